Source: an optimization exercise on an open RTL-to-GDS flow (aim: small area). Production flows keep margins and buffers that such runs may drop.
At most, simulation tests tie the RTL to the original design; equivalence was not proved.
Order is by start time. A run may have started before the one above it ended, and the first run may already hold edits.
The series may have gaps, and a smaller design here may also do less where the tests do not look.
Function not checked in runs 1, 3 and 11: the RTL went through the layout flow alone.

`flow/design.v`:
```
`default_nettype none
`timescale 1ns/10ps
package la_pkg;
  localparam int CNT_WIDTH = 8;
  typedef enum logic [1:0] {
    OP_NOP     = 2'd0,   
    OP_SET_CNT = 2'd1,   
    OP_RUN     = 2'd2    
  } la_op_e;
  typedef struct packed {
    la_op_e                 op;        
    logic [CNT_WIDTH-1:0]   dly_cnt;   
    logic [CNT_WIDTH-1:0]   rd_cnt;    
  } la_cmd_t;
endpackage
`default_nettype wire
`default_nettype none
`timescale 1ns/10ps
module la_cmd_decoder (
  input  logic            clk_i,
  input  logic            rst_in,      
  input  logic            cmd_req_i,   
  input  la_pkg::la_cmd_t cmd_i,       
  output logic            cmd_ack_o,
  output logic            set_cnt_o,   
  output logic            run_o        
);
  logic new_cmd;
  assign new_cmd = cmd_req_i && !cmd_ack_o;
  always_ff @(posedge clk_i) begin
    if (!rst_in) begin
      cmd_ack_o <= 1'b0;
      set_cnt_o <= 1'b0;
      run_o     <= 1'b0;
    end else begin
      set_cnt_o <= new_cmd && (cmd_i.op == la_pkg::OP_SET_CNT);
      run_o     <= new_cmd && (cmd_i.op == la_pkg::OP_RUN);
      if (new_cmd) begin
        cmd_ack_o <= 1'b1;
      end else if (!cmd_req_i) begin
        cmd_ack_o <= 1'b0;   
      end
    end
  end
endmodule
`default_nettype wire
`default_nettype none
`timescale 1ns/10ps
module la_sample_buf #(
  parameter int SMPL_WIDTH = 16,
  parameter int DEPTH_LOG2 = 8
) (
  input  logic                         clk_i,
  input  logic                         rst_in,
  input  logic                         wrt_i,      
  input  logic [SMPL_WIDTH-1:0]        d_i,
  input  logic                         rewind_i,   
  input  logic [la_pkg::CNT_WIDTH-1:0] rd_cnt_i,
  input  logic                         read_i,     
  output logic [SMPL_WIDTH-1:0]        q_o
);
  localparam int DEPTH = 2 ** DEPTH_LOG2;
  logic [SMPL_WIDTH-1:0] mem [DEPTH];
  logic [DEPTH_LOG2-1:0] wr_ptr;
  logic [DEPTH_LOG2-1:0] rd_ptr;
  always_ff @(posedge clk_i) begin
    if (!rst_in) begin
      wr_ptr <= '0;
      rd_ptr <= '0;
    end else begin
      if (wrt_i) begin
        wr_ptr <= wr_ptr + 1'b1;
      end
      if (rewind_i) begin
        rd_ptr <= wr_ptr - DEPTH_LOG2'(rd_cnt_i);
      end else if (read_i) begin
        rd_ptr <= rd_ptr + 1'b1;
      end
    end
  end
  always_ff @(posedge clk_i) begin
    if (wrt_i) begin
      mem[wr_ptr] <= d_i;
    end
  end
  always_ff @(posedge clk_i) begin
    if (read_i) begin
      q_o <= mem[rd_ptr];
    end
  end
endmodule
`default_nettype wire
`default_nettype none
`timescale 1ns/10ps
module la_ctrl (
  input  logic                         clk_i,
  input  logic                         rst_in,
  input  logic                         set_cnt_i,   
  input  la_pkg::la_cmd_t              cmd_i,
  input  logic                         run_i,       
  input  logic                         stb_i,       
  input  logic                         tx_rdy_i,    
  output logic                         wrt_o,
  output logic                         rewind_o,
  output logic [la_pkg::CNT_WIDTH-1:0] rd_cnt_o,
  output logic                         read_o,
  output logic                         tx_stb_o,
  output logic                         busy_o
);
  typedef enum logic [1:0] {
    IDLE,
    TRIG,
    READ,
    TX_WAIT
  } state_e;
  state_e state;
  state_e state_next;
  logic [la_pkg::CNT_WIDTH-1:0] cnt;
  logic [la_pkg::CNT_WIDTH-1:0] cnt_next;
  logic [la_pkg::CNT_WIDTH-1:0] dly_cnt;
  logic [la_pkg::CNT_WIDTH-1:0] rd_cnt;
  assign rd_cnt_o = rd_cnt;
  assign busy_o   = (state != IDLE);
  always_comb begin
    state_next = state;
    cnt_next   = cnt;
    wrt_o      = 1'b0;
    rewind_o   = 1'b0;
    read_o     = 1'b0;
    tx_stb_o   = 1'b0;
    case (state)
      IDLE: begin
        wrt_o = stb_i;   
        if (run_i) begin
          state_next = TRIG;
          cnt_next   = '0;
        end
      end
      TRIG: begin
        if (cnt == dly_cnt) begin
          state_next = READ;
          rewind_o   = 1'b1;
          cnt_next   = '0;   
        end else if (stb_i) begin
          wrt_o    = 1'b1;
          cnt_next = cnt + 1'b1;
        end
      end
      READ: begin
        if (cnt == rd_cnt) begin
          state_next = IDLE;
        end else if (tx_rdy_i) begin
          read_o     = 1'b1;
          tx_stb_o   = 1'b1;   
          cnt_next   = cnt + 1'b1;
          state_next = TX_WAIT;
        end
      end
      TX_WAIT: begin
        if (tx_rdy_i) begin
          state_next = READ;
        end
      end
      default: state_next = IDLE;
    endcase
  end
  always_ff @(posedge clk_i) begin
    if (!rst_in) begin
      state <= IDLE;
      cnt   <= '0;
    end else begin
      state <= state_next;
      cnt   <= cnt_next;
    end
  end
  always_ff @(posedge clk_i) begin
    if (!rst_in) begin
      dly_cnt <= la_pkg::CNT_WIDTH'(1);
      rd_cnt  <= la_pkg::CNT_WIDTH'(1);
    end else if (set_cnt_i) begin
      dly_cnt <= cmd_i.dly_cnt;
      rd_cnt  <= cmd_i.rd_cnt;
    end
  end
endmodule
`default_nettype wire
`default_nettype none
`timescale 1ns/10ps
module la_tx_serializer #(
  parameter int SMPL_WIDTH = 16,
  parameter int TX_WIDTH   = 8
) (
  input  logic                  clk_i,
  input  logic                  rst_in,
  input  logic                  stb_i,      
  input  logic [SMPL_WIDTH-1:0] d_i,
  output logic                  tx_rdy_o,
  output logic                  tx_req_o,
  input  logic                  tx_ack_i,
  output logic [TX_WIDTH-1:0]   tx_o
);
  localparam int N_WORDS = SMPL_WIDTH / TX_WIDTH;
  localparam int WCNT_W  = $clog2(N_WORDS + 1);
  typedef enum logic [1:0] {
    P_IDLE,
    P_LOAD,      
    P_REQ,       
    P_ACK_LOW    
  } phase_e;
  phase_e                phase;
  logic [SMPL_WIDTH-1:0] shreg;
  logic [WCNT_W-1:0]     words_left;
  assign tx_rdy_o = (phase == P_IDLE);
  assign tx_o     = shreg[SMPL_WIDTH-1 -: TX_WIDTH];   
  always_ff @(posedge clk_i) begin
    if (!rst_in) begin
      phase      <= P_IDLE;
      tx_req_o   <= 1'b0;
      words_left <= '0;
    end else begin
      case (phase)
        P_IDLE: begin
          if (stb_i) begin
            phase <= P_LOAD;
          end
        end
        P_LOAD: begin
          words_left <= WCNT_W'(N_WORDS - 1);
          tx_req_o   <= 1'b1;
          phase      <= P_REQ;
        end
        P_REQ: begin
          if (tx_ack_i) begin
            tx_req_o <= 1'b0;
            phase    <= P_ACK_LOW;
          end
        end
        P_ACK_LOW: begin
          if (!tx_ack_i) begin
            if (words_left == '0) begin
              phase <= P_IDLE;   
            end else begin
              words_left <= words_left - 1'b1;
              tx_req_o   <= 1'b1;
              phase      <= P_REQ;
            end
          end
        end
        default: phase <= P_IDLE;
      endcase
    end
  end
  always_ff @(posedge clk_i) begin
    if (phase == P_LOAD) begin
      shreg <= d_i;
    end else if (phase == P_ACK_LOW && !tx_ack_i && words_left != '0) begin
      shreg <= shreg << TX_WIDTH;
    end
  end
endmodule
`default_nettype wire
`default_nettype none
`timescale 1ns/10ps
module la_top #(
  parameter int SMPL_WIDTH = 16,
  parameter int TX_WIDTH   = 8,
  parameter int DEPTH_LOG2 = 8
) (
  input  logic                  clk_i,
  input  logic                  rst_in,
  input  logic                  cmd_req_i,
  input  logic [17:0]           cmd_i,      
  output logic                  cmd_ack_o,
  input  logic                  smpl_stb_i,
  input  logic [SMPL_WIDTH-1:0] smpl_i,
  output logic                  tx_req_o,
  input  logic                  tx_ack_i,
  output logic [TX_WIDTH-1:0]   tx_o,
  output logic                  busy_o
);
  logic                         set_cnt;
  logic                         run;
  logic                         wrt;
  logic                         rewind;
  logic [la_pkg::CNT_WIDTH-1:0] rd_cnt;
  logic                         read;
  logic [SMPL_WIDTH-1:0]        buf_q;     
  logic                         tx_stb;
  logic                         tx_rdy;
  la_cmd_decoder la_cmd_decoder_i (
    .clk_i     (clk_i),
    .rst_in    (rst_in),
    .cmd_req_i (cmd_req_i),
    .cmd_i     (cmd_i),
    .cmd_ack_o (cmd_ack_o),
    .set_cnt_o (set_cnt),
    .run_o     (run)
  );
  la_ctrl la_ctrl_i (
    .clk_i     (clk_i),
    .rst_in    (rst_in),
    .set_cnt_i (set_cnt),
    .cmd_i     (cmd_i),       
    .run_i     (run),
    .stb_i     (smpl_stb_i),
    .tx_rdy_i  (tx_rdy),
    .wrt_o     (wrt),
    .rewind_o  (rewind),
    .rd_cnt_o  (rd_cnt),
    .read_o    (read),
    .tx_stb_o  (tx_stb),
    .busy_o    (busy_o)
  );
  la_sample_buf #(
    .SMPL_WIDTH (SMPL_WIDTH),
    .DEPTH_LOG2 (DEPTH_LOG2)
  ) la_sample_buf_i (
    .clk_i    (clk_i),
    .rst_in   (rst_in),
    .wrt_i    (wrt),
    .d_i      (smpl_i),
    .rewind_i (rewind),
    .rd_cnt_i (rd_cnt),
    .read_i   (read),
    .q_o      (buf_q)
  );
  la_tx_serializer #(
    .SMPL_WIDTH (SMPL_WIDTH),
    .TX_WIDTH   (TX_WIDTH)
  ) la_tx_serializer_i (
    .clk_i    (clk_i),
    .rst_in   (rst_in),
    .stb_i    (tx_stb),
    .d_i      (buf_q),
    .tx_rdy_o (tx_rdy),
    .tx_req_o (tx_req_o),
    .tx_ack_i (tx_ack_i),
    .tx_o     (tx_o)
  );
endmodule
`default_nettype wire
```
`flow/run.sh`:
```
#!/bin/bash
# synth_recipe.tcl (not shown) runs the flow's synth.tcl, then flattens the netlist and writes it again
# the make line also repeats each setting of config.mk as NAME=value (left out here)
make -C /OpenROAD-flow-scripts/flow DESIGN_CONFIG=/design/flow/config.mk WORK_HOME=/design/flow/orfs CLKGATE_MAP_FILE= SYNTH_SCRIPT=/design/flow/synth_recipe.tcl finish
```
`flow/constraint.sdc`:
```
create_clock -name core_clock -period 10.0 [get_ports {clk_i}]
set_input_delay 2.0000 -clock core_clock [delete_from_list [all_inputs] [get_ports {clk_i}]]
set_output_delay 2.0000 -clock core_clock [all_outputs]
set_load 0.01 [all_outputs]
```
`flow/config.mk`:
```
export PLATFORM = sky130hd
export DESIGN_NAME = la_top
export DESIGN_NICKNAME = la_top
export VERILOG_FILES = /design/flow/design.v
export SDC_FILE = /design/flow/constraint.sdc
export NUM_CORES = 4
export LEC_CHECK = 0
export CAP_MARGIN = 20
export CORE_MARGIN = 2
export CORE_UTILIZATION = 40
export SLEW_MARGIN = 20
```
==> results of run 1 <==
-- final timing paths --
kind / end / slack (ns) / startpoint
worst max-delay path: la_sample_buf_i.q_o[12] / 4.67 / la_sample_buf_i.rd_ptr[1]
worst min-delay path: la_cmd_decoder_i.set_cnt_o / 0.46 / la_cmd_decoder_i.cmd_ack_o
worst max register to register: la_sample_buf_i.q_o[12] / 4.67 / la_sample_buf_i.rd_ptr[1]
worst min register to register: la_cmd_decoder_i.set_cnt_o / 0.46 / la_cmd_decoder_i.cmd_ack_o
-- cell type report --
cell class                      count  area [um^2]
Multi-Input combinational cell   2868        33900
Antenna cell                       11         27.5
Clock inverter                    274         2930
Tap cell                         5287         6620
Timing Repair Buffer              420         3680
Sequential cell                  4178       125000
Clock buffer                      494        10800
Fill cell                       33300       219000
Inverter                           30          120
-- state kept, by name, summed over array words and instances, names as in the netlist --
| name | cells |
|---|---|
| la_cmd_decoder_i.cmd_ack_o | 1 |
| la_cmd_decoder_i.run_o | 1 |
| la_cmd_decoder_i.set_cnt_o | 1 |
| la_ctrl_i.cnt | 8 |
| la_ctrl_i.dly_cnt | 8 |
| la_ctrl_i.rd_cnt | 8 |
| la_ctrl_i.state | 2 |
| la_sample_buf_i.mem | 4096 |
| la_sample_buf_i.q_o | 16 |
| la_sample_buf_i.rd_ptr | 8 |
| la_sample_buf_i.wr_ptr | 8 |
| la_tx_serializer_i.phase | 2 |
| la_tx_serializer_i.shreg | 16 |
| la_tx_serializer_i.tx_req_o | 1 |
| la_tx_serializer_i.words_left | 2 |
-- per-stage QoR --
stage | hold slack (ns) | worst slack (ns) | utilization | instances | instance area, um^2
3_3_place_gp | 0.434 | 4.10 | 0.421 | 12800 | 169000
3_5_place_dp | 0.444 | 4.11 | 0.421 | 12800 | 169000
5_1_grt | 0.478 | 4.60 | 0.455 | 13600 | 183000
4_1_cts | 0.454 | 4.82 | 0.455 | 13500 | 183000
6_report | 0.460 | 4.67 | 0.455 | 13600 | 183000
2_1_floorplan | 0.464 | 5.89 | - | 7522 | 161000
-- layout by cell type (no fill, tap or decap), drive strengths merged, types with 145 or more instances in the layout --
cell    netlist  routed
clkinv        2     183
nand2       186     186
nor2        348     348
mux2i       384     384
mux4        890     890
edfxtp     4128    4128
buf         308     386
a22oi       145     145
clkbuf      136     495
a21oi       186     186
-- routing by layer --
metal / wire, um / vias to the layer above / GRT usage
met3: 48600 / 667 / 0.0452
li1: - / 32500 / -
met2: 218000 / 4657 / 0.350
met5: 69 / - / 0
met1: 185000 / 43700 / 0.318
met4: 17600 / 12 / 0.0772
-- worst max-delay path, stage by stage, from the launching register on --
cell,delay (ns)
dfxtp_4,0.72
buf_12,0.46
buf_4,0.64
buf_4,0.76
mux4_2,0.41
a22oi_1,0.34
a211oi_1,0.16
buf_4,0.21
o41ai_1,0.88
o32ai_1,0.24
-- logic make-up (layout without fill, tap and decap cells) --
kind of cell / after synthesis / in the layout / synth area share
AND/OR/NAND/NOR: 708 / 708 / 0.0188
other: 0 / 11 / 0
buffers and inverters: 476 / 1218 / 0.0177
adder cells (fa/ha/maj): 22 / 22 / 0.00175
AO/OA/AOI/OAI: 800 / 800 / 0.0351
XOR/XNOR: 42 / 42 / 0.00228
multiplexers: 1296 / 1296 / 0.150
flip-flops: 4178 / 4178 / 0.774
==> impl_metrics.json, run 1 <==
{
  "synthTopCellsByArea": "edfxtp_1, mux4_2, mux2i_1, nor2_1, a22oi_1",
  "synth_commonest_cells": "edfxtp_1, mux4_2, mux2i_1",
  "critPathMaxFanout": 78,
  "area_growth_pct": 13.5,
  "synth_edf_count": 4128,
  "drv_slew": 0,
  "hp-class": "reg -> reg",
  "start_util": 0.401,
  "start_kind": "register",
  "worst_skew_pair.late_latency_ns": 0.98,
  "die_w_um": 639,
  "core_um2": 402000,
  "die_h_um": 639,
  "ys_seq_area_frac": 0.774,
  "hold_viol_final": 0,
  "crit_path_end_kind": "register",
  "syn_inst": 7522,
  "drc_errors": 0,
  "root_buffer": "clkbuf_16",
  "worstHoldPathCells": 1,
  "rows": 233,
  "io_pins": 50,
  "syn_area_per_cell_um2": 21.5,
  "grt_pass1_vias": 79800,
  "synth_warnings": 4,
  "critPathArrivalTime_ns": 5.97,
  "synth_area_leader_cell": "edfxtp_1",
  "setup_viol": 0,
  "post-route-period-util": 0.533,
  "place_hpwl_um": 279000,
  "path_class": "reg -> reg",
  "period_needed_ns": 5.33,
  "ctsHoldBuffers": 0,
  "grt_usage": 0.225,
  "cts_resized": 0,
  "grt_max_degree": 192,
  "grt_antenna_before_repair": 26,
  "fmax_mhz": 188,
  "synth.cell_area_um2": 161000,
  "drtAntennaViolNets": 0,
  "synth_ff_type": "edfxtp_1",
  "grt.overflow.total": 0,
  "cts_tree": "done",
  "slew_headroom": 0.162,
  "dieArea_um2": 408000,
  "postRouteWirelength_um": 468000,
  "drt_iter0_drc": 12400,
  "drive_above_1_share": 0.246,
  "tns_ns": 0,
  "tightest_slew_ns": 1.26,
  "synth-seq-cells": 4178,
  "vias_per_cell": 6.01,
  "finClkSkew_ns": 0.0508,
  "post_cts_buffers": 0,
  "num_vias": 81600,
  "numPortBuffers": 49,
  "status": "no timing/DRC/antenna violations",
  "fin_nets": 7975,
  "firstDrtPassIters": 8,
  "grt_pass1_wl_um": 646000,
  "clk_pin_slew_ns": 0.06,
  "yosysMostFrequentCell": "edfxtp_1",
  "cap_violations": 0,
  "synth.distinct_cells": 83,
  "synthArstFlopShare": 0,
  "r2r_cells": 9,
  "yosysTopAreaCellShare": 0.768,
  "worstPathRequired_ns": 10.64,
  "htree_levels": 5,
  "syn_nets": 7583,
  "wl_per_cell_um": 34.5,
  "rsz0062_at_grt": "false",
  "cts-buffers-inserted": 416,
  "cts-root-to-sink-buffers": 4,
  "cts.sinks": 4178,
  "gp_congestion": 0.870
}
Power of run 1 is not shown: the default activity estimate is doubtful for this run.
==> inputs of run 2 (changes only) <==
==> flow/design.v (replaced) <==
`default_nettype none
`timescale 1ns/10ps
package la_pkg;
  localparam int CNT_WIDTH = 8;
  typedef enum logic [1:0] {
    OP_NOP     = 2'd0,   
    OP_SET_CNT = 2'd1,   
    OP_RUN     = 2'd2    
  } la_op_e;
  typedef struct packed {
    la_op_e                 op;        
    logic [CNT_WIDTH-1:0]   dly_cnt;   
    logic [CNT_WIDTH-1:0]   rd_cnt;    
  } la_cmd_t;
endpackage
`default_nettype wire
`default_nettype none
`timescale 1ns/10ps
module la_cmd_decoder (
  input  logic            clk_i,
  input  logic            rst_in,      
  input  logic            cmd_req_i,   
  input  la_pkg::la_cmd_t cmd_i,       
  output logic            cmd_ack_o,
  output logic            set_cnt_o,   
  output logic            run_o        
);
  logic new_cmd;
  assign new_cmd = cmd_req_i && !cmd_ack_o;
  always_ff @(posedge clk_i) begin
    if (!rst_in) begin
      cmd_ack_o <= 1'b0;
      set_cnt_o <= 1'b0;
      run_o     <= 1'b0;
    end else begin
      set_cnt_o <= new_cmd && (cmd_i.op == la_pkg::OP_SET_CNT);
      run_o     <= new_cmd && (cmd_i.op == la_pkg::OP_RUN);
      if (new_cmd) begin
        cmd_ack_o <= 1'b1;
      end else if (!cmd_req_i) begin
        cmd_ack_o <= 1'b0;   
      end
    end
  end
endmodule
`default_nettype wire
`default_nettype none
`timescale 1ns/10ps
module la_sample_buf #(
  parameter int SMPL_WIDTH   = 16,
  parameter int DEPTH_LOG2   = 8,
  parameter int PORT_LOG2    = 3,    
  parameter int QDEPTH       = 9
) (
  input  logic                         clk_i,
  input  logic                         rst_in,
  input  logic                         push_i,     
  input  logic [SMPL_WIDTH-1:0]        d_i,
  output logic                         empty_o,    
  input  logic                         rewind_i,   
  input  logic [la_pkg::CNT_WIDTH-1:0] rd_cnt_i,
  input  logic                         read_i,     
  output logic                         hit_o,      
  output logic [SMPL_WIDTH-1:0]        q_o
);
  localparam int DEPTH  = 2 ** DEPTH_LOG2;
  localparam int NPORT  = DEPTH >> PORT_LOG2;
  localparam int QCNT_W = $clog2(QDEPTH + 1);
  logic [DEPTH-1:0][SMPL_WIDTH-1:0]  ring;
  logic [QDEPTH-1:0][SMPL_WIDTH-1:0] que;      
  logic [QCNT_W-1:0]                 qcnt;
  logic [DEPTH_LOG2-1:0]             ptr;
  logic [SMPL_WIDTH-1:0]             qhead;
  logic                              wr;
  assign empty_o = (qcnt == '0);
  assign qhead   = que[qcnt - 1'b1];
  assign wr      = !empty_o && (ptr[PORT_LOG2-1:0] == '0);
  assign hit_o   = read_i && (ptr == '0);
  always_ff @(posedge clk_i) begin
    if (!rst_in) begin
      qcnt <= '0;
      ptr  <= '0;
    end else begin
      qcnt <= qcnt + QCNT_W'(push_i) - QCNT_W'(wr);
      if (rewind_i) begin
        ptr <= ptr + 1'b1 + DEPTH_LOG2'(rd_cnt_i);
      end else if (!(wr || hit_o)) begin
        ptr <= ptr + 1'b1;
      end
    end
  end
  always_ff @(posedge clk_i) begin
    if (push_i) begin
      que <= {que[QDEPTH-2:0], d_i};
    end
  end
  always_ff @(posedge clk_i) begin
    for (int i = 0; i < DEPTH; i++) begin
      if (i % (1 << PORT_LOG2) == 0 && wr && ptr[DEPTH_LOG2-1:PORT_LOG2] == (DEPTH_LOG2-PORT_LOG2)'(i >> PORT_LOG2)) begin
        ring[i] <= qhead;
      end else begin
        ring[i] <= ring[(i + DEPTH - 1) % DEPTH];
      end
    end
  end
  always_ff @(posedge clk_i) begin
    if (hit_o) begin
      q_o <= ring[DEPTH-1];
    end
  end
endmodule
`default_nettype wire
`default_nettype none
`timescale 1ns/10ps
module la_ctrl (
  input  logic                         clk_i,
  input  logic                         rst_in,
  input  logic                         set_cnt_i,   
  input  la_pkg::la_cmd_t              cmd_i,
  input  logic                         run_i,       
  input  logic                         stb_i,       
  input  logic                         empty_i,     
  input  logic                         hit_i,       
  input  logic                         tx_ack_i,
  output logic                         push_o,
  output logic                         rewind_o,
  output logic [la_pkg::CNT_WIDTH-1:0] rd_cnt_o,
  output logic                         read_o,
  output logic                         tx_req_o,
  output logic                         lsb_o,       
  output logic                         busy_o
);
  typedef enum logic [2:0] {
    IDLE,
    TRIG,      
    FLUSH,     
    FETCH,     
    REQ,       
    ACK_LOW    
  } state_e;
  state_e state;
  logic [la_pkg::CNT_WIDTH-1:0] cnt;
  logic [la_pkg::CNT_WIDTH-1:0] dly_cnt;
  logic [la_pkg::CNT_WIDTH-1:0] rd_cnt;
  assign rd_cnt_o = rd_cnt;
  assign busy_o   = (state != IDLE);
  assign push_o   = stb_i && ((state == IDLE) || (state == TRIG && cnt != '0));
  assign rewind_o = (state == FLUSH) && empty_i;
  assign read_o   = (state == FETCH) && (cnt != '0);
  always_ff @(posedge clk_i) begin
    if (!rst_in) begin
      state    <= IDLE;
      cnt      <= '0;
      tx_req_o <= 1'b0;
      lsb_o    <= 1'b0;
    end else begin
      case (state)
        IDLE: begin
          if (run_i) begin
            state <= TRIG;
            cnt   <= dly_cnt;
          end
        end
        TRIG: begin
          if (cnt == '0) begin
            state <= FLUSH;
          end else if (stb_i) begin
            cnt <= cnt - 1'b1;
          end
        end
        FLUSH: begin
          if (empty_i) begin
            state <= FETCH;
            cnt   <= rd_cnt;
          end
        end
        FETCH: begin
          if (cnt == '0) begin
            state <= IDLE;
          end else if (hit_i) begin
            cnt      <= cnt - 1'b1;
            tx_req_o <= 1'b1;
            lsb_o    <= 1'b0;
            state    <= REQ;
          end
        end
        REQ: begin
          if (tx_ack_i) begin
            tx_req_o <= 1'b0;
            state    <= ACK_LOW;
          end
        end
        ACK_LOW: begin
          if (!tx_ack_i) begin
            if (!lsb_o) begin
              lsb_o    <= 1'b1;
              tx_req_o <= 1'b1;
              state    <= REQ;
            end else begin
              state <= FETCH;
            end
          end
        end
        default: state <= IDLE;
      endcase
    end
  end
  always_ff @(posedge clk_i) begin
    if (!rst_in) begin
      dly_cnt <= la_pkg::CNT_WIDTH'(1);
      rd_cnt  <= la_pkg::CNT_WIDTH'(1);
    end else if (set_cnt_i) begin
      dly_cnt <= cmd_i.dly_cnt;
      rd_cnt  <= cmd_i.rd_cnt;
    end
  end
endmodule
`default_nettype wire
`default_nettype none
`timescale 1ns/10ps
module la_tx_serializer #(
  parameter int SMPL_WIDTH = 16,
  parameter int TX_WIDTH   = 8
) (
  input  logic [SMPL_WIDTH-1:0] d_i,
  input  logic                  lsb_i,
  output logic [TX_WIDTH-1:0]   tx_o
);
  assign tx_o = lsb_i ? d_i[TX_WIDTH-1:0] : d_i[SMPL_WIDTH-1 -: TX_WIDTH];
endmodule
`default_nettype wire
`default_nettype none
`timescale 1ns/10ps
module la_top #(
  parameter int SMPL_WIDTH = 16,
  parameter int TX_WIDTH   = 8,
  parameter int DEPTH_LOG2 = 8
) (
  input  logic                  clk_i,
  input  logic                  rst_in,
  input  logic                  cmd_req_i,
  input  logic [17:0]           cmd_i,      
  output logic                  cmd_ack_o,
  input  logic                  smpl_stb_i,
  input  logic [SMPL_WIDTH-1:0] smpl_i,
  output logic                  tx_req_o,
  input  logic                  tx_ack_i,
  output logic [TX_WIDTH-1:0]   tx_o,
  output logic                  busy_o
);
  logic                         set_cnt;
  logic                         run;
  logic                         push;
  logic                         empty;
  logic                         rewind;
  logic [la_pkg::CNT_WIDTH-1:0] rd_cnt;
  logic                         read;
  logic                         hit;
  logic [SMPL_WIDTH-1:0]        buf_q;
  logic                         lsb;
  la_cmd_decoder la_cmd_decoder_i (
    .clk_i     (clk_i),
    .rst_in    (rst_in),
    .cmd_req_i (cmd_req_i),
    .cmd_i     (cmd_i),
    .cmd_ack_o (cmd_ack_o),
    .set_cnt_o (set_cnt),
    .run_o     (run)
  );
  la_ctrl la_ctrl_i (
    .clk_i     (clk_i),
    .rst_in    (rst_in),
    .set_cnt_i (set_cnt),
    .cmd_i     (cmd_i),       
    .run_i     (run),
    .stb_i     (smpl_stb_i),
    .empty_i   (empty),
    .hit_i     (hit),
    .tx_ack_i  (tx_ack_i),
    .push_o    (push),
    .rewind_o  (rewind),
    .rd_cnt_o  (rd_cnt),
    .read_o    (read),
    .tx_req_o  (tx_req_o),
    .lsb_o     (lsb),
    .busy_o    (busy_o)
  );
  la_sample_buf #(
    .SMPL_WIDTH (SMPL_WIDTH),
    .DEPTH_LOG2 (DEPTH_LOG2)
  ) la_sample_buf_i (
    .clk_i    (clk_i),
    .rst_in   (rst_in),
    .push_i   (push),
    .d_i      (smpl_i),
    .empty_o  (empty),
    .rewind_i (rewind),
    .rd_cnt_i (rd_cnt),
    .read_i   (read),
    .hit_o    (hit),
    .q_o      (buf_q)
  );
  la_tx_serializer #(
    .SMPL_WIDTH (SMPL_WIDTH),
    .TX_WIDTH   (TX_WIDTH)
  ) la_tx_serializer_i (
    .d_i   (buf_q),
    .lsb_i (lsb),
    .tx_o  (tx_o)
  );
endmodule
`default_nettype wire
==> run 2 against run 1 <==
- count of clock-buffer cells in the layout up 64
- maximum frequency up 6.1%
- non-clock buffer count down 319
- still clean on timing, DRC and antenna
- via count down 51%
- synthesized cell count down 22%
- critical endpoint is now tx_o[5]
- cell area down 38%
- first-iteration DRC count down 84%
- register-to-register slack better by 1.4 ns
- sequential cell count up 122
==> impl_metrics.json, run 2 <==
{
  "status": "no timing/DRC/antenna violations",
  "post_cts_buffers": 0,
  "crit_start": "la_ctrl_i.lsb_o",
  "hold_viol_final": 0,
  "layout_common_cells": "dfxtp_1, clkbuf_16, nand2_1",
  "place_hpwl_um": 74400,
  "synthTopCellsByArea": "dfxtp_1, edfxtp_1, mux2i_1, a21oi_1, o21ai_0",
  "root_buffer": "clkbuf_16",
  "htree_levels": 5,
  "reg_top3": "la_sample_buf_i.ring: 4096 flops, la_sample_buf_i.que: 144 flops, la_sample_buf_i.q_o: 16 flops",
  "rows": 180,
  "path_class": "reg -> out",
  "fmax_mhz": 199,
  "ys_seq_area_frac": 0.907,
  "grt_antenna_before_repair": 8,
  "cts-buffers-inserted": 389,
  "core_um2": 241000,
  "cp.depth": 2,
  "wl_per_cell_um": 14.9,
  "grt_usage": 0.119,
  "drv_slew": 0,
  "die_h_um": 496,
  "io_pins": 50,
  "cts_tree": "done",
  "path_delay_family": "flip-flops",
  "cp-endpoint": "tx_o[5]",
  "yosysMostFrequentCell": "dfxtp_1",
  "cp_slowest_cell": "dfxtp_1",
  "grt_pass1_vias": 40900,
  "r2r_cells": 9,
  "ctsHoldBuffers": 0,
  "r2r-start": "la_sample_buf_i.qcnt[0]",
  "synth_warnings": 3,
  "synth.distinct_cells": 71,
  "fin_area_um2": 114000,
  "cts-root-to-sink-buffers": 4,
  "hold_ws_ns": 0.270,
  "start_kind": "register",
  "critPathMaxFanout": 10,
  "numPortBuffers": 49,
  "synth.cell_area_um2": 96700,
  "start_util": 0.402,
  "drtAntennaViolNets": 0,
  "cts_resized": 0,
  "grt_max_degree": 103,
  "worstPathRequired_ns": 8.00,
  "critPathArrivalTime_ns": 3.02,
  "hp-class": "reg -> reg",
  "die_w_um": 496,
  "area_growth_pct": 17.8,
  "yosysTopAreaCellShare": 0.857,
  "tightest_slew_ns": 1.18,
  "grt_pass1_wl_um": 230000,
  "drt_iter0_drc": 2018,
  "setup_viol": 0,
  "num_vias": 39600,
  "synth_commonest_cells": "dfxtp_1, nand2_1, a21oi_1",
  "dieArea_um2": 246000,
  "synthArstFlopShare": 0,
  "dpl-instance-area_um2": 101000,
  "regMostFlops": "la_sample_buf_i.ring",
  "worst_skew_pair.late_latency_ns": 0.96,
  "syn_inst": 5896,
  "fin_nets": 6285,
  "period_needed_ns": 5.02,
  "finClkSkew_ns": 0.0690,
  "syn_nets": 5957,
  "syn_area_per_cell_um2": 16.4,
  "worst-path-buf-inv": 1,
  "synth_ff_type": "dfxtp_1",
  "cts.sinks": 4300,
  "postRouteWirelength_um": 145000,
  "tns_ns": 0,
  "drive_above_1_share": 0.117,
  "synth_edf_count": 160,
  "synth-seq-cells": 4300,
  "cpPeakStageDelay_ns": 1.07,
  "final_common_cell": "dfxtp_1",
  "rsz0062_at_grt": "false",
  "cap_violations": 0,
  "firstDrtPassIters": 5,
  "vias_per_cell": 4.08,
  "grt.overflow.total": 0,
  "synth_area_leader_cell": "dfxtp_1",
  "crit_path_end_kind": "output port",
  "post-route-period-util": 0.502,
  "timing.rr.end": "la_sample_buf_i.ring[3338]",
  "slew_headroom": 0.212,
  "drc_errors": 0,
  "worstPathCellList": "mux2_2 -> clkdlybuf4s50_1",
  "gp_congestion": 0.802,
  "largest_register_ffs": 4096,
  "rrSetupSlack_ns": 6.07,
  "clk_pin_slew_ns": 0.06
}
[run 2: changes by cell type in the layout (fill, tap and decap cells not counted), sizes merged, moves of 63 or more]
| cell | previous run | this run |
|---|---|---|
| dfxtp | 50 | 4140 |
| inv | 45 | 161 |
| nor2 | 348 | 221 |
| nand2 | 186 | 266 |
| clkbuf | 495 | 558 |
| edfxtp | 4128 | 160 |
| a221oi | 100 | 1 |
| o21ai | 68 | 213 |
| mux2i | 384 | 146 |
| a22oi | 145 | 1 |
| buf | 386 | 52 |
| clkinv | 183 | 76 |
| mux4 | 890 | 32 |
[run 2: final cells by class]
| cell class | count | area (um^2) |
|---|---|---|
| flip-flops and latches | 4300 | 87700 |
| fillers | 20300 | 127000 |
| diodes | 5 | 12.5 |
| well taps | 3185 | 3990 |
| repair buffers | 101 | 896 |
| clock buffers | 558 | 11300 |
| inverters | 149 | 559 |
| multi-input cells | 1283 | 8010 |
| clock inverters | 128 | 1420 |
[run 2: kinds of logic after synthesis]
group | count (synthesis) | synth area share
flops | 4300 | 0.907
mux | 186 | 0.0235
xor+xnor | 18 | 0.00171
fa+ha+maj | 22 | 0.00300
compound gates | 483 | 0.0265
simple gates | 574 | 0.0251
buf+inv | 313 | 0.0132
[run 2: per-layer routing]
metal  vias up  track usage  part of all wire
li1      19500            -                 -
met5         -            0                 0
met3       263       0.0264             0.042
met4         0       0.0434             0.024
met2       646        0.177              0.42
met1     19200        0.171              0.51
[run 2: through the flow]
step | worst slack, ns | util | instances
detailed placement | 5.37 | 0.420 | 9018
finish | 4.98 | 0.474 | 9709
global placement | 5.32 | 0.420 | 9016
CTS | 4.85 | 0.473 | 9704
floorplan | 3.15 | - | 5896
global route | 4.88 | 0.474 | 9705
[run 2: worst reg2reg max path, stage by stage, from the launching register on]
cell and delay, ns:
dfxtp_2 0.33, buf_4 0.56, a21boi_2 0.15, xnor2_2 0.24, buf_4 0.22, and4_2 0.23, buf_4 0.28, a21oi_4 0.98
buf_4 0.57, o21ai_0 0.18
[run 2: worst min-delay path by stage]
stage,slack [ns],cells after the start,start,end
CTS,0.26,0,la_sample_buf_i.ring[61],la_sample_buf_i.ring[77]
finish,0.27,0,la_sample_buf_i.ring[61],la_sample_buf_i.ring[77]
detailed placement,0.31,0,la_sample_buf_i.ring[1205],la_sample_buf_i.ring[1221]
global placement,0.31,0,la_sample_buf_i.ring[2845],la_sample_buf_i.ring[2861]
global route,0.27,0,la_sample_buf_i.ring[61],la_sample_buf_i.ring[77]
floorplan,0.31,0,la_sample_buf_i.ring[984],la_sample_buf_i.ring[1000]
Power of run 2 is not shown: the default activity estimate is doubtful for this run.
==> inputs of run 3 (changes only) <==
--- a/flow/design.v
+++ b/flow/design.v
@@ -47,10 +47,10 @@
 `default_nettype none
 `timescale 1ns/10ps
 module la_sample_buf #(
-  parameter int SMPL_WIDTH   = 16,
-  parameter int DEPTH_LOG2   = 8,
-  parameter int PORT_LOG2    = 3,    
-  parameter int QDEPTH       = 9
+  parameter int SMPL_WIDTH = 16,
+  parameter int TX_WIDTH   = 8,
+  parameter int DEPTH_LOG2 = 8,
+  parameter int PORT_LOG2  = 3
 ) (
   input  logic                         clk_i,
   input  logic                         rst_in,
@@ -60,44 +60,54 @@
   input  logic                         rewind_i,   
   input  logic [la_pkg::CNT_WIDTH-1:0] rd_cnt_i,
   input  logic                         read_i,     
+  input  logic                         lsb_i,      
   output logic                         hit_o,      
-  output logic [SMPL_WIDTH-1:0]        q_o
+  output logic [TX_WIDTH-1:0]          q_o
 );
-  localparam int DEPTH  = 2 ** DEPTH_LOG2;
-  localparam int NPORT  = DEPTH >> PORT_LOG2;
-  localparam int QCNT_W = $clog2(QDEPTH + 1);
-  logic [DEPTH-1:0][SMPL_WIDTH-1:0]  ring;
-  logic [QDEPTH-1:0][SMPL_WIDTH-1:0] que;      
-  logic [QCNT_W-1:0]                 qcnt;
-  logic [DEPTH_LOG2-1:0]             ptr;
-  logic [SMPL_WIDTH-1:0]             qhead;
-  logic                              wr;
-  assign empty_o = (qcnt == '0);
-  assign qhead   = que[qcnt - 1'b1];
+  localparam int DEPTH = 2 ** DEPTH_LOG2;
+  localparam int NDLY  = 2 ** PORT_LOG2;
+  logic [DEPTH-1:0][SMPL_WIDTH-1:0] ring;
+  logic [NDLY-1:0][SMPL_WIDTH-1:0]  dly;        
+  logic [NDLY-1:0]                  pend;       
+  logic [DEPTH_LOG2-1:0]            ptr;
+  logic [SMPL_WIDTH-1:0]            wdata;
+  logic [NDLY-1:0]                  take;       
+  logic                             wr;
+  logic [SMPL_WIDTH-1:0]            tap;
+  assign empty_o = (pend == '0);
   assign wr      = !empty_o && (ptr[PORT_LOG2-1:0] == '0);
   assign hit_o   = read_i && (ptr == '0);
+  assign tap     = ring[DEPTH-1];
+  always_comb begin
+    take  = '0;
+    wdata = dly[NDLY-1];
+    for (int k = 0; k < NDLY; k++) begin
+      if (pend[k]) begin
+        take  = NDLY'(1) << k;
+        wdata = dly[k];
+      end
+    end
+  end
   always_ff @(posedge clk_i) begin
     if (!rst_in) begin
-      qcnt <= '0;
+      pend <= '0;
       ptr  <= '0;
     end else begin
-      qcnt <= qcnt + QCNT_W'(push_i) - QCNT_W'(wr);
+      pend <= {pend[NDLY-2:0] & ~(take[NDLY-2:0] & {(NDLY-1){wr}}), push_i};
       if (rewind_i) begin
         ptr <= ptr + 1'b1 + DEPTH_LOG2'(rd_cnt_i);
-      end else if (!(wr || hit_o)) begin
+      end else if (!(wr || (hit_o && lsb_i))) begin
         ptr <= ptr + 1'b1;
       end
     end
   end
   always_ff @(posedge clk_i) begin
-    if (push_i) begin
-      que <= {que[QDEPTH-2:0], d_i};
-    end
+    dly <= {dly[NDLY-2:0], d_i};
   end
   always_ff @(posedge clk_i) begin
     for (int i = 0; i < DEPTH; i++) begin
-      if (i % (1 << PORT_LOG2) == 0 && wr && ptr[DEPTH_LOG2-1:PORT_LOG2] == (DEPTH_LOG2-PORT_LOG2)'(i >> PORT_LOG2)) begin
-        ring[i] <= qhead;
+      if (i % NDLY == 0 && wr && ptr[DEPTH_LOG2-1:PORT_LOG2] == (DEPTH_LOG2-PORT_LOG2)'(i / NDLY)) begin
+        ring[i] <= wdata;
       end else begin
         ring[i] <= ring[(i + DEPTH - 1) % DEPTH];
       end
@@ -105,7 +115,7 @@
   end
   always_ff @(posedge clk_i) begin
     if (hit_o) begin
-      q_o <= ring[DEPTH-1];
+      q_o <= lsb_i ? tap[TX_WIDTH-1:0] : tap[SMPL_WIDTH-1 -: TX_WIDTH];
     end
   end
 endmodule
@@ -146,7 +156,7 @@
   assign busy_o   = (state != IDLE);
   assign push_o   = stb_i && ((state == IDLE) || (state == TRIG && cnt != '0));
   assign rewind_o = (state == FLUSH) && empty_i;
-  assign read_o   = (state == FETCH) && (cnt != '0);
+  assign read_o   = (state == FETCH) && (cnt != '0);   
   always_ff @(posedge clk_i) begin
     if (!rst_in) begin
       state    <= IDLE;
@@ -172,15 +182,17 @@
           if (empty_i) begin
             state <= FETCH;
             cnt   <= rd_cnt;
+            lsb_o <= 1'b0;
           end
         end
         FETCH: begin
           if (cnt == '0) begin
             state <= IDLE;
           end else if (hit_i) begin
-            cnt      <= cnt - 1'b1;
+            if (lsb_o) begin
+              cnt <= cnt - 1'b1;
+            end
             tx_req_o <= 1'b1;
-            lsb_o    <= 1'b0;
             state    <= REQ;
           end
         end
@@ -192,13 +204,8 @@
         end
         ACK_LOW: begin
           if (!tx_ack_i) begin
-            if (!lsb_o) begin
-              lsb_o    <= 1'b1;
-              tx_req_o <= 1'b1;
-              state    <= REQ;
-            end else begin
-              state <= FETCH;
-            end
+            lsb_o <= !lsb_o;
+            state <= FETCH;
           end
         end
         default: state <= IDLE;
@@ -219,14 +226,12 @@
 `default_nettype none
 `timescale 1ns/10ps
 module la_tx_serializer #(
-  parameter int SMPL_WIDTH = 16,
-  parameter int TX_WIDTH   = 8
+  parameter int TX_WIDTH = 8
 ) (
-  input  logic [SMPL_WIDTH-1:0] d_i,
-  input  logic                  lsb_i,
-  output logic [TX_WIDTH-1:0]   tx_o
+  input  logic [TX_WIDTH-1:0] d_i,
+  output logic [TX_WIDTH-1:0] tx_o
 );
-  assign tx_o = lsb_i ? d_i[TX_WIDTH-1:0] : d_i[SMPL_WIDTH-1 -: TX_WIDTH];
+  assign tx_o = d_i;
 endmodule
 `default_nettype wire
 `default_nettype none
@@ -256,7 +261,7 @@
   logic [la_pkg::CNT_WIDTH-1:0] rd_cnt;
   logic                         read;
   logic                         hit;
-  logic [SMPL_WIDTH-1:0]        buf_q;
+  logic [TX_WIDTH-1:0]          buf_q;     
   logic                         lsb;
   la_cmd_decoder la_cmd_decoder_i (
     .clk_i     (clk_i),
@@ -287,6 +292,7 @@
   );
   la_sample_buf #(
     .SMPL_WIDTH (SMPL_WIDTH),
+    .TX_WIDTH   (TX_WIDTH),
     .DEPTH_LOG2 (DEPTH_LOG2)
   ) la_sample_buf_i (
     .clk_i    (clk_i),
@@ -297,16 +303,15 @@
     .rewind_i (rewind),
     .rd_cnt_i (rd_cnt),
     .read_i   (read),
+    .lsb_i    (lsb),
     .hit_o    (hit),
     .q_o      (buf_q)
   );
   la_tx_serializer #(
-    .SMPL_WIDTH (SMPL_WIDTH),
-    .TX_WIDTH   (TX_WIDTH)
+    .TX_WIDTH (TX_WIDTH)
   ) la_tx_serializer_i (
-    .d_i   (buf_q),
-    .lsb_i (lsb),
-    .tx_o  (tx_o)
+    .d_i  (buf_q),
+    .tx_o (tx_o)
   );
 endmodule
 `default_nettype wire
--- a/flow/config.mk
+++ b/flow/config.mk
@@ -8,4 +8,5 @@
 export CAP_MARGIN = 20
 export CORE_MARGIN = 2
 export CORE_UTILIZATION = 40
+export CTS_BUF_LIST = sky130_fd_sc_hd__clkbuf_8
 export SLEW_MARGIN = 20
==> run 3 against run 2 <==
- via count down 4.3%
- worst hold slack better by 0.0043 ns
- first-iteration DRC count down 10%
- highest routed layer is now met5
- die area down 1.6%
==> impl_metrics.json, run 3 <==
{
  "regMostFlops": "la_sample_buf_i.ring",
  "area_growth_pct": 17.4,
  "rows": 178,
  "synth.distinct_cells": 66,
  "fmax_mhz": 212,
  "postRouteWirelength_um": 150000,
  "post-route-period-util": 0.473,
  "vias_per_cell": 3.98,
  "start_kind": "register",
  "syn_nets": 5396,
  "yosysTopAreaCellShare": 0.899,
  "fin_nets": 5970,
  "rrSetupSlack_ns": 5.83,
  "crit_path_end_kind": "output port",
  "synth_warnings": 3,
  "syn_inst": 5344,
  "grt_antenna_before_repair": 18,
  "cts_tree": "done",
  "drc_errors": 0,
  "root_buffer": "clkbuf_8",
  "synth-seq-cells": 4280,
  "r2r-start": "la_sample_buf_i.pend[7]",
  "status": "no timing/DRC/antenna violations",
  "place_hpwl_um": 81200,
  "gp_congestion": 0.715,
  "wl_per_cell_um": 15.8,
  "cts.sinks": 4280,
  "grt_pass1_vias": 39800,
  "cap_violations": 0,
  "cts-buffers-inserted": 620,
  "synth.cell_area_um2": 95100,
  "numPortBuffers": 49,
  "setup_viol": 0,
  "drive_above_1_share": 0.228,
  "core_um2": 236000,
  "synth_commonest_cells": "dfxtp_1, mux2_2, clkbuf_1",
  "drtAntennaViolNets": 0,
  "synth_ff_type": "dfxtp_1",
  "synthArstFlopShare": 0,
  "drt_iter0_drc": 1808,
  "grt.overflow.total": 0,
  "htree_levels": 6,
  "path_class": "reg -> out",
  "r2r_cells": 6,
  "num_vias": 37900,
  "start_util": 0.403,
  "hp-class": "reg -> reg",
  "timing.rr.end": "la_sample_buf_i.ring[2696]",
  "tns_ns": 0,
  "post_cts_buffers": 0,
  "finClkSkew_ns": 0.0731,
  "die_h_um": 492,
  "grt_max_degree": 36,
  "syn_area_per_cell_um2": 17.8,
  "synthTopCellsByArea": "dfxtp_1, mux2_2, mux2i_1, buf_2, edfxtp_1",
  "slew_headroom": 0.184,
  "synth_area_leader_cell": "dfxtp_1",
  "hold_ws_ns": 0.274,
  "synth_edf_count": 8,
  "tightest_slew_ns": 1.22,
  "critPathMaxFanout": 20,
  "fillers": 19900,
  "clk_pin_slew_ns": 0.06,
  "reg_top3": "la_sample_buf_i.ring: 4096 flops, la_sample_buf_i.dly: 128 flops",
  "rsz0062_at_grt": "false",
  "crit_start": "la_ctrl_i.state[2]",
  "worst_skew_pair.late_latency_ns": 1.04,
  "critPathArrivalTime_ns": 2.73,
  "cts_resized": 0,
  "drv_slew": 0,
  "io_pins": 50,
  "largest_register_ffs": 4096,
  "worstPathRequired_ns": 8.00,
  "ys_seq_area_frac": 0.902,
  "ctsHoldBuffers": 0,
  "hold_viol_final": 0,
  "grt_usage": 0.124,
  "final_common_cell": "dfxtp_1",
  "layout_common_cells": "dfxtp_1, clkbuf_8, mux2_2",
  "yosysMostFrequentCell": "dfxtp_1",
  "grt_pass1_wl_um": 230000,
  "dieArea_um2": 242000,
  "cp-endpoint": "busy_o",
  "cts-root-to-sink-buffers": 4,
  "firstDrtPassIters": 5,
  "period_needed_ns": 4.73,
  "die_w_um": 492,
  "min_from": "la_sample_buf_i.ring[3023]"
}
run 3: changes by cell type in the layout (fill, tap and decap cells not counted), sizes merged, moves of 32 or more:
| cell | before | now |
|---|---|---|
| a21oi | 227 | 10 |
| edfxtp | 160 | 8 |
| mux4 | 32 | 0 |
| inv | 161 | 238 |
| o21ai | 213 | 28 |
| dfxtp | 4140 | 4272 |
| mux2i | 146 | 36 |
| nand2 | 266 | 33 |
| nor2 | 221 | 57 |
| mux2 | 8 | 521 |
| clkbuf | 558 | 762 |
run 3: cells by family after synthesis:
kind of cell    count (synthesis)  synth area share
fa+ha+maj                      13           0.00179
simple gates                  190            0.0111
flops                        4280             0.902
mux                           557            0.0655
buf+inv                       140           0.00690
compound gates                152            0.0116
xor+xnor                       12           0.00111
run 3: stage by stage:
stage / cell area (um^2) / setup slack (ns) / utilization / cells
2_1_floorplan: 95100 / 6.98 / - / 5344
3_5_place_dp: 99500 / 5.81 / 0.422 / 8446
6_report: 112000 / 5.27 / 0.473 / 9525
3_3_place_gp: 99400 / 5.85 / 0.421 / 8441
5_1_grt: 112000 / 5.15 / 0.473 / 9519
4_1_cts: 112000 / 5.15 / 0.473 / 9516
run 3: how the worst min path moves through the flow:
stage,endpoint,slack [ns],cells past startpoint
after floorplan,la_sample_buf_i.ring[1000],0.31,0
after global placement,la_sample_buf_i.ring[1079],0.31,0
after detailed placement,la_sample_buf_i.ring[1329],0.31,0
after CTS,la_sample_buf_i.ring[3391],0.27,0
after global routing,la_sample_buf_i.ring[3791],0.28,0
final,la_sample_buf_i.ring[3039],0.27,0
run 3: per-layer routing:
metal | track usage | wire [um] | vias to the layer above
li1 | - | - | 18600
met1 | 0.172 | 74400 | 18200
met3 | 0.0351 | 7870 | 329
met5 | 0 | 18 | -
met4 | 0.0560 | 4680 | 2
met2 | 0.179 | 63300 | 834
run 3: critical path, stage by stage (launching register included):
cell             delay, ns
dfxtp_1               0.75
nor2_1                0.15
nand2_1               0.21
clkdlybuf4s50_1       0.57
run 3: area by class of cell:
cell class | instances | area (um^2) | area share
clock inverter | 308 | 1550 | 0.0139
timing repair buffer | 80 | 781 | 0.00700
inverter | 12 | 45.0 | 0.000404
antenna | 9 | 22.5 | 0.000202
tap | 3150 | 3940 | 0.0353
clock buffer | 762 | 10500 | 0.0940
multi-input combinational | 924 | 9000 | 0.0807
sequential | 4280 | 85800 | 0.769
Power of run 3 is not shown: the default activity estimate is doubtful for this run.
==> inputs of run 4 (changes only) <==
--- a/flow/design.v
+++ b/flow/design.v
@@ -67,21 +67,23 @@
   localparam int DEPTH = 2 ** DEPTH_LOG2;
   localparam int NDLY  = 2 ** PORT_LOG2;
   logic [DEPTH-1:0][SMPL_WIDTH-1:0] ring;
-  logic [NDLY-1:0][SMPL_WIDTH-1:0]  dly;        
-  logic [NDLY-1:0]                  pend;       
+  logic [NDLY-2:0][SMPL_WIDTH-1:0]  dly;        
+  logic [NDLY-2:0]                  pend;       
   logic [DEPTH_LOG2-1:0]            ptr;
   logic [SMPL_WIDTH-1:0]            wdata;
-  logic [NDLY-1:0]                  take;       
+  logic [NDLY-2:0]                  take;       
   logic                             wr;
+  logic                             busy;
   logic [SMPL_WIDTH-1:0]            tap;
   assign empty_o = (pend == '0);
-  assign wr      = !empty_o && (ptr[PORT_LOG2-1:0] == '0);
+  assign busy    = !empty_o || push_i;
+  assign wr      = busy && (ptr[PORT_LOG2-1:0] == '0);
   assign hit_o   = read_i && (ptr == '0);
   assign tap     = ring[DEPTH-1];
   always_comb begin
     take  = '0;
-    wdata = dly[NDLY-1];
-    for (int k = 0; k < NDLY; k++) begin
+    wdata = d_i;
+    for (int k = 0; k < NDLY - 1; k++) begin
       if (pend[k]) begin
         take  = NDLY'(1) << k;
         wdata = dly[k];
@@ -93,7 +95,8 @@
       pend <= '0;
       ptr  <= '0;
     end else begin
-      pend <= {pend[NDLY-2:0] & ~(take[NDLY-2:0] & {(NDLY-1){wr}}), push_i};
+      pend <= {pend[NDLY-3:0] & ~(take[NDLY-3:0] & {(NDLY-2){wr}}),
+               push_i && !(wr && empty_o)};
       if (rewind_i) begin
         ptr <= ptr + 1'b1 + DEPTH_LOG2'(rd_cnt_i);
       end else if (!(wr || (hit_o && lsb_i))) begin
@@ -102,7 +105,7 @@
     end
   end
   always_ff @(posedge clk_i) begin
-    dly <= {dly[NDLY-2:0], d_i};
+    dly <= {dly[NDLY-3:0], d_i};
   end
   always_ff @(posedge clk_i) begin
     for (int i = 0; i < DEPTH; i++) begin
--- a/flow/config.mk
+++ b/flow/config.mk
@@ -8,5 +8,7 @@
 export CAP_MARGIN = 20
 export CORE_MARGIN = 2
 export CORE_UTILIZATION = 40
-export CTS_BUF_LIST = sky130_fd_sc_hd__clkbuf_8
+export CTS_BUF_LIST = sky130_fd_sc_hd__clkbuf_16
+export CTS_CLUSTER_DIAMETER = 80
+export CTS_CLUSTER_SIZE = 30
 export SLEW_MARGIN = 20
==> run 4 against run 3 <==
- sequential share of layout area is 6.4 points higher
- clock skew shrank 0.047 ns
- synthesized area is 1.3% lower
- final cell count is 4.2% lower
- register-to-register slack better by 0.87 ns
- via count decreased by 1.9%
- synthesized cell count up 10%
- cell area decreased by 8.0%
- critical path type unchanged
- highest routed layer is now met4
==> impl_metrics.json, run 4 <==
{
  "dieArea_um2": 238000,
  "syn_area_per_cell_um2": 15.9,
  "clk_pin_slew_ns": 0.10,
  "tightest_slew_ns": 1.05,
  "worstPathCellList": "or3_1 -> clkdlybuf4s50_1",
  "grt_usage": 0.109,
  "io_pins": 50,
  "multi_input_area_um2": 7970,
  "critPathArrivalTime_ns": 2.35,
  "place_hpwl_um": 67900,
  "r2r_cells": 7,
  "fin_area_um2": 103000,
  "synth.cell_area_um2": 93800,
  "setup_viol": 0,
  "postRouteWirelength_um": 129000,
  "cts-root-to-sink-buffers": 3,
  "synth_area_leader_cell": "dfxtp_1",
  "worstHoldPathCells": 0,
  "path_delay_family": "flip-flops",
  "syn_inst": 5893,
  "cap_violations": 0,
  "timing.rr.end": "la_sample_buf_i.ring[133]",
  "fin_nets": 6014,
  "ctsHoldBuffers": 0,
  "slew_headroom": 0.301,
  "hold_ws_ns": 0.315,
  "yosysMostFrequentCell": "dfxtp_1",
  "hp-class": "reg -> reg",
  "largest_register_ffs": 4096,
  "status": "no timing/DRC/antenna violations",
  "fillers": 20600,
  "ys_seq_area_frac": 0.910,
  "area.sequential_um2": 85400,
  "syn_nets": 5945,
  "grt.overflow.total": 0,
  "worstPathRequired_ns": 8.00,
  "start_kind": "register",
  "final_common_cell": "dfxtp_1",
  "crit_path_end_kind": "output port",
  "drv_slew": 0,
  "wl_per_cell_um": 14.2,
  "htree_levels": 4,
  "start_util": 0.403,
  "synth_commonest_cells": "dfxtp_1, nand2_1, o21ai_0",
  "critPathMaxFanout": 20,
  "vias_per_cell": 4.08,
  "final_cells": 9125,
  "root_buffer": "clkbuf_16",
  "regMostFlops": "la_sample_buf_i.ring",
  "dpl-instance-area_um2": 98100,
  "period_needed_ns": 4.35,
  "synthTopCellsByArea": "dfxtp_1, o21ai_0, nand2_1, clkbuf_1, o211ai_2",
  "dp_cells": 8929,
  "worst-path-buf-inv": 1,
  "worst_skew_pair.late_latency_ns": 0.82,
  "firstDrtPassIters": 4,
  "drc_errors": 0,
  "finClkSkew_ns": 0.0266,
  "num_vias": 37200,
  "yosysTopAreaCellShare": 0.908,
  "cpPeakStageDelay_ns": 0.79,
  "gp_congestion": 0.745,
  "synth_warnings": 3,
  "path_class": "reg -> out",
  "post_cts_buffers": 0,
  "layout_common_cells": "dfxtp_1, nand2_1, o21ai_0",
  "hold_end": "la_sample_buf_i.ring[3926]",
  "fmax_mhz": 230,
  "synth-seq-cells": 4263,
  "synthArstFlopShare": 0,
  "grt_pass1_wl_um": 205000,
  "post-route-period-util": 0.435,
  "rows": 177,
  "reg_top3": "la_sample_buf_i.ring: 4096 flops, la_sample_buf_i.dly: 112 flops",
  "drive_above_1_share": 0.0536,
  "die_h_um": 488,
  "numPortBuffers": 49,
  "cts_resized": 0,
  "synth_ff_type": "dfxtp_1",
  "min_from": "la_sample_buf_i.ring[3910]",
  "cts.sinks": 4263,
  "grt_antenna_before_repair": 10,
  "cp_slowest_cell": "dfxtp_1",
  "die_w_um": 488,
  "grt_max_degree": 37,
  "grt_pass1_vias": 36600,
  "rrSetupSlack_ns": 6.70,
  "cp.depth": 2,
  "drtAntennaViolNets": 0,
  "rsz0062_at_grt": "false",
  "hold_viol_final": 0,
  "core_um2": 233000,
  "synth_edf_count": 8,
  "cts_tree": "done",
  "r2r-start": "la_sample_buf_i.pend[0]",
  "synth.distinct_cells": 62,
  "area_growth_pct": 9.35,
  "drt_iter0_drc": 2134,
  "tns_ns": 0,
  "cts-buffers-inserted": 162
}
==> run 4: logic make-up (layout without fill, tap and decap cells) <==
group	Yosys count	after routing	share of synthesized area
mux	44	44	0.00501
simple gates	668	668	0.0300
compound gates	692	692	0.0429
flops	4263	4263	0.910
xor+xnor	11	11	0.00103
buf+inv	202	295	0.00895
fa+ha+maj	13	13	0.00181
other cells	0	7	0
==> run 4: area by class of cell <==
cell class,instances,share of cell area
antenna,7,0.000171
clock buffer,166,0.0405
clock inverter,22,0.00235
inverter,12,0.000439
multi-input combinational,1428,0.0776
sequential,4263,0.832
tap,3132,0.0382
timing repair buffer,95,0.00825
==> run 4: worst max-delay path by stage <==
stage	from	end	slack [ns]
3_3_place_gp	smpl_stb_i	la_sample_buf_i.ring[2701]	5.20
3_5_place_dp	smpl_stb_i	la_sample_buf_i.ring[133]	5.07
5_1_grt	la_ctrl_i.state[2]	busy_o	5.53
6_report	la_ctrl_i.state[0]	busy_o	5.65
4_1_cts	la_ctrl_i.state[0]	busy_o	5.57
2_1_floorplan	smpl_stb_i	la_sample_buf_i.pend[2]	6.48
==> run 4: stage by stage <==
step	setup slack, ns	util
global route	5.53	0.440
CTS	5.57	0.440
detailed placement	5.07	0.421
finish	5.65	0.440
global placement	5.20	0.421
floorplan	6.48	-
==> run 4: routing by layer <==
layer  up-vias  global-route usage  wire, um
met5         -                   0         0
met3       193              0.0210      4660
met4         0              0.0356      2940
li1      18800                   -         -
met2       383               0.159     53200
met1     17900               0.163     68400
Power of run 4 is not shown: the default activity estimate is doubtful for this run.
==> inputs of run 5 (changes only) <==
==> flow/config.mk (replaced) <==
export PLATFORM = sky130hd
export DESIGN_NAME = la_top
export DESIGN_NICKNAME = la_top
export VERILOG_FILES = /design/flow/design.v
export SDC_FILE = /design/flow/constraint.sdc
export NUM_CORES = 4
export LEC_CHECK = 0
export CAP_MARGIN = 20
export CORE_MARGIN = 2
export CORE_UTILIZATION = 65
export CTS_BUF_LIST = sky130_fd_sc_hd__clkbuf_8
export CTS_CLUSTER_DIAMETER = 60
export CTS_CLUSTER_SIZE = 20
export PLACE_DENSITY = 0.75
export SLEW_MARGIN = 20
==> run 5 against run 4 <==
- maximum frequency fell by 8.2%
- largest cell class unchanged
- critical path depth did not move
- sequential cell count did not move
- clock skew rose by 0.016 ns
- worst hold slack got worse by 0.011 ns
- sequential share of layout area rose by 2.1 points
- via count rose by 1.4%
- die area fell by 38%
- non-clock buffer count rose by 8
- highest routed layer unchanged
- core utilization rose by 26 points
- worst setup slack got worse by 0.39 ns
- register-to-register slack improved by 0.04 ns
==> impl_metrics.json, run 5 <==
{
  "firstDrtPassIters": 5,
  "setup_viol": 0,
  "grt_max_degree": 37,
  "synth_ff_type": "dfxtp_1",
  "dp_cells": 7709,
  "tns_ns": 0,
  "area_growth_pct": 6.72,
  "dieArea_um2": 147000,
  "synth.cell_area_um2": 93800,
  "cts-root-to-sink-buffers": 3,
  "postRouteWirelength_um": 140000,
  "crit_path_end_kind": "output port",
  "final_cells": 7971,
  "worstPathRequired_ns": 8.00,
  "reg_top3": "la_sample_buf_i.ring: 4096 flops, la_sample_buf_i.dly: 112 flops",
  "drv_slew": 0,
  "drive_above_1_share": 0.0658,
  "slew_headroom": 0.270,
  "hp-class": "reg -> reg",
  "synth_warnings": 3,
  "synth_area_leader_cell": "dfxtp_1",
  "cpPeakStageDelay_ns": 0.82,
  "root_buffer": "clkbuf_8",
  "synth-seq-cells": 4263,
  "synthTopCellsByArea": "dfxtp_1, o21ai_0, nand2_1, clkbuf_1, o211ai_2",
  "rsz0062_at_grt": "false",
  "grt_usage": 0.191,
  "yosysMostFrequentCell": "dfxtp_1",
  "cts_tree": "done",
  "worstHoldPathCells": 0,
  "largest_register_ffs": 4096,
  "synth.distinct_cells": 62,
  "num_vias": 37700,
  "place_hpwl_um": 76100,
  "drtAntennaViolNets": 0,
  "critPathArrivalTime_ns": 2.74,
  "ys_seq_area_frac": 0.910,
  "status": "no timing/DRC/antenna violations",
  "start_kind": "register",
  "vias_per_cell": 4.74,
  "die_w_um": 384,
  "cap_violations": 0,
  "hold_viol_final": 0,
  "multi_input_area_um2": 7940,
  "post-route-period-util": 0.474,
  "place_ws_ns": 4.98,
  "syn_nets": 5945,
  "cp_slowest_cell": "dfxtp_1",
  "cts.sinks": 4263,
  "fillers": 8892,
  "grt_pass1_vias": 38000,
  "start_util": 0.654,
  "r2r_cells": 6,
  "clk_pin_slew_ns": 0.11,
  "period_needed_ns": 4.74,
  "post_cts_buffers": 0,
  "tightest_slew_ns": 1.09,
  "synthArstFlopShare": 0,
  "synth_edf_count": 8,
  "io_pins": 50,
  "grt.overflow.total": 0,
  "ctsHoldBuffers": 0,
  "htree_levels": 4,
  "synth_commonest_cells": "dfxtp_1, nand2_1, o21ai_0",
  "grt_antenna_before_repair": 12,
  "die_h_um": 384,
  "layout_setup_ws_ns": 5.26,
  "path_class": "reg -> out",
  "layout_common_cells": "dfxtp_1, nand2_1, o21ai_0",
  "worst_skew_pair.late_latency_ns": 0.96,
  "core_um2": 143000,
  "syn_inst": 5893,
  "rows": 139,
  "fmax_mhz": 211,
  "cts_resized": 0,
  "final_common_cell": "dfxtp_1",
  "grt_pass1_wl_um": 215000,
  "area.sequential_um2": 85400,
  "cts-buffers-inserted": 232,
  "critPathMaxFanout": 20,
  "regMostFlops": "la_sample_buf_i.ring",
  "drc_errors": 0,
  "numPortBuffers": 49,
  "syn_area_per_cell_um2": 15.9,
  "fin_nets": 6092,
  "worstPathCellList": "or3_1 -> clkdlybuf4s50_1",
  "drt_iter0_drc": 2360,
  "yosysTopAreaCellShare": 0.908,
  "gp_congestion": 0.745,
  "finClkSkew_ns": 0.0428,
  "wl_per_cell_um": 17.5
}
[run 5: worst paths after layout]
kind	start	endpoint	slack, ns
setup / recovery	la_ctrl_i.state[2]	busy_o	5.26
hold / removal	la_sample_buf_i.ring[1443]	la_sample_buf_i.ring[1459]	0.30
setup reg to reg	la_sample_buf_i.pend[6]	la_sample_buf_i.pend[2]	6.74
hold reg to reg	la_sample_buf_i.ring[1443]	la_sample_buf_i.ring[1459]	0.30
[run 5: cells by family (layout without fill, tap and decap cells)]
logic type	after synthesis	after routing	share of synthesized area
xor gates and xnor gates	11	11	0.00103
other	0	5	0
AOI/OAI and AO/OA	692	692	0.0429
DFF	4263	4263	0.910
and+or+nand+nor	668	668	0.0300
adders and majority gates	13	13	0.00181
muxes	44	44	0.00501
buffers and inverters	202	372	0.00895
[run 5: stage by stage]
step | hold WS, ns | cell area (um^2) | utilization
2_1_floorplan | 0.310 | 93800 | -
3_3_place_gp | 0.310 | 96600 | 0.673
3_5_place_dp | 0.312 | 96600 | 0.673
4_1_cts | 0.298 | 100000 | 0.697
5_1_grt | 0.305 | 100000 | 0.698
6_report | 0.304 | 100000 | 0.698
[run 5: per-layer routing]
metal / part of all wire / up-vias / track usage
li1: - / 18900 / -
met2: 0.43 / 556 / 0.289
met4: 0.024 / 0 / 0.0595
met5: 0 / - / 0
met1: 0.50 / 18100 / 0.284
met3: 0.039 / 235 / 0.0342
[run 5: final cells by class]
| class | count | area share |
|---|---|---|
| Sequential cell | 4263 | 0.853 |
| Multi-Input combinational cell | 1428 | 0.0793 |
| Clock buffer | 241 | 0.0331 |
| Tap cell | 1903 | 0.0238 |
| Timing Repair Buffer | 103 | 0.00902 |
| Clock inverter | 16 | 0.00115 |
| Inverter | 12 | 0.000450 |
| Antenna cell | 5 | 0.000125 |
[run 5: critical path, delay by kind of cell (launching register included)]
family	cells	cell delay, ns
buffers and inverters	1	0.59
AND/OR/NAND/NOR	1	0.37
flip-flops	1	0.82
Power of run 5 is not shown: the default activity estimate is doubtful for this run.
==> inputs of run 6 (changes only) <==
==> flow/flow/run.sh (new file) <==
#!/bin/bash
set -euo pipefail
export CTS_ARGS="-sink_clustering_enable -repair_clock_nets -sink_clustering_size 20 -sink_clustering_max_diameter 60 -buf_list sky130_fd_sc_hd__clkbuf_8 -dont_use_dummy_load"
export BUFFER_PORTS_ARGS="-buffer_cell sky130_fd_sc_hd__buf_1"
bash standard.sh > standard.log 2>&1
==> flow/standard.sh (new file) <==
#!/bin/bash
# synth_recipe.tcl (not shown) runs the flow's synth.tcl, then flattens the netlist and writes it again
# the make line also repeats each setting of config.mk as NAME=value (left out here)
make -C /OpenROAD-flow-scripts/flow DESIGN_CONFIG=/design/flow/config.mk WORK_HOME=/design/flow/orfs CLKGATE_MAP_FILE= SYNTH_SCRIPT=/design/flow/synth_recipe.tcl "${@:-finish}"
removed: flow/run.sh
==> run 6 against run 5 <==
- still clean
- maximum frequency up 9.8%
- global-route usage up 0.097 points
- first-iteration DRC count increased by 2.3%
- highest routed layer unchanged
==> impl_metrics.json, run 6 <==
{
  "status": "no timing/DRC/antenna violations",
  "worstHoldPathCells": 0,
  "start_kind": "register",
  "synthTopCellsByArea": "dfxtp_1, o21ai_0, nand2_1, clkbuf_1, o211ai_2",
  "crit_path_end_kind": "output port",
  "synth.cell_area_um2": 93800,
  "synth_commonest_cells": "dfxtp_1, nand2_1, o21ai_0",
  "drive_above_1_share": 0.0621,
  "die_h_um": 384,
  "dpl-instance-area_um2": 96300,
  "synth-adder-area-share": 0.00181,
  "final_common_cell": "dfxtp_1",
  "post-route-period-util": 0.431,
  "rsz0062_at_grt": "false",
  "fmax_mhz": 232,
  "synth-seq-cells": 4263,
  "ctsHoldBuffers": 0,
  "r2r_cells": 6,
  "grt_antenna_before_repair": 13,
  "vias_per_cell": 4.75,
  "synth_comb_area_leader": "compound AO/OA/AOI/OAI gates",
  "fillers": 9012,
  "grt_usage": 0.192,
  "place_hpwl_um": 76200,
  "num_vias": 37700,
  "io_pins": 50,
  "firstDrtPassIters": 5,
  "slew_headroom": 0.323,
  "tns_ns": 0,
  "rrSetupSlack_ns": 6.77,
  "cts-root-to-sink-buffers": 3,
  "finClkSkew_ns": 0.0463,
  "synth-xor-area-share": 0.00103,
  "layout_setup_ws_ns": 5.69,
  "cts-buffers-inserted": 231,
  "reg_top3": "la_sample_buf_i.ring: 4096 flops, la_sample_buf_i.dly: 112 flops",
  "post_cts_buffers": 0,
  "grt_pass1_vias": 38100,
  "regMostFlops": "la_sample_buf_i.ring",
  "cts_tree": "done",
  "layout_common_cells": "dfxtp_1, nand2_1, o21ai_0",
  "worstPathRequired_ns": 8.00,
  "synthMuxAreaShare": 0.00501,
  "gp_congestion": 0.734,
  "synthSimpleGateAreaFrac": 0.0300,
  "synthArstFlopShare": 0,
  "synth_compound_area_frac": 0.0429,
  "synth_warnings": 3,
  "largest_register_ffs": 4096,
  "die_w_um": 384,
  "root_buffer": "clkbuf_8",
  "critPathMaxFanout": 20,
  "grt_pass1_wl_um": 216000,
  "hp-class": "reg -> reg",
  "cap_violations": 0,
  "grt.overflow.total": 0,
  "drc_errors": 0,
  "core_um2": 143000,
  "start_util": 0.654,
  "critPathArrivalTime_ns": 2.31,
  "ys_seq_area_frac": 0.910,
  "syn_area_per_cell_um2": 15.9,
  "clk_pin_slew_ns": 0.11,
  "fin_nets": 6091,
  "cts.sinks": 4263,
  "hold_viol_final": 0,
  "timing.rr.end": "la_sample_buf_i.pend[2]",
  "htree_levels": 4,
  "cts_resized": 0,
  "grt_max_degree": 37,
  "hold_end": "la_sample_buf_i.ring[2156]",
  "synth_area_leader_cell": "dfxtp_1",
  "area_growth_pct": 6.12,
  "fin_area_um2": 99600,
  "synth_ff_type": "dfxtp_1",
  "yosysTopAreaCellShare": 0.908,
  "rows": 139,
  "yosysMostFrequentCell": "dfxtp_1",
  "syn_nets": 5945,
  "setup_viol": 0,
  "drv_slew": 0,
  "synth_edf_count": 8,
  "tightest_slew_ns": 1.01,
  "place_ws_ns": 5.47,
  "syn_inst": 5893,
  "r2r-start": "la_sample_buf_i.pend[0]",
  "drt_iter0_drc": 2414,
  "dieArea_um2": 147000,
  "numPortBuffers": 49,
  "period_needed_ns": 4.31,
  "synth.distinct_cells": 62,
  "path_class": "reg -> out",
  "wl_per_cell_um": 17.6,
  "worst_skew_pair.late_latency_ns": 0.98,
  "min_from": "la_sample_buf_i.ring[2140]",
  "postRouteWirelength_um": 140000,
  "drtAntennaViolNets": 0,
  "hold_ws_ns": 0.298
}
run 6: cell counts after synthesis:
No cell type changed its count.
run 6: logic make-up after synthesis:
kind of cell               count (synthesis)
DFF                                     4263
AOI/OAI and AO/OA                        692
and+or+nand+nor                          668
buffers and inverters                    202
muxes                                     44
adders and majority gates                 13
xor gates and xnor gates                  11
run 6: final cells by class:
class / count / area [um^2] / area share
diodes: 4 / 10.0 / 0.000101
clock buffers: 231 / 3180 / 0.0319
inverters: 12 / 45.0 / 0.000452
multi-input cells: 1428 / 7950 / 0.0799
flip-flops and latches: 4263 / 85400 / 0.858
well taps: 1903 / 2380 / 0.0239
repair buffers: 103 / 591 / 0.00593
run 6: critical path, cell delays in order, from the launching register on:
cell and delay, ns:
dfxtp_1 0.83, or3_1 0.35, buf_1 0.18
run 6: worst max-delay path by stage:
stage                       start  cells after the start                          to  slack [ns]
2_1_floorplan          smpl_stb_i                      5     la_sample_buf_i.pend[2]        6.48
3_3_place_gp           smpl_stb_i                      7     la_sample_buf_i.pend[2]        5.67
3_5_place_dp           smpl_stb_i                      6  la_sample_buf_i.ring[1536]        5.47
4_1_cts        la_ctrl_i.state[2]                      2                      busy_o        5.57
5_1_grt        la_ctrl_i.state[2]                      2                      busy_o        5.52
6_report       la_ctrl_i.state[2]                      2                      busy_o        5.69
run 6: layer usage:
| metal | GRT usage | share of wire | up-vias |
|---|---|---|---|
| li1 | - | - | 18800 |
| met1 | 0.285 | 0.50 | 18100 |
| met2 | 0.295 | 0.44 | 523 |
| met3 | 0.0301 | 0.035 | 238 |
| met4 | 0.0591 | 0.024 | 0 |
| met5 | 0 | 0 | - |
run 6: stage by stage:
stage	std cells	utilization
after floorplan	5893	-
after global placement	7707	0.671
after detailed placement	7709	0.671
after CTS	7940	0.693
after global routing	7941	0.694
final	7944	0.694
Power of run 6 is not shown: the default activity estimate is doubtful for this run.
==> inputs of run 7 (changes only) <==
--- a/flow/config.mk
+++ b/flow/config.mk
@@ -5,11 +5,11 @@
 export SDC_FILE = /design/flow/constraint.sdc
 export NUM_CORES = 4
 export LEC_CHECK = 0
-export CAP_MARGIN = 20
+export CAP_MARGIN = 0
 export CORE_MARGIN = 2
 export CORE_UTILIZATION = 65
 export CTS_BUF_LIST = sky130_fd_sc_hd__clkbuf_8
 export CTS_CLUSTER_DIAMETER = 60
 export CTS_CLUSTER_SIZE = 20
 export PLACE_DENSITY = 0.75
-export SLEW_MARGIN = 20
+export SLEW_MARGIN = 0
==> run 7 against run 6 <==
- still clean on timing, DRC and antenna
- synthesized area is the same
- final cell count is essentially flat
- register-to-register slack lost 0.05 ns
- cell area shrank 0.15%
- die area is the same
- non-clock buffer count shrank 2
- maximum frequency is essentially flat
- global-route usage shrank 0.11 points
- first-iteration DRC count shrank 9.9%
==> impl_metrics.json, run 7 <==
{
  "gp_congestion": 0.734,
  "worstPathCellList": "or3_1 -> buf_1",
  "final_cells": 7941,
  "ctsHoldBuffers": 0,
  "drive_above_1_share": 0.0615,
  "grt_usage": 0.191,
  "yosysMostFrequentCell": "dfxtp_1",
  "grt_pass1_vias": 37900,
  "grt.overflow.total": 0,
  "grt_antenna_before_repair": 12,
  "place_ws_ns": 5.45,
  "status": "no timing/DRC/antenna violations",
  "place_hpwl_um": 75900,
  "synth.cell_area_um2": 93800,
  "die_h_um": 384,
  "crit_path_end_kind": "output port",
  "path_class": "reg -> out",
  "drc_errors": 0,
  "critPathMaxFanout": 20,
  "final_common_cell": "dfxtp_1",
  "ys_seq_area_frac": 0.910,
  "critPathArrivalTime_ns": 2.32,
  "cpPeakStageDelay_ns": 0.83,
  "dp_cells": 7707,
  "fmax_mhz": 232,
  "cts-root-to-sink-buffers": 3,
  "grt_pass1_wl_um": 215000,
  "drtAntennaViolNets": 0,
  "fillers": 9101,
  "wl_per_cell_um": 17.5,
  "hp-class": "reg -> reg",
  "cts_tree": "done",
  "firstDrtPassIters": 5,
  "synthTopCellsByArea": "dfxtp_1, o21ai_0, nand2_1, clkbuf_1, o211ai_2",
  "cap_violations": 0,
  "syn_nets": 5945,
  "vias_per_cell": 4.74,
  "syn_inst": 5893,
  "syn_area_per_cell_um2": 15.9,
  "layout_common_cells": "dfxtp_1, nand2_1, o21ai_0",
  "cp_slowest_cell": "dfxtp_1",
  "tightest_slew_ns": 1.31,
  "postRouteWirelength_um": 139000,
  "tns_ns": 0,
  "post_cts_buffers": 0,
  "post-route-period-util": 0.432,
  "start_kind": "register",
  "synth_warnings": 3,
  "start_util": 0.654,
  "path_delay_family": "flip-flops",
  "cts_resized": 0,
  "cts-buffers-inserted": 231,
  "slew_headroom": 0.126,
  "core_um2": 143000,
  "hold_ws_ns": 0.310,
  "hold_viol_final": 0,
  "htree_levels": 4,
  "area_growth_pct": 5.96,
  "root_buffer": "clkbuf_8",
  "period_needed_ns": 4.32,
  "largest_register_ffs": 4096,
  "io_pins": 50,
  "setup_viol": 0,
  "regMostFlops": "la_sample_buf_i.ring",
  "synth_commonest_cells": "dfxtp_1, nand2_1, o21ai_0",
  "numPortBuffers": 49,
  "drv_slew": 0,
  "worstPathRequired_ns": 8.00,
  "synth.distinct_cells": 62,
  "reg_top3": "la_sample_buf_i.ring: 4096 flops, la_sample_buf_i.dly: 112 flops",
  "die_w_um": 384,
  "rsz0062_at_grt": "false",
  "synth_edf_count": 8,
  "num_vias": 37700,
  "fin_nets": 6089,
  "synthArstFlopShare": 0,
  "grt_max_degree": 37,
  "rows": 139,
  "synth-seq-cells": 4263,
  "dieArea_um2": 147000,
  "clk_pin_slew_ns": 0.11,
  "yosysTopAreaCellShare": 0.908,
  "synth_area_leader_cell": "dfxtp_1",
  "cts.sinks": 4263,
  "worst-path-buf-inv": 1,
  "layout_setup_ws_ns": 5.68,
  "worst_skew_pair.late_latency_ns": 0.95,
  "drt_iter0_drc": 2174,
  "synth_ff_type": "dfxtp_1",
  "finClkSkew_ns": 0.0428
}
-- run 7: metal layers --
layer	GRT usage	vias up	share of wire
li1	-	18800	-
met1	0.284	18000	0.50
met2	0.290	544	0.43
met3	0.0309	265	0.036
met4	0.0617	4	0.026
met5	0	-	0.00019
-- run 7: worst paths after layout --
| kind | start | to | slack, ns | cells past startpoint |
|---|---|---|---|---|
| worst max register to register | la_ctrl_i.cnt[4] | la_sample_buf_i.ring[1536] | 6.72 | 5 |
| worst max-delay path | la_ctrl_i.state[2] | busy_o | 5.68 | 2 |
| worst min-delay path | la_sample_buf_i.ring[592] | la_sample_buf_i.ring[608] | 0.31 | 0 |
| worst min register to register | la_sample_buf_i.ring[592] | la_sample_buf_i.ring[608] | 0.31 | 0 |
-- run 7: logic make-up (layout without fill, tap and decap cells) --
kind of cell    Yosys count  in the layout  share of synthesized area
fa+ha+maj                13             13                    0.00181
buf+inv                 202            344                    0.00895
other cells               0              3                          0
mux                      44             44                    0.00501
compound gates          692            692                     0.0429
simple gates            668            668                     0.0300
flops                  4263           4263                      0.910
xor+xnor                 11             11                    0.00103
-- run 7: metrics by stage --
stage	cell area (um^2)	util
after floorplan	93800	-
after global placement	96200	0.671
after detailed placement	96200	0.671
after CTS	99400	0.693
after global routing	99400	0.693
final	99400	0.693
-- run 7: layout make-up --
cell class                 count  area [um^2]  area share
inverter                      12         45.0    0.000453
timing repair buffer         101          574     0.00578
clock buffer                 231         3180      0.0320
tap                         1903         2380      0.0239
sequential                  4263        85400       0.859
multi-input combinational   1428         7820      0.0787
antenna                        3         7.51   0.0000755
-- run 7: worst register-to-register path, delay by kind of cell (launching register included) --
| kind | cells | cell delay, ns |
|---|---|---|
| DFF | 1 | 0.40 |
| AOI/OAI and AO/OA | 3 | 1.47 |
| and+or+nand+nor | 1 | 0.85 |
| buffers and inverters | 1 | 0.39 |
Power of run 7 is not shown: the default activity estimate is doubtful for this run.
==> inputs of run 8 (changes only) <==
--- a/flow/design.v
+++ b/flow/design.v
@@ -64,7 +64,7 @@
   output logic                         hit_o,      
   output logic [TX_WIDTH-1:0]          q_o
 );
-  localparam int DEPTH = 2 ** DEPTH_LOG2;
+  localparam int DEPTH = 2 ** DEPTH_LOG2 - 1;
   localparam int NDLY  = 2 ** PORT_LOG2;
   logic [DEPTH-1:0][SMPL_WIDTH-1:0] ring;
   logic [NDLY-2:0][SMPL_WIDTH-1:0]  dly;        
@@ -75,6 +75,7 @@
   logic                             wr;
   logic                             busy;
   logic [SMPL_WIDTH-1:0]            tap;
+  logic [DEPTH_LOG2:0]              fwd;        
   assign empty_o = (pend == '0);
   assign busy    = !empty_o || push_i;
   assign wr      = busy && (ptr[PORT_LOG2-1:0] == '0);
@@ -90,6 +91,7 @@
       end
     end
   end
+  assign fwd = ptr + 1'b1 + (DEPTH_LOG2+1)'(rd_cnt_i);
   always_ff @(posedge clk_i) begin
     if (!rst_in) begin
       pend <= '0;
@@ -98,9 +100,9 @@
       pend <= {pend[NDLY-3:0] & ~(take[NDLY-3:0] & {(NDLY-2){wr}}),
                push_i && !(wr && empty_o)};
       if (rewind_i) begin
-        ptr <= ptr + 1'b1 + DEPTH_LOG2'(rd_cnt_i);
+        ptr <= (fwd >= (DEPTH_LOG2+1)'(DEPTH)) ? fwd[DEPTH_LOG2-1:0] + 1'b1 : fwd[DEPTH_LOG2-1:0];
       end else if (!(wr || (hit_o && lsb_i))) begin
-        ptr <= ptr + 1'b1;
+        ptr <= (ptr == DEPTH_LOG2'(DEPTH - 1)) ? '0 : ptr + 1'b1;
       end
     end
   end
--- a/flow/config.mk
+++ b/flow/config.mk
@@ -5,11 +5,11 @@
 export SDC_FILE = /design/flow/constraint.sdc
 export NUM_CORES = 4
 export LEC_CHECK = 0
-export CAP_MARGIN = 0
+export CAP_MARGIN = 20
 export CORE_MARGIN = 2
 export CORE_UTILIZATION = 65
 export CTS_BUF_LIST = sky130_fd_sc_hd__clkbuf_8
 export CTS_CLUSTER_DIAMETER = 60
 export CTS_CLUSTER_SIZE = 20
 export PLACE_DENSITY = 0.75
-export SLEW_MARGIN = 0
+export SLEW_MARGIN = 20
==> run 8 against run 7 <==
- still clean on timing, DRC and antenna
- clock skew increased by 0.056 ns
- highest routed layer is now met4
- count of clock-buffer cells in the layout grew 3
- worst setup slack better by 0.13 ns
- non-clock buffer count down 19
- final cell count up 1.2%
- die area rose by 0.12%
- synthesized area grew 0.12%
- sequential share of layout area down 0.26 points
- critical path type unchanged
- synthesized cell count increased by 1.8%
- via count rose by 1.2%
- core utilization barely moved
==> impl_metrics.json, run 8 <==
{
  "io_pins": 50,
  "drc_errors": 0,
  "area.sequential_um2": 85100,
  "hold_viol_final": 0,
  "postRouteWirelength_um": 137000,
  "place_ws_ns": 4.94,
  "dpl-instance-area_um2": 96100,
  "path_class": "reg -> out",
  "multi_input_area_um2": 8150,
  "grt_pass1_wl_um": 213000,
  "final_common_cell": "dfxtp_1",
  "start_util": 0.655,
  "synth_edf_count": 8,
  "crit_path_end_kind": "output port",
  "worst-path-buf-inv": 1,
  "worstPathRequired_ns": 8.00,
  "cap_violations": 0,
  "ctsHoldBuffers": 0,
  "syn_area_per_cell_um2": 15.7,
  "drv_slew": 0,
  "gp_congestion": 0.742,
  "syn_inst": 6002,
  "grt.overflow.total": 0,
  "grt_antenna_before_repair": 11,
  "rows": 139,
  "synth-seq-cells": 4247,
  "reg_top3": "la_sample_buf_i.ring: 4080 flops, la_sample_buf_i.dly: 112 flops",
  "period_needed_ns": 4.19,
  "worstHoldPathCells": 0,
  "synthArstFlopShare": 0,
  "setup_viol": 0,
  "post-route-period-util": 0.419,
  "rsz0062_at_grt": "false",
  "cp.depth": 2,
  "root_buffer": "clkbuf_8",
  "tightest_slew_ns": 1.01,
  "start_kind": "register",
  "area_growth_pct": 5.76,
  "slew_headroom": 0.324,
  "rrSetupSlack_ns": 6.51,
  "post_cts_buffers": 0,
  "synth_ff_type": "dfxtp_1",
  "die_w_um": 384,
  "cts_resized": 0,
  "synth_area_leader_cell": "dfxtp_1",
  "place_hpwl_um": 74100,
  "status": "no timing/DRC/antenna violations",
  "yosysTopAreaCellShare": 0.903,
  "grt_max_degree": 38,
  "critPathArrivalTime_ns": 2.19,
  "num_vias": 38100,
  "cp_slowest_cell": "dfxtp_1",
  "fmax_mhz": 239,
  "wl_per_cell_um": 17.0,
  "largest_register_ffs": 4080,
  "cts.sinks": 4247,
  "synth.distinct_cells": 77,
  "core_um2": 143000,
  "synthTopCellsByArea": "dfxtp_1, o21ai_0, nand2_1, mux2i_1, buf_2",
  "tns_ns": 0,
  "r2r_cells": 7,
  "yosysMostFrequentCell": "dfxtp_1",
  "cts-root-to-sink-buffers": 3,
  "worst_skew_pair.late_latency_ns": 0.98,
  "drive_above_1_share": 0.0553,
  "hp-class": "reg -> reg",
  "path_delay_family": "flip-flops",
  "syn_nets": 6057,
  "fin_area_um2": 99400,
  "htree_levels": 4,
  "cts_tree": "done",
  "synth.cell_area_um2": 94000,
  "vias_per_cell": 4.74,
  "fin_nets": 6188,
  "cts-buffers-inserted": 234,
  "synth_commonest_cells": "dfxtp_1, nand2_1, o21ai_0",
  "drtAntennaViolNets": 0,
  "fillers": 9094,
  "grt_pass1_vias": 38200,
  "synth_warnings": 3,
  "clk_pin_slew_ns": 0.11,
  "layout_setup_ws_ns": 5.81,
  "die_h_um": 384,
  "finClkSkew_ns": 0.0986,
  "drt_iter0_drc": 2509,
  "cpPeakStageDelay_ns": 0.87,
  "critPathMaxFanout": 24,
  "regMostFlops": "la_sample_buf_i.ring",
  "hold_ws_ns": 0.249,
  "layout_common_cells": "dfxtp_1, nand2_1, o21ai_0",
  "worstPathCellList": "or3_1 -> buf_1",
  "numPortBuffers": 49,
  "dieArea_um2": 148000,
  "firstDrtPassIters": 7,
  "ys_seq_area_frac": 0.906,
  "grt_usage": 0.189
}
-- run 8: per-layer routing --
| metal | vias up | global-route usage | share of wire |
|---|---|---|---|
| met4 | 0 | 0.0587 | 0.024 |
| li1 | 19100 | - | - |
| met1 | 18300 | 0.281 | 0.51 |
| met3 | 234 | 0.0327 | 0.040 |
| met5 | - | 0 | 0 |
| met2 | 530 | 0.283 | 0.43 |
-- run 8: final cells by class --
class,count,area share
clock buffers,234,0.0324
flip-flops and latches,4247,0.856
repair buffers,82,0.00434
multi-input cells,1548,0.0820
inverters,20,0.000756
well taps,1903,0.0240
diodes,3,0.0000756
-- run 8: path summary, 6_finish.rpt --
check	start	end
worst max register to register	la_sample_buf_i.pend[3]	la_sample_buf_i.ring[2698]
worst min register to register	la_sample_buf_i.ring[2210]	la_sample_buf_i.ring[2226]
worst max-delay path	la_ctrl_i.state[0]	busy_o
worst min-delay path	la_sample_buf_i.ring[2210]	la_sample_buf_i.ring[2226]
-- run 8: cells by family (layout without fill, tap and decap cells) --
| kind of cell | count (synthesis) | in the layout | synth area share |
|---|---|---|---|
| adders and majority gates | 16 | 16 | 0.00221 |
| muxes | 80 | 80 | 0.00886 |
| DFF | 4247 | 4247 | 0.906 |
| AOI/OAI and AO/OA | 671 | 671 | 0.0377 |
| xor gates and xnor gates | 10 | 10 | 0.000932 |
| and+or+nand+nor | 771 | 771 | 0.0344 |
| other | 0 | 3 | 0 |
| buffers and inverters | 207 | 336 | 0.0100 |
-- run 8: stage by stage --
step,cells,util
floorplan,6002,-
global placement,7800,0.670
detailed placement,7800,0.670
CTS,8034,0.692
global route,8036,0.692
finish,8037,0.693
Power of run 8 is not shown: the default activity estimate is doubtful for this run.
==> inputs of run 9 (changes only) <==
--- a/flow/config.mk
+++ b/flow/config.mk
@@ -5,11 +5,11 @@
 export SDC_FILE = /design/flow/constraint.sdc
 export NUM_CORES = 4
 export LEC_CHECK = 0
-export CAP_MARGIN = 20
+export CAP_MARGIN = 0
 export CORE_MARGIN = 2
 export CORE_UTILIZATION = 65
 export CTS_BUF_LIST = sky130_fd_sc_hd__clkbuf_8
 export CTS_CLUSTER_DIAMETER = 60
 export CTS_CLUSTER_SIZE = 20
 export PLACE_DENSITY = 0.75
-export SLEW_MARGIN = 20
+export SLEW_MARGIN = 0
==> run 9 against run 8 <==
- via count about the same
- clock skew decreased by 0.0012 ns
- maximum frequency increased by 0.20%
- non-clock buffer count unchanged
- sequential share of layout area about the same
- count of clock-buffer cells in the layout unchanged
- synthesized area unchanged
- synthesized cell count unchanged
- core utilization about the same
- critical path type unchanged
- highest routed layer unchanged
==> impl_metrics.json, run 9 <==
{
  "finClkSkew_ns": 0.0974,
  "final_common_cell": "dfxtp_1",
  "clk_pin_slew_ns": 0.11,
  "rows": 139,
  "wl_per_cell_um": 17.0,
  "cts_tree": "done",
  "yosysMostFrequentCell": "dfxtp_1",
  "core_um2": 143000,
  "worst_skew_pair.late_latency_ns": 0.98,
  "cpPeakStageDelay_ns": 0.87,
  "syn_area_per_cell_um2": 15.7,
  "worstPathRequired_ns": 8.00,
  "place_hpwl_um": 74100,
  "drtAntennaViolNets": 0,
  "fmax_mhz": 239,
  "synth_ff_type": "dfxtp_1",
  "ys_seq_area_frac": 0.906,
  "io_pins": 50,
  "regMostFlops": "la_sample_buf_i.ring",
  "tns_ns": 0,
  "synth_comb_area_leader": "compound AO/OA/AOI/OAI gates",
  "numPortBuffers": 49,
  "synth-adder-area-share": 0.00221,
  "synth-seq-cells": 4247,
  "synth_edf_count": 8,
  "period_needed_ns": 4.18,
  "cts-root-to-sink-buffers": 3,
  "grt_antenna_before_repair": 11,
  "synth_commonest_cells": "dfxtp_1, nand2_1, o21ai_0",
  "htree_levels": 4,
  "synth.cell_area_um2": 94000,
  "vias_per_cell": 4.74,
  "slew_headroom": 0.210,
  "drt_iter0_drc": 2492,
  "synthMuxAreaShare": 0.00886,
  "start_util": 0.655,
  "grt.overflow.total": 0,
  "drv_slew": 0,
  "ctsHoldBuffers": 0,
  "cts-buffers-inserted": 234,
  "firstDrtPassIters": 7,
  "reg_top3": "la_sample_buf_i.ring: 4080 flops, la_sample_buf_i.dly: 112 flops",
  "synth-xor-area-share": 0.000932,
  "die_w_um": 384,
  "synthSimpleGateAreaFrac": 0.0344,
  "num_vias": 38100,
  "multi_input_area_um2": 8110,
  "top_layer": "met4",
  "hold_ws_ns": 0.248,
  "drive_above_1_share": 0.0533,
  "grt_pass1_vias": 38200,
  "path_class": "reg -> out",
  "critPathArrivalTime_ns": 2.18,
  "cts.sinks": 4247,
  "utilization": 0.692,
  "hold_viol_final": 0,
  "grt_pass1_wl_um": 213000,
  "postRouteWirelength_um": 137000,
  "tightest_slew_ns": 1.18,
  "syn_inst": 6002,
  "cap_violations": 0,
  "syn_nets": 6057,
  "start_kind": "register",
  "cts_resized": 0,
  "grt_usage": 0.189,
  "fillers": 9098,
  "synth_warnings": 3,
  "area_growth_pct": 5.72,
  "area.sequential_um2": 85100,
  "critPathMaxFanout": 24,
  "synth.distinct_cells": 77,
  "synth_area_leader_cell": "dfxtp_1",
  "yosysTopAreaCellShare": 0.903,
  "post-route-period-util": 0.418,
  "crit_path_end_kind": "output port",
  "drc_errors": 0,
  "grt_max_degree": 38,
  "hp-class": "reg -> reg",
  "synthTopCellsByArea": "dfxtp_1, o21ai_0, nand2_1, mux2i_1, buf_2",
  "routed-wl-met2_um": 58900,
  "root_buffer": "clkbuf_8",
  "layout_common_cells": "dfxtp_1, nand2_1, o21ai_0",
  "synthArstFlopShare": 0,
  "post_cts_buffers": 0,
  "gp_congestion": 0.742,
  "die_h_um": 384,
  "synth_compound_area_frac": 0.0377,
  "setup_viol": 0,
  "met3_length_um": 5330,
  "worstPathCellList": "or3_1 -> buf_1",
  "fin_nets": 6188,
  "largest_register_ffs": 4080,
  "status": "no timing/DRC/antenna violations",
  "cp_slowest_cell": "dfxtp_1",
  "dieArea_um2": 148000,
  "rsz0062_at_grt": "false",
  "r2r_cells": 6,
  "drt-met1-wl_um": 69500,
  "worstHoldPathCells": 0
}
-- run 9: cell counts after synthesis --
No cell type changed its count.
-- run 9: final cells by class --
class | count | share of cell area
clock buffers | 234 | 0.0324
inverters | 20 | 0.000756
flip-flops and latches | 4247 | 0.857
well taps | 1903 | 0.0240
multi-input cells | 1548 | 0.0817
repair buffers | 82 | 0.00435
diodes | 3 | 0.0000756
-- run 9: kinds of logic after synthesis --
| kind of cell | Yosys count |
|---|---|
| DFF | 4247 |
| xor gates and xnor gates | 10 |
| and+or+nand+nor | 771 |
| buffers and inverters | 207 |
| adders and majority gates | 16 |
| muxes | 80 |
| AOI/OAI and AO/OA | 671 |
-- run 9: path summary, 6_finish.rpt --
kind,slack (ns),to,from
max,5.82,busy_o,la_ctrl_i.state[0]
min,0.25,la_sample_buf_i.ring[2226],la_sample_buf_i.ring[2210]
max reg2reg,6.39,la_sample_buf_i.ring[2437],la_sample_buf_i.pend[3]
min reg2reg,0.25,la_sample_buf_i.ring[2226],la_sample_buf_i.ring[2210]
-- run 9: stage by stage --
step	setup WS, ns	cells	instance area (um^2)
after global routing	5.63	8036	99300
after floorplan	6.39	6002	94000
after detailed placement	4.94	7800	96100
final	5.82	8037	99300
after global placement	5.08	7800	96100
after CTS	5.71	8034	99300
-- run 9: critical path: cells and delay by family, from the launching register on --
family	cells	cell delay [ns]
flops	1	0.87
simple gates	1	0.21
buf+inv	1	0.16
-- run 9: routing by layer --
| layer | global-route usage | up-vias |
|---|---|---|
| li1 | - | 19100 |
| met1 | 0.281 | 18200 |
| met2 | 0.283 | 536 |
| met3 | 0.0327 | 232 |
| met4 | 0.0587 | 0 |
| met5 | 0 | - |
Power of run 9 is not shown: the default activity estimate is doubtful for this run.
==> inputs of run 10 (changes only) <==
--- a/flow/design.v
+++ b/flow/design.v
@@ -26,15 +26,14 @@
   output logic            run_o        
 );
   logic new_cmd;
-  assign new_cmd = cmd_req_i && !cmd_ack_o;
+  assign new_cmd   = cmd_req_i && !cmd_ack_o;
+  assign set_cnt_o = new_cmd && (cmd_i.op == la_pkg::OP_SET_CNT);
   always_ff @(posedge clk_i) begin
     if (!rst_in) begin
       cmd_ack_o <= 1'b0;
-      set_cnt_o <= 1'b0;
       run_o     <= 1'b0;
     end else begin
-      set_cnt_o <= new_cmd && (cmd_i.op == la_pkg::OP_SET_CNT);
-      run_o     <= new_cmd && (cmd_i.op == la_pkg::OP_RUN);
+      run_o <= new_cmd && (cmd_i.op == la_pkg::OP_RUN);
       if (new_cmd) begin
         cmd_ack_o <= 1'b1;
       end else if (!cmd_req_i) begin
@@ -145,23 +144,23 @@
   output logic                         lsb_o,       
   output logic                         busy_o
 );
-  typedef enum logic [2:0] {
+  typedef enum logic [1:0] {
     IDLE,
     TRIG,      
-    FLUSH,     
     FETCH,     
-    REQ,       
-    ACK_LOW    
+    XFER       
   } state_e;
   state_e state;
   logic [la_pkg::CNT_WIDTH-1:0] cnt;
   logic [la_pkg::CNT_WIDTH-1:0] dly_cnt;
   logic [la_pkg::CNT_WIDTH-1:0] rd_cnt;
+  logic                         cnt_zero;
+  assign cnt_zero = (cnt == '0);
   assign rd_cnt_o = rd_cnt;
   assign busy_o   = (state != IDLE);
-  assign push_o   = stb_i && ((state == IDLE) || (state == TRIG && cnt != '0));
-  assign rewind_o = (state == FLUSH) && empty_i;
-  assign read_o   = (state == FETCH) && (cnt != '0);   
+  assign push_o   = stb_i && ((state == IDLE) || (state == TRIG && !cnt_zero));
+  assign rewind_o = (state == TRIG) && cnt_zero && empty_i;
+  assign read_o   = (state == FETCH) && !cnt_zero;   
   always_ff @(posedge clk_i) begin
     if (!rst_in) begin
       state    <= IDLE;
@@ -177,38 +176,32 @@
           end
         end
         TRIG: begin
-          if (cnt == '0) begin
-            state <= FLUSH;
+          if (cnt_zero) begin
+            if (empty_i) begin
+              state <= FETCH;
+              cnt   <= rd_cnt;
+            end
           end else if (stb_i) begin
             cnt <= cnt - 1'b1;
           end
         end
-        FLUSH: begin
-          if (empty_i) begin
-            state <= FETCH;
-            cnt   <= rd_cnt;
-            lsb_o <= 1'b0;
-          end
-        end
         FETCH: begin
-          if (cnt == '0) begin
+          if (cnt_zero) begin
             state <= IDLE;
           end else if (hit_i) begin
             if (lsb_o) begin
               cnt <= cnt - 1'b1;
             end
             tx_req_o <= 1'b1;
-            state    <= REQ;
+            state    <= XFER;
           end
         end
-        REQ: begin
-          if (tx_ack_i) begin
-            tx_req_o <= 1'b0;
-            state    <= ACK_LOW;
-          end
-        end
-        ACK_LOW: begin
-          if (!tx_ack_i) begin
+        XFER: begin
+          if (tx_req_o) begin
+            if (tx_ack_i) begin
+              tx_req_o <= 1'b0;
+            end
+          end else if (!tx_ack_i) begin
             lsb_o <= !lsb_o;
             state <= FETCH;
           end
==> run 10 against run 9 <==
- register-to-register slack worse by 0.72 ns
- critical path type is now in -> reg
- maximum frequency decreased by 6.0%
- cell area shrank 0.20%
- worst hold slack worse by 0.018 ns
- sequential cell count decreased by 2
- final cell count down 0.52%
- synthesized cell count decreased by 0.62%
- highest routed layer unchanged
- still clean on timing, DRC and antenna
- routed wire length is 4.2% lower
==> impl_metrics.json, run 10 <==
{
  "period_needed_ns": 4.45,
  "root_buffer": "clkbuf_8",
  "worstPathRequired_ns": 10.79,
  "synth.distinct_cells": 71,
  "area.sequential_um2": 85100,
  "finClkSkew_ns": 0.112,
  "layout_common_cells": "dfxtp_1, nand2_1, o21ai_0",
  "post-route-period-util": 0.445,
  "ys_seq_area_frac": 0.909,
  "grt_usage": 0.181,
  "fin_nets": 6149,
  "die_w_um": 384,
  "largest_register_ffs": 4080,
  "yosysTopAreaCellShare": 0.906,
  "cts-buffers-inserted": 233,
  "post_cts_buffers": 0,
  "gp_congestion": 0.820,
  "firstDrtPassIters": 5,
  "numPortBuffers": 49,
  "synth_area_leader_cell": "dfxtp_1",
  "drtAntennaViolNets": 0,
  "grt_pass1_wl_um": 207000,
  "dieArea_um2": 147000,
  "tns_ns": 0,
  "start_kind": "input port",
  "drt-met1-wl_um": 66700,
  "path_delay_family": "simple AND/OR/NAND/NOR gates",
  "htree_levels": 4,
  "grt.overflow.total": 0,
  "final_common_cell": "dfxtp_1",
  "fmax_mhz": 225,
  "routed-wl-met2_um": 55700,
  "cts-root-to-sink-buffers": 3,
  "fillers": 9174,
  "top_layer": "met4",
  "cts_resized": 0,
  "status": "no timing/DRC/antenna violations",
  "setup_viol": 0,
  "postRouteWirelength_um": 131000,
  "cpMostUsedCell": "o21ai_0",
  "clk_pin_slew_ns": 0.11,
  "reg_top3": "la_sample_buf_i.ring: 4080 flops, la_sample_buf_i.dly: 112 flops",
  "cts_tree": "done",
  "num_vias": 37800,
  "drive_above_1_share": 0.0521,
  "met3_length_um": 5540,
  "die_h_um": 384,
  "synth_warnings": 3,
  "hold_ws_ns": 0.230,
  "yosysMostFrequentCell": "dfxtp_1",
  "ctsHoldBuffers": 0,
  "start_util": 0.653,
  "synth-seq-cells": 4245,
  "rsz0062_at_grt": "false",
  "grt_antenna_before_repair": 12,
  "tightest_slew_ns": 1.26,
  "grt_pass1_vias": 37800,
  "cts.sinks": 4245,
  "rows": 139,
  "worst-path-buf-inv": 1,
  "core_um2": 143000,
  "area_growth_pct": 5.89,
  "synth_edf_count": 8,
  "drv_slew": 0,
  "syn_nets": 6023,
  "drc_errors": 0,
  "regMostFlops": "la_sample_buf_i.ring",
  "synthTopCellsByArea": "dfxtp_1, o21ai_0, nand2_1, clkbuf_1, mux2i_1",
  "drt_iter0_drc": 2453,
  "multi_input_area_um2": 8010,
  "worst_skew_pair.late_latency_ns": 0.97,
  "wl_per_cell_um": 16.4,
  "worstPathCellList": "buf_1 -> o21ai_0 -> a31oi_1 -> o21ai_4 -> nor3b_2 -> nand2_1 -> o21ai_0",
  "syn_area_per_cell_um2": 15.7,
  "io_pins": 50,
  "critPathArrivalTime_ns": 5.24,
  "slew_headroom": 0.159,
  "hold_viol_final": 0,
  "cp_slowest_cell": "nand2_1",
  "vias_per_cell": 4.73,
  "synth.cell_area_um2": 93600,
  "synthArstFlopShare": 0,
  "synth_commonest_cells": "dfxtp_1, nand2_1, o21ai_0",
  "synth_ff_type": "dfxtp_1",
  "cap_violations": 0,
  "crit_path_end_kind": "register",
  "cpPeakStageDelay_ns": 0.87,
  "syn_inst": 5965,
  "grt_max_degree": 37,
  "critPathMaxFanout": 32,
  "place_hpwl_um": 71500,
  "path_class": "in -> reg",
  "hp-class": "reg -> reg"
}
-- run 10: cell families (layout without fill, tap and decap cells) --
group,count (synthesis),count (layout),share of synthesized area
other,0,3,0
buffers and inverters,206,330,0.00907
multiplexers,63,63,0.00707
flip-flops,4245,4245,0.909
XOR/XNOR,14,14,0.00131
adder cells (fa/ha/maj),19,19,0.00262
AO/OA/AOI/OAI,682,682,0.0392
AND/OR/NAND/NOR,736,736,0.0321
-- run 10: final timing paths --
check	from	endpoint	slack, ns	depth (start not counted)
min	la_sample_buf_i.ring[2754]	la_sample_buf_i.ring[2770]	0.23	0
max reg2reg	la_ctrl_i.state[1]	la_sample_buf_i.ring[1413]	5.67	8
min reg2reg	la_sample_buf_i.ring[2754]	la_sample_buf_i.ring[2770]	0.23	0
max	smpl_stb_i	la_sample_buf_i.ring[1413]	5.55	7
-- run 10: metal layers --
layer  global-route usage  vias up
met4               0.0566        0
met1                0.272    18100
met5                    0        -
met3               0.0318      236
met2                0.270      579
li1                     -    19000
-- run 10: through the flow --
stage	setup slack [ns]	utilization	std cells	area, um^2
after global routing	5.40	0.692	7993	99100
final	5.55	0.692	7995	99100
after CTS	5.61	0.692	7992	99100
after detailed placement	4.54	0.669	7759	95900
after global placement	4.52	0.669	7759	95900
after floorplan	6.49	-	5965	93600
-- run 10: area by class of cell --
| class | count | area share |
|---|---|---|
| diodes | 3 | 0.0000757 |
| repair buffers | 76 | 0.00390 |
| flip-flops and latches | 4245 | 0.858 |
| well taps | 1903 | 0.0240 |
| clock buffers | 233 | 0.0323 |
| inverters | 21 | 0.000795 |
| multi-input cells | 1514 | 0.0808 |
-- run 10: worst reg2reg max path, cell delays in order, from the launching register on --
cell	delay, ns
dfxtp_1	0.36
inv_1	0.09
ha_1	0.47
o21ai_0	0.17
a31oi_1	0.41
o21ai_4	0.18
nor3b_2	0.83
nand2_1	0.88
o21ai_0	0.75
Power of run 10 is not shown: the default activity estimate is doubtful for this run.
==> inputs of run 11 (changes only) <==
--- a/flow/design.v
+++ b/flow/design.v
@@ -81,13 +81,15 @@
   assign hit_o   = read_i && (ptr == '0);
   assign tap     = ring[DEPTH-1];
   always_comb begin
-    take  = '0;
-    wdata = d_i;
+    logic older;   
+    older = 1'b0;
+    for (int k = NDLY - 2; k >= 0; k--) begin
+      take[k] = pend[k] && !older;
+      older   = older || pend[k];
+    end
+    wdata = empty_o ? d_i : '0;
     for (int k = 0; k < NDLY - 1; k++) begin
-      if (pend[k]) begin
-        take  = NDLY'(1) << k;
-        wdata = dly[k];
-      end
+      wdata = wdata | (dly[k] & {SMPL_WIDTH{take[k]}});
     end
   end
   assign fwd = ptr + 1'b1 + (DEPTH_LOG2+1)'(rd_cnt_i);
==> run 11 against run 10 <==
- sequential cell count unchanged
- sequential share of layout area increased by 0.14 points
- clock skew decreased by 0.0025 ns
- core utilization about the same
- maximum frequency increased by 6.9%
- count of clock-buffer cells in the layout increased by 1
- worst setup slack improved by 0.29 ns
- first-iteration DRC count decreased by 2.3%
- synthesized area decreased by 0.20%
- worst hold slack improved by 0.014 ns
- die area decreased by 0.20%
==> impl_metrics.json, run 11 <==
{
  "synth_warnings": 3,
  "syn_area_per_cell_um2": 15.7,
  "dieArea_um2": 147000,
  "htree_levels": 4,
  "hold_end": "la_sample_buf_i.ring[3526]",
  "ys_seq_area_frac": 0.910,
  "grt_antenna_before_repair": 5,
  "drv_slew": 0,
  "vias_per_cell": 4.74,
  "numPortBuffers": 49,
  "path_delay_family": "simple AND/OR/NAND/NOR gates",
  "syn_nets": 6009,
  "slew_headroom": 0.175,
  "syn_inst": 5951,
  "drt_iter0_drc": 2396,
  "regMostFlops": "la_sample_buf_i.ring",
  "grt_pass1_wl_um": 211000,
  "grt_pass1_vias": 37600,
  "yosysTopAreaCellShare": 0.908,
  "yosysMostFrequentCell": "dfxtp_1",
  "fmax_mhz": 240,
  "firstDrtPassIters": 7,
  "worst_skew_pair.late_latency_ns": 0.98,
  "synth.cell_area_um2": 93400,
  "layout_common_cells": "dfxtp_1, nand2_1, o21ai_0",
  "start_kind": "input port",
  "critPathArrivalTime_ns": 4.91,
  "r2r-start": "la_sample_buf_i.pend[5]",
  "place_hpwl_um": 75500,
  "synth_commonest_cells": "dfxtp_1, nand2_1, o21ai_0",
  "worstPathCellList": "buf_1 -> nand2_1 -> a31oi_1 -> o31ai_4 -> nor3b_2 -> nand2_1 -> nand2_1 -> o21ai_0",
  "cts.sinks": 4245,
  "drc_errors": 0,
  "core_um2": 143000,
  "clk_pin_slew_ns": 0.11,
  "io_pins": 50,
  "largest_register_ffs": 4080,
  "cts-root-to-sink-buffers": 3,
  "ctsHoldBuffers": 0,
  "synth_ff_type": "dfxtp_1",
  "rrSetupSlack_ns": 5.96,
  "grt.overflow.total": 0,
  "path_class": "in -> reg",
  "period_needed_ns": 4.16,
  "rsz0062_at_grt": "false",
  "reg_top3": "la_sample_buf_i.ring: 4080 flops, la_sample_buf_i.dly: 112 flops",
  "crit_path_end_kind": "register",
  "cp_slowest_cell": "nor3b_2",
  "worst-path-buf-inv": 1,
  "synth_area_leader_cell": "dfxtp_1",
  "synth_edf_count": 8,
  "postRouteWirelength_um": 136000,
  "final_common_cell": "dfxtp_1",
  "start_util": 0.653,
  "grt_usage": 0.187,
  "worstPathRequired_ns": 10.75,
  "tns_ns": 0,
  "rows": 139,
  "drtAntennaViolNets": 0,
  "cts_tree": "done",
  "post-route-period-util": 0.416,
  "root_buffer": "clkbuf_8",
  "wl_per_cell_um": 17.0,
  "fin_nets": 6138,
  "setup_viol": 0,
  "die_h_um": 383,
  "cts_resized": 0,
  "synth-seq-cells": 4245,
  "cpPeakStageDelay_ns": 0.99,
  "cpMostUsedCell": "nand2_1",
  "synthArstFlopShare": 0,
  "post_cts_buffers": 0,
  "finClkSkew_ns": 0.110,
  "synth.distinct_cells": 64,
  "worstHoldPathCells": 0,
  "drive_above_1_share": 0.0499,
  "hold_viol_final": 0,
  "timing.rr.end": "la_sample_buf_i.ring[3466]",
  "area_growth_pct": 5.93,
  "die_w_um": 383,
  "status": "no timing/DRC/antenna violations",
  "gp_congestion": 0.808,
  "critPathMaxFanout": 32,
  "num_vias": 37800,
  "cts-buffers-inserted": 234,
  "r2r_cells": 7,
  "hp-class": "reg -> reg",
  "synthTopCellsByArea": "dfxtp_1, o21ai_0, nand2_1, clkbuf_1, buf_2",
  "tightest_slew_ns": 1.23,
  "min_from": "la_sample_buf_i.ring[3510]",
  "grt_max_degree": 37,
  "cap_violations": 0
}
run 11: kinds of logic (layout without fill, tap and decap cells):
group | count (synthesis) | after routing | share of synthesized area
adders and majority gates | 19 | 19 | 0.00262
other | 0 | 3 | 0
AOI/OAI and AO/OA | 686 | 686 | 0.0407
xor gates and xnor gates | 13 | 13 | 0.00130
and+or+nand+nor | 757 | 757 | 0.0328
muxes | 29 | 29 | 0.00323
buffers and inverters | 202 | 329 | 0.00895
DFF | 4245 | 4245 | 0.910
run 11: worst max-delay path by stage:
stage,endpoint,from,cells past startpoint,slack (ns)
floorplan,la_sample_buf_i.ring[3072],smpl_stb_i,8,6.60
global placement,la_sample_buf_i.ring[139],smpl_stb_i,7,5.02
detailed placement,la_sample_buf_i.ring[1281],smpl_stb_i,7,4.94
CTS,busy_o,la_ctrl_i.state[0],4,5.91
global route,la_sample_buf_i.ring[3333],la_sample_buf_i.pend[5],7,5.73
finish,la_sample_buf_i.ring[3466],smpl_stb_i,8,5.84
run 11: cell type report:
cell class | instances | area [um^2]
inverters | 21 | 78.8
well taps | 1903 | 2380
fillers | 8980 | 44200
flip-flops and latches | 4245 | 85100
repair buffers | 74 | 372
clock buffers | 234 | 3220
diodes | 3 | 7.51
multi-input cells | 1504 | 7850
run 11: per-layer routing:
metal,global-route usage,wire [um]
met4,0.0529,2900
met5,0,0
met3,0.0312,5520
met2,0.285,59300
met1,0.277,68100
run 11: stage by stage:
| stage | cell area (um^2) | utilization | hold slack [ns] | std cells | setup slack, ns |
|---|---|---|---|---|---|
| detailed placement | 95700 | 0.669 | 0.312 | 7747 | 4.94 |
| global route | 99000 | 0.691 | 0.248 | 7982 | 5.73 |
| global placement | 95700 | 0.669 | 0.310 | 7747 | 5.02 |
| finish | 99000 | 0.691 | 0.244 | 7984 | 5.84 |
| floorplan | 93400 | - | 0.310 | 5951 | 6.60 |
| CTS | 99000 | 0.691 | 0.232 | 7981 | 5.91 |
Power of run 11 is not shown: the default activity estimate is doubtful for this run.
==> inputs of run 12 (changes only) <==
--- a/flow/design.v
+++ b/flow/design.v
@@ -56,8 +56,7 @@
   input  logic                         push_i,     
   input  logic [SMPL_WIDTH-1:0]        d_i,
   output logic                         empty_o,    
-  input  logic                         rewind_i,   
-  input  logic [la_pkg::CNT_WIDTH-1:0] rd_cnt_i,
+  input  logic [la_pkg::CNT_WIDTH-1:0] idx_i,      
   input  logic                         read_i,     
   input  logic                         lsb_i,      
   output logic                         hit_o,      
@@ -74,11 +73,10 @@
   logic                             wr;
   logic                             busy;
   logic [SMPL_WIDTH-1:0]            tap;
-  logic [DEPTH_LOG2:0]              fwd;        
   assign empty_o = (pend == '0);
   assign busy    = !empty_o || push_i;
   assign wr      = busy && (ptr[PORT_LOG2-1:0] == '0);
-  assign hit_o   = read_i && (ptr == '0);
+  assign hit_o   = read_i && (ptr == ~idx_i);
   assign tap     = ring[DEPTH-1];
   always_comb begin
     logic older;   
@@ -92,7 +90,6 @@
       wdata = wdata | (dly[k] & {SMPL_WIDTH{take[k]}});
     end
   end
-  assign fwd = ptr + 1'b1 + (DEPTH_LOG2+1)'(rd_cnt_i);
   always_ff @(posedge clk_i) begin
     if (!rst_in) begin
       pend <= '0;
@@ -100,9 +97,7 @@
     end else begin
       pend <= {pend[NDLY-3:0] & ~(take[NDLY-3:0] & {(NDLY-2){wr}}),
                push_i && !(wr && empty_o)};
-      if (rewind_i) begin
-        ptr <= (fwd >= (DEPTH_LOG2+1)'(DEPTH)) ? fwd[DEPTH_LOG2-1:0] + 1'b1 : fwd[DEPTH_LOG2-1:0];
-      end else if (!(wr || (hit_o && lsb_i))) begin
+      if (!wr) begin
         ptr <= (ptr == DEPTH_LOG2'(DEPTH - 1)) ? '0 : ptr + 1'b1;
       end
     end
@@ -139,8 +134,7 @@
   input  logic                         hit_i,       
   input  logic                         tx_ack_i,
   output logic                         push_o,
-  output logic                         rewind_o,
-  output logic [la_pkg::CNT_WIDTH-1:0] rd_cnt_o,
+  output logic [la_pkg::CNT_WIDTH-1:0] idx_o,       
   output logic                         read_o,
   output logic                         tx_req_o,
   output logic                         lsb_o,       
@@ -158,10 +152,9 @@
   logic [la_pkg::CNT_WIDTH-1:0] rd_cnt;
   logic                         cnt_zero;
   assign cnt_zero = (cnt == '0);
-  assign rd_cnt_o = rd_cnt;
+  assign idx_o    = cnt;
   assign busy_o   = (state != IDLE);
   assign push_o   = stb_i && ((state == IDLE) || (state == TRIG && !cnt_zero));
-  assign rewind_o = (state == TRIG) && cnt_zero && empty_i;
   assign read_o   = (state == FETCH) && !cnt_zero;   
   always_ff @(posedge clk_i) begin
     if (!rst_in) begin
@@ -257,8 +250,7 @@
   logic                         run;
   logic                         push;
   logic                         empty;
-  logic                         rewind;
-  logic [la_pkg::CNT_WIDTH-1:0] rd_cnt;
+  logic [la_pkg::CNT_WIDTH-1:0] idx;
   logic                         read;
   logic                         hit;
   logic [TX_WIDTH-1:0]          buf_q;     
@@ -283,8 +275,7 @@
     .hit_i     (hit),
     .tx_ack_i  (tx_ack_i),
     .push_o    (push),
-    .rewind_o  (rewind),
-    .rd_cnt_o  (rd_cnt),
+    .idx_o     (idx),
     .read_o    (read),
     .tx_req_o  (tx_req_o),
     .lsb_o     (lsb),
@@ -300,8 +291,7 @@
     .push_i   (push),
     .d_i      (smpl_i),
     .empty_o  (empty),
-    .rewind_i (rewind),
-    .rd_cnt_i (rd_cnt),
+    .idx_i    (idx),
     .read_i   (read),
     .lsb_i    (lsb),
     .hit_o    (hit),
==> flow/flow/run.sh (replaced) <==
#!/bin/bash
set -euo pipefail
export CTS_ARGS="-sink_clustering_enable -repair_clock_nets -sink_clustering_size 22 -sink_clustering_max_diameter 45 -buf_list sky130_fd_sc_hd__clkbuf_8 -dont_use_dummy_load"
export BUFFER_PORTS_ARGS="-buffer_cell sky130_fd_sc_hd__buf_1"
bash standard.sh > standard.log 2>&1
==> run 12 against run 11 <==
- worst hold slack better by 0.0053 ns
- synthesized cell count down 1.3%
- via count down 1.0%
- clock skew down 0.020 ns
- count of clock-buffer cells in the layout down 5
- final cell count down 1.1%
- core utilization up 0.38 points
- critical path depth down 4
- routed wire length down 1.2%
- maximum frequency up 1.7%
- sequential cell count unchanged
- critical path type is now reg -> out
==> impl_metrics.json, run 12 <==
{
  "status": "no timing/DRC/antenna violations",
  "cts-root-to-sink-buffers": 3,
  "hold_ws_ns": 0.250,
  "final_common_cell": "dfxtp_1",
  "fmax_mhz": 244,
  "drt_iter0_drc": 2240,
  "cts.sinks": 4245,
  "core_um2": 142000,
  "hp-class": "reg -> reg",
  "slew_headroom": 0.128,
  "start_util": 0.657,
  "yosysTopAreaCellShare": 0.910,
  "tightest_slew_ns": 1.31,
  "synth_ff_type": "dfxtp_1",
  "post-route-period-util": 0.409,
  "synthArstFlopShare": 0,
  "io_pins": 50,
  "synth-seq-cells": 4245,
  "synth_comb_area_leader": "compound AO/OA/AOI/OAI gates",
  "synth_area_leader_cell": "dfxtp_1",
  "die_h_um": 383,
  "final_cells": 7899,
  "reg_top3": "la_sample_buf_i.ring: 4080 flops, la_sample_buf_i.dly: 112 flops",
  "synth_edf_count": 8,
  "period_needed_ns": 4.09,
  "postRouteWirelength_um": 134000,
  "met3_length_um": 5590,
  "critPathArrivalTime_ns": 2.09,
  "clk_pin_slew_ns": 0.11,
  "grt_antenna_before_repair": 2,
  "area_growth_pct": 5.81,
  "grt_max_degree": 37,
  "place_hpwl_um": 74000,
  "synth-adder-area-share": 0.00121,
  "synth-xor-area-share": 0.00207,
  "gp_congestion": 0.776,
  "worstPathRequired_ns": 8.00,
  "grt_pass1_wl_um": 209000,
  "worst_skew_pair.late_latency_ns": 0.97,
  "vias_per_cell": 4.74,
  "ys_seq_area_frac": 0.912,
  "wl_per_cell_um": 17.0,
  "synth_compound_area_frac": 0.0414,
  "syn_area_per_cell_um2": 15.9,
  "num_vias": 37400,
  "firstDrtPassIters": 5,
  "layout_common_cells": "dfxtp_1, nor2_1, a21oi_1",
  "r2r-start": "la_sample_buf_i.pend[1]",
  "critPathMaxFanout": 4,
  "drv_slew": 0,
  "synth_commonest_cells": "dfxtp_1, nor2_1, a21oi_1",
  "largest_register_ffs": 4080,
  "grt_pass1_vias": 37400,
  "dieArea_um2": 147000,
  "die_w_um": 383,
  "setup_viol": 0,
  "tns_ns": 0,
  "path_class": "reg -> out",
  "crit_start": "la_ctrl_i.state[0]",
  "rsz0062_at_grt": "false",
  "cpMostUsedCell": "inv_1",
  "routed-wl-met2_um": 57400,
  "ctsHoldBuffers": 0,
  "cts_resized": 0,
  "synth.distinct_cells": 64,
  "regMostFlops": "la_sample_buf_i.ring",
  "syn_nets": 5924,
  "htree_levels": 4,
  "drc_errors": 0,
  "rows": 138,
  "finClkSkew_ns": 0.0900,
  "synth_warnings": 3,
  "drive_above_1_share": 0.0559,
  "cpPeakStageDelay_ns": 0.41,
  "drtAntennaViolNets": 0,
  "synthTopCellsByArea": "dfxtp_1, a21oi_1, nor2_1, nand2_1, o21ai_0",
  "top_layer": "met4",
  "cap_violations": 0,
  "hold_viol_final": 0,
  "grt.overflow.total": 0,
  "root_buffer": "clkbuf_8",
  "yosysMostFrequentCell": "dfxtp_1",
  "cts_tree": "done",
  "synthMuxAreaShare": 0.00290,
  "synth.cell_area_um2": 93300,
  "worstPathCellList": "inv_1 -> ha_1 -> inv_1 -> buf_1",
  "numPortBuffers": 49,
  "start_kind": "register",
  "grt_usage": 0.186,
  "cp_slowest_cell": "dfxtp_1",
  "synthSimpleGateAreaFrac": 0.0303,
  "cts-buffers-inserted": 229,
  "fin_nets": 6056,
  "post_cts_buffers": 0,
  "min_from": "la_sample_buf_i.ring[3666]",
  "dp_cells": 7666,
  "syn_inst": 5876,
  "drt-met1-wl_um": 67800,
  "crit_path_end_kind": "output port"
}
[run 12: cell types whose count changed in the layout (fill, tap and decap cells not counted), moves of 7 or more]
cell      previous run  this run
xnor2_1              3        17
nand3_1             20         9
o21ai_1              1        86
a21oi_1             51       365
o221ai_1            18         1
nand2_1            623       270
ha_1                18         9
o21ai_0            531       108
a21oi_2              0        14
a31oi_1              8         1
buf_4               25        40
nor2_1              54       385
a221o_1              2        16
inv_1               20        13
[run 12: layout make-up]
type | instances | area [um^2]
timing repair buffer | 90 | 499
sequential | 4245 | 85100
clock buffer | 229 | 3150
inverter | 15 | 56.3
antenna | 3 | 7.51
fill | 9015 | 43300
multi-input combinational | 1427 | 7540
tap | 1890 | 2360
[run 12: kinds of logic after synthesis]
kind of cell | Yosys count
adder cells (fa/ha/maj) | 9
AO/OA/AOI/OAI | 666
XOR/XNOR | 22
flip-flops | 4245
AND/OR/NAND/NOR | 704
buffers and inverters | 204
multiplexers | 26
[run 12: stage by stage]
step | worst slack, ns | area [um^2] | util
global route | 5.76 | 98700 | 0.695
detailed placement | 5.78 | 95500 | 0.673
finish | 5.91 | 98700 | 0.695
floorplan | 6.72 | 93300 | -
CTS | 5.84 | 98700 | 0.695
global placement | 5.76 | 95500 | 0.673
[run 12: path summary, 6_finish.rpt]
kind	end	slack, ns	cells past startpoint
hold reg to reg	la_sample_buf_i.ring[3682]	0.25	0
hold / removal	la_sample_buf_i.ring[3682]	0.25	0
setup / recovery	busy_o	5.91	4
setup reg to reg	la_sample_buf_i.ring[2823]	6.32	5
[run 12: worst max-delay path, delay by kind of cell (launching register included)]
kind	cells	cell delay, ns
buf+inv	3	0.49
flops	1	0.41
fa+ha+maj	1	0.27
[run 12: per-layer routing]
layer,global-route usage,vias to the layer above
met1,0.276,17900
met4,0.0610,0
met5,0,-
met3,0.0354,238
li1,-,18700
met2,0.278,583
Power of run 12 is not shown: the default activity estimate is doubtful for this run.
==> inputs of run 13 (changes only) <==
==> flow/flow/run.sh (replaced) <==
#!/bin/bash
set -euo pipefail
export CTS_ARGS="-sink_clustering_enable -repair_clock_nets -sink_clustering_size 20 -sink_clustering_max_diameter 60 -buf_list sky130_fd_sc_hd__clkbuf_8 -dont_use_dummy_load"
export BUFFER_PORTS_ARGS="-buffer_cell sky130_fd_sc_hd__buf_1"
bash standard.sh > standard.log 2>&1
==> run 13 against run 12 <==
- worst setup slack got worse by 0.0061 ns
- synthesized area did not move
- synthesized cell count did not move
- critical path depth did not move
- register-to-register slack improved by 0.02 ns
- clock skew fell by 0.0095 ns
- still clean
- highest routed layer unchanged
- count of clock-buffer cells in the layout rose by 4
- largest cell class unchanged
==> impl_metrics.json, run 13 <==
{
  "status": "no timing/DRC/antenna violations",
  "synth_area_leader_cell": "dfxtp_1",
  "rrSetupSlack_ns": 6.34,
  "cts-root-to-sink-buffers": 3,
  "crit_path_end_kind": "output port",
  "setup_viol": 0,
  "grt_pass1_vias": 37500,
  "drc_errors": 0,
  "yosysTopAreaCellShare": 0.910,
  "cpMostUsedCell": "inv_1",
  "path_delay_family": "buffers and inverters",
  "worstPathRequired_ns": 8.00,
  "cap_violations": 0,
  "start_util": 0.657,
  "post-route-period-util": 0.410,
  "critPathArrivalTime_ns": 2.10,
  "synthArstFlopShare": 0,
  "post_cts_buffers": 0,
  "drtAntennaViolNets": 0,
  "synth-seq-cells": 4245,
  "period_needed_ns": 4.10,
  "place_hpwl_um": 74000,
  "root_buffer": "clkbuf_8",
  "htree_levels": 4,
  "area_growth_pct": 5.87,
  "cts_tree": "done",
  "io_pins": 50,
  "final_cells": 7904,
  "cts_resized": 0,
  "wl_per_cell_um": 16.9,
  "dpl-instance-area_um2": 95500,
  "synth.cell_area_um2": 93300,
  "layout_common_cells": "dfxtp_1, nor2_1, a21oi_1",
  "tightest_slew_ns": 1.29,
  "reg_top3": "la_sample_buf_i.ring: 4080 flops, la_sample_buf_i.dly: 112 flops",
  "numPortBuffers": 49,
  "fin_area_um2": 98700,
  "critPathMaxFanout": 4,
  "grt_usage": 0.186,
  "slew_headroom": 0.138,
  "path_class": "reg -> out",
  "grt_pass1_wl_um": 209000,
  "postRouteWirelength_um": 134000,
  "regMostFlops": "la_sample_buf_i.ring",
  "cpPeakStageDelay_ns": 0.41,
  "die_w_um": 383,
  "dieArea_um2": 147000,
  "syn_inst": 5876,
  "firstDrtPassIters": 5,
  "num_vias": 37400,
  "clk_pin_slew_ns": 0.11,
  "core_um2": 142000,
  "syn_area_per_cell_um2": 15.9,
  "drv_slew": 0,
  "tns_ns": 0,
  "synth_ff_type": "dfxtp_1",
  "yosysMostFrequentCell": "dfxtp_1",
  "drt_iter0_drc": 2130,
  "cts.sinks": 4245,
  "synth.distinct_cells": 64,
  "worst_skew_pair.late_latency_ns": 0.97,
  "synthTopCellsByArea": "dfxtp_1, a21oi_1, nor2_1, nand2_1, o21ai_0",
  "grt.overflow.total": 0,
  "dp_cells": 7666,
  "synth_edf_count": 8,
  "grt_max_degree": 37,
  "vias_per_cell": 4.73,
  "ctsHoldBuffers": 0,
  "hp-class": "reg -> reg",
  "grt_antenna_before_repair": 2,
  "rsz0062_at_grt": "false",
  "synth_commonest_cells": "dfxtp_1, nor2_1, a21oi_1",
  "layout_setup_ws_ns": 5.90,
  "finClkSkew_ns": 0.0805,
  "cts-buffers-inserted": 233,
  "worstPathCellList": "inv_1 -> ha_1 -> inv_1 -> buf_1",
  "final_common_cell": "dfxtp_1",
  "hold_viol_final": 0,
  "fmax_mhz": 244,
  "largest_register_ffs": 4080,
  "synth_warnings": 3,
  "gp_congestion": 0.776,
  "place_ws_ns": 5.78,
  "fin_nets": 6060,
  "start_kind": "register",
  "worst-path-buf-inv": 3,
  "die_h_um": 383,
  "ys_seq_area_frac": 0.912,
  "drive_above_1_share": 0.0566,
  "rows": 138,
  "syn_nets": 5924,
  "cp_slowest_cell": "dfxtp_1"
}
[run 13: cell types whose count changed in the layout (fill, tap and decap cells not counted), sizes merged]
cell    change
clkbuf      +4
diode       +1
[run 13: logic make-up (layout without fill, tap and decap cells)]
family,after synthesis,in the layout,synth area share
mux,26,26,0.00290
xor+xnor,22,22,0.00207
fa+ha+maj,9,9,0.00121
compound gates,666,666,0.0414
buf+inv,204,338,0.0100
other cells,0,4,0
simple gates,704,704,0.0303
flops,4245,4245,0.912
[run 13: worst register-to-register path: cells and delay by family, from the launching register on]
family | cells | cell delay (ns)
DFF | 1 | 1.14
AOI/OAI and AO/OA | 2 | 1.37
buffers and inverters | 1 | 0.37
and+or+nand+nor | 2 | 0.59
[run 13: layout make-up]
class	instances	area (um^2)
antenna	4	10.0
clock buffer	233	3210
fill	8978	43200
inverter	15	56.3
multi-input combinational	1427	7540
sequential	4245	85100
tap	1890	2360
timing repair buffer	90	499
[run 13: stage by stage]
step,hold slack [ns],utilization
finish,0.254,0.696
global route,0.261,0.696
global placement,0.310,0.673
CTS,0.263,0.695
detailed placement,0.312,0.673
floorplan,0.310,-
[run 13: per-layer routing]
| metal | GRT usage | share of wire | wire length, um |
|---|---|---|---|
| met1 | 0.277 | 0.51 | 67800 |
| met2 | 0.276 | 0.43 | 57000 |
| met3 | 0.0343 | 0.039 | 5210 |
| met4 | 0.0635 | 0.028 | 3740 |
| met5 | 0 | 0 | 0 |
[run 13: final timing paths]
kind / start / endpoint / cells past startpoint
setup / recovery: la_ctrl_i.state[0] / busy_o / 4
hold / removal: la_sample_buf_i.ring[3666] / la_sample_buf_i.ring[3682] / 0
setup reg to reg: la_sample_buf_i.pend[0] / la_sample_buf_i.ring[2823] / 5
hold reg to reg: la_sample_buf_i.ring[3666] / la_sample_buf_i.ring[3682] / 0
Power of run 13 is not shown: the default activity estimate is doubtful for this run.
==> inputs of run 14 (changes only) <==
==> flow/flow/run.sh (replaced) <==
#!/bin/bash
set -euo pipefail
export CTS_ARGS="-sink_clustering_enable -repair_clock_nets -sink_clustering_size 20 -sink_clustering_max_diameter 60 -buf_list {sky130_fd_sc_hd__clkbuf_4 sky130_fd_sc_hd__clkbuf_8} -dont_use_dummy_load"
export BUFFER_PORTS_ARGS="-buffer_cell sky130_fd_sc_hd__buf_1"
bash standard.sh > standard.log 2>&1
==> run 14 against run 13 <==
- still clean on timing, DRC and antenna
- register-to-register slack hardly changed
- sequential cell count is the same
- clock skew unchanged
- worst setup slack unchanged
- worst hold slack did not move
- critical path depth is the same
- critical endpoint unchanged
==> impl_metrics.json, run 14 <==
{
  "die_w_um": 383,
  "synth.cell_area_um2": 93300,
  "finClkSkew_ns": 0.0805,
  "grt_antenna_before_repair": 2,
  "synth_warnings": 3,
  "synth_edf_count": 8,
  "path_class": "reg -> out",
  "hp-class": "reg -> reg",
  "grt_usage": 0.186,
  "r2r-start": "la_sample_buf_i.pend[0]",
  "drt_iter0_drc": 2130,
  "final_cells": 7904,
  "fin_nets": 6060,
  "dpl-instance-area_um2": 95500,
  "period_needed_ns": 4.10,
  "rsz0062_at_grt": "false",
  "vias_per_cell": 4.73,
  "crit_path_end_kind": "output port",
  "reg_top3": "la_sample_buf_i.ring: 4080 flops, la_sample_buf_i.dly: 112 flops",
  "num_vias": 37400,
  "synth-seq-cells": 4245,
  "ys_seq_area_frac": 0.912,
  "synthArstFlopShare": 0,
  "regMostFlops": "la_sample_buf_i.ring",
  "slew_headroom": 0.138,
  "synth_commonest_cells": "dfxtp_1, nor2_1, a21oi_1",
  "gp_congestion": 0.776,
  "area_growth_pct": 5.87,
  "drv_slew": 0,
  "rrSetupSlack_ns": 6.34,
  "hold_end": "la_sample_buf_i.ring[3682]",
  "critPathMaxFanout": 4,
  "io_pins": 50,
  "rows": 138,
  "fin_area_um2": 98700,
  "wl_per_cell_um": 16.9,
  "grt.overflow.total": 0,
  "synthTopCellsByArea": "dfxtp_1, a21oi_1, nor2_1, nand2_1, o21ai_0",
  "post_cts_buffers": 0,
  "hold_viol_final": 0,
  "ctsHoldBuffers": 0,
  "fmax_mhz": 244,
  "cts_tree": "done",
  "cts_resized": 0,
  "syn_area_per_cell_um2": 15.9,
  "status": "no timing/DRC/antenna violations",
  "worst_skew_pair.late_latency_ns": 0.97,
  "setup_viol": 0,
  "r2r_cells": 5,
  "root_buffer": "clkbuf_8",
  "syn_nets": 5924,
  "drc_errors": 0,
  "largest_register_ffs": 4080,
  "drive_above_1_share": 0.0566,
  "synth_ff_type": "dfxtp_1",
  "grt_max_degree": 37,
  "numPortBuffers": 49,
  "cap_violations": 0,
  "final_common_cell": "dfxtp_1",
  "post-route-period-util": 0.410,
  "htree_levels": 4,
  "critPathArrivalTime_ns": 2.10,
  "dp_cells": 7666,
  "tns_ns": 0,
  "min_from": "la_sample_buf_i.ring[3666]",
  "cts.sinks": 4245,
  "synth_area_leader_cell": "dfxtp_1",
  "cts-root-to-sink-buffers": 3,
  "synth.distinct_cells": 64,
  "tightest_slew_ns": 1.29,
  "start_kind": "register",
  "yosysMostFrequentCell": "dfxtp_1",
  "yosysTopAreaCellShare": 0.910,
  "timing.rr.end": "la_sample_buf_i.ring[2823]",
  "start_util": 0.657,
  "clk_pin_slew_ns": 0.11,
  "cts-buffers-inserted": 233,
  "syn_inst": 5876,
  "dieArea_um2": 147000,
  "worstPathRequired_ns": 8.00,
  "die_h_um": 383,
  "postRouteWirelength_um": 134000,
  "firstDrtPassIters": 5,
  "drtAntennaViolNets": 0,
  "place_hpwl_um": 74000,
  "grt_pass1_vias": 37500,
  "worstHoldPathCells": 0,
  "grt_pass1_wl_um": 209000,
  "layout_common_cells": "dfxtp_1, nor2_1, a21oi_1",
  "core_um2": 142000
}
-- run 14: metrics by stage --
step           setup slack [ns]  utilization  hold WS, ns
2_1_floorplan              6.72            -        0.310
3_3_place_gp               5.76        0.673        0.310
3_5_place_dp               5.78        0.673        0.312
4_1_cts                    5.84        0.695        0.263
5_1_grt                    5.76        0.696        0.261
6_report                   5.90        0.696        0.254
-- run 14: how the worst max path moves through the flow --
stage	start	endpoint	slack (ns)
6_report	la_ctrl_i.state[0]	busy_o	5.90
2_1_floorplan	smpl_i[4]	la_sample_buf_i.ring[2564]	6.72
3_5_place_dp	smpl_stb_i	la_sample_buf_i.ring[3215]	5.78
4_1_cts	la_ctrl_i.state[0]	busy_o	5.84
3_3_place_gp	smpl_stb_i	la_sample_buf_i.ring[1419]	5.76
5_1_grt	la_ctrl_i.state[0]	busy_o	5.76
-- run 14: worst max-delay path: stages (launching register included) --
cell and delay (ns):
dfxtp_1 0.41, inv_1 0.10, ha_1 0.27, inv_1 0.17, buf_1 0.21
-- run 14: logic make-up (layout without fill, tap and decap cells) --
kind of cell | after synthesis | in the layout | share of synthesized area
compound gates | 666 | 666 | 0.0414
flops | 4245 | 4245 | 0.912
simple gates | 704 | 704 | 0.0303
xor+xnor | 22 | 22 | 0.00207
other cells | 0 | 4 | 0
fa+ha+maj | 9 | 9 | 0.00121
mux | 26 | 26 | 0.00290
buf+inv | 204 | 338 | 0.0100
-- run 14: cell type report --
type | instances | area (um^2)
Timing Repair Buffer | 90 | 499
Fill cell | 8978 | 43200
Sequential cell | 4245 | 85100
Tap cell | 1890 | 2360
Inverter | 15 | 56.3
Antenna cell | 4 | 10.0
Clock buffer | 233 | 3210
Multi-Input combinational cell | 1427 | 7540
-- run 14: metal layers --
layer | routed length (um) | global-route usage | share of wire
met4 | 3740 | 0.0635 | 0.028
met1 | 67800 | 0.277 | 0.51
met2 | 57000 | 0.276 | 0.43
met5 | 0 | 0 | 0
met3 | 5210 | 0.0343 | 0.039
Power of run 14 is not shown: the default activity estimate is doubtful for this run.
==> inputs of run 15 (changes only) <==
==> flow/run.sh (new file) <==
#!/bin/bash
# synth_recipe.tcl (not shown) runs the flow's synth.tcl, then flattens the netlist and writes it again
# the make line also repeats each setting of config.mk as NAME=value (left out here)
make -C /OpenROAD-flow-scripts/flow DESIGN_CONFIG=/design/flow/config.mk WORK_HOME=/design/flow/orfs CLKGATE_MAP_FILE= SYNTH_SCRIPT=/design/flow/synth_recipe.tcl finish
removed: flow/flow/run.sh
removed: flow/standard.sh
==> run 15 against run 14 <==
- synthesized area is the same
- clock skew shrank 0.046 ns
- still clean on timing, DRC and antenna
- worst setup slack lost 0.42 ns
- sequential share of layout area shrank 0.44 points
- core utilization grew 0.36 points
- via count is essentially flat
- synthesized cell count is the same
- routed wire length grew 0.96%
- count of clock-buffer cells in the layout is the same
- register-to-register slack gained 0.05 ns
- first-iteration DRC count grew 9.2%
- final cell count grew 0.30%
==> impl_metrics.json, run 15 <==
{
  "vias_per_cell": 4.72,
  "num_vias": 37400,
  "dieArea_um2": 147000,
  "crit_start": "la_ctrl_i.state[0]",
  "slew_headroom": 0.125,
  "cts_tree": "done",
  "yosysTopAreaCellShare": 0.910,
  "regMostFlops": "la_sample_buf_i.ring",
  "crit_path_end_kind": "output port",
  "cap_violations": 0,
  "r2r_cells": 6,
  "hold_viol_final": 0,
  "path_delay_family": "buffers and inverters",
  "grt_pass1_wl_um": 210000,
  "synth_warnings": 3,
  "fillers": 8970,
  "gp_congestion": 0.772,
  "numPortBuffers": 49,
  "syn_nets": 5924,
  "drive_above_1_share": 0.0598,
  "rows": 138,
  "io_pins": 50,
  "layout_common_cells": "dfxtp_1, nor2_1, a21oi_1",
  "fin_nets": 6059,
  "largest_register_ffs": 4080,
  "fmax_mhz": 222,
  "r2r-start": "la_sample_buf_i.pend[0]",
  "die_w_um": 383,
  "status": "no timing/DRC/antenna violations",
  "synth.distinct_cells": 64,
  "area_growth_pct": 6.42,
  "wl_per_cell_um": 17.0,
  "final_common_cell": "dfxtp_1",
  "root_buffer": "clkbuf_8",
  "path_class": "reg -> out",
  "postRouteWirelength_um": 135000,
  "cpPeakStageDelay_ns": 0.61,
  "syn_area_per_cell_um2": 15.9,
  "cp_slowest_cell": "clkdlybuf4s50_1",
  "tightest_slew_ns": 1.31,
  "grt_usage": 0.187,
  "grt_pass1_vias": 37500,
  "cp-endpoint": "busy_o",
  "synth_ff_type": "dfxtp_1",
  "die_h_um": 383,
  "drt_iter0_drc": 2325,
  "cts-buffers-inserted": 232,
  "multi_input_area_um2": 7540,
  "grt.overflow.total": 0,
  "cp.depth": 4,
  "syn_inst": 5876,
  "synth_area_leader_cell": "dfxtp_1",
  "synth_commonest_cells": "dfxtp_1, nor2_1, a21oi_1",
  "ys_seq_area_frac": 0.912,
  "tns_ns": 0,
  "area.sequential_um2": 85100,
  "grt_antenna_before_repair": 9,
  "synth.cell_area_um2": 93300,
  "cts.sinks": 4245,
  "core_um2": 142000,
  "cts-root-to-sink-buffers": 3,
  "place_hpwl_um": 74000,
  "post_cts_buffers": 0,
  "drc_errors": 0,
  "rrSetupSlack_ns": 6.39,
  "critPathMaxFanout": 4,
  "ctsHoldBuffers": 0,
  "start_util": 0.657,
  "worst-path-buf-inv": 3,
  "period_needed_ns": 4.51,
  "setup_viol": 0,
  "synthArstFlopShare": 0,
  "worst_skew_pair.late_latency_ns": 0.98,
  "firstDrtPassIters": 5,
  "post-route-period-util": 0.451,
  "reg_top3": "la_sample_buf_i.ring: 4080 flops, la_sample_buf_i.dly: 112 flops",
  "drv_slew": 0,
  "cts_resized": 0,
  "synth_edf_count": 8,
  "timing.rr.end": "la_sample_buf_i.ring[134]",
  "critPathArrivalTime_ns": 2.51,
  "finClkSkew_ns": 0.0348,
  "worstPathRequired_ns": 8.00,
  "grt_max_degree": 37,
  "yosysMostFrequentCell": "dfxtp_1",
  "cpMostUsedCell": "inv_1",
  "synth-seq-cells": 4245,
  "drtAntennaViolNets": 0,
  "htree_levels": 4,
  "start_kind": "register",
  "rsz0062_at_grt": "false",
  "worstPathCellList": "inv_1 -> ha_1 -> inv_1 -> clkdlybuf4s50_1",
  "hp-class": "reg -> reg",
  "clk_pin_slew_ns": 0.11,
  "synthTopCellsByArea": "dfxtp_1, a21oi_1, nor2_1, nand2_1, o21ai_0"
}
## run 15: metrics by stage
step                      cell area, um^2  hold slack (ns)  std cells   util  setup slack [ns]
after floorplan                     93300            0.310       5876      -              6.72
after global placement              95800            0.310       7667  0.675              5.47
after detailed placement            95800            0.312       7667  0.675              5.44
after CTS                           99200            0.311       7924  0.699              5.40
after global routing                99200            0.319       7926  0.699              5.36
final                               99200            0.311       7928  0.699              5.49
## run 15: layer usage
metal  part of all wire  track usage  wire length (um)  up-vias
met3              0.041       0.0327              5550      211
met5            0.00021            0                29        -
met4              0.025       0.0615              3360        4
li1                   -            -                 -    18700
met1               0.50        0.277             67900    18000
met2               0.43        0.281             58300      565
## run 15: how the worst min path moves through the flow
| stage | from | end | depth (start not counted) |
|---|---|---|---|
| floorplan | la_sample_buf_i.ring[984] | la_sample_buf_i.ring[1000] | 0 |
| global placement | la_sample_buf_i.ring[1761] | la_sample_buf_i.ring[1777] | 0 |
| detailed placement | la_sample_buf_i.ring[1377] | la_sample_buf_i.ring[1393] | 0 |
| CTS | la_sample_buf_i.ring[228] | la_sample_buf_i.ring[244] | 0 |
| global route | la_sample_buf_i.ring[3474] | la_sample_buf_i.ring[3490] | 0 |
| finish | la_sample_buf_i.ring[228] | la_sample_buf_i.ring[244] | 0 |
## run 15: layout make-up
cell class / instances / area share
inverter: 15 / 0.000567
multi-input combinational: 1427 / 0.0760
clock buffer: 233 / 0.0323
clock inverter: 24 / 0.00208
antenna: 4 / 0.000101
sequential: 4245 / 0.857
timing repair buffer: 90 / 0.00804
tap: 1890 / 0.0238
## run 15: cell families after synthesis
| kind of cell | after synthesis | synth area share |
|---|---|---|
| compound gates | 666 | 0.0414 |
| flops | 4245 | 0.912 |
| buf+inv | 204 | 0.0100 |
| fa+ha+maj | 9 | 0.00121 |
| xor+xnor | 22 | 0.00207 |
| simple gates | 704 | 0.0303 |
| mux | 26 | 0.00290 |
Power of run 15 is not shown: the default activity estimate is doubtful for this run.
==> inputs of run 16 (changes only) <==
==> flow/flow/run.sh (new file) <==
#!/bin/bash
set -euo pipefail
export CTS_ARGS="-sink_clustering_enable -repair_clock_nets -sink_clustering_size 20 -sink_clustering_max_diameter 60 -buf_list sky130_fd_sc_hd__clkbuf_8 -dont_use_dummy_load"
export BUFFER_PORTS_ARGS="-buffer_cell sky130_fd_sc_hd__buf_1"
bash standard.sh > standard.log 2>&1
==> flow/standard.sh (new file) <==
#!/bin/bash
# synth_recipe.tcl (not shown) runs the flow's synth.tcl, then flattens the netlist and writes it again
# the make line also repeats each setting of config.mk as NAME=value (left out here)
make -C /OpenROAD-flow-scripts/flow DESIGN_CONFIG=/design/flow/config.mk WORK_HOME=/design/flow/orfs CLKGATE_MAP_FILE= SYNTH_SCRIPT=/design/flow/synth_recipe.tcl "${@:-finish}"
--- a/flow/config.mk
+++ b/flow/config.mk
@@ -11,5 +11,5 @@
 export CTS_BUF_LIST = sky130_fd_sc_hd__clkbuf_8
 export CTS_CLUSTER_DIAMETER = 60
 export CTS_CLUSTER_SIZE = 20
-export PLACE_DENSITY = 0.75
+export PLACE_DENSITY = 0.68
 export SLEW_MARGIN = 0
removed: flow/run.sh
==> run 16 against run 15 <==
- still clean
- synthesized area did not move
- worst setup slack improved by 0.43 ns
- via count fell by 0.57%
- critical endpoint unchanged
==> impl_metrics.json, run 16 <==
{
  "status": "no timing/DRC/antenna violations",
  "drive_above_1_share": 0.0577,
  "worstPathRequired_ns": 8.00,
  "slew_headroom": 0.166,
  "path_delay_family": "buffers and inverters",
  "io_pins": 50,
  "fmax_mhz": 245,
  "clk_pin_slew_ns": 0.10,
  "cts_tree": "done",
  "regMostFlops": "la_sample_buf_i.ring",
  "htree_levels": 4,
  "worstPathCellList": "inv_1 -> ha_1 -> inv_1 -> buf_1",
  "rsz0062_at_grt": "false",
  "reg_top3": "la_sample_buf_i.ring: 4080 flops, la_sample_buf_i.dly: 112 flops",
  "syn_area_per_cell_um2": 15.9,
  "drc_errors": 0,
  "final_common_cell": "dfxtp_1",
  "tns_ns": 0,
  "yosysMostFrequentCell": "dfxtp_1",
  "cap_violations": 0,
  "drtAntennaViolNets": 0,
  "area.sequential_um2": 85100,
  "synth-seq-cells": 4245,
  "grt_pass1_wl_um": 206000,
  "cts-root-to-sink-buffers": 3,
  "post-route-period-util": 0.408,
  "cts-buffers-inserted": 232,
  "crit_path_end_kind": "output port",
  "synth_ff_type": "dfxtp_1",
  "hp-class": "reg -> reg",
  "postRouteWirelength_um": 133000,
  "gp_congestion": 0.787,
  "ys_seq_area_frac": 0.912,
  "tightest_slew_ns": 1.25,
  "wl_per_cell_um": 16.7,
  "fin_nets": 6067,
  "synth_commonest_cells": "dfxtp_1, nor2_1, a21oi_1",
  "path_class": "reg -> out",
  "core_um2": 142000,
  "synth_area_leader_cell": "dfxtp_1",
  "cts.sinks": 4245,
  "finClkSkew_ns": 0.0817,
  "hold_viol_final": 0,
  "fillers": 9596,
  "start_util": 0.657,
  "synth.cell_area_um2": 93300,
  "post_cts_buffers": 0,
  "grt.overflow.total": 0,
  "worst-path-buf-inv": 3,
  "grt_max_degree": 37,
  "synthArstFlopShare": 0,
  "period_needed_ns": 4.08,
  "critPathArrivalTime_ns": 2.08,
  "die_w_um": 383,
  "vias_per_cell": 4.70,
  "num_vias": 37200,
  "multi_input_area_um2": 7530,
  "largest_register_ffs": 4080,
  "drt_iter0_drc": 2087,
  "grt_pass1_vias": 36600,
  "drv_slew": 0,
  "cts_resized": 0,
  "numPortBuffers": 49,
  "ctsHoldBuffers": 0,
  "synth.distinct_cells": 64,
  "syn_inst": 5876,
  "grt_antenna_before_repair": 7,
  "yosysTopAreaCellShare": 0.910,
  "worst_skew_pair.late_latency_ns": 0.98,
  "grt_usage": 0.183,
  "rows": 138,
  "setup_viol": 0,
  "layout_common_cells": "dfxtp_1, nor2_1, a21oi_1",
  "area_growth_pct": 5.92,
  "dieArea_um2": 147000,
  "synth_edf_count": 8,
  "cpPeakStageDelay_ns": 0.41,
  "die_h_um": 383,
  "synth_warnings": 3,
  "root_buffer": "clkbuf_8",
  "cp_slowest_cell": "dfxtp_1",
  "critPathMaxFanout": 4,
  "firstDrtPassIters": 5,
  "cpMostUsedCell": "inv_1",
  "place_hpwl_um": 72500,
  "start_kind": "register",
  "syn_nets": 5924,
  "synthTopCellsByArea": "dfxtp_1, a21oi_1, nor2_1, nand2_1, o21ai_0"
}
[run 16: cell counts after synthesis]
No cell type changed its count.
[run 16: path summary, 6_finish.rpt]
path,from,to,slack (ns),cells after the start
worst max-delay path,la_ctrl_i.state[0],busy_o,5.92,4
worst min-delay path,la_sample_buf_i.ring[3418],la_sample_buf_i.ring[3434],0.29,0
worst max register to register,la_ctrl_i.cnt[0],la_sample_buf_i.ring[3215],6.59,8
worst min register to register,la_sample_buf_i.ring[3418],la_sample_buf_i.ring[3434],0.29,0
[run 16: layout make-up]
class / instances / share of cell area
sequential: 4245 / 0.861
antenna: 7 / 0.000177
clock buffer: 232 / 0.0323
multi-input combinational: 1427 / 0.0762
timing repair buffer: 98 / 0.00559
inverter: 15 / 0.000570
tap: 1890 / 0.0239
[run 16: metal layers]
metal | share of wire | vias up | GRT usage
li1 | - | 18700 | -
met3 | 0.042 | 241 | 0.0337
met1 | 0.52 | 17800 | 0.278
met4 | 0.025 | 2 | 0.0597
met2 | 0.42 | 510 | 0.267
met5 | 0.000060 | - | 0
[run 16: worst reg2reg max path, stage by stage, from the launching register on]
cell and delay (ns):
dfxtp_1 0.41, inv_1 0.15, ha_1 0.27, nor4b_4 0.43
a21boi_2 0.16, o21ai_4 0.15, buf_4 0.52, a211o_1 0.96
o21ai_0 0.26
[run 16: through the flow]
stage	std cells	hold WS [ns]	utilization	worst slack, ns	area [um^2]
4_1_cts	7907	0.274	0.696	5.84	98800
6_report	7914	0.287	0.696	5.92	98800
3_3_place_gp	7675	0.310	0.673	5.78	95600
2_1_floorplan	5876	0.310	-	6.72	93300
3_5_place_dp	7675	0.312	0.673	5.82	95600
5_1_grt	7910	0.275	0.696	5.76	98800
[run 16: kinds of logic after synthesis]
| kind of cell | Yosys count | synth area share |
|---|---|---|
| AO/OA/AOI/OAI | 666 | 0.0414 |
| XOR/XNOR | 22 | 0.00207 |
| adder cells (fa/ha/maj) | 9 | 0.00121 |
| buffers and inverters | 204 | 0.0100 |
| flip-flops | 4245 | 0.912 |
| multiplexers | 26 | 0.00290 |
| AND/OR/NAND/NOR | 704 | 0.0303 |
Power of run 16 is not shown: the default activity estimate is doubtful for this run.

==> re-timing with driven ports <==
Ports are ideal in the flow. The routed layouts listed here were re-timed in OpenROAD.
Step 1: set_driving_cell puts a clkbuf_16 on clk_i and a buf_2 on each other input, an assumption about the parent block.
Step 2 times the ports against the registers' clock, not the clock port: input delays grow and output delays shrink by t, the midpoint of the rising clock arrivals with the driver on.
Three values: ideal, step 1, step 2; two values: the first two.
run | t (ns) | setup WS [ns] | worst setup path at the end | cell pins on the clock port's net
run 1 | 1.060 | 4.672 / 4.672 / 4.138 | input to register | 1
run 2 | 1.008 | 4.978 / 4.885 / 5.418 | input to register | 1
run 3 | 1.078 | 5.275 / 5.197 / 5.507 | input to register | 1
run 4 | 0.895 | 5.648 / 5.564 / 4.976 | input to register | 1
run 5 | 1.011 | 5.262 / 5.192 / 4.990 | input to register | 1
run 6 | 1.017 | 5.686 / 5.615 / 5.311 | input to register | 1
run 7 | 1.003 | 5.683 / 5.612 / 5.400 | input to register | 1
run 8 | 1.000 | 5.810 / 5.735 / 5.028 | input to register | 1
run 9 | 1.002 | 5.818 / 5.744 / 4.921 | input to register | 1
run 10 | 0.971 | 5.551 / 5.568 / 4.597 | input to register | 1
run 11 | 0.994 | 5.837 / 5.874 / 4.880 | input to register | 1
run 12 | 0.989 | 5.908 / 5.831 / 5.744 | input to register | 1
run 13 | 0.996 | 5.902 / 5.824 / 5.755 | input to register | 1
run 14 | 0.996 | 5.902 / 5.824 / 5.755 | input to register | 1
run 15 | 1.035 | 5.486 / 5.408 / 5.382 | input to register | 1
run 16 | 1.013 | 5.919 / 5.842 / 5.771 | input to register | 1
After both steps every run listed still meets setup and hold. The setup slack of run 11, which loses most, moves by +0.037 ns with the drivers and by -0.957 ns with both steps.
